From an optimization exercise on the open Yosys and OpenROAD flow, aimed at small area and a short achievable clock period; shortcuts taken in it are not production practice.
At most, simulation tests tie the RTL to the original design; equivalence was not proved.
The runs stand in the order in which they began. Some may have run side by side, so a run need not build on the results above it, and the first need not be the original design.
The series may have gaps, and a smaller design here may also do less where the tests do not look.
For runs 2 to 7, 9, 11, 14 and 15, only the layout was checked, not whether the RTL still works.

==> design.v <==
module batch_dispatcher #(
   parameter int MAX_DEPENDENCIES = 256,
   parameter int MAX_BATCH_SIZE   = 8,
   parameter int SLOT_W           = 3,
   parameter int WATCHDOG_CYCLES  = 1024
) (
   input  logic                        clk,
   input  logic                        rst,
   input  logic                        s_axis_tvalid,
   output logic                        s_axis_tready,
   input  logic [63:0]                 s_axis_tdata_owner_programID,
   input  logic [MAX_DEPENDENCIES-1:0] s_axis_tdata_read_dependencies,
   input  logic [MAX_DEPENDENCIES-1:0] s_axis_tdata_write_dependencies,
   input  logic                        batch_end,
   output logic                        d_valid,
   input  logic                        d_ready,
   output logic [63:0]                 d_programID,
   output logic [SLOT_W-1:0]           d_slot,
   input  logic                        done_valid,
   input  logic [SLOT_W-1:0]           done_slot,
   output logic [MAX_DEPENDENCIES-1:0] batch_read_mask,
   output logic [MAX_DEPENDENCIES-1:0] batch_write_mask,
   output logic                        batch_retired,
   output logic                        completion_error,
   output logic                        watchdog_timeout,
   output logic [15:0]                 batches_retired,
   output logic [15:0]                 txns_dispatched
);
   if (MAX_BATCH_SIZE < 2 || MAX_BATCH_SIZE != (1 << SLOT_W) || WATCHDOG_CYCLES < 2)
   begin : g_param_check
      $error("batch_dispatcher: inconsistent parameters");
   end
   localparam int CNT_W = SLOT_W + 1;
   localparam logic [CNT_W-1:0] FULL = CNT_W'(MAX_BATCH_SIZE);
   typedef enum logic [1:0] {
      ST_COLLECT,
      ST_DISPATCH,
      ST_WAIT,
      ST_RETIRE
   } state_t;
   state_t                      state;
   logic [CNT_W-1:0]            count;
   logic [CNT_W-1:0]            dptr;
   logic [MAX_BATCH_SIZE-1:0]   done;
   logic [63:0]                 id_buf [MAX_BATCH_SIZE];
   logic [MAX_DEPENDENCIES-1:0] rd_mask;
   logic [MAX_DEPENDENCIES-1:0] wr_mask;
   logic [15:0]                 batches_q;
   logic [15:0]                 txns_q;
   logic                        error_q;
   logic                      in_collect;
   logic                      in_dispatch;
   logic                      beat_accept;
   logic [CNT_W-1:0]          count_inc;
   logic                      close_batch;
   logic                      dispatch_fire;
   logic                      last_dispatch;
   logic [CNT_W-1:0]          slot_ext;
   logic                      done_legal;
   logic [MAX_BATCH_SIZE-1:0] done_set;
   logic [MAX_BATCH_SIZE-1:0] slot_live;
   logic                      all_done_next;
   assign in_collect    = (state == ST_COLLECT);
   assign in_dispatch   = (state == ST_DISPATCH);
   assign beat_accept   = s_axis_tvalid && s_axis_tready;
   assign count_inc     = count + CNT_W'(1);
   assign close_batch   = in_collect &&
                          ((batch_end && (count != '0 || beat_accept)) ||
                           (beat_accept && count_inc == FULL));
   assign dispatch_fire = in_dispatch && d_ready;
   assign last_dispatch = dispatch_fire && (dptr == count - CNT_W'(1));
   assign slot_ext   = {1'b0, done_slot};
   assign done_legal = done_valid &&
                       (state == ST_DISPATCH || state == ST_WAIT) &&
                       (slot_ext < dptr) && (slot_ext < count) &&
                       !done[done_slot];
   always_comb begin
      done_set  = '0;
      slot_live = '0;
      for (int i = 0; i < MAX_BATCH_SIZE; i++) begin
         done_set[i]  = done_legal && (done_slot == SLOT_W'(i));
         slot_live[i] = (CNT_W'(i) < count);
      end
   end
   assign all_done_next = (((done | done_set) & slot_live) == slot_live);
   localparam int WD_W = $clog2(WATCHDOG_CYCLES + 1);
   logic [WD_W-1:0] wd_cnt;
   logic [WD_W-1:0] wd_cnt_inc;
   logic            wd_timeout_q;
   assign wd_cnt_inc = wd_cnt + WD_W'(1);
   always_ff @(posedge clk or posedge rst) begin
      if (rst) begin
         state     <= ST_COLLECT;
         count     <= '0;
         dptr      <= '0;
         done      <= '0;
         rd_mask   <= '0;
         wr_mask   <= '0;
         batches_q <= '0;
         txns_q    <= '0;
         error_q   <= 1'b0;
         wd_cnt       <= '0;
         wd_timeout_q <= 1'b0;
      end else begin
         if (done_valid && !done_legal) begin
            error_q <= 1'b1;
         end
         case (state)
            ST_COLLECT: begin
               if (beat_accept) begin
                  count   <= count_inc;
                  rd_mask <= rd_mask | s_axis_tdata_read_dependencies;
                  wr_mask <= wr_mask | s_axis_tdata_write_dependencies;
               end
               if (close_batch) begin
                  state <= ST_DISPATCH;
               end
            end
            ST_DISPATCH: begin
               done <= done | done_set;
               if (dispatch_fire) begin
                  dptr   <= dptr + CNT_W'(1);
                  txns_q <= txns_q + 16'd1;
               end
               if (last_dispatch) begin
                  state <= ST_WAIT;
                  wd_cnt <= WD_W'(1);
               end
            end
            ST_WAIT: begin
               done <= done | done_set;
               if (all_done_next) begin
                  state <= ST_RETIRE;
               end
               else if (done_legal) begin
                  wd_cnt <= WD_W'(1);
               end else if (wd_cnt_inc >= WD_W'(WATCHDOG_CYCLES)) begin
                  state        <= ST_RETIRE;
                  wd_timeout_q <= 1'b1;
               end else begin
                  wd_cnt <= wd_cnt_inc;
               end
            end
            ST_RETIRE: begin
               batches_q <= batches_q + 16'd1;
               count     <= '0;
               dptr      <= '0;
               done      <= '0;
               rd_mask   <= '0;
               wr_mask   <= '0;
               state     <= ST_COLLECT;
            end
            default: state <= ST_COLLECT;
         endcase
      end
   end
   always_ff @(posedge clk) begin
      if (beat_accept) begin
         id_buf[count[SLOT_W-1:0]] <= s_axis_tdata_owner_programID;
      end
   end
   assign s_axis_tready    = in_collect && (count < FULL);
   assign d_valid          = in_dispatch;
   assign d_slot           = in_dispatch ? dptr[SLOT_W-1:0] : '0;
   assign d_programID      = in_dispatch ? id_buf[dptr[SLOT_W-1:0]] : 64'd0;
   assign batch_read_mask  = rd_mask;
   assign batch_write_mask = wr_mask;
   assign batch_retired    = (state == ST_RETIRE);
   assign completion_error = error_q;
   assign batches_retired  = batches_q;
   assign txns_dispatched  = txns_q;
   assign watchdog_timeout = wd_timeout_q;
endmodule
==> run.sh <==
#!/bin/bash
# synth_recipe.tcl (not shown) runs the flow's synth.tcl, then flattens the netlist and writes it again
# the make line also repeats each setting of config.mk as NAME=value (left out here)
make -C /OpenROAD-flow-scripts/flow DESIGN_CONFIG=/design/flow/config.mk WORK_HOME=/design/flow/orfs CLKGATE_MAP_FILE= SYNTH_SCRIPT=/design/flow/synth_recipe.tcl finish
==> config.mk <==
export PLATFORM = sky130hd
export DESIGN_NAME = batch_dispatcher
export DESIGN_NICKNAME = batch_dispatcher
export VERILOG_FILES = /design/flow/design.v
export SDC_FILE = /design/flow/constraint.sdc
export NUM_CORES = 4
export LEC_CHECK = 0
export CAP_MARGIN = 20
export CORE_AREA = 10 10 470 470
export DIE_AREA = 0 0 480 480
export SETUP_SLACK_MARGIN = 1.0
export SLEW_MARGIN = 20
==> constraint.sdc <==
create_clock -name core_clock -period 3.6 [get_ports {clk}]
set_input_delay 0.7200 -clock core_clock [delete_from_list [all_inputs] [get_ports {clk}]]
set_output_delay 0.7200 -clock core_clock [all_outputs]
set_load 0.01 [all_outputs]
==> reports/qor.yml, run 1 <==
finish:
  drive_gt1_share_pct: 17.5
  finish.utilization_pct: 30.4
  syn2layout_area_growth_pct: 56.0
  nets: 4916
sta:
  relSlewSlack_pct: 44.1
  final_hold_viol_count: 0
  fin_skew_ps: 64.2
  fin_crit_sh_pct: 92.3
  rsz0062_at_grt: "yes"
  period_needed_ps: 3320
  fmax_ghz: 0.301
  setup_viol: 0
  finalSetupTns_ps: 0
  finalMaxSlewViolations: 0
  worst_slew_pin_slew_ps: 839
clock_network:
  hold_buffers: 0
  cts_tree: "done"
  htreeDepth: 3
  clk_pin_slew_ps: 70
  cts_root_buffer: "clkbuf_16"
  clkLatencyLatePin_ps: 780
  cts.sink_count: 1087
  cts_buffer_depth: 3
  numCtsBuffers: 116
synthesis:
  netlist.area_leader.share_pct: 37.6
  yosysWarnings: 1
  synthCells: 2922
  ys_seq_elements: 1087
  ys_types: 72
  ys_seq_area_share_pct: 72.8
  avgSynthCellArea_um2: 14.0
  syn_area_um2: 40900
  synth-edff-count: 512
  synthesis.nets: 3524
  synthArstFlopShare_pct: 52.9
  ys_dominant_reg_cell: "dfrtp_1"
  synthTopCellsByArea: "edfxtp_1, dfrtp_1, mux4_2, a21oi_1, nor2_1"
  synth_top_area_cell: "edfxtp_1"
floorplan:
  rows: 168
  start_util_pct: 19.5
  io_pins: 1201
  die_w_um: 480
  fp.dieArea_um2: 230000
  core-area_um2: 210000
  die_h_um: 480
worst_setup_path:
  critPathLaunchType: "flip-flop"
  r2r-end: "wd_cnt[2]"
  end_kind: "output pin"
  r2r_start: "dptr[1]"
  r2r_slack_ps: 840
  rr_worst_depth: 11
  worstPathRequired_ps: 2880
  arrival_ps: 2600
  crit_fanout: 8
  path_class: "flip-flop to output pin"
route:
  first_pass_iters: 5
  route.detailed.drc: 0
  drt_iter0_markers: 2770
  wirelength_um: 204000
  drtAntennaViolNets: 0
  post_drt_via_cell_ratio: 4.33
  wire_per_inst_um: 27.9
  vias: 31600
global_route:
  grt_overflow_total: 0
  grt_pass1_wl_um: 268000
  grt_pass1_vias: 30800
  antenna_found_initial: 183
  grt_use_total_pct: 16.5
  grt_max_degree: 123
placement:
  place_hpwl_um: 157000
  portBuffers: 1200
  routabilityCongestion: 0.915
job:
  drv_cap: 0
min_path:
  hp-class: "input pin to async pin"
run_status:
  status: "finished clean"
[cell type report]
class	count	area, um^2
clock buffer	171	3420
timing repair buffer	1452	15300
multi-input combinational	1640	11000
antenna	83	208
sequential	1087	29800
inverter	17	86.3
tap	2805	3510
clock inverter	44	518
fill	21000	146000
[timing repair]
| action | CTS | global route |
|---|---|---|
| gates resized for setup | 560 | 84 |
| pin swaps | 54 | 50 |
| setup buffers | 60 | 27 |
| endpoints found under the setup margin | 282 | 444 |
| gates cloned | 18 | 5 |
[cell families (layout without fill, tap and decap cells)]
kind of cell               count (synthesis)  count (layout)  synth area share (%)
AOI/OAI and AO/OA                        658             658                  9.04
xor gates and xnor gates                  36              36                 0.771
adders and majority gates                 17              17                 0.520
buffers and inverters                    195            1684                  1.89
DFF                                     1087            1087                  72.8
muxes                                    136             136                  7.29
other                                      0              83                     0
and+or+nand+nor                          793             793                  7.73
[synthesized netlist by cell type (all sizes together), types with 6 or more instances]
library cell	instances
dfrtp	575
nor2	548
a21oi	526
edfxtp	512
nand2	163
clkbuf	143
mux4	129
a21boi	65
buf	34
nand3	25
xnor2	23
o21ai	18
ha	17
inv	17
xor2	13
and3	10
nand4	10
nor3	9
nor2b	7
and2	6
[critical path: stages, from the launching register on]
cell and delay, ps:
dfrtp_4 510, buf_12 170, buf_12 150, buf_16 140, buf_6 110, mux4_2 330
nand2_2 50, a21boi_2 180, buf_2 160
[cell usage in the layout, fill, tap and decap left out, types with 7 or more instances in the layout]
cell type / instances
buf_6: 36
a21boi_2: 42
mux4_2: 129
nor2_1: 542
diode_2: 83
nand2_2: 32
clkbuf_8: 20
xnor2_1: 23
inv_1: 10
a21boi_1: 16
clkinv_1: 7
nand3_1: 23
ha_1: 11
edfxtp_1: 512
buf_12: 72
a21oi_1: 522
buf_4: 139
nand2_1: 129
buf_8: 7
clkdlybuf4s50_1: 1081
buf_16: 27
dlygate4sd2_1: 51
xor2_1: 13
dfrtp_1: 566
nand4_1: 10
clkinvlp_4: 8
bufinv_16: 8
and3_1: 7
clkbuf_16: 126
clkbuf_1: 30
clkinv_2: 15
buf_2: 30
o21ai_0: 14
[per-layer routing]
layer / up-vias / share of wire (%) / global-route usage, %
li1: 13400 / - / -
met1: 16000 / 35 / 18.1
met2: 1604 / 49 / 27.9
met3: 532 / 8.5 / 5.02
met4: 62 / 7.3 / 10.6
met5: - / 0.18 / 0
[per-stage QoR]
| stage | cells | setup slack, ps | hold slack, ps | area [um^2] |
|---|---|---|---|---|
| floorplan | 2922 | -4950 | 465 | 41000 |
| global placement | 6891 | 96.8 | 450 | 57700 |
| detailed placement | 6891 | 176 | 452 | 57700 |
| CTS | 7184 | 161 | 266 | 63000 |
| global route | 7282 | 150 | 335 | 63800 |
| finish | 7299 | 278 | 339 | 63800 |
[how the worst max path moves through the flow]
stage / startpoint / end / slack [ps] / depth (start not counted)
after floorplan: rst / batches_q[0] / -4950 / 1
after global placement: done_slot[0] / wd_cnt[2] / 100 / 9
after detailed placement: done_slot[0] / wd_cnt[2] / 180 / 8
after CTS: dptr[0] / d_programID[33] / 160 / 8
after global routing: dptr[0] / d_programID[33] / 150 / 8
final: dptr[0] / d_programID[33] / 280 / 8
[sequential cells by signal, indices dropped and copies added, names as in the netlist]
name          flops
state             2
wr_mask         256
rd_mask         256
done              8
error_q           1
count             4
id_buf          512
wd_timeout_q      1
wd_cnt           11
dptr              4
batches_q        16
txns_q           16
Power of run 1 is not shown: the default activity estimate is doubtful for this run.
==> run 2, diff against run 1 <==
==> design.v (replaced) <==
module batch_dispatcher #(
   parameter int MAX_DEPENDENCIES = 256,
   parameter int MAX_BATCH_SIZE   = 8,
   parameter int SLOT_W           = 3,
   parameter int WATCHDOG_CYCLES  = 1024
) (
   input  logic                        clk,
   input  logic                        rst,
   input  logic                        s_axis_tvalid,
   output logic                        s_axis_tready,
   input  logic [63:0]                 s_axis_tdata_owner_programID,
   input  logic [MAX_DEPENDENCIES-1:0] s_axis_tdata_read_dependencies,
   input  logic [MAX_DEPENDENCIES-1:0] s_axis_tdata_write_dependencies,
   input  logic                        batch_end,
   output logic                        d_valid,
   input  logic                        d_ready,
   output logic [63:0]                 d_programID,
   output logic [SLOT_W-1:0]           d_slot,
   input  logic                        done_valid,
   input  logic [SLOT_W-1:0]           done_slot,
   output logic [MAX_DEPENDENCIES-1:0] batch_read_mask,
   output logic [MAX_DEPENDENCIES-1:0] batch_write_mask,
   output logic                        batch_retired,
   output logic                        completion_error,
   output logic                        watchdog_timeout,
   output logic [15:0]                 batches_retired,
   output logic [15:0]                 txns_dispatched
);
   if (MAX_BATCH_SIZE < 2 || MAX_BATCH_SIZE != (1 << SLOT_W) || WATCHDOG_CYCLES < 2)
   begin : g_param_check
      $error("batch_dispatcher: inconsistent parameters");
   end
   localparam int WD_W = $clog2(WATCHDOG_CYCLES);
   logic st_collect, st_dispatch, st_wait, st_retire;
   logic [SLOT_W-1:0]           cnt;
   logic [SLOT_W-1:0]           dptr;
   logic [MAX_BATCH_SIZE-1:0]   outst;
   logic [63:0]                 id_buf [MAX_BATCH_SIZE];
   logic [63:0]                 dpid;
   logic [MAX_DEPENDENCIES-1:0] rd_mask;
   logic [MAX_DEPENDENCIES-1:0] wr_mask;
   logic [15:0]                 batches_q;
   logic [15:0]                 txns_q;
   logic                        error_q;
   logic [WD_W-1:0]             wd_cnt;
   logic                        wd_timeout_q;
   logic                      beat_accept;
   logic                      close_batch;
   logic                      dispatch_fire;
   logic                      is_last;
   logic                      last_dispatch;
   logic [MAX_BATCH_SIZE-1:0] done_dec;
   logic                      done_legal;
   logic                      all_done_next;
   logic                      wd_expire;
   logic                      wd_fire;
   logic [SLOT_W-1:0]         rsel;
   logic [63:0]               rdata;
   assign beat_accept   = s_axis_tvalid && st_collect;
   assign close_batch   = st_collect &&
                          ((batch_end && (cnt != '0 || s_axis_tvalid)) ||
                           (s_axis_tvalid && cnt == SLOT_W'(MAX_BATCH_SIZE - 1)));
   assign dispatch_fire = st_dispatch && d_ready;
   assign is_last       = (dptr == cnt);
   assign last_dispatch = dispatch_fire && is_last;
   always_comb begin
      done_dec = '0;
      done_dec[done_slot] = done_valid;
   end
   assign done_legal    = |(done_dec & outst);
   assign all_done_next = ((outst & ~done_dec) == '0);
   assign wd_expire     = (wd_cnt == WD_W'(WATCHDOG_CYCLES - 1));
   assign wd_fire       = st_wait && !all_done_next && !done_legal && wd_expire;
   assign rsel  = dptr + SLOT_W'(st_dispatch);
   assign rdata = id_buf[rsel];
   always_ff @(posedge clk or posedge rst) begin
      if (rst) begin
         st_collect   <= 1'b1;
         st_dispatch  <= 1'b0;
         st_wait      <= 1'b0;
         st_retire    <= 1'b0;
         cnt          <= '0;
         dptr         <= '0;
         outst        <= '0;
         dpid         <= '0;
         batches_q    <= '0;
         txns_q       <= '0;
         error_q      <= 1'b0;
         wd_cnt       <= '0;
         wd_timeout_q <= 1'b0;
      end else begin
         if (done_valid && !done_legal) error_q <= 1'b1;
         if (close_batch) begin
            st_collect  <= 1'b0;
            st_dispatch <= 1'b1;
         end
         if (last_dispatch) begin
            st_dispatch <= 1'b0;
            st_wait     <= 1'b1;
         end
         if (st_wait && (all_done_next || wd_fire)) begin
            st_wait   <= 1'b0;
            st_retire <= 1'b1;
         end
         if (st_retire) begin
            st_retire  <= 1'b0;
            st_collect <= 1'b1;
            batches_q  <= batches_q + 16'd1;
         end
         if (wd_fire) wd_timeout_q <= 1'b1;
         if (st_collect) begin
            if (close_batch) begin
               if (!s_axis_tvalid) cnt <= cnt - SLOT_W'(1);
            end else if (s_axis_tvalid) begin
               cnt <= cnt + SLOT_W'(1);
            end
         end else if (st_retire) begin
            cnt <= '0;
         end
         if (dispatch_fire) begin
            dptr   <= is_last ? '0 : dptr + SLOT_W'(1);
            txns_q <= txns_q + 16'd1;
         end
         if (wd_fire) begin
            outst <= '0;
         end else begin
            outst <= outst & ~done_dec;
            if (dispatch_fire) outst[dptr] <= 1'b1;
         end
         if (last_dispatch || (st_wait && done_legal)) begin
            wd_cnt <= WD_W'(1);
         end else if (st_wait) begin
            wd_cnt <= wd_cnt + WD_W'(1);
         end
         if (close_batch) begin
            dpid <= (cnt == '0) ? s_axis_tdata_owner_programID : rdata;
         end else if (dispatch_fire) begin
            dpid <= is_last ? 64'd0 : rdata;
         end
      end
   end
   always_ff @(posedge clk or posedge rst) begin
      if (rst) begin
         rd_mask <= '0;
         wr_mask <= '0;
      end else if (st_retire) begin
         rd_mask <= '0;
         wr_mask <= '0;
      end else if (beat_accept) begin
         rd_mask <= rd_mask | s_axis_tdata_read_dependencies;
         wr_mask <= wr_mask | s_axis_tdata_write_dependencies;
      end
   end
   always_ff @(posedge clk) begin
      if (st_collect) begin
         id_buf[cnt] <= s_axis_tdata_owner_programID;
      end
   end
   assign s_axis_tready    = st_collect;
   assign d_valid          = st_dispatch;
   assign d_slot           = dptr;
   assign d_programID      = dpid;
   assign batch_read_mask  = rd_mask;
   assign batch_write_mask = wr_mask;
   assign batch_retired    = st_retire;
   assign completion_error = error_q;
   assign watchdog_timeout = wd_timeout_q;
   assign batches_retired  = batches_q;
   assign txns_dispatched  = txns_q;
endmodule
==> run 2 against run 1 <==
  * Cell count rose by 0.60%
  * Fmax grew 31%
  * Setup slack better by 780 ps
  * Final area is 0.89% higher
  * Global-route usage increased by 2.0 points
  * First-iteration DRC count rose by 11%
  * Sequential share of layout area is 2.0 points higher
  * Clock skew up 4.0 ps
  * Critical endpoint is now batch_read_mask[105]
==> reports/qor.yml, run 2 <==
worst_setup_path:
  end_kind: "output pin"
  path_buf_inv: 1
  path_delay_family: "buffers and inverters"
  max_stage_delay_ps: 690
  crit_slowest_cell: "clkdlybuf4s50_1"
  critPathLaunchType: "flip-flop"
  arrival_ps: 1820
  worstPathRequired_ps: 2880
  path_class: "flip-flop to output pin"
  crit_fanout: 2
  crit_chain: "clkdlybuf4s50_1"
floorplan:
  fp.dieArea_um2: 230000
  start_util_pct: 20.7
  rows: 168
  io_pins: 1201
  die_w_um: 480
  core-area_um2: 210000
  die_h_um: 480
global_route:
  grt_overflow_total: 0
  antenna_found_initial: 200
  grt_pass1_wl_um: 295000
  grt_use_total_pct: 18.5
  grt_max_degree: 185
  grt_pass1_vias: 32000
placement:
  placed_area_um2: 59400
  place_hpwl_um: 176000
  routabilityCongestion: 0.895
  portBuffers: 1200
synthesis:
  synth_commonest_cells: "dfrtp_1, nor2_1, a21oi_1"
  netlist.area_leader.share_pct: 36.7
  ys_types: 54
  synth_most_common_cell: "dfrtp_1"
  synthesis.nets: 3701
  synthTopCellsByArea: "dfrtp_1, edfxtp_1, mux4_2, a21oi_1, nor2_1"
  ys_dominant_reg_cell: "dfrtp_1"
  ys_seq_area_share_pct: 72.2
  avgSynthCellArea_um2: 14.0
  synth_top_area_cell: "dfrtp_1"
  syn_area_um2: 43400
  yosysWarnings: 1
  synthArstFlopShare_pct: 55.5
  synthCells: 3104
  ys_seq_elements: 1150
  synth-edff-count: 512
finish:
  largest_reg_flops: 512
  final_cell_mix: "clkdlybuf4s50_1, dfrtp_1, nor2_1, a21oi_1, edfxtp_1"
  final_common_cell: "clkdlybuf4s50_1"
  drive_gt1_share_pct: 11.9
  nets: 4964
  design_area_um2: 64400
  syn2layout_area_growth_pct: 48.4
sta:
  relSlewSlack_pct: 16.0
  fmax_ghz: 0.394
  setup_viol: 0
  fin_skew_ps: 68.2
  fin_crit_sh_pct: 70.6
  period_needed_ps: 2540
  finalSetupTns_ps: 0
  finalMaxSlewViolations: 0
  final_hold_viol_count: 0
  rsz0062_at_grt: "yes"
  worst_slew_pin_slew_ps: 1260
  holdWs_ps: 464
clock_network:
  clkLatencyLatePin_ps: 810
  clk_pin_slew_ps: 60
  numCtsBuffers: 136
  htreeDepth: 4
  cts_buffer_depth: 3
  cts_root_buffer: "clkbuf_16"
  cts.sink_count: 1150
  cts_tree: "done"
  hold_buffers: 0
route:
  drtAntennaViolNets: 0
  drt_iter0_markers: 3070
  first_pass_iters: 7
  route.detailed.drc: 0
  post_drt_via_cell_ratio: 4.43
  wire_per_inst_um: 30.5
  wirelength_um: 224000
  vias: 32500
job:
  drv_cap: 0
run_status:
  status: "finished clean"
min_path:
  hp-class: "flip-flop to flip-flop"
[run 2: kinds of logic after synthesis]
kind of cell	synth area share [%]
and+or+nand+nor	7.34
buffers and inverters	2.16
AOI/OAI and AO/OA	8.81
xor gates and xnor gates	0.804
DFF	72.2
adders and majority gates	0.363
muxes	8.29
[run 2: worst paths after layout]
check	from	to	slack, ps	cells past startpoint
setup / recovery	rd_mask[105]	batch_read_mask[105]	1060	1
hold / removal	error_q	error_q	460	1
setup reg to reg	dptr[0]	dpid[53]	1070	8
hold reg to reg	error_q	error_q	460	1
max in group asynchronous	rst	wr_mask[20]	2340	4
min in group asynchronous	rst	dpid[2]	580	3
[run 2: layout make-up]
class                      instances  area [um^2]
fill                           20900       146000
sequential                      1150        31400
timing repair buffer            1323        13400
multi-input combinational       1740        11300
clock buffer                     195         3880
tap                             2805         3510
clock inverter                    57          709
antenna                           57          143
inverter                          16         63.8
[run 2: metrics by stage]
step | setup WS (ps) | utilization [%] | cells
final | 1060 | 30.7 | 7343
after global routing | 990 | 30.6 | 7319
after CTS | 827 | 30.5 | 7282
after detailed placement | 346 | 28.3 | 7014
after global placement | 379 | 28.3 | 7014
after floorplan | -5830 | - | 3104
[run 2: repair_timing]
item / CTS / global route
pin swaps: 1 / 2
resized for setup: 243 / 44
setup buffers: 14 / 3
cloned: 2 / 1
setup endpoints to repair: 251 / 61
[run 2: per-layer routing]
metal,wire [um],vias to the layer above,GRT usage (%)
li1,-,13900,-
met3,19700,513,6.14
met1,75500,16500,19.5
met2,118000,1542,33.4
met5,224,-,0
met4,10600,36,8.26
Power of run 2 is not shown: the default activity estimate is doubtful for this run.
==> run 3, diff against run 2 <==
--- a/config.mk
+++ b/config.mk
@@ -7,6 +7,6 @@
 export LEC_CHECK = 0
 export CAP_MARGIN = 20
-export CORE_AREA = 10 10 470 470
-export DIE_AREA = 0 0 480 480
+export CORE_AREA = 5 5 335 335
+export DIE_AREA = 0 0 340 340
 export SETUP_SLACK_MARGIN = 1.0
 export SLEW_MARGIN = 20
==> run 3 against run 2 <==
  * Register-to-register slack about the same
  * First-iteration DRC count increased by 72%
  * Final area fell by 3.7%
  * Critical path depth did not move
  * Utilization rose by 26 points
  * Fmax decreased by 2.9%
  * Non-clock buffer count fell by 39
  * Hold slack got worse by 79 ps
  * Setup slack worse by 76 ps
==> reports/qor.yml, run 3 <==
synthesis:
  avgSynthCellArea_um2: 14.0
  synthesis.nets: 3701
  synthTopCellsByArea: "dfrtp_1, edfxtp_1, mux4_2, a21oi_1, nor2_1"
  synth-edff-count: 512
  synth_top_area_cell: "dfrtp_1"
  synth_commonest_cells: "dfrtp_1, nor2_1, a21oi_1"
  yosysWarnings: 1
  ys_seq_elements: 1150
  ys_types: 54
  ys_seq_area_share_pct: 72.2
  ys_dominant_reg_cell: "dfrtp_1"
  netlist.area_leader.share_pct: 36.7
  synthArstFlopShare_pct: 55.5
  syn_area_um2: 43400
  synth_most_common_cell: "dfrtp_1"
  synthCells: 3104
sta:
  relSlewSlack_pct: 33.5
  rsz0062_at_grt: "yes"
  setup_viol: 0
  period_needed_ps: 2620
  fin_crit_sh_pct: 72.7
  finalMaxSlewViolations: 0
  fin_skew_ps: 38.0
  worst_slack_ps: 985
  finalSetupTns_ps: 0
  worst_slew_pin_slew_ps: 994
  fmax_ghz: 0.382
  final_hold_viol_count: 0
clock_network:
  numCtsBuffers: 117
  cts_root_buffer: "clkbuf_16"
  cts.sink_count: 1150
  cts_tree: "done"
  htreeDepth: 3
  clk_pin_slew_ps: 70
  clkLatencyLatePin_ps: 720
  cts_buffer_depth: 3
placement:
  pre_cts_slack_ps: 277
  place_hpwl_um: 205000
  routabilityCongestion: 1.19
  dpl.cell_count: 5590
  portBuffers: 1200
route:
  wire_per_inst_um: 43.2
  drt_iter0_markers: 5289
  first_pass_iters: 9
  post_drt_via_cell_ratio: 6.00
  route.detailed.drc: 0
  drtAntennaViolNets: 0
  wirelength_um: 256000
  vias: 35500
global_route:
  grt_pass1_vias: 32200
  grt_use_total_pct: 43.1
  antenna_found_initial: 211
  grt_max_degree: 164
  grt_pass1_wl_um: 325000
  grt_overflow_total: 0
worst_setup_path:
  arrival_ps: 1900
  crit_slowest_cell: "clkdlybuf4s50_1"
  critPathLaunchType: "flip-flop"
  path_delay_family: "buffers and inverters"
  crit_fanout: 2
  path_buf_inv: 1
  worstPathRequired_ps: 2880
  path_class: "flip-flop to output pin"
  crit_chain: "clkdlybuf4s50_1"
  r2r_slack_ps: 1060
  rr_worst_depth: 8
  r2r-end: "dpid[29]"
  max_stage_delay_ps: 780
  end_kind: "output pin"
  r2r_start: "dptr[0]"
run_status:
  status: "finished clean"
floorplan:
  die_h_um: 340
  die_w_um: 340
  fp.dieArea_um2: 116000
  rows: 121
  start_util_pct: 40.0
  core-area_um2: 109000
  io_pins: 1201
finish:
  largest_reg_flops: 512
  nets: 4906
  final_common_cell: "clkdlybuf4s50_1"
  final_cells: 5919
  syn2layout_area_growth_pct: 42.9
  finish.utilization_pct: 57.1
  final_cell_mix: "clkdlybuf4s50_1, dfrtp_1, nor2_1, a21oi_1, edfxtp_1"
  drive_gt1_share_pct: 10.2
job:
  drv_cap: 0
min_path:
  hp-class: "input pin to async pin"
==> run 3: per-stage QoR <==
step	hold slack [ps]	instance area, um^2
6_report	384	62000
5_1_grt	387	61800
4_1_cts	351	61600
3_5_place_dp	467	57500
3_3_place_gp	444	57500
2_1_floorplan	460	43500
==> run 3: how the worst max path moves through the flow <==
stage | startpoint | to | cells after the start
floorplan | rst | batches_q[0] | 1
global placement | done_slot[1] | wd_timeout_q | 9
detailed placement | done_slot[1] | wd_timeout_q | 9
CTS | st_retire | batch_retired | 1
global route | dptr[0] | dpid[16] | 8
finish | wr_mask[94] | batch_write_mask[94] | 1
==> run 3: cells by family (layout without fill, tap and decap cells) <==
group	Yosys count	count (layout)	synth area share [%]
AOI/OAI and AO/OA	699	699	8.81
xor gates and xnor gates	39	39	0.804
adders and majority gates	12	12	0.363
buffers and inverters	214	1517	2.16
DFF	1150	1150	72.2
muxes	199	199	8.29
other	0	98	0
and+or+nand+nor	791	791	7.34
==> run 3: cell type report <==
type	instances	area (um^2)
inverters	16	63.8
multi-input cells	1740	11300
fillers	8524	46600
clock buffers	157	3240
clock inverters	60	698
diodes	98	245
well taps	1414	1770
flip-flops and latches	1150	31400
repair buffers	1284	13300
==> run 3: routing by layer <==
layer | wire length, um | part of all wire (%) | global-route usage, % | vias up
li1 | - | - | - | 13900
met1 | 93400 | 36 | 55.0 | 18000
met2 | 99100 | 39 | 55.7 | 3028
met3 | 51200 | 20 | 32.2 | 554
met4 | 11000 | 4.3 | 15.2 | 106
met5 | 1120 | 0.44 | 1.46 | -
==> run 3: repair_timing <==
item                                    in CTS  in global routing
endpoints found under the hold margin        0                  0
pin swaps                                    2                  0
setup buffers                                9                  0
gates cloned                                 2                  3
hold buffers                                 0                  0
endpoints found under the setup margin      97                 64
gates resized for setup                     46                 21
Power of run 3 is not shown: the default activity estimate is doubtful for this run.
==> run 4, diff against run 3 <==
--- a/design.v
+++ b/design.v
@@ -55,6 +55,10 @@
    logic                      wd_expire;
    logic                      wd_fire;
-   logic [SLOT_W-1:0]         rsel;
-   logic [63:0]               rdata;
+   logic [MAX_BATCH_SIZE-1:0] nsel;
+   logic                      ld_in;
+   logic                      ld_buf;
+   logic                      ld_hold;
+   logic [MAX_BATCH_SIZE-1:0] sel;
+   logic [63:0]               dpid_next;
    assign beat_accept   = s_axis_tvalid && st_collect;
    assign close_batch   = st_collect &&
@@ -72,6 +76,18 @@
    assign wd_expire     = (wd_cnt == WD_W'(WATCHDOG_CYCLES - 1));
    assign wd_fire       = st_wait && !all_done_next && !done_legal && wd_expire;
-   assign rsel  = dptr + SLOT_W'(st_dispatch);
-   assign rdata = id_buf[rsel];
+   always_comb begin
+      nsel = '0;
+      nsel[SLOT_W'(dptr + SLOT_W'(st_dispatch))] = 1'b1;
+   end
+   assign ld_in   = close_batch && (cnt == '0);
+   assign ld_buf  = (close_batch && (cnt != '0)) || (dispatch_fire && !is_last);
+   assign ld_hold = st_dispatch && !d_ready;
+   assign sel     = nsel & {MAX_BATCH_SIZE{ld_buf}};
+   always_comb begin
+      dpid_next = ({64{ld_in}} & s_axis_tdata_owner_programID) |
+                  ({64{ld_hold}} & dpid);
+      for (int i = 0; i < MAX_BATCH_SIZE; i++)
+         dpid_next = dpid_next | ({64{sel[i]}} & id_buf[i]);
+   end
    always_ff @(posedge clk or posedge rst) begin
       if (rst) begin
@@ -133,9 +149,5 @@
             wd_cnt <= wd_cnt + WD_W'(1);
          end
-         if (close_batch) begin
-            dpid <= (cnt == '0) ? s_axis_tdata_owner_programID : rdata;
-         end else if (dispatch_fire) begin
-            dpid <= is_last ? 64'd0 : rdata;
-         end
+         dpid <= dpid_next;
       end
    end
==> flow/run.sh (new file) <==
#!/bin/bash
set -euo pipefail
bash standard.sh "BUFFER_PORTS_ARGS=-buffer_cell sky130_fd_sc_hd__buf_1" finish > standard.log 2>&1
==> standard.sh (new file) <==
#!/bin/bash
# synth_recipe.tcl (not shown) runs the flow's synth.tcl, then flattens the netlist and writes it again
# the make line also repeats each setting of config.mk as NAME=value (left out here)
make -C /OpenROAD-flow-scripts/flow DESIGN_CONFIG=/design/flow/config.mk WORK_HOME=/design/flow/orfs CLKGATE_MAP_FILE= SYNTH_SCRIPT=/design/flow/synth_recipe.tcl "${@:-finish}"
--- a/config.mk
+++ b/config.mk
@@ -7,6 +7,6 @@
 export LEC_CHECK = 0
 export CAP_MARGIN = 20
-export CORE_AREA = 5 5 335 335
-export DIE_AREA = 0 0 340 340
-export SETUP_SLACK_MARGIN = 1.0
+export CORE_AREA = 10 10 470 470
+export DIE_AREA = 0 0 480 480
+export SETUP_SLACK_MARGIN = 1.4
 export SLEW_MARGIN = 20
removed: run.sh
==> run 4 against run 3 <==
  * Final area decreased by 7.8%
  * Setup slack got worse by 250 ps
  * Area after synthesis decreased by 2.6%
  * Synthesized cell count decreased by 0.48%
  * Clock skew increased by 4.1 ps
  * Register-to-register slack got worse by 330 ps
  * Count of clock-buffer cells in the layout increased by 36
  * Utilization decreased by 30 points
==> reports/qor.yml, run 4 <==
worst_setup_path:
  end_kind: "flip-flop"
  cp-startpoint: "st_dispatch"
  path_class: "flip-flop to flip-flop"
  r2r_start: "st_dispatch"
  r2r-end: "dpid[43]"
  critPathLaunchType: "flip-flop"
  crit_fanout: 29
  r2r_slack_ps: 730
  rr_worst_depth: 12
  worstPathRequired_ps: 4250
  arrival_ps: 3520
floorplan:
  die_h_um: 480
  start_util_pct: 20.1
  die_w_um: 480
  rows: 168
  core-area_um2: 210000
  fp.dieArea_um2: 230000
  io_pins: 1201
placement:
  routabilityCongestion: 0.971
  portBuffers: 1200
  pre_cts_slack_ps: 141
  place_hpwl_um: 175000
synthesis:
  synthTopCellsByArea: "dfrtp_1, edfxtp_1, a21oi_1, nor2_1, clkbuf_1"
  ys_types: 74
  synth-edff-count: 512
  netlist.area_leader.share_pct: 37.7
  avgSynthCellArea_um2: 13.7
  syn_area_um2: 42300
  synth_most_common_cell: "dfrtp_1"
  synthesis.nets: 3688
  synthCells: 3089
  yosysWarnings: 1
  ys_seq_elements: 1150
  synth_top_area_cell: "dfrtp_1"
  synthArstFlopShare_pct: 55.5
  synth_commonest_cells: "dfrtp_1, nor2_1, a21oi_1"
  ys_dominant_reg_cell: "dfrtp_1"
  ys_seq_area_share_pct: 74.2
finish:
  nets: 5015
  largest_reg_flops: 512
  final_cell_mix: "buf_1, dfrtp_1, nor2_1, a21oi_1, edfxtp_1"
  final_common_cell: "buf_1"
  syn2layout_area_growth_pct: 35.3
  drive_gt1_share_pct: 16.3
job:
  drv_cap: 0
sta:
  finalMaxSlewViolations: 0
  relSlewSlack_pct: 50.0
  worst_slew_pin_slew_ps: 748
  fin_skew_ps: 42.1
  rsz0062_at_grt: "yes"
  period_needed_ps: 2870
  fmax_ghz: 0.348
  final_hold_viol_count: 0
  worst_slack_ps: 730
  fin_crit_sh_pct: 79.7
  setup_viol: 0
route:
  post_drt_via_cell_ratio: 4.63
  wirelength_um: 233000
  wire_per_inst_um: 31.6
  vias: 34200
  route.detailed.drc: 0
  drt_iter0_markers: 3381
  first_pass_iters: 6
  drtAntennaViolNets: 0
global_route:
  grt_use_total_pct: 18.9
  grt_pass1_wl_um: 301000
  antenna_found_initial: 135
  grt_overflow_total: 0
  grt_max_degree: 157
  grt_pass1_vias: 33000
clock_network:
  clk_pin_slew_ps: 60
  cts.sink_count: 1150
  numCtsBuffers: 130
  cts_buffer_depth: 3
  htreeDepth: 4
  cts_tree: "done"
  hold_buffers: 0
  cts_root_buffer: "clkbuf_16"
  clkLatencyLatePin_ps: 780
min_path:
  hp-class: "input pin to async pin"
run_status:
  status: "finished clean"
## run 4: cell count changes after synthesis, moves of 33 or more
cell      delta
a22oi_1     +67
nand2_1    -122
a32oi_1     +54
a222oi_1    +63
clkbuf_1    +68
mux2i_1     -54
buf_2       -58
a211o_1     +63
mux4_2     -128
o21ai_0     -33
a22o_1      +51
## run 4: area by class of cell
class                           count  area [um^2]
Clock inverter                     40          408
Multi-Input combinational cell   1720        10500
Clock buffer                      193         3770
Inverter                           17         73.8
Antenna cell                       58          145
Fill cell                       21700       153000
Timing Repair Buffer             1397         7400
Tap cell                         2805         3510
Sequential cell                  1150        31400
## run 4: per-layer routing
metal  wire length, um  vias to the layer above  global-route usage (%)
li1                  -                    14300                       -
met1             76600                    17400                    19.7
met2            115000                     1902                    32.3
met3             24700                      487                    7.15
met4             16000                       72                    11.7
met5               467                        -                       0
## run 4: how the worst max path moves through the flow
stage	to	slack, ps
6_report	dpid[43]	730
2_1_floorplan	batches_q[0]	-5830
3_3_place_gp	dpid[32]	240
4_1_cts	dpid[61]	750
5_1_grt	dpid[41]	670
3_5_place_dp	dpid[41]	140
## run 4: cells by family after synthesis
logic type / share of synthesized area (%)
flip-flops: 74.2
AO/OA/AOI/OAI: 14.7
AND/OR/NAND/NOR: 6.44
buffers and inverters: 2.27
XOR/XNOR: 1.07
multiplexers: 0.891
adder cells (fa/ha/maj): 0.432
## run 4: worst max-delay path, stage by stage (launching register included)
cell and delay, ps:
dfrtp_1 410, ha_4 180, ha_4 280, inv_4 40
ha_4 180, buf_4 140, buf_4 120, buf_4 120
mux2_4 360, o2111a_2 210, buf_12 190, a22o_1 210
a211o_1 280
## run 4: what timing repair did
| item | CTS | global route |
|---|---|---|
| setup buffers | 49 | 23 |
| gates resized for setup | 500 | 48 |
| pin swaps | 77 | 52 |
| setup endpoints to repair | 362 | 120 |
| cloned | 14 | 10 |
## run 4: metrics by stage
stage	hold slack [ps]	TNS [ps]	cells	util, %	cell area, um^2
after floorplan	435	-3719590	3089	-	42400
after global placement	442	0	6993	24.2	50700
after detailed placement	444	0	6993	24.2	50700
after CTS	1.38	0	7289	26.9	56400
after global routing	29.2	0	7359	27.2	57100
final	53.0	0	7380	27.2	57200
Power of run 4 is not shown: the default activity estimate is doubtful for this run.
==> run 5, diff against run 4 <==
--- a/design.v
+++ b/design.v
@@ -35,4 +35,5 @@
    logic [SLOT_W-1:0]           cnt;
    logic [SLOT_W-1:0]           dptr;
+   logic [MAX_BATCH_SIZE-1:0]   nsel;
    logic [MAX_BATCH_SIZE-1:0]   outst;
    logic [63:0]                 id_buf [MAX_BATCH_SIZE];
@@ -55,5 +56,4 @@
    logic                      wd_expire;
    logic                      wd_fire;
-   logic [MAX_BATCH_SIZE-1:0] nsel;
    logic                      ld_in;
    logic                      ld_buf;
@@ -76,8 +76,4 @@
    assign wd_expire     = (wd_cnt == WD_W'(WATCHDOG_CYCLES - 1));
    assign wd_fire       = st_wait && !all_done_next && !done_legal && wd_expire;
-   always_comb begin
-      nsel = '0;
-      nsel[SLOT_W'(dptr + SLOT_W'(st_dispatch))] = 1'b1;
-   end
    assign ld_in   = close_batch && (cnt == '0);
    assign ld_buf  = (close_batch && (cnt != '0)) || (dispatch_fire && !is_last);
@@ -98,4 +94,5 @@
          cnt          <= '0;
          dptr         <= '0;
+         nsel         <= MAX_BATCH_SIZE'(1);
          outst        <= '0;
          dpid         <= '0;
@@ -110,4 +107,5 @@
             st_collect  <= 1'b0;
             st_dispatch <= 1'b1;
+            nsel        <= MAX_BATCH_SIZE'(2);
          end
          if (last_dispatch) begin
@@ -136,4 +134,6 @@
          if (dispatch_fire) begin
             dptr   <= is_last ? '0 : dptr + SLOT_W'(1);
+            nsel   <= is_last ? MAX_BATCH_SIZE'(1)
+                              : {nsel[MAX_BATCH_SIZE-2:0], nsel[MAX_BATCH_SIZE-1]};
             txns_q <= txns_q + 16'd1;
          end
--- a/config.mk
+++ b/config.mk
@@ -9,4 +9,4 @@
 export CORE_AREA = 10 10 470 470
 export DIE_AREA = 0 0 480 480
-export SETUP_SLACK_MARGIN = 1.4
+export SETUP_SLACK_MARGIN = 1.6
 export SLEW_MARGIN = 20
==> run 5 against run 4 <==
  * Sequential share of layout area is 6.8 points lower
  * Die area unchanged
  * Still clean on timing, DRC and antenna
  * Register-to-register slack better by 600 ps
  * Area after synthesis grew 1.3%
  * Count of clock-buffer cells in the layout fell by 6
==> reports/qor.yml, run 5 <==
route:
  drtAntennaViolNets: 0
  vias: 37400
  route.detailed.drc: 0
  drt_iter0_markers: 3958
  post_drt_via_cell_ratio: 4.66
  wire_per_inst_um: 31.0
  first_pass_iters: 7
  wirelength_um: 249000
clock_network:
  numCtsBuffers: 136
  cts_buffer_depth: 3
  cts_tree: "done"
  htreeDepth: 4
  clkLatencyLatePin_ps: 790
  cts_root_buffer: "clkbuf_16"
  cts.sink_count: 1158
  clk_pin_slew_ps: 60
finish:
  final_cell_mix: "buf_4, dfrtp_1, buf_1, nor2_1, buf_6"
  fillers: 21100
  nets: 5623
  largest_reg_flops: 512
  drive_gt1_share_pct: 31.8
  final_common_cell: "buf_4"
  design_area_um2: 65700
  syn2layout_area_growth_pct: 53.4
synthesis:
  ys_types: 63
  netlist.area_leader.share_pct: 37.6
  yosysWarnings: 1
  synthesis.nets: 3806
  ys_seq_elements: 1158
  synthTopCellsByArea: "dfrtp_1, edfxtp_1, a21oi_1, nor2_1, a22oi_1"
  syn_area_um2: 42800
  synth_top_area_cell: "dfrtp_1"
  synth_commonest_cells: "dfrtp_1, nor2_1, a21oi_1"
  synthCells: 3212
  ys_seq_area_share_pct: 73.7
  avgSynthCellArea_um2: 13.3
  synthArstFlopShare_pct: 55.8
  synth_most_common_cell: "dfrtp_1"
  synth-edff-count: 512
  ys_dominant_reg_cell: "dfrtp_1"
sta:
  period_needed_ps: 2280
  final_hold_viol_count: 0
  worst_slew_pin_slew_ps: 1130
  holdWs_ps: 146
  finalMaxSlewViolations: 0
  fmax_ghz: 0.440
  fin_crit_sh_pct: 63.2
  relSlewSlack_pct: 24.9
  setup_viol: 0
  fin_skew_ps: 30.7
  rsz0062_at_grt: "yes"
global_route:
  grt_pass1_wl_um: 320000
  antenna_found_initial: 174
  grt_pass1_vias: 36300
  grt_overflow_total: 0
  grt_max_degree: 88
  grt_use_total_pct: 20.0
worst_setup_path:
  path_class: "flip-flop to output pin"
  crit_slowest_cell: "dfstp_4"
  end_kind: "output pin"
  critPathLaunchType: "flip-flop"
  max_stage_delay_ps: 630
  path_delay_family: "flip-flops"
  arrival_ps: 1560
  crit_chain: "buf_12"
  path_buf_inv: 1
  crit_fanout: 2
  worstPathRequired_ps: 2880
floorplan:
  io_pins: 1201
  core-area_um2: 210000
  rows: 168
  start_util_pct: 20.4
  die_h_um: 480
  die_w_um: 480
  fp.dieArea_um2: 230000
run_status:
  status: "finished clean"
placement:
  routabilityCongestion: 0.938
  place_hpwl_um: 179000
  placed_area_um2: 51100
  portBuffers: 1200
min_path:
  hp-class: "input pin to flip-flop"
job:
  drv_cap: 0
## run 5: worst paths after layout
path	end	startpoint	slack (ps)	cells past startpoint
max	s_axis_tready	st_collect	1320	1
min in group asynchronous	wr_mask[96]	rst	270	3
min	rd_mask[221]	s_axis_tdata_read_dependencies[221]	150	3
min reg2reg	rd_mask[248]	rd_mask[248]	500	2
max in group asynchronous	txns_q[7]	rst	2510	4
max reg2reg	dpid[57]	st_collect	1330	8
## run 5: repair_timing
item                                     CTS  global route
hold buffers                               0             0
endpoints found under the setup margin  1502          1080
cloned                                    18             8
gates resized for setup                 1405           175
setup buffers                            466           145
pin swaps                                 11             6
## run 5: cells by family after synthesis
family | count (synthesis) | share of synthesized area, %
adder cells (fa/ha/maj) | 9 | 0.281
AO/OA/AOI/OAI | 1022 | 15.8
buffers and inverters | 247 | 2.24
AND/OR/NAND/NOR | 724 | 6.88
XOR/XNOR | 44 | 0.918
flip-flops | 1158 | 73.7
multiplexers | 8 | 0.190
## run 5: stage by stage
step / setup WS, ps / cells / setup TNS, ps / util (%)
after floorplan: -5950 / 3212 / -3835500 / -
final: 1320 / 8023 / 0 / 31.3
after global placement: 484 / 7059 / 0 / 24.3
after detailed placement: 516 / 7059 / 0 / 24.3
after global routing: 1260 / 8000 / 0 / 31.2
after CTS: 1220 / 7795 / 0 / 30.3
## run 5: area by class of cell
cell class / count / area, um^2 / area share (%)
timing repair buffer: 1910 / 15000 / 22.9
antenna: 75 / 188 / 0.286
clock inverter: 65 / 876 / 1.33
inverter: 15 / 67.6 / 0.103
clock buffer: 187 / 3790 / 5.78
tap: 2805 / 3510 / 5.34
sequential: 1158 / 31600 / 48.1
multi-input combinational: 1808 / 10600 / 16.2
## run 5: layer usage
layer	track usage (%)	up-vias	routed length (um)
met2	34.4	2109	126000
met3	8.26	549	26300
met1	20.1	19000	80700
li1	-	15800	-
met4	12.7	44	15500
met5	0	-	290
Power of run 5 is not shown: the default activity estimate is doubtful for this run.
==> run 6, diff against run 5 <==
--- a/config.mk
+++ b/config.mk
@@ -8,4 +8,7 @@
 export CAP_MARGIN = 20
 export CORE_AREA = 10 10 470 470
+export CTS_BUF_LIST = sky130_fd_sc_hd__clkbuf_4 sky130_fd_sc_hd__clkbuf_8 sky130_fd_sc_hd__clkbuf_16
+export CTS_CLUSTER_DIAMETER = 100
+export CTS_CLUSTER_SIZE = 30
 export DIE_AREA = 0 0 480 480
 export SETUP_SLACK_MARGIN = 1.6
==> run 6 against run 5 <==
  * Still clean on timing, DRC and antenna
  * Global-route usage fell by 0.43 points
  * First-iteration DRC count barely moved
  * Synthesized cell count did not move
  * Critical path depth did not move
  * Count of clock-buffer cells in the layout fell by 112
==> reports/qor.yml, run 6 <==
run_status:
  status: "finished clean"
worst_setup_path:
  end_kind: "output pin"
  r2r_slack_ps: 1370
  path_buf_inv: 1
  worstPathRequired_ps: 2880
  r2r_start: "st_collect"
  crit_fanout: 2
  cp-startpoint: "st_collect"
  path_class: "flip-flop to output pin"
  critPathLaunchType: "flip-flop"
  path_delay_family: "flip-flops"
  crit_slowest_cell: "dfstp_4"
  r2r-end: "dpid[13]"
  arrival_ps: 1530
  crit_chain: "buf_8"
  rr_worst_depth: 8
  max_stage_delay_ps: 640
finish:
  syn2layout_area_growth_pct: 47.2
  design_area_um2: 63000
  final_cells: 7859
  final_cell_mix: "buf_4, dfrtp_1, buf_1, nor2_1, a21oi_1"
  drive_gt1_share_pct: 30.3
  final_common_cell: "buf_4"
  nets: 5524
  largest_reg_flops: 512
global_route:
  grt_pass1_wl_um: 314000
  grt_use_total_pct: 19.6
  grt_overflow_total: 0
  grt_pass1_vias: 35100
  grt_max_degree: 123
  met2_usage_pct: 34.4
  gr-usage-met1_pct: 19.8
  grt-busiest-layer: "met2"
  antenna_found_initial: 180
  use_met3_pct: 7.93
synthesis:
  synth_top_area_cell: "dfrtp_1"
  synthCells: 3212
  synth_most_common_cell: "dfrtp_1"
  synthArstFlopShare_pct: 55.8
  ys_seq_area_share_pct: 73.7
  synthesis.nets: 3806
  avgSynthCellArea_um2: 13.3
  syn_area_um2: 42800
  netlist.area_leader.share_pct: 37.6
  ys_dominant_reg_cell: "dfrtp_1"
  synthTopCellsByArea: "dfrtp_1, edfxtp_1, a21oi_1, nor2_1, a22oi_1"
  synth-edff-count: 512
  yosysWarnings: 1
  ys_types: 63
  synth_commonest_cells: "dfrtp_1, nor2_1, a21oi_1"
  ys_seq_elements: 1158
clock_network:
  numCtsBuffers: 60
  cts_buffer_depth: 3
  clk_pin_slew_ps: 120
  htreeDepth: 2
  cts_root_buffer: "clkbuf_16"
  cts.sink_count: 1158
  cts_tree: "done"
  clkLatencyLatePin_ps: 750
placement:
  placed_area_um2: 51100
  routabilityCongestion: 0.938
  portBuffers: 1200
  dpl.cell_count: 7059
  place_hpwl_um: 179000
route:
  wire_per_inst_um: 31.2
  route.detailed.drc: 0
  post_drt_via_cell_ratio: 4.65
  drtAntennaViolNets: 0
  wirelength_um: 245000
  vias: 36600
  drt_iter0_markers: 3960
  first_pass_iters: 8
sta:
  finalSetupTns_ps: 0
  finalMaxSlewViolations: 0
  worst_slew_pin_slew_ps: 1110
  fmax_ghz: 0.444
  rsz0062_at_grt: "yes"
  relSlewSlack_pct: 26.2
  fin_crit_sh_pct: 62.5
  setup_viol: 0
  holdWs_ps: 170
  fin_skew_ps: 49.0
  period_needed_ps: 2250
  final_hold_viol_count: 0
floorplan:
  die_w_um: 480
  start_util_pct: 20.4
  die_h_um: 480
  fp.dieArea_um2: 230000
  core-area_um2: 210000
  io_pins: 1201
  rows: 168
min_path:
  hp-class: "input pin to flip-flop"
  hold_end: "wr_mask[150]"
  holdCritStartpoint: "s_axis_tdata_write_dependencies[150]"
  min_path_cells: 3
job:
  drv_cap: 0
-- run 6: metal layers --
| layer | up-vias | wire length (um) |
|---|---|---|
| met1 | 18600 | 79200 |
| met3 | 515 | 26400 |
| met2 | 1988 | 124000 |
| met5 | - | 310 |
| li1 | 15500 | - |
| met4 | 48 | 15000 |
-- run 6: final cells by class --
type	count	area, um^2
inverter	15	67.6
multi-input combinational	1808	10600
tap	2805	3510
antenna	73	183
sequential	1158	31600
clock inverter	38	651
timing repair buffer	1887	14800
clock buffer	75	1640
fill	21400	147000
-- run 6: worst max-delay path by stage --
stage	endpoint	slack (ps)	cells past startpoint
2_1_floorplan	batches_q[0]	-5950	1
3_3_place_gp	st_wait	480	8
3_5_place_dp	st_wait	520	8
4_1_cts	s_axis_tready	1250	1
5_1_grt	dpid[62]	1280	8
6_report	s_axis_tready	1350	1
-- run 6: cell families after synthesis --
| group | after synthesis | share of synthesized area [%] |
|---|---|---|
| DFF | 1158 | 73.7 |
| AOI/OAI and AO/OA | 1022 | 15.8 |
| and+or+nand+nor | 724 | 6.88 |
| buffers and inverters | 247 | 2.24 |
| xor gates and xnor gates | 44 | 0.918 |
| adders and majority gates | 9 | 0.281 |
| muxes | 8 | 0.190 |
-- run 6: stage by stage --
step                      worst slack [ps]  util, %
after floorplan                      -5950        -
after global placement                 484     24.3
after detailed placement               516     24.3
after CTS                             1250     29.1
after global routing                  1280     30.0
final                                 1350     30.0
-- run 6: worst min-delay path: stages --
cell and delay (ps):
buf_1 60, a21oi_1 50, nor2_1 70
-- run 6: repair_timing --
item,CTS,global route
resized for setup,1394,177
setup buffers,463,127
pin swaps,14,6
hold buffers,0,0
setup endpoints to repair,1515,1026
gates cloned,17,7
Power of run 6 is not shown: the default activity estimate is doubtful for this run.
==> run 7, diff against run 6 <==
==> design.v (replaced) <==
module batch_dispatcher #(
   parameter int MAX_DEPENDENCIES = 256,
   parameter int MAX_BATCH_SIZE   = 8,
   parameter int SLOT_W           = 3,
   parameter int WATCHDOG_CYCLES  = 1024
) (
   input  logic                        clk,
   input  logic                        rst,
   input  logic                        s_axis_tvalid,
   output logic                        s_axis_tready,
   input  logic [63:0]                 s_axis_tdata_owner_programID,
   input  logic [MAX_DEPENDENCIES-1:0] s_axis_tdata_read_dependencies,
   input  logic [MAX_DEPENDENCIES-1:0] s_axis_tdata_write_dependencies,
   input  logic                        batch_end,
   output logic                        d_valid,
   input  logic                        d_ready,
   output logic [63:0]                 d_programID,
   output logic [SLOT_W-1:0]           d_slot,
   input  logic                        done_valid,
   input  logic [SLOT_W-1:0]           done_slot,
   output logic [MAX_DEPENDENCIES-1:0] batch_read_mask,
   output logic [MAX_DEPENDENCIES-1:0] batch_write_mask,
   output logic                        batch_retired,
   output logic                        completion_error,
   output logic                        watchdog_timeout,
   output logic [15:0]                 batches_retired,
   output logic [15:0]                 txns_dispatched
);
   if (MAX_BATCH_SIZE < 2 || MAX_BATCH_SIZE != (1 << SLOT_W) || WATCHDOG_CYCLES < 2)
   begin : g_param_check
      $error("batch_dispatcher: inconsistent parameters");
   end
   localparam int WD_W = $clog2(WATCHDOG_CYCLES);
   localparam int NB   = MAX_BATCH_SIZE;
   typedef enum logic [1:0] {
      PH_COLLECT  = 2'd0,
      PH_DISPATCH = 2'd1,
      PH_WAIT     = 2'd2,
      PH_RETIRE   = 2'd3
   } phase_t;
   phase_t                      ph;
   logic                        o_tready, o_dvalid, o_retired;
   logic [SLOT_W-1:0]           cnt;
   logic [SLOT_W-1:0]           dptr;
   logic [NB-1:0]               nsel;
   logic [NB-1:0]               outst;
   logic [63:0]                 id_buf [NB];
   logic [63:0]                 dpid;
   logic [MAX_DEPENDENCIES-1:0] rd_mask;
   logic [MAX_DEPENDENCIES-1:0] wr_mask;
   logic [15:0]                 batches_q;
   logic [15:0]                 txns_q;
   logic                        error_q;
   logic [WD_W-1:0]             wd_cnt;
   logic                        wd_timeout_q;
   logic          in_collect, in_dispatch, in_wait, in_retire;
   logic [NB-1:0] cur;
   logic          is_last;
   logic          beat_accept;
   logic          close_batch;
   logic          dispatch_fire;
   logic          last_dispatch;
   logic [NB-1:0] done_dec;
   logic          done_legal;
   logic          all_done_next;
   logic          wd_fire;
   logic          to_retire;
   logic [63:0]   rdata;
   logic          ld_in, ld_buf, ld_hold;
   assign in_collect  = (ph == PH_COLLECT);
   assign in_dispatch = (ph == PH_DISPATCH);
   assign in_wait     = (ph == PH_WAIT);
   assign in_retire   = (ph == PH_RETIRE);
   assign cur     = {nsel[0], nsel[NB-1:1]};
   assign is_last = (dptr == cnt);
   assign beat_accept   = s_axis_tvalid && in_collect;
   assign close_batch   = in_collect &&
                          ((batch_end && (cnt != '0 || s_axis_tvalid)) ||
                           (s_axis_tvalid && cnt == SLOT_W'(NB - 1)));
   assign dispatch_fire = in_dispatch && d_ready;
   assign last_dispatch = dispatch_fire && is_last;
   always_comb begin
      done_dec = '0;
      done_dec[done_slot] = done_valid;
   end
   assign done_legal    = |(done_dec & outst);
   assign all_done_next = ((outst & ~done_dec) == '0);
   assign wd_fire       = in_wait && !all_done_next && !done_legal &&
                          (wd_cnt == WD_W'(WATCHDOG_CYCLES - 1));
   assign to_retire     = in_wait && (all_done_next || wd_fire);
   always_comb begin
      rdata = '0;
      for (int i = 0; i < NB; i++)
         rdata = rdata | ({64{nsel[i]}} & id_buf[i]);
   end
   assign ld_in   = close_batch && (cnt == '0);
   assign ld_buf  = (close_batch && (cnt != '0)) || (dispatch_fire && !is_last);
   assign ld_hold = in_dispatch && !d_ready;
   always_ff @(posedge clk or posedge rst) begin
      if (rst) begin
         ph           <= PH_COLLECT;
         o_tready     <= 1'b1;
         o_dvalid     <= 1'b0;
         o_retired    <= 1'b0;
         cnt          <= '0;
         dptr         <= '0;
         nsel         <= NB'(1);
         outst        <= '0;
         dpid         <= '0;
         batches_q    <= '0;
         txns_q       <= '0;
         error_q      <= 1'b0;
         wd_cnt       <= '0;
         wd_timeout_q <= 1'b0;
      end else begin
         if (done_valid && !done_legal) error_q <= 1'b1;
         if (wd_fire) wd_timeout_q <= 1'b1;
         if (close_batch) begin
            ph       <= PH_DISPATCH;
            o_tready <= 1'b0;
            o_dvalid <= 1'b1;
            nsel     <= NB'(2);
         end
         if (last_dispatch) begin
            ph       <= PH_WAIT;
            o_dvalid <= 1'b0;
         end
         if (to_retire) begin
            ph        <= PH_RETIRE;
            o_retired <= 1'b1;
         end
         if (in_retire) begin
            ph        <= PH_COLLECT;
            o_retired <= 1'b0;
            o_tready  <= 1'b1;
            batches_q <= batches_q + 16'd1;
         end
         if (in_collect) begin
            if (close_batch) begin
               if (!s_axis_tvalid) cnt <= cnt - SLOT_W'(1);
            end else if (s_axis_tvalid) begin
               cnt <= cnt + SLOT_W'(1);
            end
         end else if (in_retire) begin
            cnt <= '0;
         end
         if (dispatch_fire) begin
            dptr   <= is_last ? '0 : dptr + SLOT_W'(1);
            nsel   <= is_last ? NB'(1) : {nsel[NB-2:0], nsel[NB-1]};
            txns_q <= txns_q + 16'd1;
         end
         if (wd_fire) begin
            outst <= '0;
         end else begin
            outst <= (outst & ~done_dec) | (cur & {NB{dispatch_fire}});
         end
         if (last_dispatch || (in_wait && done_legal)) begin
            wd_cnt <= WD_W'(1);
         end else if (in_wait) begin
            wd_cnt <= wd_cnt + WD_W'(1);
         end
         dpid <= ({64{ld_buf}}  & rdata) |
                 ({64{ld_in}}   & s_axis_tdata_owner_programID) |
                 ({64{ld_hold}} & dpid);
      end
   end
   always_ff @(posedge clk or posedge rst) begin
      if (rst) begin
         rd_mask <= '0;
         wr_mask <= '0;
      end else if (in_retire) begin
         rd_mask <= '0;
         wr_mask <= '0;
      end else if (beat_accept) begin
         rd_mask <= rd_mask | s_axis_tdata_read_dependencies;
         wr_mask <= wr_mask | s_axis_tdata_write_dependencies;
      end
   end
   always_ff @(posedge clk) begin
      if (in_collect) begin
         id_buf[cnt] <= s_axis_tdata_owner_programID;
      end
   end
   assign s_axis_tready    = o_tready;
   assign d_valid          = o_dvalid;
   assign d_slot           = dptr;
   assign d_programID      = dpid;
   assign batch_read_mask  = rd_mask;
   assign batch_write_mask = wr_mask;
   assign batch_retired    = o_retired;
   assign completion_error = error_q;
   assign watchdog_timeout = wd_timeout_q;
   assign batches_retired  = batches_q;
   assign txns_dispatched  = txns_q;
endmodule
==> config.mk (replaced) <==
export PLATFORM = sky130hd
export DESIGN_NAME = batch_dispatcher
export DESIGN_NICKNAME = batch_dispatcher
export VERILOG_FILES = /design/flow/design.v
export SDC_FILE = /design/flow/constraint.sdc
export NUM_CORES = 4
export LEC_CHECK = 0
export CAP_MARGIN = 20
export CORE_AREA = 10 10 470 470
export DIE_AREA = 0 0 480 480
export SETUP_SLACK_MARGIN = 1.5
export SLEW_MARGIN = 20
==> run 7 against run 6 <==
  * Still clean on timing, DRC and antenna
  * Clock skew rose by 18 ps
  * Final area grew 0.33%
  * First-iteration DRC count rose by 1.6%
  * Hold slack lost 70 ps
  * Die area did not move
  * Flip-flop and latch count rose by 1
  * Non-clock buffer count shrank 75
  * Register-to-register slack improved by 160 ps
  * Critical path type unchanged
  * Critical endpoint is now batch_write_mask[104]
==> reports/qor.yml, run 7 <==
worst_setup_path:
  r2r_start: "ph[0]"
  path_class: "flip-flop to output pin"
  cp-startpoint: "wr_mask[104]"
  path_delay_family: "flip-flops"
  worstPathRequired_ps: 2880
  rr_worst_depth: 10
  r2r-end: "dpid[42]"
  crit_fanout: 2
  path_buf_inv: 1
  r2r_slack_ps: 1530
  arrival_ps: 1420
  end_kind: "output pin"
  max_stage_delay_ps: 450
  crit_chain: "buf_2"
  critPathLaunchType: "flip-flop"
  crit_slowest_cell: "dfrtp_1"
finish:
  final_cell_mix: "dfrtp_1, buf_1, buf_4, nor2_1, a21oi_1"
  design_area_um2: 63200
  syn2layout_area_growth_pct: 51.0
  drive_gt1_share_pct: 30.1
  final_common_cell: "dfrtp_1"
  largest_reg_flops: 512
  nets: 5452
clock_network:
  cts_tree: "done"
  cts.sink_count: 1159
  clkLatencyLatePin_ps: 810
  clk_pin_slew_ps: 60
  hold_buffers: 0
  numCtsBuffers: 131
  cts_buffer_depth: 3
  htreeDepth: 4
  cts_root_buffer: "clkbuf_16"
global_route:
  use_met3_pct: 12.0
  grt-busiest-layer: "met2"
  grt_use_total_pct: 19.3
  grt_max_degree: 167
  antenna_found_initial: 194
  grt_pass1_wl_um: 308000
  grt_overflow_total: 0
  gr-usage-met1_pct: 22.0
  grt_pass1_vias: 34000
  met2_usage_pct: 29.3
placement:
  placed_area_um2: 50500
  routabilityCongestion: 0.943
  place_hpwl_um: 179000
  pre_cts_slack_ps: 402
  portBuffers: 1200
synthesis:
  syn_area_um2: 41900
  synthesis.nets: 3708
  ys_types: 58
  synth_commonest_cells: "dfrtp_1, nor2_1, a21oi_1"
  ys_seq_elements: 1159
  ys_seq_area_share_pct: 75.4
  netlist.area_leader.share_pct: 38.5
  ys_dominant_reg_cell: "dfrtp_1"
  synthCells: 3113
  synth_most_common_cell: "dfrtp_1"
  synthTopCellsByArea: "dfrtp_1, edfxtp_1, a21oi_1, nor2_1, a22oi_1"
  synth-edff-count: 512
  synthArstFlopShare_pct: 55.8
  avgSynthCellArea_um2: 13.5
  synth_top_area_cell: "dfrtp_1"
  yosysWarnings: 1
route:
  post_drt_via_cell_ratio: 4.50
  route.detailed.drc: 0
  wirelength_um: 239000
  drtAntennaViolNets: 0
  vias: 35400
  drt_iter0_markers: 4023
  first_pass_iters: 8
  wire_per_inst_um: 30.4
sta:
  final_hold_viol_count: 0
  relSlewSlack_pct: 36.3
  worst_slew_pin_slew_ps: 956
  fin_crit_sh_pct: 59.4
  rsz0062_at_grt: "yes"
  finalMaxSlewViolations: 0
  worst_slack_ps: 1460
  fmax_ghz: 0.467
  period_needed_ps: 2140
  fin_skew_ps: 66.8
  setup_viol: 0
floorplan:
  start_util_pct: 19.9
  rows: 168
  fp.dieArea_um2: 230000
  io_pins: 1201
  die_h_um: 480
  die_w_um: 480
  core-area_um2: 210000
job:
  drv_cap: 0
run_status:
  status: "finished clean"
min_path:
  hp-class: "input pin to async pin"
-- run 7: timing repair --
| item | 4_1_cts | 5_1_grt |
|---|---|---|
| cloned | 2 | 1 |
| pin swaps | 9 | 13 |
| setup buffers | 393 | 132 |
| gates resized for setup | 1241 | 182 |
| setup endpoints to repair | 1236 | 710 |
-- run 7: kinds of logic (layout without fill, tap and decap cells) --
| family | after synthesis | count (layout) | synth area share, % |
|---|---|---|---|
| adders and majority gates | 10 | 10 | 0.317 |
| other | 0 | 108 | 0 |
| xor gates and xnor gates | 43 | 43 | 0.899 |
| buffers and inverters | 281 | 2129 | 2.60 |
| and+or+nand+nor | 719 | 720 | 7.24 |
| DFF | 1159 | 1159 | 75.4 |
| AOI/OAI and AO/OA | 894 | 894 | 13.4 |
| muxes | 7 | 7 | 0.206 |
-- run 7: worst reg2reg max path, cell delays in order (launching register included) --
cell	delay [ps]
dfrtp_2	390
inv_2	60
ha_4	180
o21ai_2	80
a211o_1	180
inv_2	70
a21o_4	290
buf_12	180
buf_12	150
a222oi_1	310
inv_1	80
-- run 7: layout make-up --
class | instances | area [um^2]
multi-input combinational | 1674 | 9560
inverter | 79 | 320
timing repair buffer | 1812 | 13600
fill | 21200 | 147000
sequential | 1159 | 31600
tap | 2805 | 3510
antenna | 108 | 270
clock inverter | 60 | 716
clock buffer | 178 | 3670
-- run 7: worst max path at each step --
stage | endpoint | depth (start not counted)
2_1_floorplan | batches_q[0] | 1
3_3_place_gp | wd_cnt[0] | 9
3_5_place_dp | outst[2] | 9
4_1_cts | txns_dispatched[10] | 1
5_1_grt | batch_read_mask[201] | 1
6_report | batch_write_mask[104] | 1
-- run 7: routing by layer --
layer	wire length, um	vias to the layer above
met2	105000	2010
met3	37800	476
li1	-	15000
met1	84700	17800
met4	10800	122
met5	784	-
-- run 7: stage by stage --
| step | TNS [ps] | cells | util, % | hold WS [ps] |
|---|---|---|---|---|
| 3_5_place_dp | 0 | 7001 | 24.0 | 455 |
| 3_3_place_gp | 0 | 7001 | 24.0 | 450 |
| 2_1_floorplan | -3850480 | 3113 | - | 493 |
| 4_1_cts | 0 | 7634 | 29.1 | 42.2 |
| 5_1_grt | 0 | 7814 | 30.0 | 83.2 |
| 6_report | 0 | 7875 | 30.1 | 99.9 |
Power of run 7 is not shown: the default activity estimate is doubtful for this run.
==> run 8, diff against run 7 <==
--- a/design.v
+++ b/design.v
@@ -40,5 +40,5 @@
    } phase_t;
    phase_t                      ph;
-   logic                        o_tready, o_dvalid, o_retired;
+   logic                        o_tready_n, o_dvalid, o_retired;
    logic [SLOT_W-1:0]           cnt;
    logic [SLOT_W-1:0]           dptr;
@@ -100,5 +100,5 @@
       if (rst) begin
          ph           <= PH_COLLECT;
-         o_tready     <= 1'b1;
+         o_tready_n   <= 1'b0;
          o_dvalid     <= 1'b0;
          o_retired    <= 1'b0;
@@ -118,5 +118,5 @@
          if (close_batch) begin
             ph       <= PH_DISPATCH;
-            o_tready <= 1'b0;
+            o_tready_n <= 1'b1;
             o_dvalid <= 1'b1;
             nsel     <= NB'(2);
@@ -133,5 +133,5 @@
             ph        <= PH_COLLECT;
             o_retired <= 1'b0;
-            o_tready  <= 1'b1;
+            o_tready_n <= 1'b0;
             batches_q <= batches_q + 16'd1;
          end
@@ -182,5 +182,5 @@
       end
    end
-   assign s_axis_tready    = o_tready;
+   assign s_axis_tready    = !o_tready_n;
    assign d_valid          = o_dvalid;
    assign d_slot           = dptr;
--- a/config.mk
+++ b/config.mk
@@ -9,4 +9,4 @@
 export CORE_AREA = 10 10 470 470
 export DIE_AREA = 0 0 480 480
-export SETUP_SLACK_MARGIN = 1.5
+export SETUP_SLACK_MARGIN = 1.3
 export SLEW_MARGIN = 20
==> run 8 against run 7 <==
  * Flip-flop and latch count unchanged
  * Critical path depth increased by 5
  * Hold slack better by 63 ps
  * Cell count decreased by 6.8%
  * Sequential share of layout area rose by 7.0 points
  * Critical endpoint is now dpid[6]
==> reports/qor.yml, run 8 <==
placement:
  routabilityCongestion: 0.992
  place_hpwl_um: 193000
  portBuffers: 1200
floorplan:
  rows: 168
  fp.dieArea_um2: 230000
  die_h_um: 480
  start_util_pct: 20.0
  die_w_um: 480
  core-area_um2: 210000
  io_pins: 1201
worst_setup_path:
  crit_slowest_cell: "dfrtp_1"
  crit_fanout: 11
  path_delay_family: "compound AO/OA/AOI/OAI gates"
  worstPathRequired_ps: 4250
  rr_worst_depth: 6
  crit_chain: "xnor2_1, a31oi_4, a21o_2, buf_4, a222oi_1, inv_1"
  max_stage_delay_ps: 520
  critPathLaunchType: "flip-flop"
  r2r_start: "cnt[2]"
  path_class: "flip-flop to flip-flop"
  end_kind: "flip-flop"
  path_buf_inv: 2
  r2r_slack_ps: 1290
  r2r-end: "dpid[6]"
  arrival_ps: 2960
sta:
  setup_viol: 0
  fmax_ghz: 0.434
  finalMaxSlewViolations: 0
  period_needed_ps: 2310
  final_hold_viol_count: 0
  worst_slew_pin_slew_ps: 1050
  relSlewSlack_pct: 30.1
  fin_skew_ps: 49.5
  fin_crit_sh_pct: 64.0
  rsz0062_at_grt: "yes"
finish:
  final_common_cell: "buf_1"
  multi_input_area_um2: 9540
  final_cell_mix: "buf_1, dfrtp_1, nor2_1, a21oi_1, edfxtp_1"
  finish.utilization_pct: 26.4
  seq_area_um2: 31600
  nets: 4958
  drive_gt1_share_pct: 10.7
  syn2layout_area_growth_pct: 31.9
  largest_reg_flops: 512
  fillers: 22000
synthesis:
  yosysWarnings: 1
  synth-edff-count: 512
  ys_types: 60
  netlist.area_leader.share_pct: 38.5
  ys_seq_elements: 1159
  avgSynthCellArea_um2: 13.5
  synthArstFlopShare_pct: 55.8
  synthCells: 3118
  synthTopCellsByArea: "dfrtp_1, edfxtp_1, a21oi_1, nor2_1, a22oi_1"
  synth_commonest_cells: "dfrtp_1, nor2_1, a21oi_1"
  synthesis.nets: 3713
  synth_top_area_cell: "dfrtp_1"
  synth_most_common_cell: "dfrtp_1"
  ys_seq_area_share_pct: 75.1
  syn_area_um2: 42000
  ys_dominant_reg_cell: "dfrtp_1"
route:
  route.detailed.drc: 0
  vias: 33600
  drtAntennaViolNets: 0
  first_pass_iters: 9
  drt_iter0_markers: 4312
  wire_per_inst_um: 33.1
  wirelength_um: 243000
  post_drt_via_cell_ratio: 4.58
clock_network:
  htreeDepth: 4
  cts_buffer_depth: 3
  numCtsBuffers: 133
  cts_root_buffer: "clkbuf_16"
  clkLatencyLatePin_ps: 800
  cts.sink_count: 1159
  clk_pin_slew_ps: 60
  cts_tree: "done"
min_path:
  hold_end: "rd_mask[116]"
  hp-class: "input pin to flip-flop"
  min_path_cells: 3
  holdCritStartpoint: "s_axis_tdata_read_dependencies[116]"
global_route:
  grt_overflow_total: 0
  grt_pass1_wl_um: 313000
  antenna_found_initial: 190
  grt_max_degree: 205
  grt_use_total_pct: 20.0
  grt_pass1_vias: 32000
run_status:
  status: "finished clean"
job:
  drv_cap: 0
## run 8: metrics by stage
step | setup TNS (ps) | hold slack (ps) | instance area (um^2) | worst slack, ps | cells
CTS | 0 | 62.5 | 55100 | 1100 | 7255
global placement | 0 | 451 | 50400 | 613 | 7000
floorplan | -3853510 | 466 | 42200 | -5960 | 3118
detailed placement | 0 | 448 | 50400 | 528 | 7000
finish | 0 | 163 | 55400 | 1290 | 7342
global route | 0 | 118 | 55300 | 1180 | 7284
## run 8: timing repair
| action | CTS | global route |
|---|---|---|
| resized for setup | 123 | 11 |
| endpoints found under the setup margin | 377 | 84 |
| hold buffers | 1 | 0 |
| hold endpoints to repair | 1 | 0 |
| setup buffers | 15 | 13 |
| cloned | 2 | 2 |
| pin swaps | 3 | 2 |
## run 8: area by class of cell
cell class	instances	area share [%]
diodes	72	0.325
clock buffers	184	6.66
clock inverters	53	1.18
inverters	74	0.512
multi-input cells	1684	17.2
flip-flops and latches	1159	57.0
well taps	2805	6.33
repair buffers	1311	10.8
## run 8: cells by family after synthesis
| group | count (synthesis) | share of synthesized area [%] |
|---|---|---|
| xor gates and xnor gates | 47 | 1.06 |
| and+or+nand+nor | 726 | 7.35 |
| DFF | 1159 | 75.1 |
| adders and majority gates | 10 | 0.316 |
| muxes | 7 | 0.185 |
| AOI/OAI and AO/OA | 891 | 13.2 |
| buffers and inverters | 278 | 2.74 |
## run 8: per-layer routing
metal | vias up | track usage [%] | routed length [um]
met2 | 1940 | 30.3 | 106000
met4 | 106 | 8.16 | 11900
met1 | 17000 | 21.9 | 84400
met3 | 505 | 13.4 | 39800
met5 | - | 0 | 705
li1 | 14100 | - | -
## run 8: how the worst max path moves through the flow
stage	startpoint	end	slack [ps]	cells past startpoint
6_report	cnt[2]	dpid[6]	1290	6
3_3_place_gp	done_slot[0]	wd_timeout_q	610	8
2_1_floorplan	rst	batches_q[0]	-5960	1
5_1_grt	ph[0]	wd_cnt[7]	1180	6
4_1_cts	batches_q[8]	batches_retired[8]	1100	1
3_5_place_dp	done_slot[0]	outst[1]	530	8
## run 8: worst reg2reg max path: cells and delay by family (launching register included)
family | cells | cell delay [ps]
compound gates | 3 | 1020
xor+xnor | 1 | 350
buf+inv | 2 | 280
flops | 1 | 520
Power of run 8 is not shown: the default activity estimate is doubtful for this run.
==> run 9, diff against run 8 <==
--- a/design.v
+++ b/design.v
@@ -62,4 +62,5 @@
    logic          last_dispatch;
    logic [NB-1:0] done_dec;
+   logic [NB-1:0] only_one;
    logic          done_legal;
    logic          all_done_next;
@@ -84,7 +85,11 @@
       done_dec[done_slot] = done_valid;
    end
-   assign done_legal    = |(done_dec & outst);
-   assign all_done_next = ((outst & ~done_dec) == '0);
-   assign wd_fire       = in_wait && !all_done_next && !done_legal &&
+   always_comb begin
+      for (int i = 0; i < NB; i++)
+         only_one[i] = (outst == NB'(1 << i));
+   end
+   assign done_legal    = done_valid && outst[done_slot] && !in_retire;
+   assign all_done_next = done_valid && only_one[done_slot];
+   assign wd_fire       = in_wait && !done_legal &&
                           (wd_cnt == WD_W'(WATCHDOG_CYCLES - 1));
    assign to_retire     = in_wait && (all_done_next || wd_fire);
@@ -150,5 +155,5 @@
             txns_q <= txns_q + 16'd1;
          end
-         if (wd_fire) begin
+         if (in_retire) begin
             outst <= '0;
          end else begin
--- a/config.mk
+++ b/config.mk
@@ -8,4 +8,7 @@
 export CAP_MARGIN = 20
 export CORE_AREA = 10 10 470 470
+export CTS_BUF_LIST = sky130_fd_sc_hd__clkbuf_8 sky130_fd_sc_hd__clkbuf_16
+export CTS_CLUSTER_DIAMETER = 80
+export CTS_CLUSTER_SIZE = 25
 export DIE_AREA = 0 0 480 480
 export SETUP_SLACK_MARGIN = 1.3
==> run 9 against run 8 <==
  * Routed wire length decreased by 6.6%
  * Final area shrank 3.1%
  * Register-to-register slack gained 120 ps
  * Utilization down 0.83 points
  * Critical path depth down 5
==> reports/qor.yml, run 9 <==
finish:
  drive_gt1_share_pct: 8.12
  syn2layout_area_growth_pct: 28.3
  multi_input_area_um2: 9580
  final_cells: 7165
  largest_reg_flops: 512
  final_common_cell: "buf_1"
  seq_area_um2: 31600
  fillers: 22200
  nets: 4837
  final_cell_mix: "buf_1, dfrtp_1, nor2_1, a21oi_1, edfxtp_1"
global_route:
  grt_pass1_wl_um: 293000
  grt_use_total_pct: 18.4
  grt_overflow_total: 0
  antenna_found_initial: 190
  grt_pass1_vias: 31300
  grt_max_degree: 181
run_status:
  status: "finished clean"
clock_network:
  cts.sink_count: 1159
  htreeDepth: 3
  cts_buffer_depth: 3
  clkLatencyLatePin_ps: 750
  clk_pin_slew_ps: 90
  cts_tree: "done"
  cts_root_buffer: "clkbuf_16"
  hold_buffers: 0
  numCtsBuffers: 79
route:
  vias: 32900
  wirelength_um: 227000
  first_pass_iters: 5
  drt_iter0_markers: 3507
  post_drt_via_cell_ratio: 4.60
  route.detailed.drc: 0
  drtAntennaViolNets: 0
  wire_per_inst_um: 31.7
synthesis:
  muxShareOfSynthArea_pct: 0.155
  synthArstFlopShare_pct: 55.8
  synth_fa_ha_area_share_pct: 0.317
  ys_seq_area_share_pct: 75.4
  synthesis.nets: 3657
  avgSynthCellArea_um2: 13.7
  synth_most_common_cell: "dfrtp_1"
  ys_seq_elements: 1159
  ys_dominant_reg_cell: "dfrtp_1"
  synth_comb_area_leader: "compound AO/OA/AOI/OAI gates"
  netlist.area_leader.share_pct: 38.6
  synth_xor_area_share_pct: 0.754
  synth_compound_area_share_pct: 14.8
  yosys.area_share.simple_pct: 6.51
  synth-edff-count: 512
  syn_area_um2: 41800
  synthCells: 3062
  synthTopCellsByArea: "dfrtp_1, edfxtp_1, a21oi_1, nor2_1, a22oi_1"
  ys_types: 55
  yosysWarnings: 1
  synth_commonest_cells: "dfrtp_1, nor2_1, a21oi_1"
  synth_top_area_cell: "dfrtp_1"
floorplan:
  die_w_um: 480
  start_util_pct: 19.9
  core-area_um2: 210000
  fp.dieArea_um2: 230000
  rows: 168
  die_h_um: 480
  io_pins: 1201
worst_setup_path:
  end_kind: "output pin"
  r2r_start: "cnt[0]"
  crit_fanout: 2
  critPathLaunchType: "flip-flop"
  r2r_slack_ps: 1410
  rr_worst_depth: 6
  path_buf_inv: 1
  path_class: "flip-flop to output pin"
  r2r-end: "dpid[30]"
  arrival_ps: 1510
  crit_chain: "buf_1"
  crit_slowest_cell: "buf_1"
  max_stage_delay_ps: 400
  worstPathRequired_ps: 2880
  path_delay_family: "buffers and inverters"
sta:
  holdWs_ps: 128
  finalSetupTns_ps: 0
  fin_crit_sh_pct: 61.9
  fin_skew_ps: 28.9
  fmax_ghz: 0.449
  finalMaxSlewViolations: 0
  final_hold_viol_count: 0
  period_needed_ps: 2230
  setup_viol: 0
  rsz0062_at_grt: "yes"
  worst_slew_pin_slew_ps: 1030
  relSlewSlack_pct: 31.6
placement:
  dpl.cell_count: 6941
  place_hpwl_um: 175000
  portBuffers: 1200
  routabilityCongestion: 0.933
job:
  drv_cap: 0
min_path:
  hp-class: "input pin to async pin"
[run 9: cell types whose count changed in the layout (fill, tap and decap cells not counted), moves of 63 or more]
cell and delta:
a221oi_1 +66, a221o_1 +64, nand4_1 -68, a22o_1 +64, a222oi_1 -64, a31oi_1 +63
a22oi_1 -134
[run 9: how the worst max path moves through the flow]
stage,from,endpoint,slack [ps],depth (start not counted)
after CTS,txns_q[10],txns_dispatched[10],1100,1
after floorplan,rst,batches_q[0],-5960,1
after global placement,s_axis_tvalid,dpid[22],800,7
after global routing,txns_q[10],txns_dispatched[10],1280,1
final,wr_mask[248],batch_write_mask[248],1370,1
after detailed placement,d_ready,dpid[16],790,7
[run 9: kinds of logic after synthesis]
logic type,Yosys count
DFF,1159
AOI/OAI and AO/OA,972
and+or+nand+nor,663
buffers and inverters,217
xor gates and xnor gates,36
adders and majority gates,10
muxes,5
[run 9: area by class of cell]
cell class,count,area share (%)
antenna,52,0.242
inverter,12,0.0909
sequential,1159,58.9
multi-input combinational,1686,17.8
clock buffer,80,3.71
timing repair buffer,1304,11.2
tap,2805,6.54
clock inverter,67,1.50
[run 9: through the flow]
step | setup slack [ps] | util [%] | area [um^2]
final | 1370 | 25.6 | 53700
after global routing | 1280 | 25.6 | 53700
after CTS | 1100 | 25.4 | 53400
after detailed placement | 792 | 23.9 | 50200
after global placement | 797 | 23.9 | 50200
after floorplan | -5960 | - | 41900
[run 9: timing repair]
item	CTS	global route
pin swaps	4	0
setup endpoints to repair	687	594
resized for setup	116	15
gates cloned	1	2
setup buffers	13	9
[run 9: layer usage]
| layer | track usage (%) | vias up | routed length, um |
|---|---|---|---|
| met5 | 0 | - | 263 |
| met4 | 7.26 | 42 | 8300 |
| met3 | 6.29 | 465 | 21100 |
| met2 | 30.9 | 1704 | 112000 |
| met1 | 21.5 | 16900 | 85100 |
| li1 | - | 13800 | - |
Power of run 9 is not shown: the default activity estimate is doubtful for this run.
==> run 10, diff against run 9 <==
--- a/design.v
+++ b/design.v
@@ -62,5 +62,4 @@
    logic          last_dispatch;
    logic [NB-1:0] done_dec;
-   logic [NB-1:0] only_one;
    logic          done_legal;
    logic          all_done_next;
@@ -85,11 +84,7 @@
       done_dec[done_slot] = done_valid;
    end
-   always_comb begin
-      for (int i = 0; i < NB; i++)
-         only_one[i] = (outst == NB'(1 << i));
-   end
-   assign done_legal    = done_valid && outst[done_slot] && !in_retire;
-   assign all_done_next = done_valid && only_one[done_slot];
-   assign wd_fire       = in_wait && !done_legal &&
+   assign done_legal    = |(done_dec & outst);
+   assign all_done_next = ((outst & ~done_dec) == '0);
+   assign wd_fire       = in_wait && !all_done_next && !done_legal &&
                           (wd_cnt == WD_W'(WATCHDOG_CYCLES - 1));
    assign to_retire     = in_wait && (all_done_next || wd_fire);
@@ -155,5 +150,5 @@
             txns_q <= txns_q + 16'd1;
          end
-         if (in_retire) begin
+         if (wd_fire) begin
             outst <= '0;
          end else begin
==> run 10 against run 9 <==
  * Still clean
  * Cell count up 0.98%
  * Synthesized cell count is 1.8% higher
  * Die area unchanged
  * Setup slack worse by 14 ps
  * Flip-flop and latch count unchanged
  * Final area about the same
  * Fmax fell by 0.64%
  * First-iteration DRC count rose by 18%
  * Global-route usage grew 1.4 points
  * Critical path depth stayed put
  * Hold slack worse by 37 ps
  * Critical path type unchanged
  * Critical endpoint is now batch_write_mask[162]
  * Largest cell class unchanged
  * Highest routed layer unchanged
==> reports/qor.yml, run 10 <==
sta:
  setup_viol: 0
  final_hold_viol_count: 0
  period_needed_ps: 2240
  relSlewSlack_pct: 33.5
  fin_skew_ps: 41.6
  rsz0062_at_grt: "yes"
  holdWs_ps: 91.7
  fmax_ghz: 0.446
  worst_slew_pin_slew_ps: 998
  finalMaxSlewViolations: 0
  fin_crit_sh_pct: 62.3
min_path:
  hp-class: "input pin to async pin"
finish:
  final_common_cell: "buf_1"
  drive_gt1_share_pct: 8.69
  nets: 4897
  multi_input_area_um2: 9570
  final_cells: 7235
  syn2layout_area_growth_pct: 27.9
  final_cell_mix: "buf_1, dfrtp_1, nor2_1, a21oi_1, edfxtp_1"
  finish.utilization_pct: 25.6
  largest_reg_flops: 512
  fillers: 22100
  seq_area_um2: 31600
synthesis:
  ys_dominant_reg_cell: "dfrtp_1"
  synth_top_area_cell: "dfrtp_1"
  synth_fa_ha_area_share_pct: 0.316
  yosys.area_share.simple_pct: 7.35
  ys_types: 60
  ys_seq_area_share_pct: 75.1
  synth_commonest_cells: "dfrtp_1, nor2_1, a21oi_1"
  synthesis.nets: 3713
  synth_xor_area_share_pct: 1.06
  avgSynthCellArea_um2: 13.5
  synthArstFlopShare_pct: 55.8
  synth_comb_area_leader: "compound AO/OA/AOI/OAI gates"
  synth-edff-count: 512
  syn_area_um2: 42000
  yosysWarnings: 1
  synthCells: 3118
  synthTopCellsByArea: "dfrtp_1, edfxtp_1, a21oi_1, nor2_1, a22oi_1"
  synth_most_common_cell: "dfrtp_1"
  netlist.area_leader.share_pct: 38.5
  muxShareOfSynthArea_pct: 0.185
  synth_compound_area_share_pct: 13.2
  ys_seq_elements: 1159
job:
  drv_cap: 0
clock_network:
  cts_buffer_depth: 3
  htreeDepth: 3
  clkLatencyLatePin_ps: 720
  clk_pin_slew_ps: 100
  cts_tree: "done"
  cts_root_buffer: "clkbuf_16"
  cts.sink_count: 1159
  numCtsBuffers: 75
global_route:
  grt_pass1_vias: 31400
  antenna_found_initial: 192
  grt_max_degree: 205
  grt_use_total_pct: 19.8
  grt_pass1_wl_um: 310000
  grt_overflow_total: 0
worst_setup_path:
  crit_fanout: 2
  arrival_ps: 1520
  max_stage_delay_ps: 420
  crit_slowest_cell: "buf_1"
  critPathLaunchType: "flip-flop"
  path_delay_family: "buffers and inverters"
  worstPathRequired_ps: 2880
  path_buf_inv: 1
  crit_chain: "buf_1"
  end_kind: "output pin"
  path_class: "flip-flop to output pin"
placement:
  dpl.cell_count: 7000
  routabilityCongestion: 0.992
  place_hpwl_um: 193000
  portBuffers: 1200
route:
  post_drt_via_cell_ratio: 4.58
  drt_iter0_markers: 4152
  first_pass_iters: 9
  route.detailed.drc: 0
  drtAntennaViolNets: 0
  vias: 33100
  wire_per_inst_um: 33.4
  wirelength_um: 242000
floorplan:
  core-area_um2: 210000
  rows: 168
  start_util_pct: 20.0
  die_w_um: 480
  io_pins: 1201
  fp.dieArea_um2: 230000
  die_h_um: 480
run_status:
  status: "finished clean"
[run 10: cell count changes after synthesis, moves of 63 or more]
cell and change:
inv_1 +63, a31oi_1 -63, a221oi_1 -66, nand4_1 +68, a222oi_1 +64, a22o_1 -64, a221o_1 -64, a22oi_1 +134
[run 10: through the flow]
| step | setup TNS, ps | cell area, um^2 | setup WS, ps |
|---|---|---|---|
| 6_report | 0 | 53700 | 1360 |
| 5_1_grt | 0 | 53600 | 1230 |
| 4_1_cts | 0 | 53400 | 1180 |
| 3_5_place_dp | 0 | 50400 | 528 |
| 3_3_place_gp | 0 | 50400 | 613 |
| 2_1_floorplan | -3853510 | 42200 | -5960 |
[run 10: logic make-up after synthesis]
| kind of cell | count (synthesis) |
|---|---|
| DFF | 1159 |
| xor gates and xnor gates | 47 |
| muxes | 7 |
| adders and majority gates | 10 |
| and+or+nand+nor | 726 |
| AOI/OAI and AO/OA | 891 |
| buffers and inverters | 278 |
[run 10: layout make-up]
class	instances	area share (%)
inverter	74	0.529
clock inverter	62	1.47
sequential	1159	58.8
timing repair buffer	1308	11.0
clock buffer	76	3.52
antenna	67	0.312
multi-input combinational	1684	17.8
tap	2805	6.53
[run 10: layer usage]
layer	global-route usage (%)	wire length (um)
met5	0	903
met4	7.82	11800
met3	13.6	40200
met2	30.1	106000
met1	21.4	82800
[run 10: final timing paths]
kind | start | end | slack (ps) | cells past startpoint
hold / removal | rst | txns_q[2] | 90 | 2
max in group asynchronous | rst | rd_mask[32] | 2280 | 3
setup reg to reg | cnt[0] | dpid[18] | 1360 | 7
min in group core_clock | s_axis_tdata_read_dependencies[128] | rd_mask[128] | 240 | 3
hold reg to reg | wd_timeout_q | wd_timeout_q | 470 | 1
setup / recovery | wr_mask[162] | batch_write_mask[162] | 1360 | 1
[run 10: repair_timing]
action / 4_1_cts / 5_1_grt
cloned: 2 / 1
pin swaps: 3 / 3
setup buffers: 15 / 12
gates resized for setup: 92 / 17
setup endpoints to repair: 328 / 120
hold endpoints to repair: 0 / 0
hold buffers: 0 / 0
[run 10: worst reg2reg max path, stage by stage (launching register included)]
cell	delay, ps
dfrtp_2	490
o41ai_4	390
a21oi_2	80
buf_4	210
a21o_2	360
buf_4	210
a222oi_1	320
inv_1	70
Power of run 10 is not shown: the default activity estimate is doubtful for this run.
==> run 11, diff against run 10 <==
--- a/design.v
+++ b/design.v
@@ -42,4 +42,5 @@
    logic                        o_tready_n, o_dvalid, o_retired;
    logic [SLOT_W-1:0]           cnt;
+   logic                        cnt_z, cnt_f, last_q;
    logic [SLOT_W-1:0]           dptr;
    logic [NB-1:0]               nsel;
@@ -62,4 +63,5 @@
    logic          last_dispatch;
    logic [NB-1:0] done_dec;
+   logic [NB-1:0] only_one;
    logic          done_legal;
    logic          all_done_next;
@@ -73,9 +75,9 @@
    assign in_retire   = (ph == PH_RETIRE);
    assign cur     = {nsel[0], nsel[NB-1:1]};
-   assign is_last = (dptr == cnt);
+   assign is_last = last_q;
    assign beat_accept   = s_axis_tvalid && in_collect;
    assign close_batch   = in_collect &&
-                          ((batch_end && (cnt != '0 || s_axis_tvalid)) ||
-                           (s_axis_tvalid && cnt == SLOT_W'(NB - 1)));
+                          ((batch_end && (!cnt_z || s_axis_tvalid)) ||
+                           (s_axis_tvalid && cnt_f));
    assign dispatch_fire = in_dispatch && d_ready;
    assign last_dispatch = dispatch_fire && is_last;
@@ -84,7 +86,11 @@
       done_dec[done_slot] = done_valid;
    end
-   assign done_legal    = |(done_dec & outst);
-   assign all_done_next = ((outst & ~done_dec) == '0);
-   assign wd_fire       = in_wait && !all_done_next && !done_legal &&
+   always_comb begin
+      for (int i = 0; i < NB; i++)
+         only_one[i] = (outst == NB'(1 << i));
+   end
+   assign done_legal    = done_valid && outst[done_slot] && !in_retire;
+   assign all_done_next = done_valid && only_one[done_slot];
+   assign wd_fire       = in_wait && !done_legal &&
                           (wd_cnt == WD_W'(WATCHDOG_CYCLES - 1));
    assign to_retire     = in_wait && (all_done_next || wd_fire);
@@ -94,6 +100,6 @@
          rdata = rdata | ({64{nsel[i]}} & id_buf[i]);
    end
-   assign ld_in   = close_batch && (cnt == '0);
-   assign ld_buf  = (close_batch && (cnt != '0)) || (dispatch_fire && !is_last);
+   assign ld_in   = close_batch && cnt_z;
+   assign ld_buf  = (close_batch && !cnt_z) || (dispatch_fire && !is_last);
    assign ld_hold = in_dispatch && !d_ready;
    always_ff @(posedge clk or posedge rst) begin
@@ -104,4 +110,7 @@
          o_retired    <= 1'b0;
          cnt          <= '0;
+         cnt_z        <= 1'b1;
+         cnt_f        <= 1'b0;
+         last_q       <= 1'b0;
          dptr         <= '0;
          nsel         <= NB'(1);
@@ -139,9 +148,17 @@
             if (close_batch) begin
                if (!s_axis_tvalid) cnt <= cnt - SLOT_W'(1);
+               last_q <= s_axis_tvalid ? cnt_z : (cnt == SLOT_W'(1));
             end else if (s_axis_tvalid) begin
-               cnt <= cnt + SLOT_W'(1);
+               cnt   <= cnt + SLOT_W'(1);
+               cnt_z <= 1'b0;
+               cnt_f <= (cnt == SLOT_W'(NB - 2));
             end
          end else if (in_retire) begin
-            cnt <= '0;
+            cnt   <= '0;
+            cnt_z <= 1'b1;
+            cnt_f <= 1'b0;
+         end
+         if (dispatch_fire) begin
+            last_q <= !is_last && (dptr + SLOT_W'(1) == cnt);
          end
          if (dispatch_fire) begin
@@ -150,5 +167,5 @@
             txns_q <= txns_q + 16'd1;
          end
-         if (wd_fire) begin
+         if (in_retire) begin
             outst <= '0;
          end else begin
==> flow/run.sh (replaced) <==
#!/bin/bash
set -euo pipefail
bash standard.sh "BUFFER_PORTS_ARGS=-buffer_cell sky130_fd_sc_hd__buf_1" \
  "PRE_IO_PLACEMENT_TCL=$PWD/flow/pins.tcl" finish > standard.log 2>&1
==> flow/pins.tcl (new file) <==
# Keep each input bit's pin next to the output pin of the same bit.
for {set i 0} {$i < 256} {incr i} {
  set_io_pin_constraint -group -order -pin_names [list "s_axis_tdata_read_dependencies\[$i\]" "batch_read_mask\[$i\]"]
  set_io_pin_constraint -group -order -pin_names [list "s_axis_tdata_write_dependencies\[$i\]" "batch_write_mask\[$i\]"]
}
for {set i 0} {$i < 64} {incr i} {
  set_io_pin_constraint -group -order -pin_names [list "s_axis_tdata_owner_programID\[$i\]" "d_programID\[$i\]"]
}
==> run 11 against run 10 <==
  * Final area fell by 1.6%
  * First-iteration DRC count fell by 47%
  * Via count fell by 8.8%
  * Hold slack improved by 14 ps
  * Setup slack improved by 31 ps
  * Register-to-register slack improved by 30 ps
  * Clock skew fell by 6.1 ps
  * Highest routed layer unchanged
==> reports/qor.yml, run 11 <==
run_status:
  status: "finished clean"
synthesis:
  ys_seq_area_share_pct: 75.0
  ys_types: 60
  avgSynthCellArea_um2: 13.6
  syn_area_um2: 42200
  ys_seq_elements: 1162
  synthCells: 3094
  netlist.area_leader.share_pct: 38.4
  synthesis.nets: 3692
  synth_most_common_cell: "dfrtp_1"
  synthArstFlopShare_pct: 55.9
  ys_dominant_reg_cell: "dfrtp_1"
  synth_top_area_cell: "dfrtp_1"
  synthTopCellsByArea: "dfrtp_1, edfxtp_1, a21oi_1, nor2_1, a22oi_1"
  yosysWarnings: 1
  synth-edff-count: 512
  synth_commonest_cells: "dfrtp_1, nor2_1, a21oi_1"
finish:
  final_cell_mix: "buf_1, dfrtp_1, nor2_1, a21oi_1, edfxtp_1"
  design_area_um2: 52900
  finish.utilization_pct: 25.2
  nets: 4843
  syn2layout_area_growth_pct: 25.3
  drive_gt1_share_pct: 5.67
  largest_reg_flops: 512
  final_common_cell: "buf_1"
floorplan:
  die_w_um: 480
  io_pins: 1201
  fp.dieArea_um2: 230000
  core-area_um2: 210000
  rows: 168
  start_util_pct: 20.1
  die_h_um: 480
worst_setup_path:
  end_kind: "output pin"
  r2r_start: "cnt_z"
  path_depth: 1
  r2r_slack_ps: 1390
  crit_slowest_cell: "dfrtp_4"
  path_class: "flip-flop to output pin"
  path_delay_family: "flip-flops"
  path_buf_inv: 1
  rr_worst_depth: 6
  max_stage_delay_ps: 550
  crit_chain: "buf_8"
  crit_fanout: 3
  critPathLaunchType: "flip-flop"
  cp-startpoint: "batches_q[6]"
  worstPathRequired_ps: 2880
  r2r-end: "dpid[34]"
  endpoint: "batches_retired[6]"
  arrival_ps: 1490
placement:
  placed_area_um2: 50400
  portBuffers: 1200
  place_hpwl_um: 91100
  routabilityCongestion: 0.812
route:
  wire_per_inst_um: 19.4
  first_pass_iters: 5
  drtAntennaViolNets: 0
  drt_iter0_markers: 2214
  post_drt_via_cell_ratio: 4.26
  vias: 30200
  route.detailed.drc: 0
  wirelength_um: 138000
sta:
  holdWs_ps: 105
  fmax_ghz: 0.452
  fin_skew_ps: 35.5
  rsz0062_at_grt: "yes"
  finalMaxSlewViolations: 0
  final_hold_viol_count: 0
  relSlewSlack_pct: 41.2
  fin_crit_sh_pct: 61.4
  worst_slew_pin_slew_ps: 882
  setup_viol: 0
  period_needed_ps: 2210
global_route:
  grt_max_degree: 153
  grt_use_total_pct: 11.0
  grt_overflow_total: 0
  grt_pass1_wl_um: 198000
  grt_pass1_vias: 30300
  antenna_found_initial: 33
min_path:
  hp-class: "input pin to async pin"
clock_network:
  numCtsBuffers: 61
  cts.sink_count: 1162
  cts_buffer_depth: 3
  cts_tree: "done"
  clkLatencyLatePin_ps: 760
  cts_root_buffer: "clkbuf_16"
  htreeDepth: 2
  clk_pin_slew_ps: 100
job:
  drv_cap: 0
## run 11: cell types whose count changed after synthesis, moves of 54 or more
cell / previous run / this run
a22oi_1: 264 / 131
a222oi_1: 64 / 0
a221o_1: 0 / 64
nand4_1: 75 / 10
a31oi_1: 4 / 65
a221oi_1: 0 / 65
a22o_1: 6 / 64
buf_2: 4 / 61
inv_1: 74 / 20
## run 11: worst min-delay path by stage
stage / to / slack, ps / cells past startpoint
2_1_floorplan: error_q / 490 / 1
3_3_place_gp: error_q / 440 / 1
3_5_place_dp: batches_q[15] / 460 / 1
4_1_cts: wr_mask[12] / 40 / 3
5_1_grt: dpid[28] / 80 / 3
6_report: batches_q[0] / 110 / 3
## run 11: kinds of logic (layout without fill, tap and decap cells)
group / count (synthesis) / after routing / synth area share, %
buffers and inverters: 228 / 1423 / 2.41
muxes: 8 / 8 / 0.208
xor gates and xnor gates: 45 / 45 / 0.934
adders and majority gates: 13 / 13 / 0.386
AOI/OAI and AO/OA: 957 / 957 / 14.4
other: 0 / 6 / 0
and+or+nand+nor: 681 / 681 / 6.65
DFF: 1162 / 1162 / 75.0
## run 11: through the flow
step / worst slack (ps) / std cells / TNS, ps
floorplan: -6000 / 3094 / -3895610
global placement: 785 / 6969 / 0
detailed placement: 805 / 6969 / 0
CTS: 1150 / 7091 / 0
global route: 1290 / 7096 / 0
finish: 1390 / 7100 / 0
## run 11: what timing repair did
item	in CTS	in global routing
cloned	1	2
setup buffers	14	1
hold buffers	0	0
pin swaps	4	0
endpoints found under the setup margin	564	517
gates resized for setup	37	18
## run 11: layout make-up
cell class	count	area, um^2
multi-input cells	1704	9670
repair buffers	1296	5860
clock inverters	40	440
clock buffers	67	1620
fillers	22200	157000
well taps	2805	3510
inverters	20	78.8
flip-flops and latches	1162	31700
diodes	6	15.0
## run 11: tightest hold or removal path: cells and delay by family
| family | cells | cell delay [ps] |
|---|---|---|
| buf+inv | 3 | 530 |
## run 11: metal layers
metal,up-vias,part of all wire (%),global-route usage (%)
li1,13600,-,-
met1,15200,38,12.6
met2,1145,50,19.1
met3,234,9.9,4.00
met4,48,2.7,3.10
met5,-,0.23,0
Power of run 11 is not shown: the default activity estimate is doubtful for this run.
==> run 12, diff against run 11 <==
--- a/design.v
+++ b/design.v
@@ -40,4 +40,5 @@
    } phase_t;
    phase_t                      ph;
+   logic                        rt_q;
    logic                        o_tready_n, o_dvalid, o_retired;
    logic [SLOT_W-1:0]           cnt;
@@ -73,5 +74,5 @@
    assign in_dispatch = (ph == PH_DISPATCH);
    assign in_wait     = (ph == PH_WAIT);
-   assign in_retire   = (ph == PH_RETIRE);
+   assign in_retire   = rt_q;
    assign cur     = {nsel[0], nsel[NB-1:1]};
    assign is_last = last_q;
@@ -106,4 +107,5 @@
       if (rst) begin
          ph           <= PH_COLLECT;
+         rt_q         <= 1'b0;
          o_tready_n   <= 1'b0;
          o_dvalid     <= 1'b0;
@@ -125,4 +127,5 @@
          if (done_valid && !done_legal) error_q <= 1'b1;
          if (wd_fire) wd_timeout_q <= 1'b1;
+         rt_q <= to_retire;
          if (close_batch) begin
             ph       <= PH_DISPATCH;
--- a/config.mk
+++ b/config.mk
@@ -7,9 +7,9 @@
 export LEC_CHECK = 0
 export CAP_MARGIN = 20
-export CORE_AREA = 10 10 470 470
+export CORE_AREA = 5 5 355 355
 export CTS_BUF_LIST = sky130_fd_sc_hd__clkbuf_8 sky130_fd_sc_hd__clkbuf_16
 export CTS_CLUSTER_DIAMETER = 80
 export CTS_CLUSTER_SIZE = 25
-export DIE_AREA = 0 0 480 480
+export DIE_AREA = 0 0 360 360
 export SETUP_SLACK_MARGIN = 1.3
 export SLEW_MARGIN = 20
==> run 12 against run 11 <==
  * Critical endpoint is now txns_q[15]
  * Register-to-register slack is essentially flat
  * Critical path depth grew 4
  * Highest routed layer unchanged
  * Synthesized cell count grew 2.6%
  * Still clean
  * Die area shrank 44%
  * Count of clock-buffer cells in the layout shrank 6
  * Cell count shrank 16%
==> reports/qor.yml, run 12 <==
sta:
  finalMaxSlewViolations: 0
  final_hold_viol_count: 0
  worst_slack_ps: 1390
  fin_crit_sh_pct: 61.5
  relSlewSlack_pct: 29.9
  fin_skew_ps: 80.5
  fmax_ghz: 0.452
  finalSetupTns_ps: 0
  period_needed_ps: 2210
  setup_viol: 0
  rsz0062_at_grt: "no"
  worst_slew_pin_slew_ps: 1050
synthesis:
  yosysWarnings: 1
  synth_commonest_cells: "dfrtp_1, nor2_1, a21oi_1"
  synth_top_area_cell: "dfrtp_1"
  synthTopCellsByArea: "dfrtp_1, edfxtp_1, a21oi_1, a22oi_1, nor2_1"
  ys_dominant_reg_cell: "dfrtp_1"
  ys_types: 65
  muxShareOfSynthArea_pct: 0.144
  synth_comb_area_leader: "compound AO/OA/AOI/OAI gates"
  yosys.area_share.simple_pct: 8.14
  ys_seq_area_share_pct: 74.4
  syn_area_um2: 42600
  synthCells: 3173
  synthesis.nets: 3767
  netlist.area_leader.share_pct: 38.1
  synth_fa_ha_area_share_pct: 0.264
  synth-edff-count: 512
  synth_compound_area_share_pct: 14.0
  avgSynthCellArea_um2: 13.4
  synth_most_common_cell: "dfrtp_1"
  synthArstFlopShare_pct: 56.0
  ys_seq_elements: 1163
  synth_xor_area_share_pct: 0.761
route:
  wirelength_um: 129000
  drtAntennaViolNets: 0
  highest_layer: "met5"
  met3_wirelength_um: 10100
  wire_per_inst_um: 21.6
  wl_met1_um: 51700
  first_pass_iters: 5
  drt_iter0_markers: 2890
  post_drt_via_cell_ratio: 5.13
  wl_met2_um: 63200
  vias: 30700
  route.detailed.drc: 0
global_route:
  grt_pass1_vias: 30300
  grt_max_degree: 139
  antenna_found_initial: 29
  grt_use_total_pct: 18.9
  grt_pass1_wl_um: 193000
  grt_overflow_total: 0
worst_setup_path:
  endpoint: "txns_q[15]"
  cp-startpoint: "ph[0]"
  r2r-end: "txns_q[15]"
  end_kind: "flip-flop"
  r2r_start: "ph[0]"
  r2r_slack_ps: 1390
  rr_worst_depth: 5
  path_class: "flip-flop to flip-flop"
  critPathLaunchType: "flip-flop"
  crit_fanout: 9
  arrival_ps: 2820
  worstPathRequired_ps: 4210
clock_network:
  htreeDepth: 2
  cts_root_buffer: "clkbuf_16"
  hold_buffers: 0
  numCtsBuffers: 58
  clkLatencyLatePin_ps: 730
  clk_pin_slew_ps: 90
  cts_tree: "done"
  cts_buffer_depth: 3
  cts.sink_count: 1163
finish:
  seq_area_um2: 31700
  final_cell_mix: "buf_1, dfrtp_1, a21oi_1, nor2_1, edfxtp_1"
  largest_reg_flops: 512
  multi_input_area_um2: 10000
  drive_gt1_share_pct: 5.56
  fillers: 11500
  syn2layout_area_growth_pct: 20.3
  final_common_cell: "buf_1"
  nets: 4903
floorplan:
  die_w_um: 360
  fp.dieArea_um2: 130000
  core-area_um2: 122000
  die_h_um: 360
  io_pins: 1201
  rows: 128
  start_util_pct: 35.0
job:
  drv_cap: 0
placement:
  place_hpwl_um: 83500
  routabilityCongestion: 0.863
  portBuffers: 1200
  pre_cts_slack_ps: 892
run_status:
  status: "finished clean"
min_path:
  hp-class: "input pin to async pin"
## run 12: per-layer routing
metal / vias to the layer above / GRT usage (%)
li1: 13800 / -
met1: 15500 / 24.1
met2: 1148 / 31.9
met3: 214 / 4.69
met4: 22 / 5.97
met5: - / 0
## run 12: critical path, stage by stage, from the launching register on
cell	delay, ps
dfrtp_1	650
and3b_1	580
and4_1	340
nor2b_1	270
nand4_1	140
xnor2_1	140
## run 12: worst min path at each step
stage | end | depth (start not counted)
after floorplan | error_q | 1
after global placement | error_q | 1
after detailed placement | error_q | 1
after CTS | rd_mask[171] | 2
after global routing | rd_mask[249] | 2
final | rd_mask[171] | 2
## run 12: through the flow
step           cell area, um^2  cells  util, %  hold slack (ps)
3_3_place_gp             49200   5867     40.4              443
3_5_place_dp             49200   5867     40.4              456
5_1_grt                  51200   5984     42.1             22.1
2_1_floorplan            42700   3173        -              493
6_report                 51200   5990     42.1             64.5
4_1_cts                  51100   5968     42.0             3.61
## run 12: final cells by class
class	instances	area share, %
Multi-Input combinational cell	1791	19.6
Inverter	12	0.0953
Clock buffer	61	2.91
Tap cell	1625	3.97
Timing Repair Buffer	1283	10.7
Sequential cell	1163	61.9
Antenna cell	16	0.0782
Clock inverter	39	0.752
## run 12: repair_timing
action                     4_1_cts  5_1_grt
pin swaps                        1        1
setup buffers                    1        5
gates resized for setup          7        2
setup endpoints to repair        5       38
gates cloned                     0        1
## run 12: cell families (layout without fill, tap and decap cells)
kind of cell	Yosys count	count (layout)
xor gates and xnor gates	37	37
adders and majority gates	9	9
DFF	1163	1163
buffers and inverters	219	1395
AOI/OAI and AO/OA	979	979
muxes	6	6
other	0	16
and+or+nand+nor	760	760
Power of run 12 is not shown: the default activity estimate is doubtful for this run.
==> run 13, diff against run 12 <==
--- a/config.mk
+++ b/config.mk
@@ -7,9 +7,9 @@
 export LEC_CHECK = 0
 export CAP_MARGIN = 20
-export CORE_AREA = 5 5 355 355
+export CORE_AREA = 10 10 470 470
 export CTS_BUF_LIST = sky130_fd_sc_hd__clkbuf_8 sky130_fd_sc_hd__clkbuf_16
 export CTS_CLUSTER_DIAMETER = 80
 export CTS_CLUSTER_SIZE = 25
-export DIE_AREA = 0 0 360 360
-export SETUP_SLACK_MARGIN = 1.3
+export DIE_AREA = 0 0 480 480
+export SETUP_SLACK_MARGIN = 1.6
 export SLEW_MARGIN = 20
==> run 13 against run 12 <==
  * Critical path depth down 4
  * Setup slack better by 85 ps
  * Clock skew up 13 ps
  * Highest routed layer unchanged
  * Still clean
  * Cell count up 24%
  * Count of clock-buffer cells in the layout unchanged
  * Via count up 3.9%
==> reports/qor.yml, run 13 <==
run_status:
  status: "finished clean"
synthesis:
  ys_types: 65
  synthesis.nets: 3767
  ys_dominant_reg_cell: "dfrtp_1"
  ys_seq_elements: 1163
  synthCells: 3173
  synth_top_area_cell: "dfrtp_1"
  synth_most_common_cell: "dfrtp_1"
  netlist.area_leader.share_pct: 38.1
  ys_seq_area_share_pct: 74.4
  avgSynthCellArea_um2: 13.4
  synthArstFlopShare_pct: 56.0
  synthTopCellsByArea: "dfrtp_1, edfxtp_1, a21oi_1, a22oi_1, nor2_1"
  synth_commonest_cells: "dfrtp_1, nor2_1, a21oi_1"
  synth-edff-count: 512
  yosysWarnings: 1
  syn_area_um2: 42600
min_path:
  hp-class: "input pin to async pin"
finish:
  drive_gt1_share_pct: 24.7
  syn2layout_area_growth_pct: 36.7
  fillers: 21500
  multi_input_area_um2: 10100
  final_cell_mix: "dfrtp_1, buf_1, a21oi_1, nor2_1, edfxtp_1"
  nets: 5190
  final_common_cell: "dfrtp_1"
  largest_reg_flops: 512
  seq_area_um2: 31700
clock_network:
  cts_buffer_depth: 3
  cts.sink_count: 1163
  numCtsBuffers: 60
  clk_pin_slew_ps: 100
  htreeDepth: 2
  clkLatencyLatePin_ps: 800
  cts_root_buffer: "clkbuf_16"
  cts_tree: "done"
worst_setup_path:
  crit_slowest_cell: "dfrtp_1"
  end_kind: "output pin"
  path_buf_inv: 1
  crit_chain: "buf_2"
  path_delay_family: "flip-flops"
  arrival_ps: 1410
  path_class: "flip-flop to output pin"
  max_stage_delay_ps: 450
  crit_fanout: 2
  worstPathRequired_ps: 2880
  critPathLaunchType: "flip-flop"
placement:
  routabilityCongestion: 0.789
  portBuffers: 1200
  place_hpwl_um: 86900
floorplan:
  die_w_um: 480
  die_h_um: 480
  core-area_um2: 210000
  io_pins: 1201
  fp.dieArea_um2: 230000
  start_util_pct: 20.3
  rows: 168
sta:
  fin_skew_ps: 93.4
  fmax_ghz: 0.470
  fin_crit_sh_pct: 59.1
  relSlewSlack_pct: 46.6
  setup_viol: 0
  holdWs_ps: 82.6
  finalMaxSlewViolations: 0
  final_hold_viol_count: 0
  finalSetupTns_ps: 0
  period_needed_ps: 2130
  worst_slew_pin_slew_ps: 802
  rsz0062_at_grt: "yes"
route:
  route.detailed.drc: 0
  drtAntennaViolNets: 0
  highest_layer: "met5"
  met3_wirelength_um: 12700
  first_pass_iters: 5
  wire_per_inst_um: 18.5
  post_drt_via_cell_ratio: 4.28
  vias: 31900
  wl_met2_um: 66700
  wl_met1_um: 55000
  wirelength_um: 138000
  drt_iter0_markers: 2247
global_route:
  grt_max_degree: 131
  grt_pass1_vias: 31600
  antenna_found_initial: 27
  grt_use_total_pct: 10.7
  grt_overflow_total: 0
  grt_pass1_wl_um: 198000
job:
  drv_cap: 0
-- run 13: cell types whose count changed in the layout (fill, tap and decap cells not counted), moves of 11 or more --
cell and change:
buf_1 -596, buf_6 +358, buf_4 +265, clkbuf_2 +200, buf_2 +41, buf_12 +12
dfrtp_1 -11, dfrtp_2 +11
-- run 13: per-stage QoR --
step	utilization, %	cells	cell area (um^2)	setup slack (ps)
finish	27.7	7455	58200	1470
floorplan	-	3173	42700	-6010
global route	27.7	7452	58200	1410
global placement	24.2	7056	50900	963
CTS	26.7	7284	56000	1380
detailed placement	24.2	7056	50900	909
-- run 13: worst register-to-register path, delay by kind of cell, from the launching register on --
| kind | cells | cell delay (ps) |
|---|---|---|
| AO/OA/AOI/OAI | 1 | 130 |
| AND/OR/NAND/NOR | 2 | 480 |
| flip-flops | 1 | 490 |
| buffers and inverters | 2 | 760 |
-- run 13: cells by family (layout without fill, tap and decap cells) --
family | count (synthesis) | after routing | synth area share [%]
compound gates | 979 | 979 | 14.0
xor+xnor | 37 | 37 | 0.761
fa+ha+maj | 9 | 9 | 0.264
buf+inv | 219 | 1688 | 2.31
flops | 1163 | 1163 | 74.4
mux | 6 | 6 | 0.144
other cells | 0 | 8 | 0
simple gates | 760 | 760 | 8.14
-- run 13: what timing repair did --
| item | 4_1_cts | 5_1_grt |
|---|---|---|
| gates cloned | 3 | 3 |
| setup buffers | 117 | 160 |
| resized for setup | 738 | 357 |
| hold buffers | 0 | 0 |
| endpoints found under the setup margin | 1207 | 1031 |
| pin swaps | 9 | 1 |
-- run 13: area by class of cell --
cell class	instances	area share [%]
sequential	1163	54.5
timing repair buffer	1568	18.7
multi-input combinational	1791	17.3
tap	2805	6.03
clock buffer	61	2.60
clock inverter	47	0.791
inverter	12	0.0839
antenna	8	0.0344
-- run 13: worst paths after layout --
path,startpoint,slack [ps],cells past startpoint,to
max reg2reg,ph[0],1630,5,wr_mask[120]
min reg2reg,wr_mask[241],500,2,wr_mask[241]
min in group core_clock,s_axis_tdata_write_dependencies[102],160,3,wr_mask[102]
min,rst,80,3,nsel[5]
max in group asynchronous,rst,2480,4,rd_mask[236]
max,dpid[3],1470,1,d_programID[3]
-- run 13: layer usage --
layer / vias up / global-route usage [%]
met3: 211 / 3.69
li1: 14400 / -
met1: 16100 / 13.1
met5: - / 0
met4: 38 / 2.94
met2: 1237 / 18.0
Power of run 13 is not shown: the default activity estimate is doubtful for this run.
==> run 14, diff against run 13 <==
--- a/design.v
+++ b/design.v
@@ -44,6 +44,10 @@
    logic [SLOT_W-1:0]           cnt;
    logic                        cnt_z, cnt_f, last_q;
+   logic [NB-1:0]               nsel_next, wsel_next;
    logic [SLOT_W-1:0]           dptr;
    logic [NB-1:0]               nsel;
+   logic [NB-1:0]               wsel;
+   logic [NB-1:0]               wq, nq;
+   logic                        cnt_nz;
    logic [NB-1:0]               outst;
    logic [63:0]                 id_buf [NB];
@@ -75,4 +79,7 @@
    assign in_wait     = (ph == PH_WAIT);
    assign in_retire   = rt_q;
+   assign nsel    = nq ^ NB'(1);
+   assign wsel    = wq ^ NB'(1);
+   assign cnt_z   = !cnt_nz;
    assign cur     = {nsel[0], nsel[NB-1:1]};
    assign is_last = last_q;
@@ -104,4 +111,13 @@
    assign ld_buf  = (close_batch && !cnt_z) || (dispatch_fire && !is_last);
    assign ld_hold = in_dispatch && !d_ready;
+   always_comb begin
+      nsel_next = nsel;
+      if (close_batch) nsel_next = NB'(2);
+      if (dispatch_fire) nsel_next = is_last ? NB'(1) : {nsel[NB-2:0], nsel[NB-1]};
+      wsel_next = wsel;
+      if (close_batch) wsel_next = '0;
+      else if (beat_accept) wsel_next = {wsel[NB-2:0], wsel[NB-1]};
+      if (in_retire) wsel_next = NB'(1);
+   end
    always_ff @(posedge clk or posedge rst) begin
       if (rst) begin
@@ -112,9 +128,10 @@
          o_retired    <= 1'b0;
          cnt          <= '0;
-         cnt_z        <= 1'b1;
+         cnt_nz       <= 1'b0;
          cnt_f        <= 1'b0;
          last_q       <= 1'b0;
          dptr         <= '0;
-         nsel         <= NB'(1);
+         nq           <= '0;
+         wq           <= '0;
          outst        <= '0;
          dpid         <= '0;
@@ -132,5 +149,4 @@
             o_tready_n <= 1'b1;
             o_dvalid <= 1'b1;
-            nsel     <= NB'(2);
          end
          if (last_dispatch) begin
@@ -154,10 +170,10 @@
             end else if (s_axis_tvalid) begin
                cnt   <= cnt + SLOT_W'(1);
-               cnt_z <= 1'b0;
+               cnt_nz <= 1'b1;
                cnt_f <= (cnt == SLOT_W'(NB - 2));
             end
          end else if (in_retire) begin
             cnt   <= '0;
-            cnt_z <= 1'b1;
+            cnt_nz <= 1'b0;
             cnt_f <= 1'b0;
          end
@@ -167,5 +183,4 @@
          if (dispatch_fire) begin
             dptr   <= is_last ? '0 : dptr + SLOT_W'(1);
-            nsel   <= is_last ? NB'(1) : {nsel[NB-2:0], nsel[NB-1]};
             txns_q <= txns_q + 16'd1;
          end
@@ -180,4 +195,6 @@
             wd_cnt <= wd_cnt + WD_W'(1);
          end
+         nq <= nsel_next ^ NB'(1);
+         wq <= wsel_next ^ NB'(1);
          dpid <= ({64{ld_buf}}  & rdata) |
                  ({64{ld_in}}   & s_axis_tdata_owner_programID) |
@@ -198,7 +215,6 @@
    end
    always_ff @(posedge clk) begin
-      if (in_collect) begin
-         id_buf[cnt] <= s_axis_tdata_owner_programID;
-      end
+      for (int i = 0; i < NB; i++)
+         if (wsel[i]) id_buf[i] <= s_axis_tdata_owner_programID;
    end
    assign s_axis_tready    = !o_tready_n;
==> run 14 against run 13 <==
  * Critical path depth unchanged
  * Flip-flop and latch count increased by 8
  * Routed wire length increased by 6.1%
  * Synthesized cell count decreased by 2.4%
  * Via count decreased by 0.58%
  * Global-route usage increased by 0.66 points
  * Setup slack improved by 76 ps
  * Fmax increased by 3.7%
  * Hold slack improved by 130 ps
  * Non-clock buffer count decreased by 10
==> reports/qor.yml, run 14 <==
clock_network:
  cts.sink_count: 1171
  cts_tree: "done"
  numCtsBuffers: 67
  cts_buffer_depth: 3
  clk_pin_slew_ps: 100
  htreeDepth: 3
  cts_root_buffer: "clkbuf_16"
  clkLatencyLatePin_ps: 730
worst_setup_path:
  path_class: "flip-flop to output pin"
  crit_slowest_cell: "dfrtp_2"
  max_stage_delay_ps: 440
  crit_fanout: 3
  arrival_ps: 1330
  end_kind: "output pin"
  path_buf_inv: 1
  path_delay_family: "flip-flops"
  critPathLaunchType: "flip-flop"
  worstPathRequired_ps: 2880
  crit_chain: "buf_6"
synthesis:
  synth_top_area_cell: "dfrtp_1"
  avgSynthCellArea_um2: 13.6
  ys_types: 54
  synthesis.nets: 3690
  yosysWarnings: 2
  synthCells: 3096
  synth-edff-count: 512
  syn_area_um2: 42300
  synth_commonest_cells: "dfrtp_1, nor2_1, a21oi_1"
  netlist.area_leader.share_pct: 39.0
  synth_most_common_cell: "dfrtp_1"
  synthTopCellsByArea: "dfrtp_1, edfxtp_1, a21oi_1, nor2_1, a22oi_1"
  ys_seq_elements: 1171
  synthArstFlopShare_pct: 56.3
  ys_seq_area_share_pct: 75.4
  ys_dominant_reg_cell: "dfrtp_1"
sta:
  relSlewSlack_pct: 31.1
  fmax_ghz: 0.487
  holdWs_ps: 215
  final_hold_viol_count: 0
  worst_slew_pin_slew_ps: 1030
  finalMaxSlewViolations: 0
  setup_viol: 0
  period_needed_ps: 2050
  worst_slack_ps: 1550
  rsz0062_at_grt: "yes"
  fin_skew_ps: 67.9
  fin_crit_sh_pct: 57.0
finish:
  largest_reg_flops: 512
  nets: 5114
  final_common_cell: "dfrtp_1"
  multi_input_area_um2: 9540
  fillers: 21400
  design_area_um2: 58400
  drive_gt1_share_pct: 24.4
  syn2layout_area_growth_pct: 38.1
  final_cell_mix: "dfrtp_1, buf_1, nor2_1, a21oi_1, edfxtp_1"
  seq_area_um2: 31900
floorplan:
  die_w_um: 480
  start_util_pct: 20.1
  die_h_um: 480
  io_pins: 1201
  fp.dieArea_um2: 230000
  core-area_um2: 210000
  rows: 168
route:
  wirelength_um: 147000
  vias: 31700
  drtAntennaViolNets: 0
  drt_iter0_markers: 2479
  first_pass_iters: 5
  post_drt_via_cell_ratio: 4.30
  route.detailed.drc: 0
  wire_per_inst_um: 19.9
global_route:
  grt_use_total_pct: 11.4
  grt_pass1_vias: 32100
  grt_overflow_total: 0
  grt_max_degree: 186
  grt_pass1_wl_um: 205000
  antenna_found_initial: 19
placement:
  portBuffers: 1200
  place_hpwl_um: 86500
  pre_cts_slack_ps: 909
  placed_area_um2: 50300
  routabilityCongestion: 0.802
run_status:
  status: "finished clean"
job:
  drv_cap: 0
min_path:
  hp-class: "input pin to flip-flop"
-- run 14: final cells by class --
type                            instances  area share, %
Antenna cell                           11         0.0472
Clock buffer                           72           3.05
Clock inverter                         49           1.04
Inverter                               13          0.105
Multi-Input combinational cell       1709           16.3
Sequential cell                      1171           54.7
Tap cell                             2805           6.01
Timing Repair Buffer                 1558           18.7
-- run 14: metrics by stage --
stage                      TNS, ps  cells  utilization (%)
after floorplan           -4038680   3096                -
after global placement           0   6968             24.0
after detailed placement         0   6968             24.0
after CTS                        0   7214             26.7
after global routing             0   7383             27.8
final                            0   7388             27.8
-- run 14: worst paths after layout --
| kind | start | end | slack, ps | cells past startpoint |
|---|---|---|---|---|
| min in group asynchronous | rst | dpid[59] | 240 | 3 |
| max | batches_q[0] | batches_retired[0] | 1550 | 1 |
| min reg2reg | wr_mask[252] | wr_mask[252] | 500 | 2 |
| min | s_axis_tdata_write_dependencies[218] | wr_mask[218] | 220 | 3 |
| max reg2reg | ph[1] | dpid[25] | 1610 | 7 |
| max in group asynchronous | rst | txns_q[3] | 2350 | 4 |
-- run 14: logic make-up after synthesis --
group	after synthesis	share of synthesized area, %
AO/OA/AOI/OAI	966	14.5
XOR/XNOR	45	0.933
adder cells (fa/ha/maj)	9	0.267
buffers and inverters	216	2.11
flip-flops	1171	75.4
multiplexers	5	0.154
AND/OR/NAND/NOR	684	6.63
-- run 14: what timing repair did --
action | in CTS | in global routing
setup buffers | 121 | 150
hold buffers | 0 | 0
setup endpoints to repair | 997 | 789
cloned | 4 | 13
gates resized for setup | 735 | 365
pin swaps | 2 | 1
-- run 14: layer usage --
layer  up-vias  track usage (%)  wire, um
met3       232             3.31     12600
met4         0             4.47      4600
met2      1413             19.3     72800
met1     15900             13.6     56700
met5         -                0         0
li1      14200                -         -
Power of run 14 is not shown: the default activity estimate is doubtful for this run.
==> run 15, diff against run 14 <==
--- a/config.mk
+++ b/config.mk
@@ -12,4 +12,4 @@
 export CTS_CLUSTER_SIZE = 25
 export DIE_AREA = 0 0 480 480
-export SETUP_SLACK_MARGIN = 1.6
+export SETUP_SLACK_MARGIN = 1.45
 export SLEW_MARGIN = 20
==> run 15 against run 14 <==
  * Critical endpoint is now rd_mask[111]
  * First-iteration DRC count shrank 14%
  * Global-route usage shrank 0.57 points
  * Flip-flop and latch count is the same
==> reports/qor.yml, run 15 <==
run_status:
  status: "finished clean"
worst_setup_path:
  path_class: "flip-flop to flip-flop"
  end_kind: "flip-flop"
  r2r_start: "ph[1]"
  r2r-end: "rd_mask[111]"
  worstPathRequired_ps: 4220
  crit_fanout: 88
  arrival_ps: 2730
  r2r_slack_ps: 1490
  critPathLaunchType: "flip-flop"
  rr_worst_depth: 5
sta:
  worst_slew_pin_slew_ps: 1100
  rsz0062_at_grt: "yes"
  fin_skew_ps: 42.7
  period_needed_ps: 2110
  fin_crit_sh_pct: 58.5
  final_hold_viol_count: 0
  setup_viol: 0
  relSlewSlack_pct: 26.5
  fmax_ghz: 0.475
  finalMaxSlewViolations: 0
floorplan:
  core-area_um2: 210000
  fp.dieArea_um2: 230000
  rows: 168
  io_pins: 1201
  die_w_um: 480
  start_util_pct: 20.1
  die_h_um: 480
clock_network:
  numCtsBuffers: 67
  htreeDepth: 3
  clkLatencyLatePin_ps: 710
  cts_tree: "done"
  cts_root_buffer: "clkbuf_16"
  clk_pin_slew_ps: 100
  cts.sink_count: 1171
  cts_buffer_depth: 3
synthesis:
  synth-edff-count: 512
  synth_fa_ha_area_share_pct: 0.267
  ys_seq_elements: 1171
  synthCells: 3096
  synth_top_area_cell: "dfrtp_1"
  synth_most_common_cell: "dfrtp_1"
  yosys.area_share.simple_pct: 6.63
  syn_area_um2: 42300
  muxShareOfSynthArea_pct: 0.154
  synth_compound_area_share_pct: 14.5
  ys_types: 54
  synth_commonest_cells: "dfrtp_1, nor2_1, a21oi_1"
  ys_dominant_reg_cell: "dfrtp_1"
  yosysWarnings: 2
  synth_comb_area_leader: "compound AO/OA/AOI/OAI gates"
  synth_xor_area_share_pct: 0.933
  avgSynthCellArea_um2: 13.6
  ys_seq_area_share_pct: 75.4
  synthesis.nets: 3690
  netlist.area_leader.share_pct: 39.0
  synthArstFlopShare_pct: 56.3
  synthTopCellsByArea: "dfrtp_1, edfxtp_1, a21oi_1, nor2_1, a22oi_1"
route:
  vias: 30200
  drt_iter0_markers: 2121
  drtAntennaViolNets: 0
  first_pass_iters: 7
  wire_per_inst_um: 19.0
  wirelength_um: 136000
  post_drt_via_cell_ratio: 4.24
  route.detailed.drc: 0
finish:
  largest_reg_flops: 512
  finish.utilization_pct: 25.2
  design_area_um2: 53000
  nets: 4850
  seq_area_um2: 31900
  final_cell_mix: "buf_1, dfrtp_1, nor2_1, a21oi_1, edfxtp_1"
  fillers: 22000
  final_cells: 7120
  drive_gt1_share_pct: 6.41
  multi_input_area_um2: 9530
  syn2layout_area_growth_pct: 25.4
  final_common_cell: "buf_1"
global_route:
  grt_use_total_pct: 10.8
  met2_usage_pct: 18.7
  grt-busiest-layer: "met2"
  grt_pass1_wl_um: 196000
  grt_pass1_vias: 31000
  use_met3_pct: 3.06
  gr-usage-met1_pct: 12.7
  grt_overflow_total: 0
  grt_max_degree: 163
  antenna_found_initial: 18
placement:
  routabilityCongestion: 0.803
  portBuffers: 1200
  place_hpwl_um: 87900
  placed_area_um2: 50300
  dpl.cell_count: 6970
job:
  drv_cap: 0
min_path:
  hp-class: "input pin to async pin"
-- run 15: cell count changes in the layout (fill, tap and decap cells not counted), sizes merged --
cell,previous run,this run
diode,11,9
clkbuf,278,73
bufinv,6,4
bufbuf,1,0
clkinv,13,18
buf,1351,1291
inv,37,34
-- run 15: timing repair --
action	in CTS	in global routing
setup buffers	8	11
hold buffers	0	0
endpoints found under the hold margin	0	0
setup endpoints to repair	305	308
gates cloned	0	3
gates resized for setup	51	13
-- run 15: worst max-delay path, stage by stage, from the launching register on --
cell and delay (ps):
dfrtp_2 510, nor3_4 280, buf_12 270, clkbuf_16 420
a21oi_1 100, nor2_1 120
-- run 15: metal layers --
metal	vias to the layer above	routed length, um
met4	0	4600
met2	1260	67000
li1	13600	-
met3	218	11100
met1	15100	52900
met5	-	0
-- run 15: worst max path at each step --
stage                        startpoint            endpoint  slack [ps]
after global routing              ph[1]            dpid[52]        1430
final                             ph[1]        rd_mask[111]        1490
after floorplan                     rst        batches_q[0]       -6130
after CTS                  batches_q[0]  batches_retired[0]        1320
after global placement    s_axis_tvalid        rd_mask[132]         970
after detailed placement  s_axis_tvalid        rd_mask[135]         890
-- run 15: cell families after synthesis --
kind of cell / count (synthesis)
flip-flops: 1171
AO/OA/AOI/OAI: 966
AND/OR/NAND/NOR: 684
buffers and inverters: 216
XOR/XNOR: 45
adder cells (fa/ha/maj): 9
multiplexers: 5
-- run 15: stage by stage --
step / hold WS (ps) / TNS (ps) / setup WS, ps
2_1_floorplan: 447 / -4038680 / -6130
3_3_place_gp: 440 / 0 / 974
3_5_place_dp: 444 / 0 / 892
4_1_cts: 111 / 0 / 1320
5_1_grt: 149 / 0 / 1430
6_report: 227 / 0 / 1490
-- run 15: cell type report --
type / count / area share [%]
Timing Repair Buffer: 1294 / 10.7
Inverter: 13 / 0.109
Antenna cell: 9 / 0.0425
Clock inverter: 49 / 1.12
Clock buffer: 70 / 3.24
Sequential cell: 1171 / 60.2
Multi-Input combinational cell: 1709 / 18.0
Tap cell: 2805 / 6.62
Power of run 15 is not shown: the default activity estimate is doubtful for this run.
==> run 16, diff against run 15 <==
==> design.v: back to that of run 12 <==
==> run 16 against run 15 <==
  * First-iteration DRC count rose by 7.9%
  * Setup slack better by 22 ps
  * Routed wire length is 0.82% lower
  * Via count grew 1.2%
  * Final area increased by 0.93%
  * Non-clock buffer count increased by 21
  * Sequential share of layout area down 0.96 points
  * Critical path depth fell by 4
  * Critical path type is now flip-flop to output pin
  * Area after synthesis up 0.78%
  * Count of clock-buffer cells in the layout fell by 6
  * Critical endpoint is now d_programID[5]
  * Global-route usage down 0.056 points
==> reports/qor.yml, run 16 <==
job:
  drv_cap: 0
synthesis:
  ys_dominant_reg_cell: "dfrtp_1"
  synth_top_area_cell: "dfrtp_1"
  synthTopCellsByArea: "dfrtp_1, edfxtp_1, a21oi_1, a22oi_1, nor2_1"
  ys_seq_elements: 1163
  synth_most_common_cell: "dfrtp_1"
  avgSynthCellArea_um2: 13.4
  synth-edff-count: 512
  yosysWarnings: 1
  ys_seq_area_share_pct: 74.4
  synthesis.nets: 3767
  syn_area_um2: 42600
  netlist.area_leader.share_pct: 38.1
  synth_commonest_cells: "dfrtp_1, nor2_1, a21oi_1"
  synthArstFlopShare_pct: 56.0
  ys_types: 65
  synthCells: 3173
worst_setup_path:
  path_delay_family: "flip-flops"
  crit_slowest_cell: "dfrtp_1"
  path_class: "flip-flop to output pin"
  max_stage_delay_ps: 430
  crit_fanout: 2
  critPathLaunchType: "flip-flop"
  path_buf_inv: 1
  arrival_ps: 1360
  crit_chain: "buf_2"
  worstPathRequired_ps: 2880
  end_kind: "output pin"
route:
  drtAntennaViolNets: 0
  wire_per_inst_um: 18.7
  wirelength_um: 134000
  post_drt_via_cell_ratio: 4.25
  vias: 30600
  first_pass_iters: 7
  route.detailed.drc: 0
  drt_iter0_markers: 2289
clock_network:
  clkLatencyLatePin_ps: 770
  numCtsBuffers: 59
  cts_tree: "done"
  cts_buffer_depth: 3
  hold_buffers: 0
  cts_root_buffer: "clkbuf_16"
  clk_pin_slew_ps: 100
  htreeDepth: 2
  cts.sink_count: 1163
finish:
  fillers: 22100
  finish.utilization_pct: 25.5
  drive_gt1_share_pct: 8.23
  final_common_cell: "buf_1"
  nets: 4936
  syn2layout_area_growth_pct: 25.6
  largest_reg_flops: 512
  final_cell_mix: "buf_1, dfrtp_1, a21oi_1, nor2_1, edfxtp_1"
floorplan:
  core-area_um2: 210000
  io_pins: 1201
  fp.dieArea_um2: 230000
  die_h_um: 480
  rows: 168
  start_util_pct: 20.3
  die_w_um: 480
sta:
  fmax_ghz: 0.480
  rsz0062_at_grt: "no"
  finalMaxSlewViolations: 0
  worst_slew_pin_slew_ps: 911
  fin_skew_ps: 66.2
  fin_crit_sh_pct: 57.9
  period_needed_ps: 2080
  setup_viol: 0
  holdWs_ps: 95.3
  final_hold_viol_count: 0
  relSlewSlack_pct: 39.3
min_path:
  hp-class: "input pin to async pin"
placement:
  place_hpwl_um: 87900
  routabilityCongestion: 0.812
  portBuffers: 1200
global_route:
  grt_pass1_wl_um: 197000
  grt_pass1_vias: 31100
  antenna_found_initial: 29
  grt_max_degree: 118
  grt_use_total_pct: 10.8
  grt_overflow_total: 0
run_status:
  status: "finished clean"
## run 16: changes by cell type after synthesis, sizes merged, moves of 60 or more
cell | before | now
o21ai | 24 | 88
a221o | 64 | 1
a221oi | 64 | 4
a22oi | 130 | 321
and4 | 3 | 68
a31oi | 69 | 2
a22o | 64 | 1
## run 16: layer usage
metal / share of wire, % / vias to the layer above / GRT usage (%)
met4: 3.3 / 42 / 3.61
met2: 47 / 1170 / 17.5
met3: 9.4 / 229 / 3.36
li1: - / 13900 / -
met1: 40 / 15300 / 13.6
met5: 0.19 / - / 0
## run 16: cell families (layout without fill, tap and decap cells)
kind of cell	count (synthesis)	in the layout	synth area share, %
adder cells (fa/ha/maj)	9	9	0.264
multiplexers	6	6	0.144
buffers and inverters	219	1430	2.31
other	0	10	0
XOR/XNOR	37	37	0.761
flip-flops	1163	1163	74.4
AND/OR/NAND/NOR	760	760	8.14
AO/OA/AOI/OAI	979	979	14.0
## run 16: cell type report
type                            count  area, um^2  share of cell area (%)
Timing Repair Buffer             1315        6120                    11.4
Tap cell                         2805        3510                    6.56
Antenna cell                       10        25.0                  0.0468
Sequential cell                  1163       31700                    59.3
Clock inverter                     39         443                   0.828
Inverter                           12        48.8                  0.0912
Clock buffer                       64        1570                    2.93
Multi-Input combinational cell   1791       10100                    18.8
## run 16: final timing paths
path / startpoint / end / slack (ps) / depth (start not counted)
max: dpid[5] / d_programID[5] / 1520 / 1
min: rst / wr_mask[40] / 100 / 3
max reg2reg: cnt[0] / id_buf[0][46] / 1520 / 4
min reg2reg: error_q / error_q / 460 / 1
max in group asynchronous: rst / batches_q[0] / 2520 / 4
min in group core_clock: s_axis_tdata_write_dependencies[136] / wr_mask[136] / 200 / 3
## run 16: worst reg2reg max path, delay by kind of cell, from the launching register on
kind / cells / cell delay (ps)
and+or+nand+nor: 2 / 570
buffers and inverters: 2 / 570
DFF: 1 / 520
## run 16: per-stage QoR
step	setup slack, ps	setup TNS, ps	instances	area (um^2)
floorplan	-6010	-3910710	3173	42700
global placement	855	0	7051	50900
detailed placement	783	0	7051	50900
CTS	1430	0	7187	53400
global route	1450	0	7193	53500
finish	1520	0	7199	53500
## run 16: repair_timing
action	CTS	global route
pin swaps	4	1
setup buffers	31	2
cloned	2	0
endpoints found under the setup margin	448	346
gates resized for setup	90	18
Power of run 16 is not shown: the default activity estimate is doubtful for this run.
==> run 17, diff against run 16 <==
--- a/config.mk
+++ b/config.mk
@@ -12,4 +12,4 @@
 export CTS_CLUSTER_SIZE = 25
 export DIE_AREA = 0 0 480 480
-export SETUP_SLACK_MARGIN = 1.45
+export SETUP_SLACK_MARGIN = 1.5
 export SLEW_MARGIN = 20
==> run 17 against run 16 <==
  * Largest cell class unchanged
  * Hold slack got worse by 0.92 ps
  * Sequential share of layout area decreased by 1.5 points
  * Cell count increased by 0.76%
  * Utilization increased by 0.65 points
==> reports/qor.yml, run 17 <==
synthesis:
  synth_most_common_cell: "dfrtp_1"
  synth_commonest_cells: "dfrtp_1, nor2_1, a21oi_1"
  synthArstFlopShare_pct: 56.0
  avgSynthCellArea_um2: 13.4
  syn_area_um2: 42600
  synth_top_area_cell: "dfrtp_1"
  ys_types: 65
  synthTopCellsByArea: "dfrtp_1, edfxtp_1, a21oi_1, a22oi_1, nor2_1"
  synthesis.nets: 3767
  ys_dominant_reg_cell: "dfrtp_1"
  synth-edff-count: 512
  yosysWarnings: 1
  ys_seq_area_share_pct: 74.4
  synthCells: 3173
  netlist.area_leader.share_pct: 38.1
  ys_seq_elements: 1163
finish:
  design_area_um2: 54900
  nets: 4992
  final_cell_mix: "buf_1, dfrtp_1, a21oi_1, nor2_1, edfxtp_1"
  finish.utilization_pct: 26.1
  drive_gt1_share_pct: 13.9
  syn2layout_area_growth_pct: 28.8
  largest_reg_flops: 512
  final_common_cell: "buf_1"
  fillers: 22000
floorplan:
  die_w_um: 480
  core-area_um2: 210000
  start_util_pct: 20.3
  fp.dieArea_um2: 230000
  io_pins: 1201
  die_h_um: 480
  rows: 168
placement:
  pre_cts_slack_ps: 783
  placed_area_um2: 50900
  place_hpwl_um: 87900
  routabilityCongestion: 0.812
  portBuffers: 1200
route:
  route.detailed.drc: 0
  wirelength_um: 136000
  post_drt_via_cell_ratio: 4.26
  first_pass_iters: 5
  wire_per_inst_um: 18.8
  vias: 30900
  drtAntennaViolNets: 0
  drt_iter0_markers: 2160
global_route:
  grt_use_total_pct: 10.9
  antenna_found_initial: 29
  grt_overflow_total: 0
  grt_pass1_wl_um: 199000
  grt_pass1_vias: 31400
  grt_max_degree: 118
worst_setup_path:
  rr_worst_depth: 5
  r2r_start: "ph[1]"
  path_delay_family: "flip-flops"
  path_buf_inv: 1
  arrival_ps: 1380
  path_depth: 1
  worstPathRequired_ps: 2880
  path_class: "flip-flop to output pin"
  crit_slowest_cell: "dfrtp_1"
  critPathLaunchType: "flip-flop"
  max_stage_delay_ps: 450
  r2r-end: "id_buf[1][46]"
  crit_chain: "buf_6"
  end_kind: "output pin"
  r2r_slack_ps: 1540
  crit_fanout: 2
sta:
  fin_skew_ps: 70.3
  final_hold_viol_count: 0
  worst_slack_ps: 1500
  finalMaxSlewViolations: 0
  fin_crit_sh_pct: 58.3
  relSlewSlack_pct: 39.3
  fmax_ghz: 0.477
  period_needed_ps: 2100
  worst_slew_pin_slew_ps: 910
  rsz0062_at_grt: "yes"
  setup_viol: 0
  holdWs_ps: 94.4
run_status:
  status: "finished clean"
clock_network:
  cts_buffer_depth: 3
  htreeDepth: 2
  numCtsBuffers: 59
  cts_root_buffer: "clkbuf_16"
  cts.sink_count: 1163
  clkLatencyLatePin_ps: 770
  cts_tree: "done"
  clk_pin_slew_ps: 100
min_path:
  hp-class: "input pin to async pin"
job:
  drv_cap: 0
## run 17: cell counts after synthesis
Identical to the previous run, type by type.
## run 17: per-layer routing
layer	up-vias	part of all wire, %	global-route usage [%]
met1	15500	41	13.8
met3	241	8.9	3.36
met4	42	3.3	3.74
met5	-	0.20	0
li1	14000	-	-
met2	1167	47	17.5
## run 17: cells by family (layout without fill, tap and decap cells)
| kind of cell | Yosys count | after routing | share of synthesized area (%) |
|---|---|---|---|
| fa+ha+maj | 9 | 9 | 0.264 |
| other cells | 0 | 9 | 0 |
| xor+xnor | 37 | 37 | 0.761 |
| simple gates | 760 | 760 | 8.14 |
| compound gates | 979 | 979 | 14.0 |
| flops | 1163 | 1163 | 74.4 |
| mux | 6 | 6 | 0.144 |
| buf+inv | 219 | 1486 | 2.31 |
## run 17: cell type report
| class | count | area, um^2 | area share, % |
|---|---|---|---|
| Sequential cell | 1163 | 31700 | 57.8 |
| Multi-Input combinational cell | 1791 | 10100 | 18.4 |
| Timing Repair Buffer | 1371 | 7490 | 13.7 |
| Tap cell | 2805 | 3510 | 6.40 |
| Clock buffer | 64 | 1570 | 2.86 |
| Clock inverter | 39 | 443 | 0.807 |
| Inverter | 12 | 48.8 | 0.0890 |
| Antenna cell | 9 | 22.5 | 0.0411 |
## run 17: worst max path at each step
stage,start,endpoint,slack [ps]
final,dpid[10],d_programID[10],1500
after global routing,dpid[10],d_programID[10],1450
after CTS,dpid[10],d_programID[10],1430
after detailed placement,s_axis_tvalid,wr_mask[53],780
after global placement,s_axis_tvalid,wr_mask[2],850
after floorplan,rst,batches_q[0],-6010
## run 17: what timing repair did
| item | in CTS | in global routing |
|---|---|---|
| setup buffers | 63 | 24 |
| setup endpoints to repair | 811 | 345 |
| hold buffers | 0 | 0 |
| pin swaps | 4 | 3 |
| gates cloned | 2 | 2 |
| gates resized for setup | 392 | 84 |
## run 17: stage by stage
step | instances | setup TNS, ps
2_1_floorplan | 3173 | -3910710
3_3_place_gp | 7051 | 0
3_5_place_dp | 7051 | 0
4_1_cts | 7219 | 0
5_1_grt | 7249 | 0
6_report | 7254 | 0
Power of run 17 is not shown: the default activity estimate is doubtful for this run.
==> run 18, diff against run 17 <==
--- a/design.v
+++ b/design.v
@@ -40,10 +40,15 @@
    } phase_t;
    phase_t                      ph;
-   logic                        rt_q;
+   logic                        coll_n, rt_q;
+   phase_t                      ph_next;
    logic                        o_tready_n, o_dvalid, o_retired;
    logic [SLOT_W-1:0]           cnt;
    logic                        cnt_z, cnt_f, last_q;
+   logic [NB-1:0]               nsel_next, wsel_next;
    logic [SLOT_W-1:0]           dptr;
    logic [NB-1:0]               nsel;
+   logic [NB-1:0]               wsel;
+   logic [NB-1:0]               wq, nq;
+   logic                        cnt_nz;
    logic [NB-1:0]               outst;
    logic [63:0]                 id_buf [NB];
@@ -71,8 +76,11 @@
    logic [63:0]   rdata;
    logic          ld_in, ld_buf, ld_hold;
-   assign in_collect  = (ph == PH_COLLECT);
+   assign in_collect  = !coll_n;
    assign in_dispatch = (ph == PH_DISPATCH);
    assign in_wait     = (ph == PH_WAIT);
    assign in_retire   = rt_q;
+   assign nsel    = nq ^ NB'(1);
+   assign wsel    = wq ^ NB'(1);
+   assign cnt_z   = !cnt_nz;
    assign cur     = {nsel[0], nsel[NB-1:1]};
    assign is_last = last_q;
@@ -104,17 +112,35 @@
    assign ld_buf  = (close_batch && !cnt_z) || (dispatch_fire && !is_last);
    assign ld_hold = in_dispatch && !d_ready;
+   always_comb begin
+      nsel_next = nsel;
+      if (close_batch) nsel_next = NB'(2);
+      if (dispatch_fire) nsel_next = is_last ? NB'(1) : {nsel[NB-2:0], nsel[NB-1]};
+      wsel_next = wsel;
+      if (close_batch) wsel_next = '0;
+      else if (beat_accept) wsel_next = {wsel[NB-2:0], wsel[NB-1]};
+      if (in_retire) wsel_next = NB'(1);
+   end
+   always_comb begin
+      ph_next = ph;
+      if (close_batch)   ph_next = PH_DISPATCH;
+      if (last_dispatch) ph_next = PH_WAIT;
+      if (to_retire)     ph_next = PH_RETIRE;
+      if (in_retire)     ph_next = PH_COLLECT;
+   end
    always_ff @(posedge clk or posedge rst) begin
       if (rst) begin
          ph           <= PH_COLLECT;
          rt_q         <= 1'b0;
+         coll_n       <= 1'b0;
          o_tready_n   <= 1'b0;
          o_dvalid     <= 1'b0;
          o_retired    <= 1'b0;
          cnt          <= '0;
-         cnt_z        <= 1'b1;
+         cnt_nz       <= 1'b0;
          cnt_f        <= 1'b0;
          last_q       <= 1'b0;
          dptr         <= '0;
-         nsel         <= NB'(1);
+         nq           <= '0;
+         wq           <= '0;
          outst        <= '0;
          dpid         <= '0;
@@ -128,20 +154,17 @@
          if (wd_fire) wd_timeout_q <= 1'b1;
          rt_q <= to_retire;
+         ph     <= ph_next;
+         coll_n <= (ph_next != PH_COLLECT);
          if (close_batch) begin
-            ph       <= PH_DISPATCH;
             o_tready_n <= 1'b1;
             o_dvalid <= 1'b1;
-            nsel     <= NB'(2);
          end
          if (last_dispatch) begin
-            ph       <= PH_WAIT;
             o_dvalid <= 1'b0;
          end
          if (to_retire) begin
-            ph        <= PH_RETIRE;
             o_retired <= 1'b1;
          end
          if (in_retire) begin
-            ph        <= PH_COLLECT;
             o_retired <= 1'b0;
             o_tready_n <= 1'b0;
@@ -154,10 +177,10 @@
             end else if (s_axis_tvalid) begin
                cnt   <= cnt + SLOT_W'(1);
-               cnt_z <= 1'b0;
+               cnt_nz <= 1'b1;
                cnt_f <= (cnt == SLOT_W'(NB - 2));
             end
          end else if (in_retire) begin
             cnt   <= '0;
-            cnt_z <= 1'b1;
+            cnt_nz <= 1'b0;
             cnt_f <= 1'b0;
          end
@@ -167,5 +190,4 @@
          if (dispatch_fire) begin
             dptr   <= is_last ? '0 : dptr + SLOT_W'(1);
-            nsel   <= is_last ? NB'(1) : {nsel[NB-2:0], nsel[NB-1]};
             txns_q <= txns_q + 16'd1;
          end
@@ -180,4 +202,6 @@
             wd_cnt <= wd_cnt + WD_W'(1);
          end
+         nq <= nsel_next ^ NB'(1);
+         wq <= wsel_next ^ NB'(1);
          dpid <= ({64{ld_buf}}  & rdata) |
                  ({64{ld_in}}   & s_axis_tdata_owner_programID) |
@@ -198,7 +222,6 @@
    end
    always_ff @(posedge clk) begin
-      if (in_collect) begin
-         id_buf[cnt] <= s_axis_tdata_owner_programID;
-      end
+      for (int i = 0; i < NB; i++)
+         if (wsel[i]) id_buf[i] <= s_axis_tdata_owner_programID;
    end
    assign s_axis_tready    = !o_tready_n;
==> run 18 against run 17 <==
  * Hold slack improved by 91 ps
  * Register-to-register slack about the same
  * Die area unchanged
  * Utilization decreased by 0.33 points
  * First-iteration DRC count increased by 13%
  * Count of clock-buffer cells in the layout increased by 1
  * Setup slack got worse by 29 ps
  * Largest cell class unchanged
  * Highest routed layer is now met4
==> reports/qor.yml, run 18 <==
route:
  drtAntennaViolNets: 0
  wire_per_inst_um: 18.9
  first_pass_iters: 5
  wirelength_um: 136000
  drt_iter0_markers: 2442
  vias: 30600
  post_drt_via_cell_ratio: 4.26
  route.detailed.drc: 0
synthesis:
  muxShareOfSynthArea_pct: 0.177
  synth_xor_area_share_pct: 0.847
  synth_fa_ha_area_share_pct: 0.265
  synthCells: 3110
  synth_comb_area_leader: "compound AO/OA/AOI/OAI gates"
  ys_seq_area_share_pct: 75.2
  synth_top_area_cell: "dfrtp_1"
  yosysWarnings: 2
  synth_compound_area_share_pct: 14.8
  ys_dominant_reg_cell: "dfrtp_1"
  yosys.area_share.simple_pct: 6.55
  ys_types: 60
  synth_most_common_cell: "dfrtp_1"
  synth-edff-count: 512
  ys_seq_elements: 1172
  avgSynthCellArea_um2: 13.6
  synth_commonest_cells: "dfrtp_1, nor2_1, a21oi_1"
  synthesis.nets: 3704
  synthArstFlopShare_pct: 56.3
  netlist.area_leader.share_pct: 38.9
  synthTopCellsByArea: "dfrtp_1, edfxtp_1, a21oi_1, nor2_1, a22oi_1"
  syn_area_um2: 42400
worst_setup_path:
  path_class: "flip-flop to output pin"
  crit_chain: "clkbuf_4"
  rr_worst_depth: 5
  critPathLaunchType: "flip-flop"
  crit_slowest_cell: "dfrtp_1"
  r2r-end: "wr_mask[124]"
  arrival_ps: 1410
  path_buf_inv: 1
  path_depth: 1
  path_delay_family: "flip-flops"
  r2r_start: "coll_n"
  cp-startpoint: "wd_timeout_q"
  max_stage_delay_ps: 400
  crit_fanout: 2
  worstPathRequired_ps: 2880
  end_kind: "output pin"
  r2r_slack_ps: 1530
  endpoint: "watchdog_timeout"
floorplan:
  core-area_um2: 210000
  fp.dieArea_um2: 230000
  die_w_um: 480
  start_util_pct: 20.2
  rows: 168
  io_pins: 1201
  die_h_um: 480
global_route:
  grt_max_degree: 145
  grt_pass1_wl_um: 198000
  grt_use_total_pct: 10.8
  grt_overflow_total: 0
  antenna_found_initial: 15
  grt_pass1_vias: 30900
sta:
  setup_viol: 0
  finalMaxSlewViolations: 0
  fmax_ghz: 0.470
  relSlewSlack_pct: 30.7
  period_needed_ps: 2130
  holdWs_ps: 185
  fin_crit_sh_pct: 59.1
  worst_slew_pin_slew_ps: 1040
  final_hold_viol_count: 0
  rsz0062_at_grt: "yes"
  fin_skew_ps: 92.4
finish:
  syn2layout_area_growth_pct: 27.7
  nets: 4911
  fillers: 21900
  final_cell_mix: "buf_1, dfrtp_1, nor2_1, a21oi_1, edfxtp_1"
  drive_gt1_share_pct: 11.7
  largest_reg_flops: 512
  final_common_cell: "buf_1"
run_status:
  status: "finished clean"
min_path:
  hp-class: "input pin to flip-flop"
clock_network:
  cts_root_buffer: "clkbuf_16"
  cts_buffer_depth: 3
  numCtsBuffers: 61
  cts.sink_count: 1172
  htreeDepth: 2
  cts_tree: "done"
  clkLatencyLatePin_ps: 770
  clk_pin_slew_ps: 100
placement:
  portBuffers: 1200
  routabilityCongestion: 0.826
  place_hpwl_um: 88500
job:
  drv_cap: 0
run 18: cell count changes in the layout (fill, tap and decap cells not counted), moves of 62 or more:
cell	previous run	this run
a22oi_1	321	128
a22o_1	0	64
a31oi_1	2	66
and4_1	68	4
a221o_1	1	64
a221oi_1	2	64
run 18: area by class of cell:
| type | count | area (um^2) | share of cell area [%] |
|---|---|---|---|
| multi-input cells | 1712 | 9610 | 17.7 |
| well taps | 2805 | 3510 | 6.48 |
| clock inverters | 48 | 514 | 0.949 |
| repair buffers | 1351 | 6910 | 12.8 |
| clock buffers | 65 | 1580 | 2.92 |
| diodes | 11 | 27.5 | 0.0508 |
| inverters | 19 | 80.1 | 0.148 |
| flip-flops and latches | 1172 | 31900 | 58.9 |
run 18: repair_timing:
item                                    in CTS  in global routing
setup buffers                               51                 25
pin swaps                                    1                  0
endpoints found under the hold margin        7                  0
endpoints found under the setup margin     448                346
hold buffers                                 1                  0
resized for setup                          330                 56
cloned                                       2                  1
run 18: layer usage:
layer / GRT usage, % / part of all wire, %
met4: 3.69 / 3.1
met1: 13.5 / 40
met5: 0 / 0
met2: 18.5 / 49
met3: 2.42 / 7.9
run 18: how the worst min path moves through the flow:
stage | depth (start not counted) | start | to
after floorplan | 1 | wq[0] | wq[1]
after global placement | 1 | txns_q[15] | txns_q[15]
after detailed placement | 1 | wd_timeout_q | wd_timeout_q
after CTS | 3 | s_axis_tdata_write_dependencies[205] | wr_mask[205]
after global routing | 3 | s_axis_tdata_write_dependencies[205] | wr_mask[205]
final | 3 | s_axis_tdata_write_dependencies[209] | wr_mask[209]
run 18: stage by stage:
step | instances | TNS (ps) | util (%) | cell area [um^2] | setup WS, ps
3_3_place_gp | 6979 | 0 | 24.0 | 50400 | 1040
3_5_place_dp | 6979 | 0 | 24.0 | 50400 | 969
2_1_floorplan | 3110 | -4054040 | - | 42400 | -6140
4_1_cts | 7146 | 0 | 25.6 | 53800 | 1160
6_report | 7183 | 0 | 25.8 | 54200 | 1470
5_1_grt | 7180 | 0 | 25.8 | 54200 | 1390
run 18: cell families after synthesis:
| group | count (synthesis) |
|---|---|
| flops | 1172 |
| compound gates | 979 |
| simple gates | 677 |
| buf+inv | 226 |
| xor+xnor | 41 |
| fa+ha+maj | 9 |
| mux | 6 |
run 18: worst reg2reg max path, cell delays in order (launching register included):
cell and delay [ps]:
dfrtp_1 570, nor2b_4 240, buf_12 260, clkbuf_16 670, a21oi_1 120, nor2_1 90
Power of run 18 is not shown: the default activity estimate is doubtful for this run.
==> run 19, diff against run 18 <==
--- a/flow/pins.tcl
+++ b/flow/pins.tcl
@@ -7,2 +7,9 @@
   set_io_pin_constraint -group -order -pin_names [list "s_axis_tdata_owner_programID\[$i\]" "d_programID\[$i\]"]
 }
+# Keep the control and status pins together, so the control logic and its
+# output registers sit next to them.
+set ctl [list s_axis_tvalid s_axis_tready batch_end d_valid d_ready done_valid \
+  batch_retired completion_error watchdog_timeout]
+for {set i 0} {$i < 3} {incr i} { lappend ctl "d_slot\[$i\]" "done_slot\[$i\]" }
+for {set i 0} {$i < 16} {incr i} { lappend ctl "batches_retired\[$i\]" "txns_dispatched\[$i\]" }
+set_io_pin_constraint -region bottom:200-260 -pin_names $ctl
==> run 19 against run 18 <==
  * Critical path depth unchanged
  * Fmax up 0.34%
  * Routed wire length down 1.0%
  * Critical endpoint is now d_programID[37]
==> reports/qor.yml, run 19 <==
finish:
  syn2layout_area_growth_pct: 27.5
  nets: 4897
  final_common_cell: "buf_1"
  finish.utilization_pct: 25.7
  final_cells: 7169
  largest_reg_flops: 512
  design_area_um2: 54100
  drive_gt1_share_pct: 13.1
  final_cell_mix: "buf_1, dfrtp_1, nor2_1, a21oi_1, edfxtp_1"
worst_setup_path:
  r2r_start: "cnt_nz"
  critPathLaunchType: "flip-flop"
  path_class: "flip-flop to output pin"
  crit_slowest_cell: "dfrtp_2"
  worstPathRequired_ps: 2880
  rr_worst_depth: 6
  max_stage_delay_ps: 480
  end_kind: "output pin"
  r2r_slack_ps: 1590
  path_delay_family: "flip-flops"
  crit_fanout: 2
  r2r-end: "dpid[1]"
  path_buf_inv: 1
  arrival_ps: 1400
  crit_chain: "buf_6"
placement:
  routabilityCongestion: 0.833
  place_hpwl_um: 89300
  portBuffers: 1200
  dpl.cell_count: 6988
  placed_area_um2: 50600
floorplan:
  fp.dieArea_um2: 230000
  start_util_pct: 20.2
  die_w_um: 480
  die_h_um: 480
  io_pins: 1201
  rows: 168
  core-area_um2: 210000
route:
  post_drt_via_cell_ratio: 4.26
  route.detailed.drc: 0
  vias: 30500
  drt_iter0_markers: 2378
  wirelength_um: 134000
  first_pass_iters: 5
  wire_per_inst_um: 18.8
  drtAntennaViolNets: 0
global_route:
  grt_overflow_total: 0
  antenna_found_initial: 13
  gr-usage-met1_pct: 13.5
  use_met3_pct: 2.52
  grt_use_total_pct: 10.9
  grt_max_degree: 131
  grt_pass1_wl_um: 200000
  grt-busiest-layer: "met2"
  grt_pass1_vias: 32000
  met2_usage_pct: 18.4
clock_network:
  cts_buffer_depth: 3
  cts_root_buffer: "clkbuf_16"
  cts.sink_count: 1172
  numCtsBuffers: 61
  clk_pin_slew_ps: 100
  cts_tree: "done"
  clkLatencyLatePin_ps: 780
  htreeDepth: 2
min_path:
  min_path_cells: 3
  hp-class: "input pin to flip-flop"
  holdCritStartpoint: "s_axis_tdata_write_dependencies[215]"
  hold_end: "wr_mask[215]"
sta:
  period_needed_ps: 2120
  holdWs_ps: 167
  relSlewSlack_pct: 36.1
  final_hold_viol_count: 0
  fin_crit_sh_pct: 58.9
  fin_skew_ps: 111
  finalMaxSlewViolations: 0
  fmax_ghz: 0.472
  rsz0062_at_grt: "yes"
  worst_slew_pin_slew_ps: 958
  setup_viol: 0
synthesis:
  synthesis.nets: 3704
  synth_most_common_cell: "dfrtp_1"
  synthArstFlopShare_pct: 56.3
  avgSynthCellArea_um2: 13.6
  synth_top_area_cell: "dfrtp_1"
  ys_types: 60
  synth_commonest_cells: "dfrtp_1, nor2_1, a21oi_1"
  synthTopCellsByArea: "dfrtp_1, edfxtp_1, a21oi_1, nor2_1, a22oi_1"
  ys_seq_elements: 1172
  ys_seq_area_share_pct: 75.2
  syn_area_um2: 42400
  synthCells: 3110
  ys_dominant_reg_cell: "dfrtp_1"
  yosysWarnings: 2
  netlist.area_leader.share_pct: 38.9
  synth-edff-count: 512
job:
  drv_cap: 0
run_status:
  status: "finished clean"
-- run 19: cell counts after synthesis --
Identical to the previous run, type by type.
-- run 19: layer usage --
layer | up-vias | wire length, um
li1 | 13800 | -
met1 | 15400 | 53600
met2 | 1157 | 66600
met3 | 192 | 9750
met4 | 2 | 4460
met5 | - | 13
-- run 19: kinds of logic after synthesis --
logic type | count (synthesis) | share of synthesized area (%)
AO/OA/AOI/OAI | 979 | 14.8
XOR/XNOR | 41 | 0.846
adder cells (fa/ha/maj) | 9 | 0.265
buffers and inverters | 226 | 2.22
flip-flops | 1172 | 75.2
multiplexers | 6 | 0.177
AND/OR/NAND/NOR | 677 | 6.55
-- run 19: final cells by class --
| class | count | area, um^2 |
|---|---|---|
| Clock buffer | 66 | 1610 |
| Timing Repair Buffer | 1337 | 6820 |
| Clock inverter | 46 | 479 |
| Sequential cell | 1172 | 31900 |
| Antenna cell | 12 | 30.0 |
| Multi-Input combinational cell | 1712 | 9610 |
| Inverter | 19 | 77.6 |
| Fill cell | 21900 | 156000 |
| Tap cell | 2805 | 3510 |
-- run 19: worst max path at each step --
stage,startpoint,to,slack [ps],cells past startpoint
2_1_floorplan,rst,batches_q[0],-6140,1
3_3_place_gp,s_axis_tvalid,wr_mask[146],1000,6
3_5_place_dp,done_slot[0],ph[1],920,6
4_1_cts,dpid[27],d_programID[27],1390,1
5_1_grt,dpid[62],d_programID[62],1420,1
6_report,dpid[37],d_programID[37],1480,1
-- run 19: stage by stage --
| step | setup TNS, ps | worst slack (ps) |
|---|---|---|
| 6_report | 0 | 1480 |
| 4_1_cts | 0 | 1390 |
| 3_3_place_gp | 0 | 997 |
| 3_5_place_dp | 0 | 917 |
| 5_1_grt | 0 | 1420 |
| 2_1_floorplan | -4054040 | -6140 |
-- run 19: what timing repair did --
action | 4_1_cts | 5_1_grt
setup endpoints to repair | 306 | 128
hold buffers | 1 | 0
pin swaps | 0 | 0
gates cloned | 0 | 0
setup buffers | 47 | 9
endpoints found under the hold margin | 2 | 0
resized for setup | 382 | 59
Power of run 19 is not shown: the default activity estimate is doubtful for this run.
==> run 20, diff against run 19 <==
==> design.v: back to that of run 12 <==
--- a/config.mk
+++ b/config.mk
@@ -12,4 +12,4 @@
 export CTS_CLUSTER_SIZE = 25
 export DIE_AREA = 0 0 480 480
-export SETUP_SLACK_MARGIN = 1.5
+export SETUP_SLACK_MARGIN = 1.45
 export SLEW_MARGIN = 20
==> run 20 against run 19 <==
  * Highest routed layer unchanged
  * Cell count rose by 0.71%
  * Register-to-register slack got worse by 60 ps
  * Setup slack improved by 45 ps
  * Critical path type unchanged
  * Critical endpoint is now d_programID[32]
  * Flip-flop and latch count fell by 9
  * Fmax rose by 2.2%
==> reports/qor.yml, run 20 <==
worst_setup_path:
  worstPathRequired_ps: 2880
  crit_fanout: 2
  max_stage_delay_ps: 460
  end_kind: "output pin"
  r2r_start: "nsel[0]"
  crit_chain: "buf_2"
  path_class: "flip-flop to output pin"
  arrival_ps: 1350
  r2r-end: "dpid[8]"
  r2r_slack_ps: 1530
  critPathLaunchType: "flip-flop"
  path_buf_inv: 1
  crit_slowest_cell: "dfrtp_1"
  rr_worst_depth: 4
  path_delay_family: "flip-flops"
finish:
  final_common_cell: "buf_1"
  design_area_um2: 53800
  drive_gt1_share_pct: 8.14
  final_cells: 7220
  syn2layout_area_growth_pct: 26.2
  nets: 4956
  final_cell_mix: "buf_1, dfrtp_1, a21oi_1, nor2_1, edfxtp_1"
  largest_reg_flops: 512
clock_network:
  cts_buffer_depth: 3
  cts_tree: "done"
  cts.sink_count: 1163
  htreeDepth: 3
  clk_pin_slew_ps: 100
  cts_root_buffer: "clkbuf_16"
  clkLatencyLatePin_ps: 720
  numCtsBuffers: 66
  hold_buffers: 0
sta:
  rsz0062_at_grt: "yes"
  relSlewSlack_pct: 27.3
  setup_viol: 0
  holdWs_ps: 148
  final_hold_viol_count: 0
  period_needed_ps: 2070
  fin_crit_sh_pct: 57.6
  finalMaxSlewViolations: 0
  finalSetupTns_ps: 0
  fin_skew_ps: 76.0
  worst_slew_pin_slew_ps: 1090
  fmax_ghz: 0.482
route:
  first_pass_iters: 5
  route.detailed.drc: 0
  vias: 30800
  wirelength_um: 133000
  drt_iter0_markers: 2271
  drtAntennaViolNets: 0
  post_drt_via_cell_ratio: 4.26
  wire_per_inst_um: 18.4
synthesis:
  avgSynthCellArea_um2: 13.4
  synthesis.nets: 3767
  ys_seq_elements: 1163
  syn_area_um2: 42600
  synth-edff-count: 512
  ys_seq_area_share_pct: 74.4
  synth_most_common_cell: "dfrtp_1"
  synthTopCellsByArea: "dfrtp_1, edfxtp_1, a21oi_1, a22oi_1, nor2_1"
  yosysWarnings: 1
  ys_dominant_reg_cell: "dfrtp_1"
  synthArstFlopShare_pct: 56.0
  synthCells: 3173
  ys_types: 65
  synth_commonest_cells: "dfrtp_1, nor2_1, a21oi_1"
  synth_top_area_cell: "dfrtp_1"
  netlist.area_leader.share_pct: 38.1
floorplan:
  die_h_um: 480
  core-area_um2: 210000
  io_pins: 1201
  die_w_um: 480
  start_util_pct: 20.3
  fp.dieArea_um2: 230000
  rows: 168
run_status:
  status: "finished clean"
placement:
  place_hpwl_um: 86400
  placed_area_um2: 50900
  routabilityCongestion: 0.817
  dpl.cell_count: 7057
  portBuffers: 1200
global_route:
  grt_pass1_vias: 31300
  grt_max_degree: 216
  grt_pass1_wl_um: 194000
  grt_use_total_pct: 10.6
  antenna_found_initial: 27
  grt_overflow_total: 0
min_path:
  hp-class: "input pin to async pin"
job:
  drv_cap: 0
## run 20: cell count changes after synthesis, moves of 17 or more
cell	previous run	this run
clkbuf_1	127	110
o21ai_0	20	58
o21ai_2	0	30
and4_1	6	68
a22oi_1	128	321
a31oi_1	66	2
a221oi_1	64	2
a221o_1	64	1
a22o_1	64	0
## run 20: kinds of logic (layout without fill, tap and decap cells)
| logic type | count (synthesis) | count (layout) | synth area share [%] |
|---|---|---|---|
| adder cells (fa/ha/maj) | 9 | 9 | 0.264 |
| buffers and inverters | 219 | 1456 | 2.31 |
| other | 0 | 5 | 0 |
| multiplexers | 6 | 6 | 0.144 |
| flip-flops | 1163 | 1163 | 74.4 |
| XOR/XNOR | 37 | 37 | 0.761 |
| AND/OR/NAND/NOR | 760 | 760 | 8.14 |
| AO/OA/AOI/OAI | 979 | 979 | 14.0 |
## run 20: final cells by class
cell class | count | area (um^2)
well taps | 2805 | 3510
clock inverters | 46 | 582
repair buffers | 1328 | 6120
multi-input cells | 1791 | 10100
flip-flops and latches | 1163 | 31700
inverters | 12 | 48.8
clock buffers | 70 | 1720
fillers | 22100 | 156000
diodes | 5 | 12.5
## run 20: per-layer routing
layer,wire [um],vias to the layer above,global-route usage [%]
met5,273,-,0
met4,3410,42,3.36
met3,12400,204,3.35
met2,63500,1238,17.7
met1,52900,15400,13.0
li1,-,13900,-
## run 20: worst max-delay path by stage
stage                  startpoint               to  slack (ps)  cells after the start
floorplan                     rst     batches_q[0]       -6010                      1
global placement    s_axis_tvalid     rd_mask[107]         610                      6
detailed placement  s_axis_tvalid     wr_mask[119]         490                      6
CTS                      dpid[62]  d_programID[62]        1440                      1
global route                 rt_q    batches_q[13]        1390                      5
finish                   dpid[32]  d_programID[32]        1530                      1
## run 20: worst reg2reg max path, cell delays in order, from the launching register on
cell and delay, ps:
dfstp_2 1010, buf_4 460, a22oi_1 160, and4_1 260
o21ai_2 110
## run 20: repair_timing
item	CTS	global route
setup buffers	39	0
gates cloned	1	2
pin swaps	9	0
gates resized for setup	65	7
endpoints found under the setup margin	773	252
## run 20: through the flow
stage | setup slack, ps | utilization [%]
after floorplan | -6010 | -
after global placement | 613 | 24.2
after detailed placement | 495 | 24.2
after CTS | 1440 | 25.6
after global routing | 1390 | 25.6
final | 1530 | 25.6
Power of run 20 is not shown: the default activity estimate is doubtful for this run.
==> run 21, diff against run 20 <==
==> design.v: back to that of run 18 <==
==> flow/run.sh (replaced) <==
#!/bin/bash
set -euo pipefail
bash standard.sh "BUFFER_PORTS_ARGS=-buffer_cell sky130_fd_sc_hd__buf_1" \
  "POST_GLOBAL_PLACE_TCL=$PWD/flow/outbuf.tcl" \
  "PRE_IO_PLACEMENT_TCL=$PWD/flow/pins.tcl" finish > standard.log 2>&1
==> flow/outbuf.tcl (new file) <==
# Output port buffers: buf_2 in place of the buf_1 that buffer_ports inserted.
set n 0
foreach inst [get_cells output*] {
  if {[get_property $inst ref_name] eq "sky130_fd_sc_hd__buf_1"} {
    replace_cell $inst sky130_fd_sc_hd__buf_2
    incr n
  }
}
puts "outbuf.tcl: resized $n output port buffers to buf_2"
--- a/config.mk
+++ b/config.mk
@@ -12,4 +12,4 @@
 export CTS_CLUSTER_SIZE = 25
 export DIE_AREA = 0 0 480 480
-export SETUP_SLACK_MARGIN = 1.45
+export SETUP_SLACK_MARGIN = 1.6
 export SLEW_MARGIN = 20
==> run 21 against run 20 <==
  * Still clean on timing, DRC and antenna
  * Flip-flop and latch count rose by 9
  * Non-clock buffer count increased by 221
  * Fmax fell by 1.2%
  * Critical path type unchanged
==> reports/qor.yml, run 21 <==
sta:
  fin_crit_sh_pct: 58.3
  holdWs_ps: 198
  finalSetupTns_ps: 0
  final_hold_viol_count: 0
  relSlewSlack_pct: 35.5
  fin_skew_ps: 71.4
  finalMaxSlewViolations: 0
  period_needed_ps: 2100
  setup_viol: 0
  rsz0062_at_grt: "yes"
  fmax_ghz: 0.476
  worst_slew_pin_slew_ps: 968
synthesis:
  ys_dominant_reg_cell: "dfrtp_1"
  syn_area_um2: 42400
  ys_types: 60
  avgSynthCellArea_um2: 13.6
  synthArstFlopShare_pct: 56.3
  ys_seq_elements: 1172
  synth-edff-count: 512
  synth_most_common_cell: "dfrtp_1"
  synthesis.nets: 3704
  synth_top_area_cell: "dfrtp_1"
  synthTopCellsByArea: "dfrtp_1, edfxtp_1, a21oi_1, nor2_1, a22oi_1"
  synth_commonest_cells: "dfrtp_1, nor2_1, a21oi_1"
  ys_seq_area_share_pct: 75.2
  netlist.area_leader.share_pct: 38.9
  yosysWarnings: 2
  synthCells: 3110
route:
  drt_iter0_markers: 2538
  drtAntennaViolNets: 0
  post_drt_via_cell_ratio: 4.34
  first_pass_iters: 5
  vias: 32100
  wirelength_um: 144000
  route.detailed.drc: 0
  wire_per_inst_um: 19.5
worst_setup_path:
  crit_fanout: 2
  end_kind: "output pin"
  rr_worst_depth: 12
  worstPathRequired_ps: 2880
  path_class: "flip-flop to output pin"
  arrival_ps: 1380
  max_stage_delay_ps: 450
  cp-startpoint: "dpid[45]"
  crit_slowest_cell: "dfrtp_1"
  path_depth: 1
  r2r-end: "wr_mask[37]"
  endpoint: "d_programID[45]"
  r2r_slack_ps: 1620
  crit_chain: "buf_2"
  path_buf_inv: 1
  critPathLaunchType: "flip-flop"
  path_delay_family: "flip-flops"
  r2r_start: "wr_mask[37]"
clock_network:
  cts.sink_count: 1172
  clkLatencyLatePin_ps: 730
  cts_buffer_depth: 3
  numCtsBuffers: 66
  cts_root_buffer: "clkbuf_16"
  clk_pin_slew_ps: 100
  cts_tree: "done"
  htreeDepth: 3
finish:
  final_common_cell: "dfrtp_1"
  drive_gt1_share_pct: 24.6
  largest_reg_flops: 512
  nets: 5115
  finish.utilization_pct: 27.9
  fillers: 21500
  final_cell_mix: "dfrtp_1, buf_1, nor2_1, a21oi_1, edfxtp_1"
  final_cells: 7387
  syn2layout_area_growth_pct: 37.9
global_route:
  grt_use_total_pct: 11.4
  grt_pass1_vias: 32800
  grt_max_degree: 112
  antenna_found_initial: 12
  grt_overflow_total: 0
  grt_pass1_wl_um: 207000
placement:
  portBuffers: 1200
  place_hpwl_um: 90500
  dpl.cell_count: 7003
floorplan:
  io_pins: 1201
  die_w_um: 480
  core-area_um2: 210000
  rows: 168
  fp.dieArea_um2: 230000
  die_h_um: 480
  start_util_pct: 20.2
min_path:
  min_path_cells: 3
  hp-class: "input pin to flip-flop"
run_status:
  status: "finished clean"
job:
  drv_cap: 0
[run 21: changes by cell type after synthesis, sizes merged, moves of 62 or more]
cell	before	now
a22oi	321	128
o21ai	88	22
and4	68	6
a221o	1	64
a22o	1	64
a31oi	2	67
[run 21: cells by family after synthesis]
| group | synth area share, % |
|---|---|
| DFF | 75.2 |
| AOI/OAI and AO/OA | 14.8 |
| and+or+nand+nor | 6.55 |
| buffers and inverters | 2.22 |
| xor gates and xnor gates | 0.846 |
| adders and majority gates | 0.265 |
| muxes | 0.177 |
[run 21: per-stage QoR]
| stage | area [um^2] | setup slack, ps |
|---|---|---|
| floorplan | 42400 | -6140 |
| global placement | 50600 | 1020 |
| detailed placement | 51400 | 966 |
| CTS | 56700 | 1410 |
| global route | 58500 | 1440 |
| finish | 58500 | 1500 |
[run 21: final cells by class]
cell class                 count  area, um^2  share of cell area [%]
timing repair buffer        1549       11000                    18.8
tap                         2805        3510                    6.00
timing repair inverter         1        5.00                 0.00856
clock inverter                48         657                    1.12
antenna                       14        35.0                  0.0599
multi-input combinational   1712        9610                    16.4
sequential                  1172       32000                    54.6
inverter                      19        78.8                   0.135
clock buffer                  67        1680                    2.87
[run 21: how the worst min path moves through the flow]
stage / end / from / slack [ps]
after floorplan: nq[1] / nq[0] / 450
after global placement: error_q / error_q / 450
after detailed placement: wd_timeout_q / wd_timeout_q / 450
after CTS: wr_mask[180] / s_axis_tdata_write_dependencies[180] / 110
after global routing: wr_mask[175] / s_axis_tdata_write_dependencies[175] / 150
final: wr_mask[213] / s_axis_tdata_write_dependencies[213] / 200
[run 21: repair_timing]
action	4_1_cts	5_1_grt
gates resized for setup	439	116
pin swaps	0	2
endpoints found under the hold margin	14	0
hold buffers	1	0
setup endpoints to repair	1000	911
setup buffers	114	133
cloned	4	3
[run 21: layer usage]
layer / routed length, um / track usage [%] / vias up / part of all wire, %
met5: 0 / 0 / - / 0
met4: 4670 / 4.09 / 0 / 3.2
li1: - / - / 14200 / -
met1: 56100 / 14.0 / 16300 / 39
met2: 71300 / 19.1 / 1382 / 50
met3: 12000 / 3.13 / 212 / 8.3
Power of run 21 is not shown: the default activity estimate is doubtful for this run.
==> run 22, diff against run 21 <==
--- a/config.mk
+++ b/config.mk
@@ -12,4 +12,4 @@
 export CTS_CLUSTER_SIZE = 25
 export DIE_AREA = 0 0 480 480
-export SETUP_SLACK_MARGIN = 1.6
+export SETUP_SLACK_MARGIN = 1.5
 export SLEW_MARGIN = 20
==> run 22 against run 21 <==
  * Still clean
  * Flip-flop and latch count unchanged
  * Hold slack better by 24 ps
  * Synthesized cell count unchanged
  * Die area unchanged
  * Clock skew decreased by 32 ps
  * Cell count is 3.2% lower
  * Critical path type unchanged
==> reports/qor.yml, run 22 <==
worst_setup_path:
  path_depth: 1
  cp-startpoint: "dpid[23]"
  max_stage_delay_ps: 480
  crit_slowest_cell: "dfrtp_2"
  worstPathRequired_ps: 2880
  critPathLaunchType: "flip-flop"
  r2r_start: "nq[5]"
  end_kind: "output pin"
  crit_fanout: 2
  path_delay_family: "flip-flops"
  rr_worst_depth: 5
  arrival_ps: 1340
  path_buf_inv: 1
  path_class: "flip-flop to output pin"
  crit_chain: "buf_6"
floorplan:
  fp.dieArea_um2: 230000
  start_util_pct: 20.2
  die_h_um: 480
  io_pins: 1201
  rows: 168
  core-area_um2: 210000
  die_w_um: 480
route:
  vias: 30600
  drtAntennaViolNets: 0
  drt_iter0_markers: 2344
  first_pass_iters: 5
  route.detailed.drc: 0
  post_drt_via_cell_ratio: 4.28
  wirelength_um: 136000
  wire_per_inst_um: 19.0
synthesis:
  syn_area_um2: 42400
  synth_top_area_cell: "dfrtp_1"
  yosysWarnings: 2
  synthTopCellsByArea: "dfrtp_1, edfxtp_1, a21oi_1, nor2_1, a22oi_1"
  synth_commonest_cells: "dfrtp_1, nor2_1, a21oi_1"
  synth_most_common_cell: "dfrtp_1"
  netlist.area_leader.share_pct: 38.9
  ys_types: 60
  synthCells: 3110
  avgSynthCellArea_um2: 13.6
  synth-edff-count: 512
  ys_seq_elements: 1172
  ys_dominant_reg_cell: "dfrtp_1"
  ys_seq_area_share_pct: 75.2
  synthesis.nets: 3704
  synthArstFlopShare_pct: 56.3
sta:
  final_hold_viol_count: 0
  fin_skew_ps: 39.8
  holdWs_ps: 222
  fin_crit_sh_pct: 57.1
  period_needed_ps: 2060
  finalSetupTns_ps: 0
  setup_viol: 0
  fmax_ghz: 0.487
  worst_slack_ps: 1540
  worst_slew_pin_slew_ps: 995
  relSlewSlack_pct: 33.7
  finalMaxSlewViolations: 0
  rsz0062_at_grt: "yes"
run_status:
  status: "finished clean"
clock_network:
  cts_tree: "done"
  numCtsBuffers: 66
  clk_pin_slew_ps: 100
  cts_root_buffer: "clkbuf_16"
  cts.sink_count: 1172
  cts_buffer_depth: 3
  clkLatencyLatePin_ps: 720
  htreeDepth: 3
global_route:
  grt_use_total_pct: 11.0
  grt_max_degree: 131
  grt_overflow_total: 0
  antenna_found_initial: 15
  grt_pass1_vias: 31800
  grt_pass1_wl_um: 200000
min_path:
  min_path_cells: 3
  hp-class: "input pin to flip-flop"
  holdCritStartpoint: "s_axis_tdata_write_dependencies[9]"
finish:
  drive_gt1_share_pct: 20.4
  largest_reg_flops: 512
  finish.utilization_pct: 25.8
  final_common_cell: "dfrtp_1"
  final_cell_mix: "dfrtp_1, buf_1, buf_2, nor2_1, a21oi_1"
  syn2layout_area_growth_pct: 27.8
  nets: 4882
job:
  drv_cap: 0
placement:
  portBuffers: 1200
  pre_cts_slack_ps: 936
  place_hpwl_um: 89600
==> run 22: per-layer routing <==
metal	vias to the layer above	track usage [%]	wire, um
met1	15500	13.5	53400
met4	2	3.89	4120
met3	189	2.78	10800
met2	1230	18.6	67600
li1	13800	-	-
met5	-	0	13
==> run 22: metrics by stage <==
step,instance area [um^2],cells
finish,54200,7154
global route,54200,7150
CTS,54100,7133
detailed placement,51300,6988
global placement,50600,6988
floorplan,42400,3110
==> run 22: cell families after synthesis <==
group | after synthesis | share of synthesized area, %
simple gates | 677 | 6.55
mux | 6 | 0.177
flops | 1172 | 75.2
buf+inv | 226 | 2.22
fa+ha+maj | 9 | 0.265
compound gates | 979 | 14.8
xor+xnor | 41 | 0.846
==> run 22: cell type report <==
| class | count | area, um^2 |
|---|---|---|
| inverter | 19 | 77.6 |
| timing repair buffer | 1317 | 6880 |
| antenna | 12 | 30.0 |
| tap | 2805 | 3510 |
| multi-input combinational | 1712 | 9610 |
| fill | 21900 | 156000 |
| clock inverter | 50 | 517 |
| clock buffer | 67 | 1670 |
| sequential | 1172 | 31900 |
==> run 22: path summary, 6_finish.rpt <==
kind,end,slack [ps]
setup / recovery,d_programID[23],1540
hold / removal,wr_mask[9],220
setup reg to reg,dpid[32],1610
hold reg to reg,wd_timeout_q,480
max in group asynchronous,rt_q,1870
min in group asynchronous,wr_mask[69],600
==> run 22: timing repair <==
item,4_1_cts,5_1_grt
pin swaps,0,1
hold buffers,1,0
setup buffers,27,8
hold endpoints to repair,2,0
setup endpoints to repair,163,65
cloned,0,1
resized for setup,88,4
Power of run 22 is not shown: the default activity estimate is doubtful for this run.
==> run 23, diff against run 22 <==
--- a/flow/outbuf.tcl
+++ b/flow/outbuf.tcl
@@ -8,2 +8,14 @@
 }
 puts "outbuf.tcl: resized $n output port buffers to buf_2"
+# Control input port buffers (high fanout): buf_4 in place of buf_1.
+set m 0
+foreach p {s_axis_tvalid batch_end d_ready done_valid done_slot\[0\] done_slot\[1\] done_slot\[2\]} {
+  foreach pin [get_pins -of_objects [get_nets $p]] {
+    set inst [get_cells -of_objects $pin]
+    if {[get_property $inst ref_name] eq "sky130_fd_sc_hd__buf_1"} {
+      replace_cell $inst sky130_fd_sc_hd__buf_4
+      incr m
+    }
+  }
+}
+puts "outbuf.tcl: resized $m control input port buffers to buf_4"
--- a/config.mk
+++ b/config.mk
@@ -12,4 +12,4 @@
 export CTS_CLUSTER_SIZE = 25
 export DIE_AREA = 0 0 480 480
-export SETUP_SLACK_MARGIN = 1.5
+export SETUP_SLACK_MARGIN = 1.55
 export SLEW_MARGIN = 20
==> run 23 against run 22 <==
  * Sequential share of layout area shrank 2.3 points
  * Via count grew 2.3%
  * Global-route usage grew 0.075 points
  * Clock skew grew 13 ps
  * Critical endpoint is now d_programID[62]
==> reports/qor.yml, run 23 <==
worst_setup_path:
  worstPathRequired_ps: 2880
  path_delay_family: "flip-flops"
  max_stage_delay_ps: 480
  path_depth: 1
  r2r_start: "cnt_nz"
  critPathLaunchType: "flip-flop"
  rr_worst_depth: 7
  path_class: "flip-flop to output pin"
  crit_slowest_cell: "dfrtp_2"
  path_buf_inv: 1
  r2r_slack_ps: 1630
  crit_fanout: 2
  r2r-end: "dpid[14]"
  end_kind: "output pin"
  arrival_ps: 1350
  crit_chain: "buf_6"
global_route:
  grt_pass1_wl_um: 202000
  grt_pass1_vias: 32300
  grt_overflow_total: 0
  antenna_found_initial: 10
  grt_max_degree: 131
  grt_use_total_pct: 11.0
placement:
  portBuffers: 1200
  dpl.cell_count: 6988
  place_hpwl_um: 89800
synthesis:
  netlist.area_leader.share_pct: 38.9
  syn_area_um2: 42400
  synth_commonest_cells: "dfrtp_1, nor2_1, a21oi_1"
  avgSynthCellArea_um2: 13.6
  synth-edff-count: 512
  synthesis.nets: 3704
  yosysWarnings: 2
  ys_types: 60
  synthTopCellsByArea: "dfrtp_1, edfxtp_1, a21oi_1, nor2_1, a22oi_1"
  synthCells: 3110
  ys_seq_area_share_pct: 75.2
  synth_most_common_cell: "dfrtp_1"
  ys_dominant_reg_cell: "dfrtp_1"
  synth_top_area_cell: "dfrtp_1"
  ys_seq_elements: 1172
  synthArstFlopShare_pct: 56.3
floorplan:
  die_w_um: 480
  start_util_pct: 20.2
  fp.dieArea_um2: 230000
  rows: 168
  core-area_um2: 210000
  die_h_um: 480
  io_pins: 1201
sta:
  rsz0062_at_grt: "yes"
  final_hold_viol_count: 0
  relSlewSlack_pct: 35.2
  worst_slew_pin_slew_ps: 972
  finalMaxSlewViolations: 0
  fin_crit_sh_pct: 57.5
  setup_viol: 0
  holdWs_ps: 217
  fin_skew_ps: 52.6
  fmax_ghz: 0.483
  period_needed_ps: 2070
route:
  route.detailed.drc: 0
  wire_per_inst_um: 19.1
  wirelength_um: 139000
  drtAntennaViolNets: 0
  first_pass_iters: 7
  post_drt_via_cell_ratio: 4.31
  drt_iter0_markers: 2485
  vias: 31300
min_path:
  min_path_cells: 3
  hold_end: "rd_mask[253]"
  holdCritStartpoint: "s_axis_tdata_read_dependencies[253]"
  hp-class: "input pin to flip-flop"
finish:
  finish.utilization_pct: 26.9
  final_common_cell: "dfrtp_1"
  final_cells: 7269
  largest_reg_flops: 512
  drive_gt1_share_pct: 22.8
  nets: 5002
  syn2layout_area_growth_pct: 32.9
  final_cell_mix: "dfrtp_1, buf_1, nor2_1, a21oi_1, edfxtp_1"
clock_network:
  clkLatencyLatePin_ps: 720
  htreeDepth: 3
  numCtsBuffers: 66
  cts_buffer_depth: 3
  cts_tree: "done"
  cts.sink_count: 1172
  clk_pin_slew_ps: 100
  cts_root_buffer: "clkbuf_16"
run_status:
  status: "finished clean"
job:
  drv_cap: 0
==> run 23: worst min-delay path, stage by stage <==
cell     delay (ps)
buf_1            60
a21oi_1          50
nor2_1           70
==> run 23: worst max path at each step <==
stage | start | endpoint | slack [ps]
floorplan | rst | batches_q[0] | -6140
global placement | s_axis_tvalid | wr_mask[146] | 1000
detailed placement | s_axis_tvalid | rd_mask[70] | 1100
CTS | dpid[27] | d_programID[27] | 1420
global route | dpid[27] | d_programID[27] | 1460
finish | dpid[62] | d_programID[62] | 1530
==> run 23: routing by layer <==
metal	track usage [%]	wire, um	up-vias
li1	-	-	14000
met1	13.5	54800	15900
met2	18.8	69200	1249
met3	2.63	10000	202
met4	4.03	4820	0
met5	0	0	-
==> run 23: cells by family (layout without fill, tap and decap cells) <==
kind of cell	count (synthesis)	count (layout)	synth area share [%]
multiplexers	6	6	0.177
buffers and inverters	226	1573	2.22
XOR/XNOR	41	41	0.846
adder cells (fa/ha/maj)	9	9	0.265
other	0	7	0
flip-flops	1172	1172	75.2
AO/OA/AOI/OAI	979	979	14.8
AND/OR/NAND/NOR	677	677	6.55
==> run 23: timing repair <==
action                                 CTS  global route
endpoints found under the hold margin    2             0
gates resized for setup                270            57
gates cloned                             1             1
hold buffers                             1             0
pin swaps                                1             0
setup endpoints to repair              421           432
setup buffers                           83            71
==> run 23: per-stage QoR <==
stage,area [um^2],setup TNS (ps),worst slack (ps)
3_3_place_gp,50600,0,997
6_report,56400,0,1530
2_1_floorplan,42400,-4054040,-6140
4_1_cts,55500,0,1420
5_1_grt,56400,0,1460
3_5_place_dp,51400,0,1100
==> run 23: final cells by class <==
| cell class | instances | area (um^2) |
|---|---|---|
| Fill cell | 21700 | 154000 |
| Sequential cell | 1172 | 31900 |
| Multi-Input combinational cell | 1712 | 9610 |
| Timing Repair Buffer | 1437 | 8920 |
| Tap cell | 2805 | 3510 |
| Clock buffer | 71 | 1720 |
| Clock inverter | 46 | 603 |
| Inverter | 19 | 77.6 |
| Antenna cell | 7 | 17.5 |
Power of run 23 is not shown: the default activity estimate is doubtful for this run.
==> run 24, diff against run 23 <==
--- a/config.mk
+++ b/config.mk
@@ -12,4 +12,4 @@
 export CTS_CLUSTER_SIZE = 25
 export DIE_AREA = 0 0 480 480
-export SETUP_SLACK_MARGIN = 1.55
+export SETUP_SLACK_MARGIN = 1.5
 export SLEW_MARGIN = 20
==> run 24 against run 23 <==
  * Routed wire length down 2.1%
  * Clock skew fell by 1.6 ps
  * Count of clock-buffer cells in the layout unchanged
  * Via count down 2.0%
  * Synthesized cell count unchanged
  * Flip-flop and latch count stayed put
  * Sequential share of layout area is 2.2 points higher
  * Critical path type unchanged
==> reports/qor.yml, run 24 <==
min_path:
  min_path_cells: 3
  hp-class: "input pin to flip-flop"
placement:
  portBuffers: 1200
  dpl.cell_count: 6988
  placed_area_um2: 51400
  place_hpwl_um: 89800
job:
  drv_cap: 0
worst_setup_path:
  r2r-end: "dpid[35]"
  crit_chain: "buf_6"
  arrival_ps: 1350
  end_kind: "output pin"
  r2r_start: "nq[5]"
  path_class: "flip-flop to output pin"
  cp-startpoint: "dpid[37]"
  path_buf_inv: 1
  crit_fanout: 2
  critPathLaunchType: "flip-flop"
  endpoint: "d_programID[37]"
  crit_slowest_cell: "dfrtp_2"
  path_delay_family: "flip-flops"
  max_stage_delay_ps: 480
  path_depth: 1
  rr_worst_depth: 5
  r2r_slack_ps: 1640
  worstPathRequired_ps: 2880
finish:
  design_area_um2: 54300
  final_cell_mix: "dfrtp_1, buf_1, buf_2, nor2_1, a21oi_1"
  drive_gt1_share_pct: 20.6
  final_cells: 7149
  seq_area_um2: 31900
  multi_input_area_um2: 9610
  final_common_cell: "dfrtp_1"
  largest_reg_flops: 512
  nets: 4880
  syn2layout_area_growth_pct: 28.0
  fillers: 21900
synthesis:
  synthArstFlopShare_pct: 56.3
  synthesis.nets: 3704
  ys_types: 60
  ys_dominant_reg_cell: "dfrtp_1"
  syn_area_um2: 42400
  synth_commonest_cells: "dfrtp_1, nor2_1, a21oi_1"
  netlist.area_leader.share_pct: 38.9
  ys_seq_area_share_pct: 75.2
  avgSynthCellArea_um2: 13.6
  ys_seq_elements: 1172
  synth-edff-count: 512
  yosysWarnings: 2
  synthCells: 3110
  synth_most_common_cell: "dfrtp_1"
  synthTopCellsByArea: "dfrtp_1, edfxtp_1, a21oi_1, nor2_1, a22oi_1"
  synth_top_area_cell: "dfrtp_1"
sta:
  rsz0062_at_grt: "yes"
  worst_slew_pin_slew_ps: 964
  period_needed_ps: 2070
  finalMaxSlewViolations: 0
  fmax_ghz: 0.483
  holdWs_ps: 225
  relSlewSlack_pct: 35.7
  setup_viol: 0
  final_hold_viol_count: 0
  fin_crit_sh_pct: 57.5
  fin_skew_ps: 50.9
route:
  wire_per_inst_um: 19.0
  vias: 30700
  post_drt_via_cell_ratio: 4.29
  drt_iter0_markers: 2422
  wirelength_um: 136000
  first_pass_iters: 6
  route.detailed.drc: 0
  drtAntennaViolNets: 0
floorplan:
  core-area_um2: 210000
  start_util_pct: 20.2
  fp.dieArea_um2: 230000
  die_h_um: 480
  io_pins: 1201
  rows: 168
  die_w_um: 480
clock_network:
  cts.sink_count: 1172
  cts_root_buffer: "clkbuf_16"
  htreeDepth: 3
  cts_buffer_depth: 3
  clkLatencyLatePin_ps: 720
  numCtsBuffers: 66
  clk_pin_slew_ps: 100
  cts_tree: "done"
global_route:
  grt_pass1_vias: 32000
  grt_pass1_wl_um: 200000
  grt_use_total_pct: 10.9
  grt_max_degree: 131
  grt_overflow_total: 0
  antenna_found_initial: 10
run_status:
  status: "finished clean"
## run 24: cell types whose count changed in the layout (fill, tap and decap cells not counted), moves of 2 or more
cell | previous run | this run
buf_2 | 396 | 575
buf_4 | 209 | 88
buf_6 | 219 | 42
dfrtp_2 | 25 | 29
dfrtp_4 | 6 | 3
diode_2 | 7 | 9
## run 24: what timing repair did
item	CTS	global route
hold buffers	1	0
pin swaps	0	1
endpoints found under the hold margin	2	0
setup endpoints to repair	155	60
gates resized for setup	80	6
cloned	0	1
setup buffers	27	6
## run 24: routing by layer
layer	vias up	global-route usage, %	wire, um
li1	13700	-	-
met1	15600	13.4	53400
met2	1168	18.6	67300
met3	209	2.68	10400
met4	0	4.06	4920
met5	-	0	0
## run 24: cell families (layout without fill, tap and decap cells)
family          count (synthesis)  in the layout  synth area share [%]
simple gates                  677            677                  6.55
xor+xnor                       41             41                 0.846
other cells                     0              9                     0
mux                             6              6                 0.177
buf+inv                       226           1451                  2.22
flops                        1172           1172                  75.2
fa+ha+maj                       9              9                 0.265
compound gates                979            979                  14.8
## run 24: per-stage QoR
step	util, %	worst slack (ps)	TNS, ps
global route	25.9	1460	0
floorplan	-	-6140	-4054040
global placement	24.1	997	0
CTS	25.8	1420	0
detailed placement	24.5	1100	0
finish	25.9	1530	0
## run 24: final cells by class
type	count	area share, %
Clock buffer	71	3.17
Clock inverter	46	1.11
Multi-Input combinational cell	1712	17.7
Timing Repair Buffer	1315	12.6
Sequential cell	1172	58.8
Inverter	19	0.143
Antenna cell	9	0.0415
Tap cell	2805	6.46
## run 24: worst min path at each step
| stage | startpoint | to | slack, ps |
|---|---|---|---|
| after floorplan | wq[0] | wq[1] | 440 |
| after CTS | s_axis_tdata_read_dependencies[253] | rd_mask[253] | 110 |
| final | s_axis_tdata_read_dependencies[171] | rd_mask[171] | 230 |
| after global placement | wd_timeout_q | wd_timeout_q | 450 |
| after detailed placement | wd_timeout_q | wd_timeout_q | 450 |
| after global routing | s_axis_tdata_read_dependencies[191] | rd_mask[191] | 160 |
Power of run 24 is not shown: the default activity estimate is doubtful for this run.

afterwards: timing with drivers on the ports:
The results above use ideal ports. As a check the final layouts listed here were re-extracted and re-timed, cells and wires unchanged.
Step 1: set_driving_cell puts a clkbuf_16 on clk and a buf_2 on each other input, an assumption about the parent block.
Step 2 times the ports against the registers' clock, not the clock port: input delays grow and output delays shrink by t, the midpoint of the rising clock arrivals with the driver on.
Three values: ideal ports, drivers, drivers and shift; two values: the first two.
run | t, ns | setup slack, ns | worst setup path after step 2 | slew at the worst register clock pin (ns) | worst slew at a driven data input, ns
run 1 | 0.825 | 0.278 / 0.200 / 0.115 | input to register | 0.07 / 0.07 | 0.40
run 2 | 0.857 | 1.060 / 0.982 / 0.331 | input to register | 0.08 / 0.08 | 0.25
run 3 | 0.781 | 0.985 / 0.914 / 0.277 | input to register | 0.07 / 0.07 | 0.39
run 4 | 0.825 | 0.730 / 0.730 / 0.488 | input to register | 0.08 / 0.08 | 0.34
run 5 | 0.862 | 1.325 / 1.250 / 0.777 | input to register | 0.07 / 0.07 | 0.37
run 6 | 0.811 | 1.349 / 1.274 / 0.861 | input to register | 0.12 / 0.12 | 0.36
run 7 | 0.845 | 1.460 / 1.394 / 0.673 | input to register | 0.08 / 0.08 | 0.36
run 8 | 0.836 | 1.295 / 1.295 / 0.696 | input to register | 0.07 / 0.07 | 0.40
run 9 | 0.797 | 1.373 / 1.302 / 0.749 | input to register | 0.10 / 0.10 | 0.27
run 10 | 0.759 | 1.359 / 1.297 / 0.685 | input to register | 0.11 / 0.11 | 0.44
run 11 | 0.821 | 1.390 / 1.317 / 0.757 | input to register | 0.10 / 0.10 | 0.15
run 12 | 0.756 | 1.385 / 1.349 / 0.799 | input to register | 0.11 / 0.11 | 0.21
run 13 | 0.820 | 1.471 / 1.390 / 0.857 | input to register | 0.10 / 0.10 | 0.15
run 14 | 0.781 | 1.546 / 1.462 / 0.975 | input to register | 0.10 / 0.10 | 0.14
run 15 | 0.767 | 1.494 / 1.458 / 0.816 | input to register | 0.10 / 0.10 | 0.29
run 16 | 0.823 | 1.516 / 1.429 / 1.017 | input to register | 0.10 / 0.10 | 0.16
run 17 | 0.820 | 1.502 / 1.421 / 0.995 | input to register | 0.10 / 0.10 | 0.15
run 18 | 0.802 | 1.474 / 1.398 / 0.825 | input to register | 0.10 / 0.10 | 0.22
run 19 | 0.802 | 1.481 / 1.400 / 0.718 | input to register | 0.10 / 0.10 | 0.14
run 20 | 0.772 | 1.526 / 1.443 / 0.938 | input to register | 0.10 / 0.10 | 0.16
run 21 | 0.789 | 1.501 / 1.419 / 0.897 | input to register | 0.10 / 0.10 | 0.13
run 22 | 0.766 | 1.545 / 1.472 / 0.795 | input to register | 0.10 / 0.10 | 0.15
run 23 | 0.774 | 1.531 / 1.449 / 1.093 | input, reset recovery | 0.10 / 0.10 | 0.14
run 24 | 0.763 | 1.530 / 1.457 / 1.120 | input, reset recovery | 0.10 / 0.10 | 0.14
After both steps setup and hold are still met in every run listed. The setup slack of run 7, which loses most, moves by -0.066 ns with the drivers and by -0.787 ns with both steps. Setup slack includes reset recovery checks.
